From an optimization exercise on the open Yosys and OpenROAD flow, aimed at small area and a short achievable clock period; shortcuts taken in it are not production practice.
At most, simulation tests tie the RTL to the original design; equivalence was not proved.
The runs stand in the order in which they began. Some may have run side by side, so a run need not build on the results above it, and the first need not be the original design.
Some runs may be left out. An edit can pass the tests and still lose a function that they never use.
The RTL of runs 3, 5 to 7, 9 and 17 was laid out without a check of its function.
Power figures rest on the tool's default switching activity, not on a simulated workload.

File: design/flow/config.mk
export PLATFORM = sky130hd
export DESIGN_NAME = efi_dot_product_accum_top
export DESIGN_NICKNAME = efi_dot_product_accum_top
export VERILOG_FILES = /design/flow/design.v
export SDC_FILE = /design/flow/constraint.sdc
export NUM_CORES = 4
export LEC_CHECK = 0
export CAP_MARGIN = 20
export CORE_MARGIN = 2
export CORE_UTILIZATION = 40
export SLEW_MARGIN = 20
File: design/flow/run.sh
#!/bin/bash
# synth_recipe.tcl (not shown) runs the flow's synth.tcl, then flattens the netlist and writes it again
# the make line also repeats each setting of config.mk as NAME=value (left out here)
make -C /OpenROAD-flow-scripts/flow DESIGN_CONFIG=/design/flow/config.mk WORK_HOME=/design/flow/orfs CLKGATE_MAP_FILE= SYNTH_SCRIPT=/design/flow/synth_recipe.tcl finish
File: design/flow/constraint.sdc
create_clock -name core_clock -period 7.5 [get_ports {clk0}]
set_input_delay 1.5000 -clock core_clock [delete_from_list [all_inputs] [get_ports {clk0}]]
set_output_delay 1.5000 -clock core_clock [all_outputs]
set_load 0.01 [all_outputs]
File: design/flow/design.v
package efi_pe_pkg;
   typedef struct packed {
      logic valid;
      logic first;
      logic last;
   } stage_sb_t;
   function automatic int clog2(input int value);
      int r;
      r = 0;
      for (int i = 0; i < 31; i++) begin
         if ((1 << i) < value) r = i + 1;
      end
      clog2 = r;
   endfunction
   function automatic logic is_pow2(input int value);
      is_pow2 = (value > 0) && ((value & (value - 1)) == 0);
   endfunction
   function automatic int sum_w(input int data_w, input int lanes);
      sum_w = 2 * data_w + clog2(lanes);
   endfunction
   function automatic logic signed [127:0] acc_max(input int acc_w);
      acc_max = (128'sd1 <<< (acc_w - 1)) - 128'sd1;
   endfunction
   function automatic logic signed [127:0] acc_min(input int acc_w);
      acc_min = -(128'sd1 <<< (acc_w - 1));
   endfunction
endpackage
module efi_signed_adder_tree
#(
   parameter int LANES = 4,
   parameter int IN_W  = 32,
   parameter int OUT_W = IN_W + efi_pe_pkg::clog2(LANES)
) (
   input  logic                    clk0,
   input  logic                    aclr0,
   input  logic                    ena,
   input  logic [LANES*IN_W-1:0]   terms,
   output logic signed [OUT_W-1:0] sum
);
   logic signed [OUT_W-1:0] node [1:2*LANES-1];
   always_comb begin
      for (int i = 0; i < LANES; i++) begin
         node[LANES+i] = OUT_W'($signed(terms[i*IN_W +: IN_W]));
      end
      for (int k = LANES - 1; k >= 1; k--) begin
         node[k] = node[2*k] + node[2*k+1];
      end
   end
   always_ff @(posedge clk0 or posedge aclr0) begin
      if (aclr0) begin
         sum <= '0;
      end else if (ena) begin
         sum <= node[1];
      end
   end
endmodule
module efi_dot_product_accum
#(
   parameter int DATA_W = 16,
   parameter int LANES  = 4,
   parameter int ACC_W  = 48
) (
   input  logic                      clk0,
   input  logic                      aclr0,
   input  logic                      ena,
   input  logic                      in_valid,
   input  logic                      in_first,
   input  logic                      in_last,
   input  logic [LANES*DATA_W-1:0]   ax,
   input  logic [LANES*DATA_W-1:0]   ay,
   output logic                      out_valid,
   output logic signed [ACC_W-1:0]   result,
   output logic                      out_overflow
);
   localparam int PROD_W = 2 * DATA_W;
   localparam int SUM_W  = efi_pe_pkg::sum_w(DATA_W, LANES);
   if (ACC_W < SUM_W || !efi_pe_pkg::is_pow2(LANES)) begin : g_bad_cfg
      $error("efi_dot_product_accum: need ACC_W >= SUM_W and LANES a power of two");
   end
   logic [LANES*DATA_W-1:0]  ax_s1, ay_s1;
   logic [LANES*PROD_W-1:0]  prod_s2;
   logic signed [SUM_W-1:0]  sum_s3;
   efi_pe_pkg::stage_sb_t                sb_s1, sb_s2, sb_s3;
   logic signed [ACC_W-1:0]  acc, acc_base, addend, acc_raw, acc_next;
   logic                     add_ovf, grp_ovf, grp_ovf_next, emit_s4;
   always_ff @(posedge clk0 or posedge aclr0) begin
      if (aclr0) begin
         ax_s1 <= '0;
         ay_s1 <= '0;
         sb_s1 <= '0;
      end else if (ena) begin
         ax_s1       <= ax;
         ay_s1       <= ay;
         sb_s1.valid <= in_valid;
         sb_s1.first <= in_valid & in_first;
         sb_s1.last  <= in_valid & in_last;
      end
   end
   always_ff @(posedge clk0 or posedge aclr0) begin
      if (aclr0) begin
         prod_s2 <= '0;
         sb_s2   <= '0;
      end else if (ena) begin
         for (int i = 0; i < LANES; i++) begin
            prod_s2[i*PROD_W +: PROD_W] <= $signed(ax_s1[i*DATA_W +: DATA_W]) *
                                           $signed(ay_s1[i*DATA_W +: DATA_W]);
         end
         sb_s2 <= sb_s1;
      end
   end
   efi_signed_adder_tree #(
      .LANES (LANES),
      .IN_W  (PROD_W),
      .OUT_W (SUM_W)
   ) u_tree (
      .clk0  (clk0),
      .aclr0 (aclr0),
      .ena   (ena),
      .terms (prod_s2),
      .sum   (sum_s3)
   );
   always_ff @(posedge clk0 or posedge aclr0) begin
      if (aclr0) begin
         sb_s3 <= '0;
      end else if (ena) begin
         sb_s3 <= sb_s2;
      end
   end
   always_comb begin
      acc_base     = sb_s3.first ? '0 : acc;
      addend       = ACC_W'(sum_s3);
      acc_raw      = acc_base + addend;
      add_ovf      = (acc_base[ACC_W-1] == addend[ACC_W-1]) &&
                     (acc_raw[ACC_W-1] != acc_base[ACC_W-1]);
      acc_next     = acc_raw;
      grp_ovf_next = (sb_s3.first ? 1'b0 : grp_ovf) | add_ovf;
   end
   always_ff @(posedge clk0 or posedge aclr0) begin
      if (aclr0) begin
         acc     <= '0;
         grp_ovf <= 1'b0;
         emit_s4 <= 1'b0;
      end else if (ena) begin
         if (sb_s3.valid) begin
            acc     <= acc_next;
            grp_ovf <= grp_ovf_next;
         end
         emit_s4 <= sb_s3.valid & sb_s3.last;
      end
   end
   always_ff @(posedge clk0 or posedge aclr0) begin
      if (aclr0) begin
         out_valid    <= 1'b0;
         result       <= '0;
         out_overflow <= 1'b0;
      end else if (ena) begin
         out_valid <= emit_s4;
         if (emit_s4) begin
            result       <= acc;
            out_overflow <= grp_ovf;
         end
      end
   end
endmodule
module efi_dot_product_accum_top (
   input  logic         clk0,
   input  logic         aclr0,
   input  logic         ena,
   input  logic         in_valid,
   input  logic         in_first,
   input  logic         in_last,
   input  logic [63:0]  ax,
   input  logic [63:0]  ay,
   output logic         out_valid,
   output logic [47:0]  result,
   output logic         out_overflow
);
   efi_dot_product_accum #(.DATA_W(16), .LANES(4), .ACC_W(48)) u_core (
      .clk0         (clk0),
      .aclr0        (aclr0),
      .ena          (ena),
      .in_valid     (in_valid),
      .in_first     (in_first),
      .in_last      (in_last),
      .ax           (ax),
      .ay           (ay),
      .out_valid    (out_valid),
      .result       (result),
      .out_overflow (out_overflow)
   );
endmodule
==> results of run 1 <==
per-layer routing:
layer / part of all wire / routed length, µm / vias up
met2: 0.48 / 70810 / 801
met5: 0 / 0 / -
met4: 0.025 / 3723 / 0
met1: 0.44 / 64910 / 20630
li1: - / - / 18210
met3: 0.046 / 6722 / 188
flip-flops by register name, indices dropped and copies added (netlist names):
name	flops
u_core.result	48
u_core.u_tree.sum	34
u_core.ax_s1	64
u_core.out_valid	1
u_core.ay_s1	64
u_core.out_overflow	1
u_core.sb_s1	3
u_core.acc	48
u_core.grp_ovf	1
u_core.prod_s2	128
u_core.emit_s4	1
u_core.sb_s2	3
u_core.sb_s3	3
final timing paths:
path	from	endpoint	slack [ns]	cells past startpoint
max	u_core.ax_s1[7]	u_core.prod_s2[31]	0.67	24
min in group asynchronous	aclr0	u_core.acc[0]	1.13	2
max in group asynchronous	aclr0	u_core.ay_s1[38]	4.70	4
max reg2reg	u_core.ax_s1[7]	u_core.prod_s2[31]	0.67	24
min	u_core.acc[30]	u_core.acc[30]	0.50	2
min reg2reg	u_core.acc[30]	u_core.acc[30]	0.50	2
cell usage in the layout (no fill, tap or decap), drive strengths merged, types with 18 or more instances in the layout:
cell type	n
nor2	145
o21a	28
xnor2	152
mux2	303
o21bai	29
a21oi	164
clkbuf	63
fa	1114
nand3	35
dfrtp	399
a21o	93
nor2b	69
nor3	25
nand2b	31
ha	408
and2	491
xor2	55
inv	1198
and3	24
clkdlybuf4s50	182
a211oi	19
clkinv	18
nand2	616
o21ai	140
buf	52
worst max-delay path, delay by kind of cell (launching register included):
| family | cells | cell delay, ns |
|---|---|---|
| simple gates | 4 | 0.45 |
| fa+ha+maj | 7 | 3.36 |
| mux | 1 | 0.21 |
| compound gates | 7 | 1.57 |
| buf+inv | 5 | 0.25 |
| flops | 1 | 0.84 |
layout make-up:
| class | instances | area (µm²) | area share |
|---|---|---|---|
| inverters | 1192 | 4478 | 0.06926 |
| diodes | 2 | 5.005 | 0.00007740 |
| multi-input cells | 4086 | 43670 | 0.6755 |
| repair buffers | 234 | 2257 | 0.03491 |
| well taps | 1917 | 2399 | 0.03710 |
| clock inverters | 35 | 435.4 | 0.006734 |
| flip-flops and latches | 399 | 9985 | 0.1544 |
| clock buffers | 63 | 1425 | 0.02204 |
cell families after synthesis:
family | count (synthesis) | synth area share
XOR/XNOR | 207 | 0.03079
multiplexers | 305 | 0.05834
adder cells (fa/ha/maj) | 1522 | 0.4654
AO/OA/AOI/OAI | 576 | 0.06338
buffers and inverters | 1395 | 0.08894
flip-flops | 399 | 0.1695
AND/OR/NAND/NOR | 1476 | 0.1237
per-stage QoR:
step	setup slack, ns	utilization	std cells
after detailed placement	0.7505	0.4303	7828
after floorplan	0.6282	-	5880
after CTS	0.6747	0.4431	7926
after global routing	0.2153	0.4431	7926
after global placement	0.8152	0.4303	7828
final	0.6664	0.4431	7928
==> impl_metrics.env, run 1 <==
export IMPL_wl_per_cell_um=18.44
export IMPL_die_area_um2=150300
export IMPL_dr_pass1_iters=5
export IMPL_crit_path_cell_trace="nand2_1 -> fa_1 -> inv_1 -> fa_1 -> inv_1 -> fa_1 -> inv_1 -> fa_1 -> fa_1 -> inv_1 -> fa_1 -> inv_1 -> ha_1 -> o21a_1 -> o21ai_0 -> nand2b_1 -> a21oi_1 -> nand3b_1 -> o21ba_2 -> o2111ai_1 -> a41oi_1 -> o41ai_2 -> mux2i_1 -> nand2_1"
export IMPL_fin_worst_skew_ns=0.05385
export IMPL_cp_arrival_ns=7.38
export IMPL_cts_made_buffers=54
export IMPL_synth_seq_cells=399
export IMPL_ys_top_cells_by_area="fa_1 38%, dfrtp_1 17%, ha_1 8.7%"
export IMPL_holdBufCountCts=0
export IMPL_overflow=0
export IMPL_outcome="no timing/DRC/antenna violations"
export IMPL_netlist_instances=5880
export IMPL_post_cts_buffers=0
export IMPL_start_util=0.4036
export IMPL_end_kind="flip-flop"
export IMPL_clock_latency_ns=0.70
export IMPL_fin_setup_tns_ns=0
export IMPL_final_hold_viol_count=0
export IMPL_busiest_layer="met2"
export IMPL_finalSetupViolCount=0
export IMPL_hold_ws_ns=0.4959
export IMPL_ys_flop_type="dfrtp_1"
export IMPL_fillCellCount=13980
export IMPL_cts_tree="built"
export IMPL_grt_pass1_wl_um=240000
export IMPL_area_delta_synth_final_pct=9.792
export IMPL_drc_errors=0
export IMPL_syn_cell_area_um2=58890
export IMPL_min_period_ns=6.834
export IMPL_relSlewSlack=0.3037
export IMPL_clk_pin_slew_worst_paths_ns=0.06
export IMPL_grt_max_degree=137
export IMPL_num_io_pins=184
export IMPL_tightest_slew_ns=1.044
export IMPL_hp_class="flip-flop to flip-flop"
export IMPL_nets=7623
export IMPL_cts_sinks=399
export IMPL_maxCapViolations=0
export IMPL_grt_pass1_vias=43370
export IMPL_place_congestion=0.8742
export IMPL_synth_area_per_cell_um2=10.02
export IMPL_antenna_found_initial=3
export IMPL_track_usage=0.2018
export IMPL_drive_above_1_share=0.07905
export IMPL_ant_nets=0
export IMPL_synth_warnings=3
export IMPL_gr_usage_met3=0.02697
export IMPL_critical_path_class="flip-flop to flip-flop"
export IMPL_port_buffers=183
export IMPL_die_y_um=387.7
export IMPL_fmax_mhz=146.3
export IMPL_vias=39830
export IMPL_synth_seq_area_share=0.1695
export IMPL_routed_wl_um=146200
export IMPL_worst_path_max_delay_cell="dfrtp_1"
export IMPL_async_reset_ff_frac=1.000
export IMPL_first_iter_violations=1887
export IMPL_critPathMaxFanout=17
export IMPL_synth_nets=7536
export IMPL_die_x_um=387.7
export IMPL_design_area_um2=64660
export IMPL_synth_top_area_share=0.3787
export IMPL_coreArea_um2=145900
export IMPL_cpPeakStageDelay_ns=0.84
export IMPL_synth_edf_count=0
export IMPL_synth_top_cells_by_count="1192 x inv_1, 1114 x fa_1, 616 x nand2_1, 491 x and2_1, 408 x ha_1"
export IMPL_htreeDepth=2
export IMPL_yosysMostFrequentCell="inv_1"
export IMPL_use_met1=0.2736
export IMPL_slew_violations=0
export IMPL_required_ns=8.05
export IMPL_place_area_um2=62790
export IMPL_clk_path_buf_depth=3
export IMPL_cts_root_buffer="clkbuf_16"
export IMPL_fp_row_count=140
export IMPL_synth_distinct_cells=80
export IMPL_vias_per_cell=5.023
export IMPL_crit_top_cell="fa_1"
export IMPL_period_share=0.9112
export IMPL_dp_hpwl_um=118800
export IMPL_cp_start_kind="flip-flop"
export IMPL_rsz0062_at_grt="false"
export IMPL_grtUsageMet2=0.3400
export IMPL_yosys_area_top_type="fa_1"
export IMPL_cts_resized=0
Power of run 1 is left out: the tool's default activity adds up to more than one toggle a clock period on the data nets, which glitch-free logic cannot reach.
==> run 2: too many edits to list; what changed since run 1 <==
design/flow/design.v: 191 -> 1850 lines; modules unchanged: 0
  efi_fa: new, 10 lines
  efi_bsel: new, 10 lines
  efi_bseln: new, 10 lines
  efi_dot_product_accum: edited, 108 -> 1766 lines, shown in part
  efi_dot_product_accum_top: edited, 27 -> 27 lines
  removed: efi_signed_adder_tree
==> module efi_fa as of run 2 <==
module efi_fa (
   input  logic a,
   input  logic b,
   input  logic c,
   output logic s,
   output logic co
);
   assign s  = a ^ b ^ c;
   assign co = (a & b) | (a & c) | (b & c);
endmodule
==> module efi_bsel as of run 2 <==
module efi_bsel (
   input  logic one,
   input  logic two,
   input  logic neg,
   input  logic xi,
   input  logic xim1,
   output logic pp
);
   assign pp = ((one & xi) | (two & xim1)) ^ neg;
endmodule
==> module efi_bseln as of run 2 <==
module efi_bseln (
   input  logic one,
   input  logic two,
   input  logic neg,
   input  logic xi,
   input  logic xim1,
   output logic pp
);
   assign pp = ~(((one & xi) | (two & xim1)) ^ neg);
endmodule
==> module efi_dot_product_accum, changes in run 2, first 47 of 1856 lines <==
@@ -1,106 +1,1764 @@
-module efi_dot_product_accum
-#(
-   parameter int DATA_W = 16,
-   parameter int LANES  = 4,
-   parameter int ACC_W  = 48
-) (
-   input  logic                      clk0,
-   input  logic                      aclr0,
-   input  logic                      ena,
-   input  logic                      in_valid,
-   input  logic                      in_first,
-   input  logic                      in_last,
-   input  logic [LANES*DATA_W-1:0]   ax,
-   input  logic [LANES*DATA_W-1:0]   ay,
-   output logic                      out_valid,
-   output logic signed [ACC_W-1:0]   result,
-   output logic                      out_overflow
+module efi_dot_product_accum (
+   input  logic         clk0,
+   input  logic         aclr0,
+   input  logic         ena,
+   input  logic         in_valid,
+   input  logic         in_first,
+   input  logic         in_last,
+   input  logic [63:0]  ax,
+   input  logic [63:0]  ay,
+   output logic         out_valid,
+   output logic [47:0]  result,
+   output logic         out_overflow
 );
-   localparam int PROD_W = 2 * DATA_W;
-   localparam int SUM_W  = efi_pe_pkg::sum_w(DATA_W, LANES);
-   if (ACC_W < SUM_W || !efi_pe_pkg::is_pow2(LANES)) begin : g_bad_cfg
-      $error("efi_dot_product_accum: need ACC_W >= SUM_W and LANES a power of two");
+   logic [63:0] ax_s0, ay_s0;
+   always_ff @(posedge clk0) if (ena) begin
+      ax_s0 <= ax;
+      ay_s0 <= ay;
    end
-   logic [LANES*DATA_W-1:0]  ax_s1, ay_s1;
-   logic [LANES*PROD_W-1:0]  prod_s2;
-   logic signed [SUM_W-1:0]  sum_s3;
-   efi_pe_pkg::stage_sb_t                sb_s1, sb_s2, sb_s3;
-   logic signed [ACC_W-1:0]  acc, acc_base, addend, acc_raw, acc_next;
-   logic                     add_ovf, grp_ovf, grp_ovf_next, emit_s4;
+   logic [2:0] sb [0:3];    
==> module efi_dot_product_accum_top, changes in run 2 <==
@@ -12,5 +12,5 @@
    output logic         out_overflow
 );
-   efi_dot_product_accum #(.DATA_W(16), .LANES(4), .ACC_W(48)) u_core (
+   efi_dot_product_accum u_core (
       .clk0         (clk0),
       .aclr0        (aclr0),
--- a/design/flow/config.mk
+++ b/design/flow/config.mk
@@ -6,6 +6,8 @@
 export NUM_CORES = 4
 export LEC_CHECK = 0
+export ABC_AREA = 1
 export CAP_MARGIN = 20
 export CORE_MARGIN = 2
 export CORE_UTILIZATION = 40
 export SLEW_MARGIN = 20
+export SYNTH_HIERARCHICAL = 1
==> run 2 against run 1 <==
Effect of this change:
- critical endpoint is now u_core.r1[139]
- flip-flop and latch count up 136
- hold slack worse by 0.076 ns
- synthesized cell count decreased by 27%
- synthesized area fell by 25%
- routed wire length grew 8.0%
- sequential share of layout area rose by 16 points
- critical path type unchanged
- final cell count down 26%
- fmax rose by 57%
- first-iteration DRC count grew 78%
- global-route usage is 7.9 points higher
- clock skew is 0.018 ns lower
- count of clock-buffer cells in the layout grew 18
==> impl_metrics.env, run 2 <==
export IMPL_outcome="no timing/DRC/antenna violations"
export IMPL_vias=33470
export IMPL_worstHoldPathCells=0
export IMPL_startpoint="u_core.ay_s0[15]"
export IMPL_routed_wl_um=157800
export IMPL_start_util=0.4033
export IMPL_area_delta_synth_final_pct=12.37
export IMPL_critPathMaxFanout=18
export IMPL_drive_above_1_share=0.05727
export IMPL_cts_resized=0
export IMPL_htreeDepth=3
export IMPL_netlist_instances=4298
export IMPL_cts_root_buffer="clkbuf_16"
export IMPL_async_reset_ff_frac=0.2075
export IMPL_vias_per_cell=5.721
export IMPL_die_x_um=335.3
export IMPL_post_cts_buffers=0
export IMPL_reg2reg_depth=7
export IMPL_overflow=0
export IMPL_cp_start_kind="flip-flop"
export IMPL_synthSimpleGateAreaFrac=0.1099
export IMPL_synthMuxAreaShare=0.0005130
export IMPL_rsz0062_at_grt="false"
export IMPL_relSlewSlack=0.2124
export IMPL_pre_cts_slack_ns=3.234
export IMPL_synth_seq_area_share=0.3533
export IMPL_ys_top_cells_by_area="edfxtp_1 29%, fa_1 23%, xor2_1 9.8%"
export IMPL_finalSetupViolCount=0
export IMPL_final_hold_viol_count=0
export IMPL_p_per_area_nw_per_um2=508.6
export IMPL_synth_area_per_cell_um2=10.21
export IMPL_critical_path_class="flip-flop to flip-flop"
export IMPL_coreArea_um2=108900
export IMPL_cts_sinks=535
export IMPL_ys_flop_type="edfxtp_1"
export IMPL_num_io_pins=184
export IMPL_fin_setup_tns_ns=0
export IMPL_yosysMostFrequentCell="nand2_1"
export IMPL_synth_compound_area_share=0.1127
export IMPL_synth_top_cells_by_count="665 x nand2_1, 512 x fa_1, 491 x xor2_1, 434 x o22ai_1, 424 x edfxtp_1"
export IMPL_synth_xor_area_frac=0.1011
export IMPL_yosys_area_share_adder=0.2651
export IMPL_fp_row_count=121
export IMPL_cpPeakStageDelay_ns=1.07
export IMPL_synth_top_area_share=0.2900
export IMPL_power_leakage_nw=20.30
export IMPL_nets=5135
export IMPL_port_buffers=183
export IMPL_dr_pass1_iters=6
export IMPL_cts_tree="built"
export IMPL_worst_hold_path_endpoint="u_core.r2[0]"
export IMPL_ant_nets=0
export IMPL_grt_max_degree=139
export IMPL_reg2reg_slack_ns=3.14
export IMPL_clk_path_buf_depth=3
export IMPL_first_iter_violations=3366
export IMPL_syn_cell_area_um2=43900
export IMPL_worst_path_max_delay_cell="edfxtp_1"
export IMPL_largest_register_ffs=197
export IMPL_grt_pass1_wl_um=230300
export IMPL_synth_nets=5055
export IMPL_clk_pin_slew_worst_paths_ns=0.06
export IMPL_r2r_start="u_core.ay_s0[15]"
export IMPL_cts_made_buffers=69
export IMPL_top_regs="u_core.r1 (197), u_core.r2 (65)"
export IMPL_dp_hpwl_um=122400
export IMPL_tightest_slew_ns=1.181
export IMPL_min_period_ns=4.356
export IMPL_largest_register="u_core.r1"
export IMPL_most_common_layout_cells="665 x nand2_1, 512 x fa_1, 491 x xor2_1"
export IMPL_fin_ws_ns=3.144
export IMPL_clock_latency_ns=0.67
export IMPL_die_area_um2=112400
export IMPL_crit_path_cell_trace="inv_1 -> o21ai_2 -> o22ai_1 -> xor2_1 -> fa_1 -> fa_1 -> fa_1"
export IMPL_required_ns=7.90
export IMPL_fillCellCount=10280
export IMPL_place_congestion=0.9874
export IMPL_slew_violations=0
export IMPL_track_usage=0.2810
export IMPL_wl_per_cell_um=26.98
export IMPL_period_share=0.5809
export IMPL_final_common_cell="nand2_1"
export IMPL_die_y_um=335.3
export IMPL_holdBufCountCts=0
export IMPL_antenna_found_initial=3
export IMPL_synth_edf_count=424
export IMPL_fmax_mhz=229.5
export IMPL_synth_comb_area_leader="adder cells"
export IMPL_synth_warnings=8
export IMPL_synth_distinct_cells=46
export IMPL_r2r_end="u_core.r1[139]"
export IMPL_fin_worst_skew_ns=0.03597
export IMPL_maxCapViolations=0
export IMPL_fin_util=0.4532
export IMPL_ir_worst_vdd_v=0.0002252
export IMPL_cp_arrival_ns=4.75
export IMPL_end_kind="flip-flop"
export IMPL_hp_class="flip-flop to flip-flop"
export IMPL_yosys_area_top_type="edfxtp_1"
export IMPL_grt_pass1_vias=33610
export IMPL_drc_errors=0
export IMPL_crit_top_cell="fa_1"
export IMPL_synth_seq_cells=535
export IMPL_min_from="u_core.r1[0]"
run 2: cell count changes in the layout (fill, tap and decap cells not counted), sizes merged, moves of 84 or more:
cell    change
nor2      +142
nand3      +84
o22ai     +431
edfxtp    +424
and2      -491
xnor2     -136
inv       -790
a21o       -84
dfrtp     -288
ha        -297
mux2      -301
xor2      +436
fa        -602
run 2: cell type report:
cell class,count,area (µm²),share of cell area
Clock inverter,47,523.0,0.01060
Inverter,406,1526,0.03094
Tap cell,1414,1769,0.03586
Antenna cell,1,2.502,0.00005072
Multi-Input combinational cell,3129,25930,0.5255
Sequential cell,535,15510,0.3144
Timing Repair Buffer,237,2266,0.04593
Clock buffer,81,1812,0.03672
run 2: layer usage:
layer | global-route usage | vias up | part of all wire
met5 | 0 | - | 0.00016
met4 | 0.1008 | 4 | 0.039
met3 | 0.07022 | 331 | 0.10
met2 | 0.4530 | 1921 | 0.46
met1 | 0.3669 | 16570 | 0.40
li1 | - | 14640 | -
run 2: per-stage QoR:
step / instance area [µm²] / hold WS [ns] / cells / total power, W
CTS: 49330 / 0.4201 / 5849 / 0.02506
floorplan: 43900 / 0.4003 / 4298 / 0.01602
global route: 49330 / 0.4381 / 5849 / 0.02724
finish: 49330 / 0.4202 / 5850 / 0.02509
global placement: 46960 / 0.4013 / 5719 / 0.02110
detailed placement: 47000 / 0.4062 / 5721 / 0.02151
run 2: power by group:
group	switching (W)	total (W)	leakage (nW)	internal, W
logic	0.00903	0.0151	13.6	0.00605
clock network	0.00142	0.00345	1.14	0.00203
registers	0.000806	0.00655	5.52	0.00574
total	0.0113	0.0251	20.3	0.0138
run 2: worst max-delay path, delay by kind of cell, from the launching register on:
family	cells	cell delay [ns]
AO/OA/AOI/OAI	2	0.92
XOR/XNOR	1	0.20
adder cells (fa/ha/maj)	3	1.58
buffers and inverters	1	0.30
flip-flops	1	1.07
run 2: kinds of logic (layout without fill, tap and decap cells):
| kind of cell | count (synthesis) | in the layout |
|---|---|---|
| flip-flops | 535 | 535 |
| buffers and inverters | 634 | 771 |
| AND/OR/NAND/NOR | 1158 | 1158 |
| AO/OA/AOI/OAI | 839 | 839 |
| XOR/XNOR | 507 | 507 |
| adder cells (fa/ha/maj) | 623 | 623 |
| other | 0 | 1 |
| multiplexers | 2 | 2 |
run 2: how the worst max path moves through the flow:
stage / slack, ns / cells past startpoint / endpoint
global placement: 2.48 / 7 / u_core.r1[139]
finish: 3.14 / 7 / u_core.r1[139]
detailed placement: 3.23 / 7 / u_core.r1[139]
floorplan: 3.07 / 1 / u_core.acc[0]
global route: 3.01 / 7 / u_core.r1[139]
CTS: 3.22 / 7 / u_core.r1[139]
run 2: modules after synthesis, one instance, submodules excluded, a selection:
module	flops+latches	area, µm²
efi_fa	0	20.02
efi_dot_product_accum	535	33670
==> run 3: too many edits to list; what changed since run 2 <==
design/flow/design.v: 1850 -> 1803 lines; modules unchanged: 4
  efi_dot_product_accum: edited, 1766 -> 1719 lines, shown in part
==> module efi_dot_product_accum, changes in run 3, first 46 of 2957 lines <==
@@ -12,8 +12,25 @@
    output logic         out_overflow
 );
-   logic [63:0] ax_s0, ay_s0;
+   logic [63:0] ax_s0;
+   logic [31:0] bone_s0, btwo_s0, bneg_s0;
+   logic [31:0] bone_d, btwo_d, bneg_d;
+   always_comb begin
+      for (int l = 0; l < 4; l++) begin
+         for (int j = 0; j < 8; j++) begin
+            logic y2, y1, y0;
+            y2 = ay[16*l + 2*j + 1];
+            y1 = ay[16*l + 2*j];
+            y0 = (j == 0) ? 1'b0 : ay[16*l + 2*j - 1];
+            bone_d[8*l + j] = y1 ^ y0;
+            btwo_d[8*l + j] = (y2 & ~y1 & ~y0) | (~y2 & y1 & y0);
+            bneg_d[8*l + j] = y2;
+         end
+      end
+   end
    always_ff @(posedge clk0) if (ena) begin
-      ax_s0 <= ax;
-      ay_s0 <= ay;
+      ax_s0   <= ax;
+      bone_s0 <= bone_d;
+      btwo_s0 <= btwo_d;
+      bneg_s0 <= bneg_d;
    end
    logic [2:0] sb [0:3];    
@@ -31,1701 +48,1637 @@
       end
    end
-   wire bo0 = ay_s0[0] ^ 1'b0;
-   wire bt1 = (ay_s0[1] & ~ay_s0[0] & ~1'b0) | (~ay_s0[1] & ay_s0[0] & 1'b0);
-   wire p2 = ((bo0 & ax_s0[0]) | (bt1 & 1'b0)) ^ ay_s0[1];
-   wire p3 = ((bo0 & ax_s0[1]) | (bt1 & ax_s0[0])) ^ ay_s0[1];
-   wire p4 = ((bo0 & ax_s0[2]) | (bt1 & ax_s0[1])) ^ ay_s0[1];
-   wire p5 = ((bo0 & ax_s0[3]) | (bt1 & ax_s0[2])) ^ ay_s0[1];
-   wire p6 = ((bo0 & ax_s0[4]) | (bt1 & ax_s0[3])) ^ ay_s0[1];
-   wire p7 = ((bo0 & ax_s0[5]) | (bt1 & ax_s0[4])) ^ ay_s0[1];
-   wire p8 = ((bo0 & ax_s0[6]) | (bt1 & ax_s0[5])) ^ ay_s0[1];
-   wire p9 = ((bo0 & ax_s0[7]) | (bt1 & ax_s0[6])) ^ ay_s0[1];
-   wire p10 = ((bo0 & ax_s0[8]) | (bt1 & ax_s0[7])) ^ ay_s0[1];
-   wire p11 = ((bo0 & ax_s0[9]) | (bt1 & ax_s0[8])) ^ ay_s0[1];
-   wire p12 = ((bo0 & ax_s0[10]) | (bt1 & ax_s0[9])) ^ ay_s0[1];
-   wire p13 = ((bo0 & ax_s0[11]) | (bt1 & ax_s0[10])) ^ ay_s0[1];
--- a/design/flow/config.mk
+++ b/design/flow/config.mk
@@ -10,4 +10,5 @@
 export CORE_MARGIN = 2
 export CORE_UTILIZATION = 40
+export SETUP_SLACK_MARGIN = 4.0
 export SLEW_MARGIN = 20
 export SYNTH_HIERARCHICAL = 1
==> run 3 against run 2 <==
Effect of this change:
- die area up 2.3%
- register-to-register slack better by 0.88 ns
- via count down 2.1%
- sequential share of layout area up 1.3 points
- routed wire length down 3.2%
- core utilization about the same
- hold slack better by 0.0067 ns
- first-iteration DRC count up 8.6%
- final cell count up 0.58%
- critical endpoint is now u_core.r1[167]
==> impl_metrics.env, run 3 <==
export IMPL_synthMuxAreaShare=0.007016
export IMPL_ys_top_cells_by_area="edfxtp_1 30%, fa_1 23%, xor2_1 11%"
export IMPL_worst_hold_path_endpoint="u_core.r2[64]"
export IMPL_slew_violations=0
export IMPL_synth_warnings=8
export IMPL_synthSimpleGateAreaFrac=0.09653
export IMPL_r2r_end="u_core.r1[167]"
export IMPL_worstHoldPathCells=0
export IMPL_synth_edf_count=456
export IMPL_area_delta_synth_final_pct=12.08
export IMPL_nets=5104
export IMPL_netlist_instances=4268
export IMPL_die_x_um=339.2
export IMPL_start_util=0.4044
export IMPL_fin_setup_tns_ns=0
export IMPL_critical_path_class="flip-flop to flip-flop"
export IMPL_clock_latency_ns=0.65
export IMPL_die_area_um2=115000
export IMPL_relSlewSlack=0.2155
export IMPL_maxCapViolations=0
export IMPL_largest_register="u_core.r1"
export IMPL_overflow=0
export IMPL_synth_top_area_share=0.3047
export IMPL_synth_area_per_cell_um2=10.53
export IMPL_synth_compound_area_share=0.09831
export IMPL_cp_start_kind="flip-flop"
export IMPL_crit_path_cell_trace="inv_1 -> o22ai_1 -> xor2_1 -> fa_1 -> fa_1 -> fa_1"
export IMPL_cts_tree="built"
export IMPL_async_reset_ff_frac=0.1958
export IMPL_top_regs="u_core.r1 (197), u_core.r2 (65), u_core.ax_s0 (64)"
export IMPL_crit_top_cell="fa_1"
export IMPL_syn_cell_area_um2=44940
export IMPL_dp_hpwl_um=119100
export IMPL_largest_register_ffs=197
export IMPL_min_period_ns=3.478
export IMPL_ant_nets=0
export IMPL_drc_errors=0
export IMPL_clk_path_buf_depth=3
export IMPL_place_congestion=1.026
export IMPL_grt_max_degree=157
export IMPL_yosys_area_share_adder=0.2590
export IMPL_place_area_um2=47950
export IMPL_fin_util=0.4533
export IMPL_synth_seq_cells=567
export IMPL_port_buffers=183
export IMPL_synth_comb_area_leader="adder cells"
export IMPL_rsz0062_at_grt="true"
export IMPL_outcome="no timing/DRC/antenna violations"
export IMPL_track_usage=0.2638
export IMPL_min_from="u_core.r1[196]"
export IMPL_cpPeakStageDelay_ns=0.85
export IMPL_fp_row_count=122
export IMPL_hp_class="flip-flop to flip-flop"
export IMPL_htreeDepth=3
export IMPL_grt_pass1_vias=33120
export IMPL_grt_pass1_wl_um=223400
export IMPL_yosys_area_top_type="edfxtp_1"
export IMPL_num_io_pins=184
export IMPL_synth_top_cells_by_count="612 x nand2_1, 544 x xor2_1, 512 x fa_1, 480 x o22ai_1, 465 x inv_1"
export IMPL_end_kind="flip-flop"
export IMPL_tightest_slew_ns=1.177
export IMPL_reg2reg_slack_ns=4.02
export IMPL_synth_distinct_cells=45
export IMPL_fin_worst_skew_ns=0.02708
export IMPL_r2r_start="u_core.bone_s0[28]"
export IMPL_drive_above_1_share=0.05005
export IMPL_most_common_layout_cells="612 x nand2_1, 544 x xor2_1, 512 x fa_1"
export IMPL_cp_arrival_ns=3.85
export IMPL_synth_seq_area_share=0.3665
export IMPL_coreArea_um2=111100
export IMPL_cts_made_buffers=66
export IMPL_ys_flop_type="edfxtp_1"
export IMPL_synth_xor_area_frac=0.1138
export IMPL_first_iter_violations=3656
export IMPL_period_share=0.4637
export IMPL_yosysMostFrequentCell="nand2_1"
export IMPL_final_hold_viol_count=0
export IMPL_finalSetupViolCount=0
export IMPL_routed_wl_um=152800
export IMPL_reg2reg_depth=6
export IMPL_n_antenna_cell=0
export IMPL_dr_pass1_iters=6
export IMPL_final_common_cell="nand2_1"
export IMPL_die_y_um=339.2
export IMPL_holdBufCountCts=0
export IMPL_synth_nets=5025
export IMPL_required_ns=7.87
export IMPL_wl_per_cell_um=25.96
export IMPL_antenna_found_initial=6
export IMPL_fmax_mhz=287.5
export IMPL_cts_sinks=567
export IMPL_vias_per_cell=5.568
export IMPL_critPathMaxFanout=15
export IMPL_clk_pin_slew_worst_paths_ns=0.06
export IMPL_cts_root_buffer="clkbuf_16"
export IMPL_worst_path_max_delay_cell="xor2_1"
export IMPL_design_area_um2=50370
export IMPL_vias=32760
run 3: final cells by class:
cell class | instances | area (µm²)
fill | 10550 | 60760
clock inverter | 31 | 416.7
sequential | 567 | 16470
clock buffer | 86 | 1798
tap | 1488 | 1862
timing repair buffer | 226 | 2226
inverter | 468 | 1770
multi-input combinational | 3018 | 25820
run 3: metrics by stage:
step	hold WS (ns)	setup WS, ns	std cells
final	0.4268	4.022	5884
after global routing	0.4236	3.979	5884
after CTS	0.4276	4.071	5865
after detailed placement	0.4147	3.483	5748
after global placement	0.4045	3.547	5748
after floorplan	0.4003	4.571	4268
run 3: metal layers:
layer  track usage  share of wire
met4        0.1495          0.070
met2        0.4151           0.45
met1        0.3385           0.39
met3       0.05645          0.091
met5             0              0
run 3: worst max path at each step:
stage | from | endpoint | slack (ns)
3_5_place_dp | ena | u_core.result[3] | 3.48
4_1_cts | u_core.bneg_s0[27] | u_core.r1[152] | 4.07
3_3_place_gp | ena | u_core.r1[2] | 3.55
2_1_floorplan | u_core.bneg_s0[0] | u_core.r1[32] | 4.57
6_report | u_core.bone_s0[28] | u_core.r1[167] | 4.02
5_1_grt | u_core.btwo_s0[28] | u_core.r1[167] | 3.98
run 3: modules after synthesis, one instance, submodules excluded, a selection:
module                 times used  cells  flip-flops and latches
efi_fa                        511      1                       0
efi_dot_product_accum           1   3757                     567
run 3: cell families (layout without fill, tap and decap cells):
family                     after synthesis  count (layout)
adders and majority gates              623             623
muxes                                   28              28
xor gates and xnor gates               584             584
DFF                                    567             567
AOI/OAI and AO/OA                      740             740
buffers and inverters                  683             811
and+or+nand+nor                       1043            1043
run 3: repair_timing:
item / in CTS / in global routing
setup endpoints to repair: 0 / 55
setup buffers: 0 / 14
gates resized for setup: 0 / 5
run 3: worst max-delay path, delay by kind of cell, from the launching register on:
kind / cells / cell delay, ns
DFF: 1 / 0.42
xor gates and xnor gates: 1 / 0.85
AOI/OAI and AO/OA: 1 / 0.18
adders and majority gates: 3 / 1.23
buffers and inverters: 1 / 0.51
Power of run 3 is not shown: the default activity estimate is doubtful for this run.
==> run 4, diff against run 3 <==
==> design/flow/design.v: back to that of run 2 <==
==> run 4 against run 3 <==
Effect of this change:
- final cell count increased by 0.61%
- global-route usage up 1.7 points
- largest cell class unchanged
- fmax shrank 1.5%
- clock skew up 0.0061 ns
- final area grew 1.1%
- still clean
- sequential share of layout area is 2.3 points lower
==> impl_metrics.env, run 4 <==
export IMPL_tightest_slew_ns=1.064
export IMPL_fin_setup_tns_ns=0
export IMPL_reg2reg_depth=6
export IMPL_grt_max_degree=71
export IMPL_die_area_um2=112400
export IMPL_track_usage=0.2807
export IMPL_wl_per_cell_um=26.78
export IMPL_cts_root_buffer="clkbuf_16"
export IMPL_num_io_pins=184
export IMPL_vias_per_cell=5.726
export IMPL_grt_pass1_vias=34100
export IMPL_clk_pin_slew_worst_paths_ns=0.06
export IMPL_clock_latency_ns=0.65
export IMPL_async_reset_ff_frac=0.2075
export IMPL_htreeDepth=3
export IMPL_yosysMostFrequentCell="nand2_1"
export IMPL_maxCapViolations=0
export IMPL_fp_row_count=121
export IMPL_synth_area_per_cell_um2=10.21
export IMPL_fin_worst_skew_ns=0.03320
export IMPL_cp_start_kind="flip-flop"
export IMPL_design_area_um2=50950
export IMPL_die_x_um=335.3
export IMPL_synth_top_area_share=0.2900
export IMPL_reg2reg_slack_ns=3.97
export IMPL_rsz0062_at_grt="true"
export IMPL_clk_path_buf_depth=3
export IMPL_overflow=0
export IMPL_largest_register="u_core.r1"
export IMPL_synth_seq_cells=535
export IMPL_nets=5212
export IMPL_netlist_instances=4298
export IMPL_place_congestion=0.9725
export IMPL_cp_arrival_ns=3.92
export IMPL_synth_top_cells_by_count="665 x nand2_1, 512 x fa_1, 491 x xor2_1, 434 x o22ai_1, 424 x edfxtp_1"
export IMPL_period_share=0.4706
export IMPL_vias=33900
export IMPL_hp_class="flip-flop to flip-flop"
export IMPL_antenna_found_initial=4
export IMPL_place_area_um2=47010
export IMPL_ant_nets=0
export IMPL_n_antenna_cell=0
export IMPL_cts_made_buffers=68
export IMPL_coreArea_um2=108900
export IMPL_synth_nets=5055
export IMPL_top_regs="u_core.r1 (197), u_core.r2 (65)"
export IMPL_port_buffers=183
export IMPL_yosys_area_top_type="edfxtp_1"
export IMPL_worstHoldPathCells=0
export IMPL_ys_top_cells_by_area="edfxtp_1 29%, fa_1 23%, xor2_1 9.8%"
export IMPL_most_common_layout_cells="633 x nand2_1, 497 x fa_1, 478 x xor2_1"
export IMPL_cts_sinks=535
export IMPL_final_common_cell="nand2_1"
export IMPL_layout_cells_non_filler=5920
export IMPL_routed_wl_um=158600
export IMPL_outcome="no timing/DRC/antenna violations"
export IMPL_synth_distinct_cells=46
export IMPL_ir_worst_vdd_v=0.0002935
export IMPL_first_iter_violations=3227
export IMPL_area_delta_synth_final_pct=16.04
export IMPL_critical_path_class="flip-flop to flip-flop"
export IMPL_synth_seq_area_share=0.3533
export IMPL_critPathMaxFanout=14
export IMPL_fillCellCount=10230
export IMPL_final_hold_viol_count=0
export IMPL_placed_cells=5727
export IMPL_synth_edf_count=424
export IMPL_end_kind="flip-flop"
export IMPL_power_leakage_nw=20.83
export IMPL_die_y_um=335.3
export IMPL_dp_hpwl_um=120600
export IMPL_start_util=0.4033
export IMPL_ys_flop_type="edfxtp_1"
export IMPL_finalSetupViolCount=0
export IMPL_dr_pass1_iters=9
export IMPL_p_per_area_nw_per_um2=495.7
export IMPL_largest_register_ffs=197
export IMPL_relSlewSlack=0.2904
export IMPL_drc_errors=0
export IMPL_min_period_ns=3.530
export IMPL_slew_violations=0
export IMPL_required_ns=7.89
export IMPL_syn_cell_area_um2=43900
export IMPL_holdBufCountCts=0
export IMPL_synth_warnings=8
export IMPL_grt_pass1_wl_um=229900
export IMPL_fmax_mhz=283.3
export IMPL_drive_above_1_share=0.09521
export IMPL_cts_tree="built"
run 4: changes by cell type in the layout (fill, tap and decap cells not counted), sizes merged, moves of 46 or more:
| cell | before | now |
|---|---|---|
| xor2 | 544 | 491 |
| o22ai | 480 | 434 |
| a21oi | 96 | 187 |
| inv | 471 | 397 |
| nand2 | 634 | 690 |
| buf | 44 | 124 |
| nor2 | 228 | 287 |
run 4: final cells by class:
class,instances,area (µm²),area share
Clock buffer,82,1795,0.03524
Clock inverter,39,462.9,0.009087
Inverter,406,1574,0.03090
Multi-Input combinational cell,3129,26530,0.5208
Sequential cell,535,15510,0.3044
Tap cell,1414,1769,0.03473
Timing Repair Buffer,312,3279,0.06437
Timing Repair inverter,3,20.02,0.0003930
run 4: stage by stage:
stage          power, W  setup WS, ns  hold slack (ns)    util
3_5_place_dp    0.02149         3.087           0.4045  0.4319
3_3_place_gp    0.02110         3.121           0.4071  0.4319
4_1_cts         0.02505         3.964           0.4135  0.4608
2_1_floorplan   0.01602         4.278           0.4003       -
5_1_grt         0.02738         3.947           0.4343  0.4680
6_report        0.02525         3.970           0.4202  0.4680
run 4: per-module statistics from Yosys (local to each module, per instance), excerpt:
| module | copies in the design | flip-flops and latches |
|---|---|---|
| efi_dot_product_accum | 1 | 535 |
| efi_fa | 511 | 0 |
run 4: worst max-delay path, cell delays in order, from the launching register on:
cell	delay, ns
edfxtp_1	0.66
inv_1	0.46
nor2_1	0.31
xor2_2	0.29
fa_1	0.54
fa_1	0.48
fa_1	0.50
run 4: final timing paths:
kind | start | end
min in group asynchronous | aclr0 | u_core.out_valid
max in group asynchronous | aclr0 | u_core.acc[6]
setup / recovery | u_core.ax_s0[16] | u_core.r1[53]
hold reg to reg | u_core.r1[2] | u_core.r2[2]
hold / removal | u_core.r1[2] | u_core.r2[2]
setup reg to reg | u_core.ax_s0[16] | u_core.r1[53]
run 4: kinds of logic (layout without fill, tap and decap cells):
group / Yosys count / after routing / synth area share
and+or+nand+nor: 1158 / 1158 / 0.1099
buffers and inverters: 634 / 842 / 0.05731
adders and majority gates: 623 / 623 / 0.2651
AOI/OAI and AO/OA: 839 / 839 / 0.1127
muxes: 2 / 2 / 0.0005129
xor gates and xnor gates: 507 / 507 / 0.1011
DFF: 535 / 535 / 0.3533
run 4: layer usage:
metal  track usage  routed length [µm]  vias up
li1              -                   -    14790
met1        0.3507               60470    16740
met2        0.4546               72970     1943
met3       0.08420               17270      426
met4        0.1128                7824        4
met5             0                  28        -
run 4: repair_timing:
action,in CTS,in global routing
setup buffers,44,23
cloned,1,4
endpoints found under the setup margin,168,115
resized for setup,89,141
pin swaps,8,19
run 4: report_power, final:
| group | switching [W] | leakage [nW] | internal (W) |
|---|---|---|---|
| Sequential | 0.000731 | 5.52 | 0.00574 |
| Clock | 0.00137 | 1.11 | 0.00203 |
| Combinational | 0.00918 | 14.2 | 0.00620 |
==> run 5: too many edits to list; what changed since run 4 <==
design/flow/design.v: 1850 -> 1803 lines; modules unchanged: 4
  efi_dot_product_accum: edited, 1766 -> 1719 lines, shown in part
==> module efi_dot_product_accum, changes in run 5, first 46 of 2958 lines <==
@@ -12,8 +12,25 @@
    output logic         out_overflow
 );
-   logic [63:0] ax_s0, ay_s0;
+   logic [63:0] ax_s0;
+   logic [31:0] bone_s0, btwo_s0, bneg_s0;
+   logic [31:0] bone_d, btwo_d, bneg_d;
+   always_comb begin
+      for (int l = 0; l < 4; l++) begin
+         for (int j = 0; j < 8; j++) begin
+            logic y2, y1, y0;
+            y2 = ay[16*l + 2*j + 1];
+            y1 = ay[16*l + 2*j];
+            y0 = (j == 0) ? 1'b0 : ay[16*l + 2*j - 1];
+            bone_d[8*l + j] = y1 ^ y0;
+            btwo_d[8*l + j] = (y2 & ~y1 & ~y0) | (~y2 & y1 & y0);
+            bneg_d[8*l + j] = y2;
+         end
+      end
+   end
    always_ff @(posedge clk0) if (ena) begin
-      ax_s0 <= ax;
-      ay_s0 <= ay;
+      ax_s0   <= ax;
+      bone_s0 <= bone_d;
+      btwo_s0 <= btwo_d;
+      bneg_s0 <= bneg_d;
    end
    logic [2:0] sb [0:3];    
@@ -31,1704 +48,1640 @@
       end
    end
-   wire bo0 = ay_s0[0] ^ 1'b0;
-   wire bt1 = (ay_s0[1] & ~ay_s0[0] & ~1'b0) | (~ay_s0[1] & ay_s0[0] & 1'b0);
-   wire p2 = ((bo0 & ax_s0[0]) | (bt1 & 1'b0)) ^ ay_s0[1];
-   wire p3 = ((bo0 & ax_s0[1]) | (bt1 & ax_s0[0])) ^ ay_s0[1];
-   wire p4 = ((bo0 & ax_s0[2]) | (bt1 & ax_s0[1])) ^ ay_s0[1];
-   wire p5 = ((bo0 & ax_s0[3]) | (bt1 & ax_s0[2])) ^ ay_s0[1];
-   wire p6 = ((bo0 & ax_s0[4]) | (bt1 & ax_s0[3])) ^ ay_s0[1];
-   wire p7 = ((bo0 & ax_s0[5]) | (bt1 & ax_s0[4])) ^ ay_s0[1];
-   wire p8 = ((bo0 & ax_s0[6]) | (bt1 & ax_s0[5])) ^ ay_s0[1];
-   wire p9 = ((bo0 & ax_s0[7]) | (bt1 & ax_s0[6])) ^ ay_s0[1];
-   wire p10 = ((bo0 & ax_s0[8]) | (bt1 & ax_s0[7])) ^ ay_s0[1];
-   wire p11 = ((bo0 & ax_s0[9]) | (bt1 & ax_s0[8])) ^ ay_s0[1];
-   wire p12 = ((bo0 & ax_s0[10]) | (bt1 & ax_s0[9])) ^ ay_s0[1];
-   wire p13 = ((bo0 & ax_s0[11]) | (bt1 & ax_s0[10])) ^ ay_s0[1];
--- a/design/flow/config.mk
+++ b/design/flow/config.mk
@@ -10,5 +10,5 @@
 export CORE_MARGIN = 2
 export CORE_UTILIZATION = 40
-export SETUP_SLACK_MARGIN = 4.0
+export SETUP_SLACK_MARGIN = 4.3
 export SLEW_MARGIN = 20
 export SYNTH_HIERARCHICAL = 1
==> run 5 against run 4 <==
Effect of this change:
- still clean
- via count grew 2.0%
- setup slack lost 0.042 ns
- first-iteration DRC count grew 5.5%
- sequential share of layout area shrank 4.2 points
- combinational power grew 18%
- non-clock buffer count grew 380
- hold slack lost 0.00064 ns
- die area shrank 1.7%
- synthesized cell count shrank 3.0%
- critical path type unchanged
==> impl_metrics.env, run 5 <==
export IMPL_synth_top_area_share=0.2790
export IMPL_final_common_cell="nand2_1"
export IMPL_yosysMostFrequentCell="nand2_1"
export IMPL_fin_setup_tns_ns=0
export IMPL_cp_arrival_ns=4.00
export IMPL_routed_wl_um=161700
export IMPL_gr_usage_met3=0.04483
export IMPL_worst_path_max_delay_cell="fa_1"
export IMPL_power_w=0.02708
export IMPL_track_usage=0.2835
export IMPL_synth_seq_cells=512
export IMPL_busiest_layer="met2"
export IMPL_port_buffers=183
export IMPL_critPathMaxFanout=6
export IMPL_worstHoldPathCells=0
export IMPL_most_common_layout_cells="574 x nand2_1, 461 x xor2_1, 401 x edfxtp_1"
export IMPL_grtUsageMet2=0.4690
export IMPL_cts_sinks=512
export IMPL_use_met1=0.3469
export IMPL_synth_area_per_cell_um2=10.36
export IMPL_vias_per_cell=5.609
export IMPL_top_regs="u_core.r1 (143), u_core.ax_s0 (64), u_core.r2 (64)"
export IMPL_grt_max_degree=160
export IMPL_die_y_um=332.5
export IMPL_synth_top_cells_by_count="574 x nand2_1, 540 x xor2_1, 513 x fa_1, 480 x o22ai_1, 451 x inv_1"
export IMPL_hp_class="flip-flop to flip-flop"
export IMPL_htreeDepth=2
export IMPL_synth_nets=4923
export IMPL_ys_flop_type="edfxtp_1"
export IMPL_cts_root_buffer="clkbuf_16"
export IMPL_slew_violations=0
export IMPL_pre_cts_slack_ns=2.967
export IMPL_nets=5472
export IMPL_die_x_um=332.5
export IMPL_first_iter_violations=3405
export IMPL_finalSetupViolCount=0
export IMPL_min_period_ns=3.572
export IMPL_fp_row_count=120
export IMPL_relSlewSlack=0.2490
export IMPL_outcome="no timing/DRC/antenna violations"
export IMPL_cpPeakStageDelay_ns=0.54
export IMPL_reg2reg_depth=8
export IMPL_synth_seq_area_share=0.3433
export IMPL_cts_made_buffers=57
export IMPL_antenna_found_initial=2
export IMPL_ant_nets=0
export IMPL_yosys_area_top_type="edfxtp_1"
export IMPL_crit_path_cell_trace="buf_4 -> clkinvlp_4 -> o22ai_2 -> xor2_2 -> fa_2 -> fa_1 -> fa_1 -> fa_2"
export IMPL_num_io_pins=184
export IMPL_wl_per_cell_um=26.22
export IMPL_ir_worst_vdd_v=0.0003104
export IMPL_ys_top_cells_by_area="edfxtp_1 28%, fa_1 24%, xor2_1 11%"
export IMPL_period_share=0.4762
export IMPL_final_hold_viol_count=0
export IMPL_fmax_mhz=280.0
export IMPL_tightest_slew_ns=1.123
export IMPL_dp_hpwl_um=116000
export IMPL_largest_register_ffs=143
export IMPL_maxCapViolations=0
export IMPL_p_per_area_nw_per_um2=480.3
export IMPL_rsz0062_at_grt="true"
export IMPL_holdBufCountCts=0
export IMPL_area_delta_synth_final_pct=30.63
export IMPL_design_area_um2=56380
export IMPL_place_area_um2=46070
export IMPL_critical_path_class="flip-flop to flip-flop"
export IMPL_cp_start_kind="flip-flop"
export IMPL_drc_errors=0
export IMPL_grt_pass1_vias=35030
export IMPL_dr_pass1_iters=8
export IMPL_place_congestion=1.005
export IMPL_synth_distinct_cells=46
export IMPL_die_area_um2=110600
export IMPL_clk_path_buf_depth=3
export IMPL_clock_latency_ns=0.70
export IMPL_fin_worst_skew_ns=0.06077
export IMPL_cts_tree="built"
export IMPL_overflow=0
export IMPL_power_leakage_nw=22.51
export IMPL_synth_edf_count=401
export IMPL_vias=34590
export IMPL_end_kind="flip-flop"
export IMPL_grt_pass1_wl_um=230400
export IMPL_coreArea_um2=107100
export IMPL_start_util=0.4032
export IMPL_fillCellCount=9223
export IMPL_syn_cell_area_um2=43160
export IMPL_async_reset_ff_frac=0.2168
export IMPL_largest_register="u_core.r1"
export IMPL_fin_ws_ns=3.928
export IMPL_synth_warnings=8
export IMPL_clk_pin_slew_worst_paths_ns=0.06
export IMPL_drive_above_1_share=0.2836
export IMPL_netlist_instances=4167
export IMPL_required_ns=7.93
-- run 5: per-stage QoR --
stage | hold WS [ns] | util | cells
after floorplan | 0.4003 | - | 4167
after global placement | 0.4042 | 0.4303 | 5557
after detailed placement | 0.4045 | 0.4303 | 5557
after CTS | 0.4188 | 0.5051 | 6093
after global routing | 0.4342 | 0.5267 | 6166
final | 0.4196 | 0.5267 | 6167
-- run 5: final timing paths --
check / startpoint / to / slack [ns]
worst min register to register: u_core.r1[2] / u_core.r2[2] / 0.42
min in group asynchronous: aclr0 / u_core.grp_ovf / 1.35
worst max-delay path: u_core.bone_s0[0] / u_core.r1[8] / 3.93
worst max register to register: u_core.bone_s0[0] / u_core.r1[8] / 3.93
max in group asynchronous: aclr0 / u_core.acc[8] / 4.87
worst min-delay path: u_core.r1[2] / u_core.r2[2] / 0.42
-- run 5: routing by layer --
layer | routed length [µm] | vias up
met3 | 13700 | 581
met5 | 0 | -
met4 | 13920 | 0
met1 | 59040 | 16980
li1 | - | 15000
met2 | 75010 | 2037
-- run 5: critical path, delay by kind of cell (launching register included) --
family                     cells  cell delay, ns
AOI/OAI and AO/OA              1            0.29
xor gates and xnor gates       1            0.31
adders and majority gates      4            2.02
DFF                            1            0.37
buffers and inverters          2            0.35
-- run 5: report_power, final --
group	total, W	leakage, nW	switching, W	internal, W
sequential	0.00591	5.29	0.000532	0.00538
clock	0.00299	0.981	0.00124	0.00176
combinational	0.0182	16.2	0.0106	0.00761
-- run 5: cell type report --
| type | count | area (µm²) | share of cell area |
|---|---|---|---|
| Clock buffer | 69 | 1587 | 0.02814 |
| Inverter | 454 | 2183 | 0.03872 |
| Sequential cell | 512 | 14820 | 0.2628 |
| Antenna cell | 1 | 2.502 | 0.00004438 |
| Clock inverter | 37 | 442.9 | 0.007855 |
| Tap cell | 1403 | 1755 | 0.03113 |
| Timing Repair Buffer | 692 | 7119 | 0.1263 |
| Multi-Input combinational cell | 2986 | 28380 | 0.5033 |
| Timing Repair inverter | 13 | 95.09 | 0.001686 |
-- run 5: Yosys stat by module (local to each module, per instance), excerpt --
module                 area [µm²]  times used  cells inside
efi_fa                      20.02         512             1
efi_dot_product_accum       32910           1          3655
-- run 5: cells by family after synthesis --
| kind of cell | Yosys count | share of synthesized area |
|---|---|---|
| simple gates | 1003 | 0.09743 |
| compound gates | 744 | 0.1033 |
| buf+inv | 670 | 0.05954 |
| fa+ha+maj | 622 | 0.2695 |
| xor+xnor | 586 | 0.1191 |
| flops | 512 | 0.3433 |
| mux | 30 | 0.007826 |
-- run 5: timing repair --
item / in CTS / in global routing
resized for setup: 436 / 329
pin swaps: 119 / 205
setup endpoints to repair: 185 / 241
cloned: 12 / 3
setup buffers: 418 / 70
==> run 6: too many edits to list; what changed since run 5 <==
design/flow/design.v: 1803 -> 2073 lines; modules unchanged: 4
  efi_dot_product_accum: edited, 1719 -> 1989 lines, shown in part
==> module efi_dot_product_accum as of run 6, first 46 of 1989 lines <==
module efi_dot_product_accum (
   input  logic         clk0,
   input  logic         aclr0,
   input  logic         ena,
   input  logic         in_valid,
   input  logic         in_first,
   input  logic         in_last,
   input  logic [63:0]  ax,
   input  logic [63:0]  ay,
   output logic         out_valid,
   output logic [47:0]  result,
   output logic         out_overflow
);
   logic [63:0] ax_s0, ay_s0;
   always_ff @(posedge clk0) if (ena) begin
      ax_s0 <= ax;
      ay_s0 <= ay;
   end
   logic [2:0] sb [0:3];    
   always_ff @(posedge clk0 or posedge aclr0) begin
      if (aclr0) begin
         sb[0] <= 3'b000;
         sb[1] <= 3'b000;
         sb[2] <= 3'b000;
         sb[3] <= 3'b000;
      end else if (ena) begin
         sb[0] <= {in_valid, in_valid & in_first, in_valid & in_last};
         sb[1] <= sb[0];
         sb[2] <= sb[1];
         sb[3] <= sb[2];
      end
   end
   wire bo0 = ay_s0[0] ^ 1'b0;
   wire bt1 = (ay_s0[1] & ~ay_s0[0] & ~1'b0) | (~ay_s0[1] & ay_s0[0] & 1'b0);
   wire p2 = ((bo0 & ax_s0[0]) | (bt1 & 1'b0)) ^ ay_s0[1];
   wire p3 = ((bo0 & ax_s0[1]) | (bt1 & ax_s0[0])) ^ ay_s0[1];
   wire p4 = ((bo0 & ax_s0[2]) | (bt1 & ax_s0[1])) ^ ay_s0[1];
   wire p5 = ((bo0 & ax_s0[3]) | (bt1 & ax_s0[2])) ^ ay_s0[1];
   wire p6 = ((bo0 & ax_s0[4]) | (bt1 & ax_s0[3])) ^ ay_s0[1];
   wire p7 = ((bo0 & ax_s0[5]) | (bt1 & ax_s0[4])) ^ ay_s0[1];
   wire p8 = ((bo0 & ax_s0[6]) | (bt1 & ax_s0[5])) ^ ay_s0[1];
   wire p9 = ((bo0 & ax_s0[7]) | (bt1 & ax_s0[6])) ^ ay_s0[1];
   wire p10 = ((bo0 & ax_s0[8]) | (bt1 & ax_s0[7])) ^ ay_s0[1];
   wire p11 = ((bo0 & ax_s0[9]) | (bt1 & ax_s0[8])) ^ ay_s0[1];
   wire p12 = ((bo0 & ax_s0[10]) | (bt1 & ax_s0[9])) ^ ay_s0[1];
   wire p13 = ((bo0 & ax_s0[11]) | (bt1 & ax_s0[10])) ^ ay_s0[1];
--- a/design/flow/config.mk
+++ b/design/flow/config.mk
@@ -10,5 +10,5 @@
 export CORE_MARGIN = 2
 export CORE_UTILIZATION = 40
-export SETUP_SLACK_MARGIN = 4.3
+export SETUP_SLACK_MARGIN = 3.6
 export SLEW_MARGIN = 20
 export SYNTH_HIERARCHICAL = 1
==> run 6 against run 5 <==
Effect of this change:
- still clean on timing, DRC and antenna
- non-clock buffer count decreased by 435
- clock power increased by 17%
- routed wire length decreased by 9.2%
- clock skew decreased by 0.032 ns
- final cell count decreased by 9.7%
- sequential share of layout area increased by 6.1 points
- largest power group unchanged
==> impl_metrics.env, run 6 <==
export IMPL_critical_path_class="flip-flop to flip-flop"
export IMPL_async_reset_ff_frac=0.1194
export IMPL_p_per_area_nw_per_um2=499.9
export IMPL_intPower_w=0.01386
export IMPL_synth_area_per_cell_um2=10.75
export IMPL_r2r_start="u_core.ay_s0[51]"
export IMPL_min_period_ns=3.894
export IMPL_ys_top_cells_by_area="edfxtp_1 33%, fa_1 25%, xor2_1 9.9%"
export IMPL_grt_pass1_vias=31740
export IMPL_cts_tree="built"
export IMPL_ir_worst_vdd_v=0.0002269
export IMPL_cts_sinks=536
export IMPL_power_w=0.02437
export IMPL_clk_pin_slew_worst_paths_ns=0.06
export IMPL_die_y_um=331.7
export IMPL_cts_made_buffers=69
export IMPL_critPathMaxFanout=23
export IMPL_coreArea_um2=106800
export IMPL_pwr_share_seq=0.272
export IMPL_nets=4879
export IMPL_most_common_layout_cells="539 x nand2_1, 528 x fa_1, 487 x xor2_1"
export IMPL_tightest_slew_ns=1.078
export IMPL_hold_ws_ns=0.4204
export IMPL_placed_cells=5425
export IMPL_vias=31420
export IMPL_largest_register="u_core.r1"
export IMPL_synth_edf_count=472
export IMPL_fin_util=0.4568
export IMPL_drive_above_1_share=0.06107
export IMPL_grt_max_degree=174
export IMPL_area_delta_synth_final_pct=13.51
export IMPL_synth_distinct_cells=45
export IMPL_syn_cell_area_um2=42960
export IMPL_synth_top_area_share=0.3299
export IMPL_yosysMostFrequentCell="nand2_1"
export IMPL_min_from="u_core.r1[5]"
export IMPL_period_share=0.5193
export IMPL_grt_pass1_wl_um=216200
export IMPL_final_common_cell="nand2_1"
export IMPL_p_sw_frac=0.4312
export IMPL_ant_nets=0
export IMPL_place_congestion=1.018
export IMPL_largest_register_ffs=197
export IMPL_htreeDepth=3
export IMPL_dp_hpwl_um=113000
export IMPL_first_iter_violations=3236
export IMPL_cts_root_buffer="clkbuf_16"
export IMPL_netlist_instances=3998
export IMPL_num_io_pins=184
export IMPL_maxCapViolations=0
export IMPL_ys_flop_type="edfxtp_1"
export IMPL_drc_errors=0
export IMPL_port_buffers=183
export IMPL_final_hold_viol_count=0
export IMPL_power_leakage_nw=19.86
export IMPL_die_x_um=331.7
export IMPL_vias_per_cell=5.645
export IMPL_antenna_found_initial=1
export IMPL_fp_row_count=120
export IMPL_routed_wl_um=146800
export IMPL_relSlewSlack=0.2812
export IMPL_finalSetupViolCount=0
export IMPL_fin_setup_tns_ns=0
export IMPL_cp_start_kind="flip-flop"
export IMPL_cp_arrival_ns=4.28
export IMPL_yosys_area_top_type="edfxtp_1"
export IMPL_outcome="no timing/DRC/antenna violations"
export IMPL_dr_pass1_iters=6
export IMPL_clock_latency_ns=0.66
export IMPL_track_usage=0.2658
export IMPL_pwr_share_clk=0.144
export IMPL_synth_warnings=8
export IMPL_rsz0062_at_grt="true"
export IMPL_clk_path_buf_depth=3
export IMPL_hp_class="flip-flop to flip-flop"
export IMPL_synth_seq_cells=536
export IMPL_synth_seq_area_share=0.3672
export IMPL_fmax_mhz=256.8
export IMPL_end_kind="flip-flop"
export IMPL_fin_worst_skew_ns=0.02907
export IMPL_switching_power_w=0.01051
export IMPL_die_area_um2=110000
export IMPL_synth_top_cells_by_count="554 x nand2_1, 528 x fa_1, 487 x xor2_1, 472 x edfxtp_1, 434 x o22ai_1"
export IMPL_top_regs="u_core.r1 (197), u_core.r2 (65)"
export IMPL_startpoint="u_core.ay_s0[51]"
export IMPL_holdBufCountCts=0
export IMPL_comb_power_share=0.584
export IMPL_layout_cells_non_filler=5566
export IMPL_overflow=0
export IMPL_synth_nets=4770
export IMPL_start_util=0.4024
export IMPL_slew_violations=0
export IMPL_required_ns=7.89
export IMPL_wl_per_cell_um=26.38
## run 6: changes by cell type in the layout (fill, tap and decap cells not counted), moves of 74 or more
| cell | before | now |
|---|---|---|
| buf_12 | 98 | 3 |
| buf_4 | 359 | 66 |
| fa_1 | 245 | 528 |
| xor2_2 | 75 | 1 |
| o22ai_1 | 324 | 434 |
| fa_2 | 268 | 0 |
| o22ai_2 | 124 | 0 |
| clkinvlp_4 | 142 | 6 |
## run 6: path summary, 6_finish.rpt
path                       cells past startpoint                 to  slack [ns]
max                                            9     u_core.r1[131]        3.61
min                                            0       u_core.r2[4]        0.42
max reg2reg                                    9     u_core.r1[131]        3.61
min reg2reg                                    0       u_core.r2[4]        0.42
max in group asynchronous                      3  u_core.result[12]        5.54
min in group asynchronous                      3    u_core.sb[0][1]        1.41
## run 6: modules after synthesis, one instance, submodules excluded, excerpt
module	copies in the design	flops+latches
efi_dot_product_accum	1	536
efi_fa	511	0
## run 6: metal layers
metal | track usage | share of wire
met2 | 0.4096 | 0.44
met1 | 0.3590 | 0.41
met5 | 0 | 0
met4 | 0.09220 | 0.038
met3 | 0.07654 | 0.11
## run 6: final cells by class
type                    instances  area, µm²
diodes                          4      10.01
clock buffers                  83       1852
clock inverters                40      509.2
fillers                      9882      57990
inverters                     380       1440
multi-input cells            2863      24960
flip-flops and latches        536      15780
well taps                    1403       1755
repair buffers                257       2460
## run 6: power groups by stage
stage          registers (W)  clock network [W]  logic (W)
2_1_floorplan        0.00641                  0    0.00917
3_3_place_gp         0.00670                  0     0.0136
3_5_place_dp         0.00670                  0     0.0141
4_1_cts              0.00664            0.00358     0.0141
5_1_grt              0.00675            0.00368     0.0162
6_report             0.00663            0.00350     0.0142
## run 6: timing repair
action	4_1_cts	5_1_grt
endpoints found under the hold margin	0	0
setup endpoints to repair	134	87
setup buffers	8	6
gates resized for setup	6	26
## run 6: cells by family after synthesis
group	count (synthesis)	synth area share
AND/OR/NAND/NOR	968	0.09221
adder cells (fa/ha/maj)	638	0.2781
flip-flops	536	0.3672
AO/OA/AOI/OAI	754	0.1040
buffers and inverters	599	0.05563
multiplexers	2	0.0005242
XOR/XNOR	501	0.1023
## run 6: worst max-delay path: stages (launching register included)
cell	delay [ns]
edfxtp_1	0.32
buf_4	0.36
nor2_1	0.19
inv_1	0.08
nand2_1	0.47
o22ai_1	0.42
xor2_1	0.25
fa_1	0.49
fa_1	0.58
fa_1	0.42
## run 6: metrics by stage
step | instance area [µm²] | setup WS [ns]
finish | 48760 | 3.606
global route | 48750 | 3.562
CTS | 48570 | 3.603
detailed placement | 46130 | 3.142
global placement | 46050 | 2.674
floorplan | 42960 | 4.278
==> run 7, diff against run 6 <==
--- a/design/flow/config.mk
+++ b/design/flow/config.mk
@@ -9,6 +9,6 @@
 export CAP_MARGIN = 20
 export CORE_MARGIN = 2
-export CORE_UTILIZATION = 40
-export SETUP_SLACK_MARGIN = 3.6
+export CORE_UTILIZATION = 60
+export SETUP_SLACK_MARGIN = 4.0
 export SLEW_MARGIN = 20
 export SYNTH_HIERARCHICAL = 1
==> run 7 against run 6 <==
Effect of this change:
- still clean on timing, DRC and antenna
- count of clock-buffer cells in the layout down 12
- first-iteration DRC count increased by 39%
- synthesized area unchanged
- final area up 1.2%
- power is 2.6% higher
- critical path depth is 3 lower
- highest routed layer is now met5
==> impl_metrics.env, run 7 <==
export IMPL_overflow=0
export IMPL_cts_root_buffer="clkbuf_16"
export IMPL_num_io_pins=184
export IMPL_synthSimpleGateAreaFrac=0.09221
export IMPL_synth_nets=4770
export IMPL_multi_input_area_um2=25390
export IMPL_fin_ws_ns=3.933
export IMPL_netlist_instances=3998
export IMPL_n_antenna_cell=0
export IMPL_vias_per_cell=6.501
export IMPL_htreeDepth=2
export IMPL_pwr_share_clk=0.120
export IMPL_synth_comb_area_leader="adder cells"
export IMPL_die_y_um=271.6
export IMPL_synth_warnings=8
export IMPL_first_iter_violations=4495
export IMPL_fillCellCount=5197
export IMPL_intPower_w=0.01386
export IMPL_end_kind="flip-flop"
export IMPL_r2r_start="u_core.ax_s0[16]"
export IMPL_area_delta_synth_final_pct=14.82
export IMPL_grtUsageMet2=0.6571
export IMPL_pwr_share_seq=0.264
export IMPL_startpoint="u_core.ax_s0[16]"
export IMPL_finalSetupViolCount=0
export IMPL_design_area_um2=49330
export IMPL_hp_class="flip-flop to flip-flop"
export IMPL_synth_xor_area_frac=0.1023
export IMPL_busiest_layer="met2"
export IMPL_tightest_slew_ns=1.072
export IMPL_yosys_area_top_type="edfxtp_1"
export IMPL_synth_edf_count=472
export IMPL_fp_row_count=98
export IMPL_yosysMostFrequentCell="nand2_1"
export IMPL_synth_top_area_share=0.3299
export IMPL_async_reset_ff_frac=0.1194
export IMPL_relSlewSlack=0.2854
export IMPL_clk_pin_slew_worst_paths_ns=0.06
export IMPL_cts_tree="built"
export IMPL_switching_power_w=0.01114
export IMPL_top_regs="u_core.r1 (197), u_core.r2 (65)"
export IMPL_p_sw_frac=0.4455
export IMPL_vias=33650
export IMPL_cpPeakStageDelay_ns=0.58
export IMPL_syn_cell_area_um2=42960
export IMPL_power_leakage_nw=20.26
export IMPL_grt_pass1_wl_um=220600
export IMPL_required_ns=7.91
export IMPL_crit_top_cell="fa_1"
export IMPL_fmax_mhz=280.3
export IMPL_coreArea_um2=71240
export IMPL_worst_path_max_delay_cell="inv_1"
export IMPL_grt_max_degree=192
export IMPL_nets=4950
export IMPL_register_area_um2=15780
export IMPL_rsz0062_at_grt="true"
export IMPL_power_w=0.02501
export IMPL_largest_register="u_core.r1"
export IMPL_clk_path_buf_depth=3
export IMPL_crit_path_cell_trace="inv_1 -> o22ai_1 -> xor2_1 -> fa_1 -> fa_1 -> fa_1"
export IMPL_ys_flop_type="edfxtp_1"
export IMPL_place_area_um2=45540
export IMPL_grt_pass1_vias=33800
export IMPL_ant_nets=0
export IMPL_fin_worst_skew_ns=0.05037
export IMPL_yosys_area_share_adder=0.2781
export IMPL_critPathMaxFanout=14
export IMPL_pre_cts_slack_ns=3.046
export IMPL_synth_top_cells_by_count="554 x nand2_1, 528 x fa_1, 487 x xor2_1, 472 x edfxtp_1, 434 x o22ai_1"
export IMPL_synth_area_per_cell_um2=10.75
export IMPL_slew_violations=0
export IMPL_start_util=0.6030
export IMPL_placed_cells=4969
export IMPL_final_hold_viol_count=0
export IMPL_maxCapViolations=0
export IMPL_die_x_um=271.6
export IMPL_ys_top_cells_by_area="edfxtp_1 33%, fa_1 25%, xor2_1 9.9%"
export IMPL_drive_above_1_share=0.09418
export IMPL_track_usage=0.4113
export IMPL_layout_cells_non_filler=5176
export IMPL_period_share=0.4757
export IMPL_largest_register_ffs=197
export IMPL_outcome="no timing/DRC/antenna violations"
export IMPL_cts_sinks=536
export IMPL_synth_compound_area_share=0.1040
export IMPL_synthMuxAreaShare=0.0005243
export IMPL_synth_seq_cells=536
export IMPL_min_from="u_core.r1[2]"
export IMPL_drc_errors=0
export IMPL_fin_setup_tns_ns=0
export IMPL_min_period_ns=3.567
export IMPL_wl_per_cell_um=29.75
export IMPL_final_common_cell="nand2_1"
export IMPL_routed_wl_um=154000
export IMPL_ir_worst_vdd_v=0.0003078
export IMPL_cts_made_buffers=60
export IMPL_dr_pass1_iters=9
export IMPL_comb_power_share=0.615
export IMPL_gr_usage_met3=0.1292
export IMPL_holdBufCountCts=0
export IMPL_most_common_layout_cells="517 x nand2_1, 516 x fa_1, 476 x xor2_1"
export IMPL_place_congestion=1.037
export IMPL_synth_distinct_cells=45
export IMPL_port_buffers=183
export IMPL_critical_path_class="flip-flop to flip-flop"
export IMPL_die_area_um2=73750
export IMPL_clock_latency_ns=0.68
export IMPL_cp_start_kind="flip-flop"
export IMPL_p_per_area_nw_per_um2=506.9
export IMPL_antenna_found_initial=3
export IMPL_synth_seq_area_share=0.3672
export IMPL_use_met1=0.5103
export IMPL_cp_arrival_ns=3.98
export IMPL_dp_hpwl_um=113700
-- run 7: cell types whose count changed in the layout (fill, tap and decap cells not counted), sizes merged --
cell	previous run	this run
buf	75	148
clkbuf	83	76
clkinvlp	6	15
bufinv	9	6
diode	4	0
bufbuf	0	1
clkinv	23	28
inv	382	371
-- run 7: timing repair --
| action | CTS | global route |
|---|---|---|
| setup endpoints to repair | 250 | 242 |
| pin swaps | 11 | 30 |
| cloned | 1 | 8 |
| gates resized for setup | 85 | 132 |
| setup buffers | 45 | 43 |
-- run 7: worst paths after layout --
check	end	slack (ns)	cells past startpoint
setup / recovery	u_core.r1[20]	3.93	6
hold / removal	u_core.r2[2]	0.43	0
setup reg to reg	u_core.r1[20]	3.93	6
hold reg to reg	u_core.r2[2]	0.43	0
max in group asynchronous	u_core.result[18]	5.48	3
min in group asynchronous	u_core.result[17]	1.45	3
-- run 7: cell type report --
cell class,count,area share
repair inverters,1,0.0001522
repair buffers,336,0.07085
clock buffers,71,0.03168
flip-flops and latches,536,0.3198
inverters,380,0.02988
well taps,950,0.02410
clock inverters,39,0.008852
multi-input cells,2863,0.5147
-- run 7: power by group through the flow --
stage / Sequential [W] / Combinational, W / Clock (W)
3_3_place_gp: 0.00662 / 0.0137 / 0
2_1_floorplan: 0.00641 / 0.00917 / 0
5_1_grt: 0.00670 / 0.0167 / 0.00315
6_report: 0.00661 / 0.0154 / 0.00300
3_5_place_dp: 0.00666 / 0.0146 / 0
4_1_cts: 0.00659 / 0.0148 / 0.00303
-- run 7: worst max-delay path: cells and delay by family, from the launching register on --
| family | cells | cell delay, ns |
|---|---|---|
| adders and majority gates | 3 | 1.53 |
| buffers and inverters | 1 | 0.58 |
| DFF | 1 | 0.53 |
| xor gates and xnor gates | 1 | 0.47 |
| AOI/OAI and AO/OA | 1 | 0.23 |
-- run 7: stage by stage --
| step | hold WS [ns] | util |
|---|---|---|
| global route | 0.4357 | 0.6924 |
| floorplan | 0.4003 | - |
| finish | 0.4256 | 0.6924 |
| CTS | 0.4240 | 0.6788 |
| detailed placement | 0.4099 | 0.6392 |
| global placement | 0.4045 | 0.6381 |
-- run 7: cell families (layout without fill, tap and decap cells) --
kind of cell	Yosys count	count (layout)
simple gates	968	968
compound gates	754	754
fa+ha+maj	638	638
buf+inv	599	827
flops	536	536
xor+xnor	501	501
mux	2	2
-- run 7: Yosys stat by module (local to each module, per instance), a selection --
module	area, µm²	copies in the design
efi_dot_product_accum	32730	1
efi_fa	20.02	511
-- run 7: per-layer routing --
layer / part of all wire / wire, µm / vias up
li1: - / - / 13820
met1: 0.34 / 52660 / 16510
met2: 0.46 / 70100 / 2633
met3: 0.13 / 20420 / 683
met4: 0.070 / 10780 / 6
met5: 0.00029 / 44 / -
==> run 8: too many edits to list; what changed since run 7 <==
design/flow/design.v: 2073 -> 2031 lines; modules unchanged: 4
  efi_dot_product_accum: edited, 1989 -> 1947 lines, shown in part
==> module efi_dot_product_accum, changes in run 8, first 46 of 3420 lines <==
@@ -12,8 +12,25 @@
    output logic         out_overflow
 );
-   logic [63:0] ax_s0, ay_s0;
+   logic [63:0] ax_s0;
+   logic [31:0] bone_s0, btwo_s0, bneg_s0;
+   logic [31:0] bone_d, btwo_d, bneg_d;
+   always_comb begin
+      for (int l = 0; l < 4; l++) begin
+         for (int j = 0; j < 8; j++) begin
+            logic y2, y1, y0;
+            y2 = ay[16*l + 2*j + 1];
+            y1 = ay[16*l + 2*j];
+            y0 = (j == 0) ? 1'b0 : ay[16*l + 2*j - 1];
+            bone_d[8*l + j] = y1 ^ y0;
+            btwo_d[8*l + j] = (y2 & ~y1 & ~y0) | (~y2 & y1 & y0);
+            bneg_d[8*l + j] = y2;
+         end
+      end
+   end
    always_ff @(posedge clk0) if (ena) begin
-      ax_s0 <= ax;
-      ay_s0 <= ay;
+      ax_s0   <= ax;
+      bone_s0 <= bone_d;
+      btwo_s0 <= btwo_d;
+      bneg_s0 <= bneg_d;
    end
    logic [2:0] sb [0:3];    
@@ -31,1930 +48,1871 @@
       end
    end
-   wire bo0 = ay_s0[0] ^ 1'b0;
-   wire bt1 = (ay_s0[1] & ~ay_s0[0] & ~1'b0) | (~ay_s0[1] & ay_s0[0] & 1'b0);
-   wire p2 = ((bo0 & ax_s0[0]) | (bt1 & 1'b0)) ^ ay_s0[1];
-   wire p3 = ((bo0 & ax_s0[1]) | (bt1 & ax_s0[0])) ^ ay_s0[1];
-   wire p4 = ((bo0 & ax_s0[2]) | (bt1 & ax_s0[1])) ^ ay_s0[1];
-   wire p5 = ((bo0 & ax_s0[3]) | (bt1 & ax_s0[2])) ^ ay_s0[1];
-   wire p6 = ((bo0 & ax_s0[4]) | (bt1 & ax_s0[3])) ^ ay_s0[1];
-   wire p7 = ((bo0 & ax_s0[5]) | (bt1 & ax_s0[4])) ^ ay_s0[1];
-   wire p8 = ((bo0 & ax_s0[6]) | (bt1 & ax_s0[5])) ^ ay_s0[1];
-   wire p9 = ((bo0 & ax_s0[7]) | (bt1 & ax_s0[6])) ^ ay_s0[1];
-   wire p10 = ((bo0 & ax_s0[8]) | (bt1 & ax_s0[7])) ^ ay_s0[1];
-   wire p11 = ((bo0 & ax_s0[9]) | (bt1 & ax_s0[8])) ^ ay_s0[1];
-   wire p12 = ((bo0 & ax_s0[10]) | (bt1 & ax_s0[9])) ^ ay_s0[1];
-   wire p13 = ((bo0 & ax_s0[11]) | (bt1 & ax_s0[10])) ^ ay_s0[1];
--- a/design/flow/config.mk
+++ b/design/flow/config.mk
@@ -9,5 +9,6 @@
 export CAP_MARGIN = 20
 export CORE_MARGIN = 2
-export CORE_UTILIZATION = 60
+export CORE_UTILIZATION = 40
+export CTS_BUF_LIST = sky130_fd_sc_hd__clkbuf_8
 export SETUP_SLACK_MARGIN = 4.0
 export SLEW_MARGIN = 20
==> run 8 against run 7 <==
Effect of this change:
- die area grew 53%
- setup slack better by 0.041 ns
- sequential power rose by 0.6%
- first-iteration DRC count shrank 31%
- via count decreased by 7.0%
- synthesized area increased by 2.7%
- final cell count is 9.7% higher
- count of clock-buffer cells in the layout up 37
- register-to-register slack gained 0.04 ns
- non-clock buffer count down 102
- highest routed layer unchanged
==> impl_metrics.env, run 8 <==
export IMPL_outcome="no timing/DRC/antenna violations"
export IMPL_synth_edf_count=504
export IMPL_grt_max_degree=154
export IMPL_fin_worst_skew_ns=0.06807
export IMPL_end_kind="flip-flop"
export IMPL_die_x_um=336.1
export IMPL_area_delta_synth_final_pct=11.84
export IMPL_ant_nets=0
export IMPL_first_iter_violations=3098
export IMPL_required_ns=7.97
export IMPL_vias=31290
export IMPL_fin_setup_tns_ns=0
export IMPL_place_area_um2=47210
export IMPL_synth_top_area_share=0.3431
export IMPL_synth_top_cells_by_count="542 x xor2_1, 528 x fa_1, 510 x nand2_1, 504 x edfxtp_1, 480 x o22ai_1"
export IMPL_die_y_um=336.1
export IMPL_ys_flop_type="edfxtp_1"
export IMPL_track_usage=0.2612
export IMPL_coreArea_um2=109200
export IMPL_final_hold_viol_count=0
export IMPL_nets=4889
export IMPL_wl_per_cell_um=26.02
export IMPL_top_regs="u_core.r1 (197), u_core.r2 (65), u_core.ax_s0 (64)"
export IMPL_slew_violations=0
export IMPL_syn_cell_area_um2=44120
export IMPL_rsz0062_at_grt="true"
export IMPL_hp_class="flip-flop to flip-flop"
export IMPL_fp_row_count=121
export IMPL_tightest_slew_ns=1.165
export IMPL_cts_made_buffers=101
export IMPL_synth_seq_area_share=0.3800
export IMPL_htreeDepth=3
export IMPL_cp_arrival_ns=4.00
export IMPL_fin_util=0.4520
export IMPL_largest_register_ffs=197
export IMPL_synth_nets=4758
export IMPL_dp_hpwl_um=113700
export IMPL_cts_sinks=569
export IMPL_cts_tree="built"
export IMPL_yosysMostFrequentCell="xor2_1"
export IMPL_synth_warnings=8
export IMPL_place_congestion=1.012
export IMPL_die_area_um2=113000
export IMPL_grt_pass1_wl_um=213700
export IMPL_design_area_um2=49340
export IMPL_drive_above_1_share=0.06105
export IMPL_critical_path_class="flip-flop to flip-flop"
export IMPL_synth_distinct_cells=45
export IMPL_critPathMaxFanout=9
export IMPL_synth_area_per_cell_um2=11.07
export IMPL_period_share=0.4702
export IMPL_ir_worst_vdd_v=0.0002792
export IMPL_final_common_cell="xor2_1"
export IMPL_netlist_instances=3986
export IMPL_overflow=0
export IMPL_cts_root_buffer="clkbuf_8"
export IMPL_maxCapViolations=0
export IMPL_num_io_pins=184
export IMPL_finalSetupViolCount=0
export IMPL_port_buffers=183
export IMPL_drc_errors=0
export IMPL_clk_pin_slew_worst_paths_ns=0.06
export IMPL_synth_seq_cells=569
export IMPL_p_per_area_nw_per_um2=481.0
export IMPL_most_common_layout_cells="541 x xor2_1, 528 x fa_1, 510 x nand2_1"
export IMPL_fmax_mhz=283.6
export IMPL_clk_path_buf_depth=3
export IMPL_largest_register="u_core.r1"
export IMPL_grt_pass1_vias=31790
export IMPL_routed_wl_um=147700
export IMPL_clock_latency_ns=0.78
export IMPL_ys_top_cells_by_area="edfxtp_1 34%, fa_1 24%, xor2_1 11%"
export IMPL_relSlewSlack=0.2231
export IMPL_antenna_found_initial=11
export IMPL_yosys_area_top_type="edfxtp_1"
export IMPL_dr_pass1_iters=6
export IMPL_cp_start_kind="flip-flop"
export IMPL_async_reset_ff_frac=0.1142
export IMPL_vias_per_cell=5.513
export IMPL_power_leakage_nw=20.37
export IMPL_min_period_ns=3.527
export IMPL_start_util=0.4042
-- run 8: cell types whose count changed after synthesis, sizes merged, moves of 46 or more --
cell   previous run  this run
a21oi           166        71
nor2            275       203
inv             377       451
xor2            488       542
buf             134        86
o22ai           434       480
-- run 8: kinds of logic (layout without fill, tap and decap cells) --
logic type / after synthesis / after routing / synth area share
flip-flops: 569 / 569 / 0.3800
multiplexers: 28 / 28 / 0.007147
other: 0 / 7 / 0
AND/OR/NAND/NOR: 869 / 869 / 0.08154
adder cells (fa/ha/maj): 638 / 638 / 0.2708
XOR/XNOR: 580 / 580 / 0.1151
buffers and inverters: 658 / 865 / 0.05712
AO/OA/AOI/OAI: 644 / 644 / 0.08829
-- run 8: path summary, 6_finish.rpt --
| path | startpoint | endpoint | slack [ns] | depth (start not counted) |
|---|---|---|---|---|
| hold reg to reg | u_core.r1[0] | u_core.r2[0] | 0.42 | 0 |
| hold / removal | u_core.r1[0] | u_core.r2[0] | 0.42 | 0 |
| setup reg to reg | u_core.ax_s0[63] | u_core.r1[131] | 3.97 | 6 |
| max in group asynchronous | aclr0 | u_core.result[13] | 5.60 | 3 |
| setup / recovery | u_core.ax_s0[63] | u_core.r1[131] | 3.97 | 6 |
| min in group asynchronous | aclr0 | u_core.result[32] | 1.33 | 3 |
-- run 8: area by class of cell --
type	count	area [µm²]
clock inverters	71	399.1
multi-input cells	2759	24850
flip-flops and latches	569	16760
diodes	7	17.52
repair buffers	234	2268
inverters	452	1707
clock buffers	108	1486
well taps	1476	1847
fillers	10250	59820
-- run 8: through the flow --
step / setup slack [ns] / power (W) / std cells / hold WS, ns
after floorplan: 4.377 / 0.01504 / 3986 / 0.4003
after global placement: 3.684 / 0.02047 / 5465 / 0.4082
after detailed placement: 3.645 / 0.02082 / 5466 / 0.4120
after CTS: 4.011 / 0.02362 / 5645 / 0.4254
after global routing: 3.990 / 0.02560 / 5670 / 0.4272
final: 3.973 / 0.02373 / 5676 / 0.4233
-- run 8: metal layers --
metal,part of all wire,vias to the layer above,GRT usage
met5,0.00020,-,0
met4,0.061,4,0.1330
met2,0.44,1709,0.3965
li1,-,13630,-
met1,0.40,15550,0.3378
met3,0.11,400,0.08016
-- run 8: critical path, cell delays in order, from the launching register on --
cell and delay, ns:
edfxtp_1 0.53, inv_1 0.30, o22ai_1 0.33, xor2_2 0.50, fa_1 0.57, fa_1 0.56
fa_1 0.42
-- run 8: Yosys stat by module, one instance, submodules excluded, excerpt --
module,times used,cells,area [µm²]
efi_dot_product_accum,1,3475,33890
efi_fa,511,1,20.02
-- run 8: repair_timing --
action	in CTS	in global routing
endpoints found under the setup margin	0	21
resized for setup	0	5
setup buffers	0	24
hold buffers	0	0
-- run 8: power by group --
group / internal [W] / switching (W)
combinational: 0.00588 / 0.00849
clock: 0.00140 / 0.00132
sequential: 0.00601 / 0.000637
total: 0.0133 / 0.0104
==> run 9: too many edits to list; what changed since run 8 <==
design/flow/design.v: 2031 -> 2031 lines; modules unchanged: 4
  efi_dot_product_accum: edited, 1947 -> 1947 lines, shown in part
==> module efi_dot_product_accum, changes in run 9, first 45 of 1127 lines <==
@@ -12,7 +12,7 @@
    output logic         out_overflow
 );
-   logic [63:0] ax_s0;
-   logic [31:0] bone_s0, btwo_s0, bneg_s0;
-   logic [31:0] bone_d, btwo_d, bneg_d;
+   logic [63:0] axn_s0;
+   logic [31:0] bonen_s0, btwon_s0, bneg_s0;
+   logic [31:0] bonen_d, btwon_d, bneg_d;
    always_comb begin
       for (int l = 0; l < 4; l++) begin
@@ -22,15 +22,15 @@
             y1 = ay[16*l + 2*j];
             y0 = (j == 0) ? 1'b0 : ay[16*l + 2*j - 1];
-            bone_d[8*l + j] = y1 ^ y0;
-            btwo_d[8*l + j] = (y2 & ~y1 & ~y0) | (~y2 & y1 & y0);
-            bneg_d[8*l + j] = y2;
+            bonen_d[8*l + j] = ~(y1 ^ y0);
+            btwon_d[8*l + j] = ~((y2 & ~y1 & ~y0) | (~y2 & y1 & y0));
+            bneg_d[8*l + j]  = y2;
          end
       end
    end
    always_ff @(posedge clk0) if (ena) begin
-      ax_s0   <= ax;
-      bone_s0 <= bone_d;
-      btwo_s0 <= btwo_d;
-      bneg_s0 <= bneg_d;
+      axn_s0   <= ~ax;
+      bonen_s0 <= bonen_d;
+      btwon_s0 <= btwon_d;
+      bneg_s0  <= bneg_d;
    end
    logic [2:0] sb [0:3];    
@@ -48,548 +48,548 @@
       end
    end
-   wire p0 = ((bone_s0[0] & ax_s0[0]) | (btwo_s0[0] & 1'b0)) ^ bneg_s0[0];
-   wire p1 = ((bone_s0[0] & ax_s0[1]) | (btwo_s0[0] & ax_s0[0])) ^ bneg_s0[0];
-   wire p2 = ((bone_s0[0] & ax_s0[2]) | (btwo_s0[0] & ax_s0[1])) ^ bneg_s0[0];
-   wire p3 = ((bone_s0[0] & ax_s0[3]) | (btwo_s0[0] & ax_s0[2])) ^ bneg_s0[0];
-   wire p4 = ((bone_s0[0] & ax_s0[4]) | (btwo_s0[0] & ax_s0[3])) ^ bneg_s0[0];
-   wire p5 = ((bone_s0[0] & ax_s0[5]) | (btwo_s0[0] & ax_s0[4])) ^ bneg_s0[0];
-   wire p6 = ((bone_s0[0] & ax_s0[6]) | (btwo_s0[0] & ax_s0[5])) ^ bneg_s0[0];
-   wire p7 = ((bone_s0[0] & ax_s0[7]) | (btwo_s0[0] & ax_s0[6])) ^ bneg_s0[0];
removed: design/flow/run.sh
==> design/flow/flow/run.sh (new file) <==
#!/bin/bash
# The standard layout (standard.sh, unchanged synthesis), with the
# port buffers that placement inserts made plain buf_2 cells instead of the
# delay buffers buffer_ports picks by default.
set -euo pipefail
export BUFFER_PORTS_ARGS="-buffer_cell sky130_fd_sc_hd__buf_2"
bash standard.sh > standard.log 2>&1
==> design/flow/standard.sh (new file) <==
#!/bin/bash
# synth_recipe.tcl (not shown) runs the flow's synth.tcl, then flattens the netlist and writes it again
# the make line also repeats each setting of config.mk as NAME=value (left out here)
make -C /OpenROAD-flow-scripts/flow DESIGN_CONFIG=/design/flow/config.mk WORK_HOME=/design/flow/orfs CLKGATE_MAP_FILE= SYNTH_SCRIPT=/design/flow/synth_recipe.tcl "${@:-finish}"
==> run 9 against run 8 <==
Effect of this change:
- die area rose by 0.70%
- via count fell by 1.4%
- fmax rose by 0.65%
- global-route usage fell by 2.4 points
- routed wire length fell by 9.0%
- clock power fell by 1%
- count of clock-buffer cells in the layout fell by 7
- critical path depth fell by 1
- final area fell by 2.6%
- sequential share of layout area rose by 0.92 points
- largest cell class unchanged
- largest power group unchanged
==> impl_metrics.env, run 9 <==
export IMPL_design_area_um2=48040
export IMPL_crit_end="u_core.r1[54]"
export IMPL_fin_setup_tns_ns=0
export IMPL_fin_worst_skew_ns=0.04829
export IMPL_startpoint="u_core.axn_s0[26]"
export IMPL_relSlewSlack=0.2175
export IMPL_start_util=0.4026
export IMPL_htreeDepth=3
export IMPL_grt_pass1_vias=30920
export IMPL_drc_errors=0
export IMPL_comb_power_share=0.585
export IMPL_overflow=0
export IMPL_dp_hpwl_um=101800
export IMPL_intPower_w=0.01321
export IMPL_rsz0062_at_grt="false"
export IMPL_port_buffers=183
export IMPL_p_per_area_nw_per_um2=488.3
export IMPL_fp_row_count=122
export IMPL_die_y_um=337.3
export IMPL_netlist_instances=4052
export IMPL_r2r_start="u_core.axn_s0[26]"
export IMPL_cts_root_buffer="clkbuf_8"
export IMPL_synth_nets=4824
export IMPL_drive_above_1_share=0.09910
export IMPL_fmax_mhz=285.4
export IMPL_final_common_cell="xor2_1"
export IMPL_synth_warnings=8
export IMPL_synth_seq_area_share=0.3773
export IMPL_track_usage=0.2371
export IMPL_worst_path_max_delay_cell="edfxtp_1"
export IMPL_post_cts_buffers=0
export IMPL_hp_class="flip-flop to flip-flop"
export IMPL_ir_worst_vdd_v=0.0002664
export IMPL_pre_cts_slack_ns=3.449
export IMPL_clk_pin_slew_worst_paths_ns=0.06
export IMPL_area_delta_synth_final_pct=8.139
export IMPL_maxCapViolations=0
export IMPL_ys_flop_type="edfxtp_1"
export IMPL_pwr_share_seq=0.300
export IMPL_largest_register="u_core.r1"
export IMPL_cp_arrival_ns=3.96
export IMPL_synth_edf_count=504
export IMPL_syn_cell_area_um2=44430
export IMPL_critPathMaxFanout=16
export IMPL_synth_top_cells_by_count="539 x xor2_1, 528 x fa_1, 504 x edfxtp_1, 480 x o22ai_1, 474 x nand2_1"
export IMPL_r2r_end="u_core.r1[54]"
export IMPL_min_period_ns=3.504
export IMPL_place_area_um2=46190
export IMPL_vias=30850
export IMPL_first_iter_violations=3805
export IMPL_dr_pass1_iters=9
export IMPL_most_common_layout_cells="539 x xor2_1, 528 x fa_1, 504 x edfxtp_1"
export IMPL_cts_sinks=569
export IMPL_final_hold_viol_count=0
export IMPL_outcome="no timing/DRC/antenna violations"
export IMPL_critical_path_class="flip-flop to flip-flop"
export IMPL_yosysMostFrequentCell="xor2_1"
export IMPL_fin_util=0.4353
export IMPL_yosys_area_top_type="edfxtp_1"
export IMPL_tightest_slew_ns=1.174
export IMPL_end_kind="flip-flop"
export IMPL_place_congestion=0.9620
export IMPL_fillCellCount=10520
export IMPL_coreArea_um2=110400
export IMPL_ys_top_cells_by_area="edfxtp_1 34%, fa_1 24%, xor2_1 11%"
export IMPL_routed_wl_um=134500
export IMPL_synth_seq_cells=569
export IMPL_power_w=0.02346
export IMPL_p_sw_frac=0.4368
export IMPL_grt_max_degree=177
export IMPL_switching_power_w=0.01025
export IMPL_cts_made_buffers=98
export IMPL_reg2reg_slack_ns=4.00
export IMPL_wl_per_cell_um=24.02
export IMPL_grt_pass1_wl_um=199900
export IMPL_pwr_share_clk=0.114
export IMPL_cp_start_kind="flip-flop"
export IMPL_clk_path_buf_depth=3
export IMPL_clock_latency_ns=0.76
export IMPL_holdBufCountCts=0
export IMPL_synth_distinct_cells=45
export IMPL_die_area_um2=113800
export IMPL_synth_top_area_share=0.3406
export IMPL_synth_area_per_cell_um2=10.96
export IMPL_fin_ws_ns=3.996
export IMPL_cts_tree="built"
export IMPL_slew_violations=0
export IMPL_top_regs="u_core.r1 (197), u_core.r2 (65), u_core.axn_s0 (64)"
export IMPL_reg2reg_depth=5
export IMPL_finalSetupViolCount=0
export IMPL_crit_top_cell="fa_1"
export IMPL_num_io_pins=184
export IMPL_cpPeakStageDelay_ns=1.06
export IMPL_period_share=0.4672
export IMPL_antenna_found_initial=7
export IMPL_async_reset_ff_frac=0.1142
export IMPL_largest_register_ffs=197
export IMPL_nets=4803
export IMPL_ant_nets=0
export IMPL_die_x_um=337.3
export IMPL_vias_per_cell=5.511
export IMPL_required_ns=7.96
export IMPL_crit_path_cell_trace="o22ai_1 -> xor2_1 -> fa_1 -> fa_1 -> fa_1"
export IMPL_power_leakage_nw=19.79
==> run 9: changes by cell type after synthesis, sizes merged, moves of 2 or more <==
cell	delta
inv	-89
o21ai	-30
xnor2	+29
nor2	+25
nand2	-29
mux2	-28
buf	-23
o21bai	-2
clkbuf	+155
a21oi	+63
==> run 9: critical path: cells and delay by family (launching register included) <==
kind	cells	cell delay (ns)
compound gates	1	0.18
fa+ha+maj	3	1.74
xor+xnor	1	0.22
flops	1	1.06
==> run 9: worst min-delay path by stage <==
| stage | start | endpoint | slack, ns | cells past startpoint |
|---|---|---|---|---|
| after floorplan | u_core.r1[0] | u_core.r2[0] | 0.40 | 0 |
| after global placement | u_core.r1[0] | u_core.r2[0] | 0.41 | 0 |
| after detailed placement | u_core.r1[1] | u_core.r2[1] | 0.41 | 0 |
| after CTS | u_core.r1[1] | u_core.r2[1] | 0.42 | 0 |
| after global routing | u_core.r1[1] | u_core.r2[1] | 0.43 | 0 |
| final | u_core.r1[1] | u_core.r2[1] | 0.43 | 0 |
==> run 9: timing repair <==
action	CTS	global route
hold endpoints to repair	0	0
setup endpoints to repair	0	4
resized for setup	0	1
==> run 9: per-stage QoR <==
stage          std cells  hold slack, ns
3_3_place_gp        5416          0.4059
4_1_cts             5595          0.4239
6_report            5598          0.4258
5_1_grt             5598          0.4295
3_5_place_dp        5419          0.4084
2_1_floorplan       4052          0.4003
==> run 9: cell families (layout without fill, tap and decap cells) <==
logic type,after synthesis,count (layout),synth area share
AOI/OAI and AO/OA,673,673,0.09102
buffers and inverters,700,755,0.06029
other,0,3,0
adders and majority gates,638,638,0.2689
and+or+nand+nor,863,863,0.08159
DFF,569,569,0.3773
xor gates and xnor gates,609,609,0.1209
==> run 9: layer usage <==
metal | share of wire | global-route usage
met3 | 0.11 | 0.06430
met1 | 0.41 | 0.3222
met5 | 0.00015 | 0
met2 | 0.44 | 0.3621
met4 | 0.041 | 0.08986
==> run 9: power by group through the flow <==
stage | Combinational [W] | Clock [W] | Sequential (W)
2_1_floorplan | 0.00869 | 0 | 0.00653
3_3_place_gp | 0.0133 | 0 | 0.00707
3_5_place_dp | 0.0136 | 0 | 0.00709
4_1_cts | 0.0136 | 0.00278 | 0.00703
5_1_grt | 0.0155 | 0.00291 | 0.00716
6_report | 0.0137 | 0.00268 | 0.00705
==> run 9: modules after synthesis, one instance, submodules excluded, a selection <==
module	flops+latches	times used	cells inside	area (µm²)
efi_dot_product_accum	569	1	3541	34200
efi_fa	0	511	1	20.02
==> run 9: layout make-up <==
type | count | area [µm²] | area share
Tap cell | 1488 | 1862 | 0.03875
Multi-Input combinational cell | 2783 | 24990 | 0.5202
Inverter | 362 | 1359 | 0.02828
Clock inverter | 75 | 449.2 | 0.009349
Timing Repair Buffer | 217 | 1220 | 0.02539
Sequential cell | 569 | 16760 | 0.3489
Clock buffer | 101 | 1390 | 0.02893
Antenna cell | 3 | 7.507 | 0.0001563
==> run 10, diff against run 9 <==
==> design/flow/design.v: back to that of run 8 <==
==> run 10 against run 9 <==
Effect of this change:
- global-route usage increased by 2.1 points
- core utilization increased by 0.81 points
- clock power is 3% higher
- sequential power fell by 6.0%
- final cell count up 1.3%
- register-to-register slack hardly changed
- still clean
- final area grew 0.75%
- critical path depth is 1 lower
- fmax about the same
- highest routed layer unchanged
- synthesized area decreased by 0.70%
- setup slack improved by 0.0023 ns
==> impl_metrics.env, run 10 <==
export IMPL_clock_latency_ns=0.77
export IMPL_ir_worst_vdd_v=0.0002833
export IMPL_required_ns=7.98
export IMPL_critical_path_class="flip-flop to flip-flop"
export IMPL_grt_pass1_wl_um=212600
export IMPL_num_io_pins=184
export IMPL_rsz0062_at_grt="false"
export IMPL_holdBufCountCts=0
export IMPL_vias=31310
export IMPL_syn_cell_area_um2=44120
export IMPL_tightest_slew_ns=1.196
export IMPL_ant_nets=0
export IMPL_cpPeakStageDelay_ns=1.14
export IMPL_reg2reg_slack_ns=4.00
export IMPL_start_util=0.4042
export IMPL_register_area_um2=16760
export IMPL_routed_wl_um=145800
export IMPL_synth_seq_cells=569
export IMPL_gr_usage_met3=0.07566
export IMPL_relSlewSlack=0.2025
export IMPL_r2r_end="u_core.r1[130]"
export IMPL_vias_per_cell=5.519
export IMPL_finalSetupViolCount=0
export IMPL_die_x_um=336.1
export IMPL_drive_above_1_share=0.1011
export IMPL_worst_path_max_delay_cell="edfxtp_1"
export IMPL_r2r_start="u_core.bneg_s0[25]"
export IMPL_pwr_share_seq=0.281
export IMPL_hp_class="flip-flop to flip-flop"
export IMPL_async_reset_ff_frac=0.1142
export IMPL_min_from="u_core.r1[196]"
export IMPL_place_congestion=1.028
export IMPL_cts_tree="built"
export IMPL_antenna_found_initial=8
export IMPL_end_kind="flip-flop"
export IMPL_port_buffers=183
export IMPL_fmax_mhz=285.6
export IMPL_most_common_layout_cells="542 x xor2_1, 528 x fa_1, 510 x nand2_1"
export IMPL_netlist_instances=3986
export IMPL_dp_hpwl_um=110900
export IMPL_area_delta_synth_final_pct=9.716
export IMPL_clk_path_buf_depth=3
export IMPL_synth_area_per_cell_um2=11.07
export IMPL_fin_worst_skew_ns=0.04323
export IMPL_slew_violations=0
export IMPL_crit_top_cell="fa_1"
export IMPL_comb_power_share=0.603
export IMPL_synth_top_cells_by_count="542 x xor2_1, 528 x fa_1, 510 x nand2_1, 504 x edfxtp_1, 480 x o22ai_1"
export IMPL_cp_start_kind="flip-flop"
export IMPL_wl_per_cell_um=25.70
export IMPL_ys_top_cells_by_area="edfxtp_1 34%, fa_1 24%, xor2_1 11%"
export IMPL_cts_made_buffers=100
export IMPL_die_y_um=336.1
export IMPL_first_iter_violations=3455
export IMPL_largest_register="u_core.r1"
export IMPL_cts_root_buffer="clkbuf_8"
export IMPL_busiest_layer="met2"
export IMPL_synth_nets=4758
export IMPL_fillCellCount=10240
export IMPL_placed_cells=5466
export IMPL_worstHoldPathCells=0
export IMPL_synth_edf_count=504
export IMPL_ys_flop_type="edfxtp_1"
export IMPL_cp_arrival_ns=3.98
export IMPL_min_period_ns=3.501
export IMPL_htreeDepth=3
export IMPL_top_regs="u_core.r1 (197), u_core.r2 (65), u_core.ax_s0 (64)"
export IMPL_die_area_um2=113000
export IMPL_power_leakage_nw=20.44
export IMPL_place_area_um2=46290
export IMPL_crit_path_cell_trace="xor2_1 -> fa_1 -> fa_1 -> fa_1"
export IMPL_overflow=0
export IMPL_grt_pass1_vias=31800
export IMPL_nets=4887
export IMPL_clk_pin_slew_worst_paths_ns=0.06
export IMPL_outcome="no timing/DRC/antenna violations"
export IMPL_yosysMostFrequentCell="xor2_1"
export IMPL_pwr_share_clk=0.117
export IMPL_final_hold_viol_count=0
export IMPL_intPower_w=0.01315
export IMPL_synth_warnings=8
export IMPL_grt_max_degree=175
export IMPL_grtUsageMet2=0.3875
export IMPL_p_sw_frac=0.4426
export IMPL_fin_setup_tns_ns=0
export IMPL_synth_top_area_share=0.3431
export IMPL_period_share=0.4669
export IMPL_synth_distinct_cells=45
export IMPL_fp_row_count=121
export IMPL_use_met1=0.3368
export IMPL_cts_sinks=569
export IMPL_largest_register_ffs=197
export IMPL_dr_pass1_iters=6
export IMPL_worst_hold_path_endpoint="u_core.r2[64]"
export IMPL_switching_power_w=0.01045
export IMPL_final_common_cell="xor2_1"
export IMPL_p_per_area_nw_per_um2=487.5
export IMPL_yosys_area_top_type="edfxtp_1"
export IMPL_reg2reg_depth=4
export IMPL_maxCapViolations=0
export IMPL_multi_input_area_um2=24850
export IMPL_synth_seq_area_share=0.3800
export IMPL_design_area_um2=48400
export IMPL_drc_errors=0
export IMPL_critPathMaxFanout=18
export IMPL_track_usage=0.2578
export IMPL_layout_cells_non_filler=5672
export IMPL_coreArea_um2=109200
run 10: stage by stage:
step	utilization	hold slack, ns	power (W)	setup WS, ns
6_report	0.4434	0.4150	0.02360	3.999
5_1_grt	0.4434	0.4237	0.02551	4.002
4_1_cts	0.4413	0.4170	0.02349	4.077
3_5_place_dp	0.4241	0.4098	0.02066	3.649
3_3_place_gp	0.4241	0.4060	0.02035	3.687
2_1_floorplan	-	0.4003	0.01504	4.377
run 10: per-module statistics from Yosys, one instance, submodules excluded, excerpt:
module / flip-flops and latches / copies in the design
efi_dot_product_accum: 569 / 1
efi_fa: 0 / 511
run 10: worst max-delay path: cells and delay by family, from the launching register on:
| kind | cells | cell delay (ns) |
|---|---|---|
| DFF | 1 | 1.14 |
| xor gates and xnor gates | 1 | 0.52 |
| adders and majority gates | 3 | 1.57 |
run 10: worst max-delay path by stage:
stage / startpoint / endpoint / slack (ns) / depth (start not counted)
detailed placement: ena / u_core.r1[142] / 3.65 / 3
global placement: ena / u_core.r1[22] / 3.69 / 3
global route: u_core.ax_s0[12] / u_core.r1[71] / 4.00 / 6
finish: u_core.bneg_s0[25] / u_core.r1[130] / 4.00 / 4
CTS: u_core.bneg_s0[15] / u_core.r1[81] / 4.08 / 5
floorplan: aclr0 / u_core.grp_ovf / 4.38 / 1
run 10: power by group through the flow:
stage	combinational [W]	clock (W)	sequential (W)
after detailed placement	0.0139	0	0.00672
after global placement	0.0137	0	0.00669
final	0.0142	0.00275	0.00663
after floorplan	0.00852	0	0.00652
after CTS	0.0140	0.00285	0.00667
after global routing	0.0158	0.00298	0.00675
run 10: timing repair:
item | in CTS | in global routing
resized for setup | 0 | 4
setup buffers | 0 | 21
endpoints found under the setup margin | 0 | 12
run 10: cells by family (layout without fill, tap and decap cells):
logic type | Yosys count | in the layout | share of synthesized area
other cells | 0 | 4 | 0
compound gates | 644 | 644 | 0.08829
simple gates | 869 | 869 | 0.08154
buf+inv | 658 | 864 | 0.05712
mux | 28 | 28 | 0.007147
flops | 569 | 569 | 0.3800
fa+ha+maj | 638 | 638 | 0.2708
xor+xnor | 580 | 580 | 0.1151
run 10: area by class of cell:
class,instances,area share
Multi-Input combinational cell,2759,0.5134
Sequential cell,569,0.3463
Tap cell,1476,0.03815
Inverter,452,0.03515
Clock buffer,101,0.02872
Timing Repair Buffer,233,0.02779
Clock inverter,78,0.01024
Antenna cell,4,0.0002068
run 10: metal layers:
layer	wire (µm)	share of wire	up-vias
met3	15670	0.11	372
met5	26	0.00018	-
met4	9191	0.063	6
li1	-	-	13620
met1	57570	0.39	15520
met2	63340	0.43	1790
## Run 11: large edit since run 10, in outline
design/flow/design.v: 2031 -> 2431 lines; modules unchanged: 4
  efi_dot_product_accum: edited, 1947 -> 2347 lines, shown in part
==> module efi_dot_product_accum, changes in run 11, first 45 of 1536 lines <==
@@ -12,7 +12,7 @@
    output logic         out_overflow
 );
-   logic [63:0] ax_s0;
-   logic [31:0] bone_s0, btwo_s0, bneg_s0;
-   logic [31:0] bone_d, btwo_d, bneg_d;
+   logic [63:0] axn_s0;
+   logic [31:0] bonen_s0, btwon_s0, bneg_s0;
+   logic [31:0] bonen_d, btwon_d, bneg_d;
    always_comb begin
       for (int l = 0; l < 4; l++) begin
@@ -22,15 +22,15 @@
             y1 = ay[16*l + 2*j];
             y0 = (j == 0) ? 1'b0 : ay[16*l + 2*j - 1];
-            bone_d[8*l + j] = y1 ^ y0;
-            btwo_d[8*l + j] = (y2 & ~y1 & ~y0) | (~y2 & y1 & y0);
-            bneg_d[8*l + j] = y2;
+            bonen_d[8*l + j] = ~(y1 ^ y0);
+            btwon_d[8*l + j] = ~((y2 & ~y1 & ~y0) | (~y2 & y1 & y0));
+            bneg_d[8*l + j]  = y2;
          end
       end
    end
    always_ff @(posedge clk0) if (ena) begin
-      ax_s0   <= ax;
-      bone_s0 <= bone_d;
-      btwo_s0 <= btwo_d;
-      bneg_s0 <= bneg_d;
+      axn_s0   <= ~ax;
+      bonen_s0 <= bonen_d;
+      btwon_s0 <= btwon_d;
+      bneg_s0  <= bneg_d;
    end
    logic [2:0] sb [0:3];    
@@ -48,548 +48,548 @@
       end
    end
-   wire p0 = ((bone_s0[0] & ax_s0[0]) | (btwo_s0[0] & 1'b0)) ^ bneg_s0[0];
-   wire p1 = ((bone_s0[0] & ax_s0[1]) | (btwo_s0[0] & ax_s0[0])) ^ bneg_s0[0];
-   wire p2 = ((bone_s0[0] & ax_s0[2]) | (btwo_s0[0] & ax_s0[1])) ^ bneg_s0[0];
-   wire p3 = ((bone_s0[0] & ax_s0[3]) | (btwo_s0[0] & ax_s0[2])) ^ bneg_s0[0];
-   wire p4 = ((bone_s0[0] & ax_s0[4]) | (btwo_s0[0] & ax_s0[3])) ^ bneg_s0[0];
-   wire p5 = ((bone_s0[0] & ax_s0[5]) | (btwo_s0[0] & ax_s0[4])) ^ bneg_s0[0];
-   wire p6 = ((bone_s0[0] & ax_s0[6]) | (btwo_s0[0] & ax_s0[5])) ^ bneg_s0[0];
-   wire p7 = ((bone_s0[0] & ax_s0[7]) | (btwo_s0[0] & ax_s0[6])) ^ bneg_s0[0];
==> run 11 against run 10 <==
Effect of this change:
- global-route usage is 3.0 points lower
- still clean
- sequential share of layout area grew 1.4 points
- routed wire length decreased by 14%
- synthesized cell count fell by 8.4%
- via count fell by 8.1%
- core utilization decreased by 0.75 points
- first-iteration DRC count is 5.6% lower
- clock skew shrank 0.0023 ns
- final area decreased by 3.9%
- non-clock buffer count fell by 17
- critical path type unchanged
- sequential power up 6.5%
- setup slack gained 0.049 ns
==> impl_metrics.env, run 11 <==
export IMPL_min_period_ns=3.453
export IMPL_tightest_slew_ns=1.176
export IMPL_end_kind="flip-flop"
export IMPL_fin_util=0.4359
export IMPL_pwr_share_seq=0.301
export IMPL_met3RoutedLength_um=14760
export IMPL_final_hold_viol_count=0
export IMPL_finalSetupViolCount=0
export IMPL_slew_violations=0
export IMPL_synth_warnings=8
export IMPL_ys_top_cells_by_area="edfxtp_1 35%, fa_1 25%, xor2_1 11%"
export IMPL_drc_errors=0
export IMPL_pre_cts_slack_ns=3.548
export IMPL_port_buffers=183
export IMPL_synth_distinct_cells=48
export IMPL_clk_pin_slew_worst_paths_ns=0.06
export IMPL_switching_power_w=0.01011
export IMPL_fmax_mhz=289.6
export IMPL_rsz0062_at_grt="false"
export IMPL_synth_seq_cells=569
export IMPL_die_x_um=331.6
export IMPL_most_common_layout_cells="537 x xor2_1, 533 x fa_1, 504 x edfxtp_1"
export IMPL_worst_path_max_delay_cell="edfxtp_1"
export IMPL_synth_top_cells_by_count="537 x xor2_1, 533 x fa_1, 504 x edfxtp_1, 480 x o22ai_1, 321 x nand2_1"
export IMPL_netlist_instances=3652
export IMPL_largest_register_ffs=197
export IMPL_relSlewSlack=0.2159
export IMPL_synth_top_area_share=0.3526
export IMPL_p_sw_frac=0.4310
export IMPL_coreArea_um2=106800
export IMPL_place_congestion=0.9352
export IMPL_fin_setup_tns_ns=0
export IMPL_cts_sinks=569
export IMPL_track_usage=0.2281
export IMPL_dr_pass1_iters=7
export IMPL_grt_pass1_wl_um=188800
export IMPL_async_reset_ff_frac=0.1142
export IMPL_routed_wl_um=125700
export IMPL_largest_register="u_core.r1"
export IMPL_layout_cells_non_filler=5120
export IMPL_htreeDepth=3
export IMPL_ir_worst_vdd_v=0.0003274
export IMPL_nets=4405
export IMPL_cpPeakStageDelay_ns=1.06
export IMPL_antenna_found_initial=5
export IMPL_vias_per_cell=5.618
export IMPL_hp_class="flip-flop to flip-flop"
export IMPL_top_regs="u_core.r1 (197), u_core.r2 (65), u_core.axn_s0 (64)"
export IMPL_routed_top_layer="met5"
export IMPL_area_delta_synth_final_pct=8.410
export IMPL_period_share=0.4603
export IMPL_power_leakage_nw=18.85
export IMPL_place_area_um2=44550
export IMPL_die_area_um2=109900
export IMPL_cts_root_buffer="clkbuf_8"
export IMPL_intPower_w=0.01334
export IMPL_cts_made_buffers=98
export IMPL_drive_above_1_share=0.1078
export IMPL_critical_path_class="flip-flop to flip-flop"
export IMPL_grt_max_degree=161
export IMPL_pwr_share_clk=0.118
export IMPL_die_y_um=331.6
export IMPL_crit_top_cell="fa_1"
export IMPL_crit_path_cell_trace="o22ai_1 -> xor2_1 -> fa_1 -> fa_1 -> fa_1"
export IMPL_first_iter_violations=3262
export IMPL_dp_hpwl_um=92640
export IMPL_critPathMaxFanout=16
export IMPL_wl_per_cell_um=24.54
export IMPL_wl_met1_um=52400
export IMPL_cp_arrival_ns=3.92
export IMPL_yosysMostFrequentCell="xor2_1"
export IMPL_start_util=0.4021
export IMPL_placed_cells=4930
export IMPL_overflow=0
export IMPL_maxCapViolations=0
export IMPL_synth_nets=4428
export IMPL_design_area_um2=46530
export IMPL_wl_met2_um=53490
export IMPL_vias=28770
export IMPL_clock_latency_ns=0.76
export IMPL_yosys_area_top_type="edfxtp_1"
export IMPL_comb_power_share=0.581
export IMPL_grt_pass1_vias=29070
export IMPL_p_per_area_nw_per_um2=504.0
export IMPL_final_common_cell="xor2_1"
export IMPL_cts_tree="built"
export IMPL_required_ns=7.96
export IMPL_clk_path_buf_depth=3
export IMPL_fp_row_count=120
export IMPL_synth_seq_area_share=0.3905
export IMPL_ys_flop_type="edfxtp_1"
export IMPL_synth_area_per_cell_um2=11.75
export IMPL_fin_ws_ns=4.047
export IMPL_synth_edf_count=504
export IMPL_ant_nets=0
export IMPL_syn_cell_area_um2=42920
export IMPL_cp_start_kind="flip-flop"
export IMPL_fin_worst_skew_ns=0.04091
export IMPL_outcome="no timing/DRC/antenna violations"
export IMPL_num_io_pins=184
## run 11: changes by cell type in the layout (fill, tap and decap cells not counted), sizes merged, moves of 30 or more
cell	delta
a21oi	+35
inv	-201
nand2	-187
nor2	-40
o21ai	-54
xnor2	+30
## run 11: per-stage QoR
| stage | total power (W) | hold WS (ns) |
|---|---|---|
| 6_report | 0.02345 | 0.4151 |
| 5_1_grt | 0.02553 | 0.4238 |
| 3_3_place_gp | 0.02014 | 0.4057 |
| 4_1_cts | 0.02338 | 0.4182 |
| 3_5_place_dp | 0.02056 | 0.4045 |
| 2_1_floorplan | 0.01510 | 0.4003 |
## run 11: worst paths after layout
check | start | end | slack (ns) | cells after the start
worst max-delay path | u_core.axn_s0[25] | u_core.r1[91] | 4.05 | 5
worst min-delay path | u_core.r1[2] | u_core.r2[2] | 0.42 | 0
worst max register to register | u_core.axn_s0[25] | u_core.r1[91] | 4.05 | 5
worst min register to register | u_core.r1[2] | u_core.r2[2] | 0.42 | 0
max in group asynchronous | aclr0 | u_core.result[24] | 5.92 | 3
min in group asynchronous | aclr0 | u_core.result[4] | 1.00 | 3
## run 11: area by class of cell
type	count	area [µm²]
antenna	7	17.52
clock buffer	103	1418
clock inverter	78	506.7
fill	9920	60220
inverter	259	973.4
multi-input combinational	2485	23850
sequential	569	16770
tap	1403	1755
timing repair buffer	216	1242
## run 11: per-layer routing
metal,up-vias,track usage
li1,12320,-
met1,14370,0.3159
met2,1721,0.3340
met3,353,0.07419
met4,2,0.08375
met5,-,0
## run 11: Yosys stat by module, one instance, submodules excluded, a selection
module / cells inside / area [µm²] / times used
efi_dot_product_accum: 3141 / 32690 / 1
efi_fa: 1 / 20.02 / 511
## run 11: power groups by stage
stage | clock [W] | combinational (W) | sequential (W)
floorplan | 0 | 0.00854 | 0.00656
global placement | 0 | 0.0131 | 0.00709
detailed placement | 0 | 0.0134 | 0.00712
CTS | 0.00286 | 0.0135 | 0.00706
global route | 0.00300 | 0.0153 | 0.00719
finish | 0.00276 | 0.0136 | 0.00706
## run 11: logic make-up after synthesis
logic type	count (synthesis)	synth area share
buffers and inverters	598	0.05393
AND/OR/NAND/NOR	603	0.06069
AO/OA/AOI/OAI	632	0.08990
XOR/XNOR	608	0.1246
adder cells (fa/ha/maj)	642	0.2804
flip-flops	569	0.3905
## run 11: worst max-delay path: cells and delay by family, from the launching register on
kind	cells	cell delay, ns
XOR/XNOR	1	0.24
AO/OA/AOI/OAI	1	0.19
flip-flops	1	1.06
adder cells (fa/ha/maj)	3	1.65
## run 11: what timing repair did
| item | CTS | global route |
|---|---|---|
| resized for setup | 1 | 0 |
| pin swaps | 0 | 0 |
| hold buffers | 0 | 0 |
| endpoints found under the hold margin | 0 | 0 |
| setup endpoints to repair | 36 | 4 |
| setup buffers | 1 | 1 |
==> run 12, diff against run 11 <==
--- a/design/flow/config.mk
+++ b/design/flow/config.mk
@@ -11,5 +11,6 @@
 export CORE_UTILIZATION = 40
 export CTS_BUF_LIST = sky130_fd_sc_hd__clkbuf_8
-export SETUP_SLACK_MARGIN = 4.0
+export SETUP_SLACK_MARGIN = 4.3
 export SLEW_MARGIN = 20
 export SYNTH_HIERARCHICAL = 1
+export TNS_END_PERCENT = 10
==> run 12 against run 11 <==
Effect of this change:
- first-iteration DRC count is 1.8% higher
- sequential power shrank 4.4%
- clock skew grew 0.0013 ns
- core utilization rose by 2.6 points
- final cell count is 3.8% higher
- non-clock buffer count grew 196
- critical path depth unchanged
- routed wire length increased by 1.4%
- critical path type unchanged
- critical endpoint is now u_core.r1[139]
- largest power group unchanged
==> impl_metrics.env, run 12 <==
export IMPL_coreArea_um2=106800
export IMPL_fin_worst_skew_ns=0.04222
export IMPL_holdBufCountCts=0
export IMPL_ys_top_cells_by_area="edfxtp_1 35%, fa_1 25%, xor2_1 11%"
export IMPL_ir_worst_vdd_v=0.0003277
export IMPL_place_congestion=0.9352
export IMPL_worst_path_stages=5
export IMPL_synth_seq_area_share=0.3905
export IMPL_ys_flop_type="edfxtp_1"
export IMPL_grt_pass1_vias=29120
export IMPL_yosys_area_top_type="edfxtp_1"
export IMPL_track_usage=0.2284
export IMPL_outcome="no timing/DRC/antenna violations"
export IMPL_cp_start_kind="flip-flop"
export IMPL_drc_errors=0
export IMPL_relSlewSlack=0.2854
export IMPL_layout_cells_non_filler=5314
export IMPL_synth_top_area_share=0.3526
export IMPL_slew_violations=0
export IMPL_clock_latency_ns=0.77
export IMPL_power_w=0.02381
export IMPL_largest_register_ffs=197
export IMPL_area_delta_synth_final_pct=14.99
export IMPL_final_common_cell="xor2_1"
export IMPL_fillCellCount=9654
export IMPL_clk_path_buf_depth=3
export IMPL_grt_pass1_wl_um=189100
export IMPL_num_io_pins=184
export IMPL_fin_ws_ns=4.273
export IMPL_min_period_ns=3.227
export IMPL_required_ns=7.96
export IMPL_crit_top_cell="fa_1"
export IMPL_clk_pin_slew_worst_paths_ns=0.06
export IMPL_nets=4601
export IMPL_crit_path_cell_trace="o22ai_1 -> xor2_1 -> fa_1 -> fa_1 -> fa_1"
export IMPL_yosysMostFrequentCell="xor2_1"
export IMPL_syn_cell_area_um2=42920
export IMPL_port_buffers=183
export IMPL_pre_cts_slack_ns=3.548
export IMPL_cts_sinks=569
export IMPL_r2r_end="u_core.r1[139]"
export IMPL_synth_edf_count=504
export IMPL_vias_per_cell=5.576
export IMPL_critPathMaxFanout=16
export IMPL_end_kind="flip-flop"
export IMPL_netlist_instances=3652
export IMPL_path_delay_family="adder cells"
export IMPL_synth_nets=4428
export IMPL_reg2reg_depth=5
export IMPL_die_x_um=331.6
export IMPL_async_reset_ff_frac=0.1142
export IMPL_dr_pass1_iters=6
export IMPL_critical_path_class="flip-flop to flip-flop"
export IMPL_die_y_um=331.6
export IMPL_top_regs="u_core.r1 (197), u_core.r2 (65), u_core.axn_s0 (64)"
export IMPL_wl_per_cell_um=23.97
export IMPL_rsz0062_at_grt="true"
export IMPL_final_hold_viol_count=0
export IMPL_finalSetupViolCount=0
export IMPL_first_iter_violations=3320
export IMPL_synth_seq_cells=569
export IMPL_synth_distinct_cells=48
export IMPL_power_leakage_nw=20.29
export IMPL_reg2reg_slack_ns=4.27
export IMPL_synth_top_cells_by_count="537 x xor2_1, 533 x fa_1, 504 x edfxtp_1, 480 x o22ai_1, 321 x nand2_1"
export IMPL_period_share=0.4303
export IMPL_r2r_start="u_core.axn_s0[61]"
export IMPL_startpoint="u_core.axn_s0[61]"
export IMPL_fp_row_count=120
export IMPL_cp_num_buf_inv=0
export IMPL_hp_class="flip-flop to flip-flop"
export IMPL_ant_nets=0
export IMPL_cts_root_buffer="clkbuf_8"
export IMPL_htreeDepth=3
export IMPL_cts_tree="built"
export IMPL_routed_wl_um=127400
export IMPL_placed_cells=4930
export IMPL_start_util=0.4021
export IMPL_die_area_um2=109900
export IMPL_synth_warnings=8
export IMPL_drive_above_1_share=0.1526
export IMPL_p_per_area_nw_per_um2=482.4
export IMPL_cp_arrival_ns=3.69
export IMPL_overflow=0
export IMPL_fmax_mhz=309.9
export IMPL_crit_end="u_core.r1[139]"
export IMPL_largest_register="u_core.r1"
export IMPL_cts_made_buffers=98
export IMPL_antenna_found_initial=4
export IMPL_synth_area_per_cell_um2=11.75
export IMPL_maxCapViolations=0
export IMPL_cpPeakStageDelay_ns=1.02
export IMPL_dp_hpwl_um=92640
export IMPL_grt_max_degree=161
export IMPL_most_common_layout_cells="537 x xor2_1, 533 x fa_1, 504 x edfxtp_1"
export IMPL_tightest_slew_ns=1.072
export IMPL_fin_setup_tns_ns=0
export IMPL_fin_util=0.4624
export IMPL_worst_path_max_delay_cell="edfxtp_1"
export IMPL_vias=29630
==> run 12: cell counts after synthesis <==
Identical to the previous run, type by type.
==> run 12: modules after synthesis (local to each module, per instance), a selection <==
module                 cells inside  flops+latches  cell area [µm²]  copies in the design
efi_fa                            1              0            20.02                   511
efi_dot_product_accum          3141            569            32690                     1
==> run 12: routing by layer <==
layer,global-route usage,share of wire,vias up
met2,0.3353,0.43,1827
met4,0.08443,0.040,2
met1,0.3161,0.41,14710
li1,-,-,12700
met3,0.07325,0.12,391
met5,0,0.000063,-
==> run 12: where the power goes <==
part	total, W	switching, W	internal, W
Sequential	0.00675	0.000694	0.00606
Combinational	0.0143	0.00816	0.00613
Clock	0.00277	0.00133	0.00143
Total	0.0238	0.0102	0.0136
==> run 12: worst min path at each step <==
| stage | from | to | slack, ns | depth (start not counted) |
|---|---|---|---|---|
| 5_1_grt | u_core.r1[2] | u_core.r2[2] | 0.42 | 0 |
| 3_5_place_dp | u_core.r1[196] | u_core.r2[64] | 0.40 | 0 |
| 3_3_place_gp | u_core.r1[0] | u_core.r2[0] | 0.41 | 0 |
| 2_1_floorplan | u_core.r1[0] | u_core.r2[0] | 0.40 | 0 |
| 6_report | u_core.r1[2] | u_core.r2[2] | 0.42 | 0 |
| 4_1_cts | u_core.r1[196] | u_core.r2[64] | 0.42 | 0 |
==> run 12: logic make-up after synthesis <==
family                   count (synthesis)  share of synthesized area
XOR/XNOR                               608                     0.1246
adder cells (fa/ha/maj)                642                     0.2804
flip-flops                             569                     0.3905
AO/OA/AOI/OAI                          632                    0.08990
AND/OR/NAND/NOR                        603                    0.06069
buffers and inverters                  598                    0.05393
==> run 12: final cells by class <==
| class | count | area (µm²) | area share |
|---|---|---|---|
| antenna | 5 | 12.51 | 0.0002535 |
| clock buffer | 103 | 1418 | 0.02872 |
| clock inverter | 78 | 506.7 | 0.01027 |
| inverter | 259 | 973.4 | 0.01972 |
| multi-input combinational | 2485 | 23860 | 0.4833 |
| sequential | 569 | 16770 | 0.3397 |
| tap | 1403 | 1755 | 0.03556 |
| timing repair buffer | 412 | 4069 | 0.08243 |
==> run 12: metrics by stage <==
stage          instance area (µm²)  hold slack, ns
3_5_place_dp                 44550          0.4045
2_1_floorplan                42920          0.4003
5_1_grt                      49360          0.4238
3_3_place_gp                 44530          0.4057
4_1_cts                      46650          0.4182
6_report                     49360          0.4153
==> run 12: timing repair <==
action | in CTS | in global routing
setup buffers | 15 | 183
pin swaps | 1 | 0
hold endpoints to repair | 0 | 0
gates resized for setup | 1 | 2
setup endpoints to repair | 95 | 117
==> run 13, diff against run 12 <==
--- a/design/flow/config.mk
+++ b/design/flow/config.mk
@@ -11,6 +11,7 @@
 export CORE_UTILIZATION = 40
 export CTS_BUF_LIST = sky130_fd_sc_hd__clkbuf_8
-export SETUP_SLACK_MARGIN = 4.3
+export CTS_CLUSTER_DIAMETER = 100
+export CTS_CLUSTER_SIZE = 14
+export SETUP_SLACK_MARGIN = 4.0
 export SLEW_MARGIN = 20
 export SYNTH_HIERARCHICAL = 1
-export TNS_END_PERCENT = 10
==> run 13 against run 12 <==
Effect of this change:
- routed wire length fell by 1.7%
- first-iteration DRC count rose by 0.42%
- flip-flop and latch count did not move
- fmax fell by 5.8%
- critical path depth did not move
- hold slack improved by 0.011 ns
- die area did not move
- critical endpoint is now u_core.r1[81]
- largest cell class unchanged
==> impl_metrics.env, run 13 <==
export IMPL_outcome="no timing/DRC/antenna violations"
export IMPL_antenna_found_initial=4
export IMPL_fin_setup_tns_ns=0
export IMPL_worst_hold_path_endpoint="u_core.r2[64]"
export IMPL_maxCapViolations=0
export IMPL_wl_per_cell_um=24.99
export IMPL_coreArea_um2=106800
export IMPL_place_area_um2=44550
export IMPL_fin_ws_ns=4.075
export IMPL_most_common_layout_cells="537 x xor2_1, 533 x fa_1, 504 x edfxtp_1"
export IMPL_grt_max_degree=161
export IMPL_vias=28200
export IMPL_hp_class="flip-flop to flip-flop"
export IMPL_synth_edf_count=504
export IMPL_first_iter_violations=3334
export IMPL_port_buffers=183
export IMPL_design_area_um2=45410
export IMPL_clk_path_buf_depth=3
export IMPL_period_share=0.4567
export IMPL_clk_pin_slew_worst_paths_ns=0.09
export IMPL_die_x_um=331.6
export IMPL_register_area_um2=16770
export IMPL_fillCellCount=9973
export IMPL_fin_worst_skew_ns=0.02073
export IMPL_largest_register_ffs=197
export IMPL_htreeDepth=2
export IMPL_die_y_um=331.6
export IMPL_r2r_end="u_core.r1[81]"
export IMPL_synth_distinct_cells=48
export IMPL_relSlewSlack=0.2163
export IMPL_min_period_ns=3.425
export IMPL_syn_cell_area_um2=42920
export IMPL_synth_seq_area_share=0.3905
export IMPL_reg2reg_depth=5
export IMPL_slew_violations=0
export IMPL_ys_top_cells_by_area="edfxtp_1 35%, fa_1 25%, xor2_1 11%"
export IMPL_critPathMaxFanout=17
export IMPL_place_congestion=0.9352
export IMPL_grt_pass1_wl_um=188200
export IMPL_largest_register="u_core.r1"
export IMPL_cts_made_buffers=47
export IMPL_fp_row_count=120
export IMPL_end_kind="flip-flop"
export IMPL_start_util=0.4021
export IMPL_yosys_area_top_type="edfxtp_1"
export IMPL_multi_input_area_um2=23870
export IMPL_yosysMostFrequentCell="xor2_1"
export IMPL_netlist_instances=3652
export IMPL_cts_root_buffer="clkbuf_8"
export IMPL_track_usage=0.2269
export IMPL_final_common_cell="xor2_1"
export IMPL_synth_nets=4428
export IMPL_ys_flop_type="edfxtp_1"
export IMPL_clock_latency_ns=0.73
export IMPL_synth_top_cells_by_count="537 x xor2_1, 533 x fa_1, 504 x edfxtp_1, 480 x o22ai_1, 321 x nand2_1"
export IMPL_nets=4354
export IMPL_pre_cts_slack_ns=3.548
export IMPL_worstHoldPathCells=0
export IMPL_synth_area_per_cell_um2=11.75
export IMPL_cts_tree="built"
export IMPL_overflow=0
export IMPL_async_reset_ff_frac=0.1142
export IMPL_area_delta_synth_final_pct=5.789
export IMPL_reg2reg_slack_ns=4.07
export IMPL_drive_above_1_share=0.08849
export IMPL_tightest_slew_ns=1.176
export IMPL_synth_seq_cells=569
export IMPL_required_ns=7.95
export IMPL_holdBufCountCts=0
export IMPL_num_io_pins=184
export IMPL_fin_util=0.4254
export IMPL_fmax_mhz=292.0
export IMPL_cts_sinks=569
export IMPL_critical_path_class="flip-flop to flip-flop"
export IMPL_vias_per_cell=5.627
export IMPL_die_area_um2=109900
export IMPL_cp_start_kind="flip-flop"
export IMPL_routed_wl_um=125200
export IMPL_drc_errors=0
export IMPL_final_hold_viol_count=0
export IMPL_rsz0062_at_grt="false"
export IMPL_grt_pass1_vias=28660
export IMPL_synth_top_area_share=0.3526
export IMPL_dr_pass1_iters=5
export IMPL_cp_arrival_ns=3.88
export IMPL_min_from="u_core.r1[196]"
export IMPL_finalSetupViolCount=0
export IMPL_dp_hpwl_um=92640
export IMPL_synth_warnings=8
export IMPL_ant_nets=0
export IMPL_r2r_start="u_core.bonen_s0[2]"
export IMPL_top_regs="u_core.r1 (197), u_core.r2 (65), u_core.axn_s0 (64)"
-- run 13: cell counts after synthesis --
No cell type changed its count.
-- run 13: worst max path at each step --
stage	to	depth (start not counted)	slack, ns	startpoint
3_3_place_gp	u_core.acc[32]	15	3.57	u_core.bz
4_1_cts	u_core.result[33]	17	4.07	u_core.bz
3_5_place_dp	u_core.acc[33]	15	3.55	u_core.bz
5_1_grt	u_core.r1[181]	5	4.08	u_core.bneg_s0[5]
2_1_floorplan	u_core.acc[0]	3	4.37	ena
6_report	u_core.r1[81]	5	4.07	u_core.bonen_s0[2]
-- run 13: cell families (layout without fill, tap and decap cells) --
logic type,after synthesis,count (layout),synth area share
adders and majority gates,642,642,0.2804
AOI/OAI and AO/OA,632,632,0.08990
xor gates and xnor gates,608,608,0.1246
and+or+nand+nor,603,603,0.06069
buffers and inverters,598,551,0.05393
DFF,569,569,0.3905
other,0,3,0
-- run 13: critical path, cell delays in order, from the launching register on --
cell and delay [ns]:
edfxtp_1 0.92, o22ai_1 0.22, xor2_1 0.21, fa_1 0.73
fa_1 0.51, fa_1 0.55
-- run 13: area by class of cell --
| cell class | count | area share |
|---|---|---|
| diodes | 3 | 0.0001653 |
| clock buffers | 47 | 0.01425 |
| clock inverters | 29 | 0.003279 |
| inverters | 259 | 0.02144 |
| multi-input cells | 2485 | 0.5256 |
| flip-flops and latches | 569 | 0.3693 |
| well taps | 1403 | 0.03866 |
| repair buffers | 216 | 0.02736 |
-- run 13: repair_timing --
| action | CTS | global route |
|---|---|---|
| pin swaps | 0 | 0 |
| gates resized for setup | 1 | 2 |
| setup endpoints to repair | 39 | 5 |
| hold endpoints to repair | 0 | 0 |
| setup buffers | 1 | 1 |
-- run 13: metrics by stage --
stage          hold WS, ns  std cells
3_3_place_gp        0.4057       4929
2_1_floorplan       0.4003       3652
3_5_place_dp        0.4045       4930
4_1_cts             0.4277       5007
6_report            0.4262       5011
5_1_grt             0.4399       5009
-- run 13: layer usage --
layer	part of all wire	global-route usage	vias up
li1	-	-	12160
met1	0.42	0.3165	14060
met2	0.43	0.3342	1671
met3	0.12	0.07091	312
met4	0.037	0.07860	2
met5	0.000064	0	-
-- run 13: per-module statistics from Yosys (local to each module, per instance), a selection --
module,cells inside,times used,cell area (µm²),flip-flops and latches
efi_dot_product_accum,3141,1,32690,569
efi_fa,1,511,20.02,0
Power of run 13 is not shown: the default activity estimate is doubtful for this run.
==> run 14, diff against run 13 <==
==> design/flow/flow/run.sh (replaced) <==
#!/bin/bash
# The standard layout (standard.sh, unchanged synthesis), with the
# port buffers that placement inserts made plain buf_1 cells instead of the
# delay buffers buffer_ports picks by default.
set -euo pipefail
export BUFFER_PORTS_ARGS="-buffer_cell sky130_fd_sc_hd__buf_1"
bash standard.sh > standard.log 2>&1
--- a/design/flow/config.mk
+++ b/design/flow/config.mk
@@ -13,5 +13,6 @@
 export CTS_CLUSTER_DIAMETER = 100
 export CTS_CLUSTER_SIZE = 14
-export SETUP_SLACK_MARGIN = 4.0
+export SETUP_SLACK_MARGIN = 4.2
 export SLEW_MARGIN = 20
 export SYNTH_HIERARCHICAL = 1
+export TNS_END_PERCENT = 10
==> run 14 against run 13 <==
Effect of this change:
- global-route usage rose by 0.37 points
- critical path depth unchanged
- fmax increased by 1.1%
- final area rose by 3.0%
- die area is the same
- non-clock buffer count is 126 higher
- routed wire length rose by 2.6%
- critical path type unchanged
==> impl_metrics.env, run 14 <==
export IMPL_outcome="no timing/DRC/antenna violations"
export IMPL_overflow=0
export IMPL_dr_pass1_iters=5
export IMPL_min_period_ns=3.389
export IMPL_netlist_instances=3652
export IMPL_required_ns=7.96
export IMPL_most_common_layout_cells="537 x xor2_1, 533 x fa_1, 504 x edfxtp_1"
export IMPL_fin_worst_skew_ns=0.03855
export IMPL_ys_flop_type="edfxtp_1"
export IMPL_drc_errors=0
export IMPL_final_hold_viol_count=0
export IMPL_fin_setup_tns_ns=0
export IMPL_clk_pin_slew_worst_paths_ns=0.10
export IMPL_coreArea_um2=106800
export IMPL_drive_above_1_share=0.07149
export IMPL_cts_tree="built"
export IMPL_track_usage=0.2306
export IMPL_period_share=0.4519
export IMPL_end_kind="flip-flop"
export IMPL_synth_top_cells_by_count="537 x xor2_1, 533 x fa_1, 504 x edfxtp_1, 480 x o22ai_1, 321 x nand2_1"
export IMPL_start_util=0.4021
export IMPL_cp_arrival_ns=3.85
export IMPL_critPathMaxFanout=16
export IMPL_syn_cell_area_um2=42920
export IMPL_hp_class="flip-flop to flip-flop"
export IMPL_place_area_um2=44320
export IMPL_synth_top_area_share=0.3526
export IMPL_power_w=0.02260
export IMPL_grt_pass1_vias=28760
export IMPL_cts_sinks=569
export IMPL_register_area_um2=16770
export IMPL_grt_pass1_wl_um=190400
export IMPL_synth_seq_cells=569
export IMPL_power_leakage_nw=18.57
export IMPL_largest_register_ffs=197
export IMPL_ant_nets=0
export IMPL_port_buffers=183
export IMPL_clk_path_buf_depth=3
export IMPL_wl_per_cell_um=25.00
export IMPL_die_area_um2=109900
export IMPL_tightest_slew_ns=1.146
export IMPL_die_x_um=331.6
export IMPL_ys_top_cells_by_area="edfxtp_1 35%, fa_1 25%, xor2_1 11%"
export IMPL_cts_made_buffers=48
export IMPL_slew_violations=0
export IMPL_top_regs="u_core.r1 (197), u_core.r2 (65), u_core.axn_s0 (64)"
export IMPL_largest_register="u_core.r1"
export IMPL_p_per_area_nw_per_um2=483.2
export IMPL_num_io_pins=184
export IMPL_relSlewSlack=0.2358
export IMPL_clock_latency_ns=0.75
export IMPL_grt_max_degree=177
export IMPL_synth_distinct_cells=48
export IMPL_synth_edf_count=504
export IMPL_antenna_found_initial=8
export IMPL_place_congestion=0.9467
export IMPL_critical_path_class="flip-flop to flip-flop"
export IMPL_synth_seq_area_share=0.3905
export IMPL_ir_worst_vdd_v=0.0003185
export IMPL_dp_hpwl_um=93540
export IMPL_first_iter_violations=3525
export IMPL_cts_root_buffer="clkbuf_8"
export IMPL_fillCellCount=9806
export IMPL_vias_per_cell=5.617
export IMPL_maxCapViolations=0
export IMPL_design_area_um2=46770
export IMPL_final_common_cell="xor2_1"
export IMPL_fmax_mhz=295.1
export IMPL_yosys_area_top_type="edfxtp_1"
export IMPL_rsz0062_at_grt="true"
export IMPL_area_delta_synth_final_pct=8.961
export IMPL_vias=28870
export IMPL_holdBufCountCts=0
export IMPL_yosysMostFrequentCell="xor2_1"
export IMPL_synth_area_per_cell_um2=11.75
export IMPL_die_y_um=331.6
export IMPL_multi_input_area_um2=23870
export IMPL_synth_warnings=8
export IMPL_synth_nets=4428
export IMPL_finalSetupViolCount=0
export IMPL_async_reset_ff_frac=0.1142
export IMPL_routed_wl_um=128500
export IMPL_fp_row_count=120
export IMPL_htreeDepth=2
export IMPL_cp_start_kind="flip-flop"
export IMPL_nets=4481
-- run 14: cells by family after synthesis --
group,Yosys count,synth area share
adders and majority gates,642,0.2804
AOI/OAI and AO/OA,632,0.08990
xor gates and xnor gates,608,0.1246
and+or+nand+nor,603,0.06069
buffers and inverters,598,0.05393
DFF,569,0.3905
-- run 14: worst max-delay path, stage by stage, from the launching register on --
cell,delay [ns]
edfxtp_1,1.04
o22ai_1,0.19
xor2_1,0.21
fa_1,0.55
fa_1,0.52
fa_1,0.57
-- run 14: path summary, 6_finish.rpt --
kind	from	depth (start not counted)	slack [ns]	end
max	u_core.axn_s0[58]	5	4.11	u_core.r1[146]
max reg2reg	u_core.axn_s0[58]	5	4.11	u_core.r1[146]
min in group asynchronous	aclr0	3	0.99	u_core.result[6]
min reg2reg	u_core.r1[0]	0	0.42	u_core.r2[0]
max in group asynchronous	aclr0	3	5.94	u_core.sb[2][0]
min	u_core.r1[0]	0	0.42	u_core.r2[0]
-- run 14: metal layers --
layer / vias to the layer above / share of wire / global-route usage
li1: 12420 / - / -
met1: 14370 / 0.41 / 0.3167
met2: 1741 / 0.43 / 0.3480
met3: 338 / 0.12 / 0.06782
met4: 6 / 0.039 / 0.08132
met5: - / 0.00031 / 0
-- run 14: what timing repair did --
item	CTS	global route
resized for setup	1	3
setup buffers	2	120
pin swaps	0	1
setup endpoints to repair	67	52
-- run 14: cell type report --
cell class,count,share of cell area
multi-input cells,2485,0.5105
flip-flops and latches,569,0.3585
repair buffers,342,0.05423
well taps,1403,0.03753
inverters,259,0.02081
clock buffers,48,0.01413
clock inverters,32,0.004227
diodes,2,0.0001070
-- run 14: metrics by stage --
stage	hold WS, ns	utilization	std cells	worst slack [ns]
floorplan	0.4003	-	3652	4.372
global placement	0.4072	0.4152	4934	3.580
detailed placement	0.4089	0.4152	4934	3.547
CTS	0.4196	0.4235	5016	4.131
global route	0.4462	0.4381	5139	4.176
finish	0.4172	0.4381	5140	4.111
-- run 14: Yosys stat by module, one instance, submodules excluded, excerpt --
module | cell area [µm²] | cells inside | flip-flops and latches | times used
efi_dot_product_accum | 32690 | 3141 | 569 | 1
efi_fa | 20.02 | 1 | 0 | 511
-- run 14: power by group --
part / leakage (nW) / total (W) / switching [W] / internal (W)
Clock: 0.528 / 0.00175 / 0.00111 / 0.000643
Sequential: 5.73 / 0.00687 / 0.000826 / 0.00604
Combinational: 12.3 / 0.0140 / 0.00801 / 0.00597
==> run 15, diff against run 14 <==
--- a/design/flow/config.mk
+++ b/design/flow/config.mk
@@ -13,6 +13,5 @@
 export CTS_CLUSTER_DIAMETER = 100
 export CTS_CLUSTER_SIZE = 14
-export SETUP_SLACK_MARGIN = 4.2
+export SETUP_SLACK_MARGIN = 4.0
 export SLEW_MARGIN = 20
 export SYNTH_HIERARCHICAL = 1
-export TNS_END_PERCENT = 10
==> run 15 against run 14 <==
Effect of this change:
- highest routed layer unchanged
- clock skew is 0.0090 ns higher
- largest power group unchanged
- core utilization is 1.4 points lower
- power is 0.59% lower
- largest cell class unchanged
- final cell count is 2.3% lower
- flip-flop and latch count stayed put
==> impl_metrics.env, run 15 <==
export IMPL_outcome="no timing/DRC/antenna violations"
export IMPL_slew_violations=0
export IMPL_largest_register_ffs=197
export IMPL_syn_cell_area_um2=42920
export IMPL_rsz0062_at_grt="false"
export IMPL_synth_top_area_share=0.3526
export IMPL_wl_per_cell_um=25.50
export IMPL_drive_above_1_share=0.04039
export IMPL_p_sw_frac=0.4421
export IMPL_most_common_layout_cells="537 x xor2_1, 533 x fa_1, 504 x edfxtp_1"
export IMPL_layout_cells_non_filler=5021
export IMPL_ys_flop_type="edfxtp_1"
export IMPL_ir_worst_vdd_v=0.0003184
export IMPL_cts_root_buffer="clkbuf_8"
export IMPL_drc_errors=0
export IMPL_synth_seq_cells=569
export IMPL_required_ns=7.98
export IMPL_synth_area_per_cell_um2=11.75
export IMPL_die_x_um=331.6
export IMPL_fin_setup_tns_ns=0
export IMPL_synth_seq_area_share=0.3905
export IMPL_intPower_w=0.01253
export IMPL_vias_per_cell=5.679
export IMPL_placed_cells=4934
export IMPL_port_buffers=183
export IMPL_start_util=0.4021
export IMPL_critical_path_class="flip-flop to flip-flop"
export IMPL_cts_tree="built"
export IMPL_coreArea_um2=106800
export IMPL_synth_distinct_cells=48
export IMPL_antenna_found_initial=8
export IMPL_maxCapViolations=0
export IMPL_clk_path_buf_depth=3
export IMPL_min_period_ns=3.463
export IMPL_dr_pass1_iters=5
export IMPL_hp_class="flip-flop to flip-flop"
export IMPL_synth_warnings=8
export IMPL_final_common_cell="xor2_1"
export IMPL_comb_power_share=0.608
export IMPL_fp_row_count=120
export IMPL_clock_latency_ns=0.76
export IMPL_synth_edf_count=504
export IMPL_finalSetupViolCount=0
export IMPL_cp_start_kind="flip-flop"
export IMPL_register_area_um2=16770
export IMPL_die_y_um=331.6
export IMPL_ant_nets=0
export IMPL_synth_nets=4428
export IMPL_vias=28520
export IMPL_grt_pass1_wl_um=190200
export IMPL_pwr_share_clk=0.078
export IMPL_grt_max_degree=177
export IMPL_ys_top_cells_by_area="edfxtp_1 35%, fa_1 25%, xor2_1 11%"
export IMPL_grt_pass1_vias=28800
export IMPL_p_per_area_nw_per_um2=496.4
export IMPL_multi_input_area_um2=23860
export IMPL_period_share=0.4617
export IMPL_nets=4361
export IMPL_fmax_mhz=288.8
export IMPL_async_reset_ff_frac=0.1142
export IMPL_fillCellCount=9931
export IMPL_top_regs="u_core.r1 (197), u_core.r2 (65), u_core.axn_s0 (64)"
export IMPL_netlist_instances=3652
export IMPL_largest_register="u_core.r1"
export IMPL_htreeDepth=2
export IMPL_track_usage=0.2304
export IMPL_yosysMostFrequentCell="xor2_1"
export IMPL_cp_arrival_ns=3.94
export IMPL_switching_power_w=0.009932
export IMPL_clk_pin_slew_worst_paths_ns=0.10
export IMPL_fin_util=0.4240
export IMPL_critPathMaxFanout=16
export IMPL_end_kind="flip-flop"
export IMPL_final_hold_viol_count=0
export IMPL_cts_made_buffers=48
export IMPL_overflow=0
export IMPL_area_delta_synth_final_pct=5.439
export IMPL_power_leakage_nw=17.76
export IMPL_num_io_pins=184
export IMPL_fin_worst_skew_ns=0.04751
export IMPL_pwr_share_seq=0.314
export IMPL_tightest_slew_ns=1.167
export IMPL_relSlewSlack=0.2222
export IMPL_dp_hpwl_um=93540
export IMPL_synth_top_cells_by_count="537 x xor2_1, 533 x fa_1, 504 x edfxtp_1, 480 x o22ai_1, 321 x nand2_1"
export IMPL_die_area_um2=109900
export IMPL_routed_wl_um=128100
export IMPL_place_congestion=0.9467
export IMPL_first_iter_violations=3664
export IMPL_yosys_area_top_type="edfxtp_1"
export IMPL_cts_sinks=569
==> run 15: final timing paths <==
kind | to | from | slack [ns] | cells past startpoint
worst max-delay path | u_core.r1[112] | u_core.btwon_s0[11] | 4.04 | 5
worst max register to register | u_core.r1[112] | u_core.btwon_s0[11] | 4.04 | 5
max in group asynchronous | u_core.sb[2][0] | aclr0 | 5.94 | 3
worst min register to register | u_core.r2[0] | u_core.r1[0] | 0.42 | 0
min in group asynchronous | u_core.result[6] | aclr0 | 1.00 | 3
worst min-delay path | u_core.r2[0] | u_core.r1[0] | 0.42 | 0
==> run 15: metal layers <==
layer	wire length [µm]	track usage
met5	23	0.003040
met4	4828	0.08277
met3	14940	0.06524
met2	55610	0.3467
met1	52650	0.3180
==> run 15: kinds of logic after synthesis <==
logic type / count (synthesis) / share of synthesized area
fa+ha+maj: 642 / 0.2804
compound gates: 632 / 0.08990
xor+xnor: 608 / 0.1246
simple gates: 603 / 0.06069
buf+inv: 598 / 0.05393
flops: 569 / 0.3905
==> run 15: power groups by stage <==
stage               registers, W  logic (W)  clock network [W]
floorplan                0.00656    0.00854                  0
detailed placement       0.00712     0.0134                  0
CTS                      0.00705     0.0135            0.00183
global route             0.00716     0.0153            0.00192
global placement         0.00709     0.0131                  0
finish                   0.00705     0.0137            0.00175
==> run 15: Yosys stat by module (local to each module, per instance), a selection <==
| module | times used | cells inside | flops+latches | area [µm²] |
|---|---|---|---|---|
| efi_dot_product_accum | 1 | 3141 | 569 | 32690 |
| efi_fa | 511 | 1 | 0 | 20.02 |
==> run 15: what timing repair did <==
item / 4_1_cts / 5_1_grt
setup buffers: 1 / 1
gates resized for setup: 1 / 1
hold buffers: 0 / 0
endpoints found under the setup margin: 39 / 4
cloned: 0 / 0
==> run 15: stage by stage <==
step / instance area [µm²] / power (W) / setup WS (ns) / hold slack (ns)
after global placement: 44320 / 0.02015 / 3.580 / 0.4072
final: 45260 / 0.02247 / 4.037 / 0.4176
after detailed placement: 44320 / 0.02056 / 3.547 / 0.4089
after global routing: 45250 / 0.02439 / 4.012 / 0.4462
after floorplan: 42920 / 0.01510 / 4.372 / 0.4003
after CTS: 45200 / 0.02234 / 4.080 / 0.4196
==> run 15: cell type report <==
type | count | area share
timing repair buffer | 222 | 0.02286
clock buffer | 48 | 0.01460
clock inverter | 32 | 0.004368
antenna | 3 | 0.0001659
tap | 1403 | 0.03879
inverter | 259 | 0.02151
sequential | 569 | 0.3705
multi-input combinational | 2485 | 0.5272
==> run 15: worst max-delay path: stages, from the launching register on <==
cell      delay, ns
edfxtp_1       1.05
o22ai_1        0.23
xor2_1         0.22
fa_1           0.52
fa_1           0.67
fa_1           0.51
==> run 16, diff against run 15 <==
==> design/flow/flow/run.sh (replaced) <==
#!/bin/bash
# The standard layout (standard.sh, unchanged synthesis), with the
# port buffers that placement inserts made plain buf_2 cells instead of the
# delay buffers buffer_ports picks by default.
set -euo pipefail
export BUFFER_PORTS_ARGS="-buffer_cell sky130_fd_sc_hd__buf_2"
bash standard.sh > standard.log 2>&1
--- a/design/flow/config.mk
+++ b/design/flow/config.mk
@@ -9,9 +9,9 @@
 export CAP_MARGIN = 20
 export CORE_MARGIN = 2
-export CORE_UTILIZATION = 40
+export CORE_UTILIZATION = 55
 export CTS_BUF_LIST = sky130_fd_sc_hd__clkbuf_8
 export CTS_CLUSTER_DIAMETER = 100
 export CTS_CLUSTER_SIZE = 14
-export SETUP_SLACK_MARGIN = 4.0
+export SETUP_SLACK_MARGIN = 3.85
 export SLEW_MARGIN = 20
 export SYNTH_HIERARCHICAL = 1
==> run 16 against run 15 <==
Effect of this change:
- still clean on timing, DRC and antenna
- critical path depth down 1
- sequential share of layout area is 0.28 points higher
- combinational power about the same
- non-clock buffer count rose by 1
- via count is 1.5% higher
- clock skew decreased by 0.0031 ns
- synthesized cell count unchanged
- count of clock-buffer cells in the layout shrank 2
- global-route usage rose by 9.1 points
- first-iteration DRC count decreased by 21%
- hold slack improved by 0.0063 ns
- setup slack lost 0.073 ns
- largest power group unchanged
==> impl_metrics.env, run 16 <==
export IMPL_power_leakage_nw=18.24
export IMPL_synthMuxAreaShare=0
export IMPL_yosys_area_top_type="edfxtp_1"
export IMPL_p_per_area_nw_per_um2=494.1
export IMPL_holdBufCountCts=0
export IMPL_synth_compound_area_share=0.08990
export IMPL_vias=28930
export IMPL_top_regs="u_core.r1 (197), u_core.r2 (65), u_core.axn_s0 (64)"
export IMPL_cpPeakStageDelay_ns=1.11
export IMPL_start_util=0.5550
export IMPL_synthSimpleGateAreaFrac=0.06069
export IMPL_first_iter_violations=2893
export IMPL_use_met1=0.4503
export IMPL_r2r_end="u_core.r1[101]"
export IMPL_area_delta_synth_final_pct=4.652
export IMPL_synth_area_per_cell_um2=11.75
export IMPL_cts_sinks=569
export IMPL_track_usage=0.3217
export IMPL_place_congestion=0.9852
export IMPL_nets=4360
export IMPL_busiest_layer="met2"
export IMPL_worst_path_max_delay_cell="edfxtp_1"
export IMPL_netlist_instances=3652
export IMPL_clk_path_buf_depth=3
export IMPL_synth_seq_cells=569
export IMPL_reg2reg_depth=4
export IMPL_synth_comb_area_leader="adder cells"
export IMPL_cp_start_kind="flip-flop"
export IMPL_synth_xor_area_frac=0.1246
export IMPL_ir_worst_vdd_v=0.0002630
export IMPL_final_hold_viol_count=0
export IMPL_synth_top_area_share=0.3526
export IMPL_synth_edf_count=504
export IMPL_largest_register="u_core.r1"
export IMPL_num_io_pins=184
export IMPL_synth_top_cells_by_count="537 x xor2_1, 533 x fa_1, 504 x edfxtp_1, 480 x o22ai_1, 321 x nand2_1"
export IMPL_async_reset_ff_frac=0.1142
export IMPL_reg2reg_slack_ns=3.96
export IMPL_fp_row_count=102
export IMPL_slew_violations=0
export IMPL_finalSetupViolCount=0
export IMPL_clk_pin_slew_worst_paths_ns=0.10
export IMPL_dp_hpwl_um=95140
export IMPL_ant_nets=0
export IMPL_cts_root_buffer="clkbuf_8"
export IMPL_pwr_share_clk=0.073
export IMPL_intPower_w=0.01246
export IMPL_most_common_layout_cells="537 x xor2_1, 533 x fa_1, 504 x edfxtp_1"
export IMPL_period_share=0.4714
export IMPL_design_area_um2=44920
export IMPL_ys_flop_type="edfxtp_1"
export IMPL_min_from="u_core.r1[5]"
export IMPL_dr_pass1_iters=8
export IMPL_die_area_um2=80290
export IMPL_comb_power_share=0.611
export IMPL_rsz0062_at_grt="false"
export IMPL_fin_setup_tns_ns=0
export IMPL_grt_pass1_vias=29650
export IMPL_drc_errors=0
export IMPL_synth_seq_area_share=0.3905
export IMPL_worstHoldPathCells=0
export IMPL_yosys_area_share_adder=0.2804
export IMPL_vias_per_cell=6.221
export IMPL_required_ns=7.90
export IMPL_switching_power_w=0.009741
export IMPL_fin_worst_skew_ns=0.04444
export IMPL_grt_pass1_wl_um=192100
export IMPL_cts_made_buffers=46
export IMPL_hp_class="flip-flop to flip-flop"
export IMPL_r2r_start="u_core.bneg_s0[0]"
export IMPL_end_kind="flip-flop"
export IMPL_maxCapViolations=0
export IMPL_critPathMaxFanout=18
export IMPL_syn_cell_area_um2=42920
export IMPL_gr_usage_met3=0.09928
export IMPL_antenna_found_initial=6
export IMPL_synth_distinct_cells=48
export IMPL_overflow=0
export IMPL_largest_register_ffs=197
export IMPL_crit_top_cell="fa_1"
export IMPL_port_buffers=183
export IMPL_relSlewSlack=0.1956
export IMPL_place_area_um2=44100
export IMPL_drive_above_1_share=0.08983
export IMPL_die_y_um=283.4
export IMPL_critical_path_class="flip-flop to flip-flop"
export IMPL_min_period_ns=3.535
export IMPL_cts_tree="built"
export IMPL_worst_hold_path_endpoint="u_core.r2[4]"
export IMPL_grt_max_degree=85
export IMPL_synth_warnings=8
export IMPL_p_sw_frac=0.4389
export IMPL_outcome="no timing/DRC/antenna violations"
export IMPL_synth_nets=4428
export IMPL_final_common_cell="xor2_1"
export IMPL_routed_wl_um=128800
export IMPL_die_x_um=283.4
export IMPL_fmax_mhz=282.9
export IMPL_cp_arrival_ns=3.94
export IMPL_grtUsageMet2=0.4843
export IMPL_crit_path_cell_trace="xnor2_1 -> fa_1 -> fa_1 -> fa_1"
export IMPL_pwr_share_seq=0.317
export IMPL_htreeDepth=2
export IMPL_yosysMostFrequentCell="xor2_1"
export IMPL_clock_latency_ns=0.71
export IMPL_wl_per_cell_um=27.68
export IMPL_coreArea_um2=77340
export IMPL_ys_top_cells_by_area="edfxtp_1 35%, fa_1 25%, xor2_1 11%"
export IMPL_tightest_slew_ns=1.207
## run 16: how the worst max path moves through the flow
stage	start	end	slack, ns	depth (start not counted)
2_1_floorplan	ena	u_core.acc[0]	4.37	3
3_3_place_gp	u_core.bz	u_core.result[33]	3.33	17
3_5_place_dp	u_core.bz	u_core.result[33]	3.31	17
4_1_cts	u_core.bz	u_core.result[33]	4.02	17
5_1_grt	u_core.bz	u_core.result[33]	3.86	17
6_report	u_core.bneg_s0[0]	u_core.r1[101]	3.96	4
## run 16: power by group through the flow
stage,sequential [W],clock (W),combinational [W]
final,0.00703,0.00161,0.0136
after detailed placement,0.00709,0,0.0134
after global placement,0.00705,0,0.0128
after CTS,0.00702,0.00169,0.0134
after global routing,0.00715,0.00180,0.0151
after floorplan,0.00656,0,0.00854
## run 16: modules after synthesis (local to each module, per instance), a selection
module	flip-flops and latches	copies in the design	cells
efi_fa	0	511	1
efi_dot_product_accum	569	1	3141
## run 16: kinds of logic after synthesis
kind of cell	Yosys count
compound gates	632
xor+xnor	608
fa+ha+maj	642
buf+inv	598
flops	569
simple gates	603
## run 16: routing by layer
metal  wire [µm]  part of all wire
met1       52340              0.41
met4        4251             0.033
met3       15340              0.12
met2       56800              0.44
met5          23           0.00018
## run 16: layout make-up
type | instances | area [µm²]
fill | 6465 | 32420
antenna | 4 | 10.01
clock buffer | 46 | 633.1
multi-input combinational | 2485 | 23850
clock inverter | 25 | 128.9
sequential | 569 | 16770
timing repair buffer | 223 | 1254
tap | 1040 | 1301
inverter | 259 | 973.4
## run 16: what timing repair did
item | 4_1_cts | 5_1_grt
endpoints found under the setup margin | 46 | 0
setup buffers | 2 | 0
gates resized for setup | 1 | 0
## run 16: per-stage QoR
step,util,total power [W],setup slack (ns),hold slack [ns],cells
after global placement,0.5702,0.01981,3.335,0.4111,4574
final,0.5808,0.02220,3.965,0.4239,4651
after floorplan,-,0.01510,4.372,0.4003,3652
after detailed placement,0.5702,0.02044,3.312,0.4218,4574
after global routing,0.5808,0.02403,3.864,0.4361,4649
after CTS,0.5807,0.02209,4.023,0.4321,4647
## run 16: critical path: cells and delay by family, from the launching register on
family / cells / cell delay, ns
fa+ha+maj: 3 / 1.86
flops: 1 / 1.11
xor+xnor: 1 / 0.24
==> run 17, diff against run 16 <==
--- a/design/flow/design.v
+++ b/design/flow/design.v
@@ -85,9 +85,16 @@
       end
    end
-   always_ff @(posedge clk0) if (ena) begin
-      axn_s0   <= ~ax;
-      bonen_s0 <= bonen_d;
-      btwon_s0 <= btwon_d;
-      bneg_s0  <= bneg_d;
+   always_ff @(posedge clk0 or posedge aclr0) begin
+      if (aclr0) begin
+         axn_s0   <= '1;
+         bonen_s0 <= '1;
+         btwon_s0 <= '1;
+         bneg_s0  <= '0;
+      end else if (ena) begin
+         axn_s0   <= ~ax;
+         bonen_s0 <= bonen_d;
+         btwon_s0 <= btwon_d;
+         bneg_s0  <= bneg_d;
+      end
    end
    logic [2:0] sb [0:3];    
--- a/design/flow/config.mk
+++ b/design/flow/config.mk
@@ -9,5 +9,5 @@
 export CAP_MARGIN = 20
 export CORE_MARGIN = 2
-export CORE_UTILIZATION = 55
+export CORE_UTILIZATION = 40
 export CTS_BUF_LIST = sky130_fd_sc_hd__clkbuf_8
 export CTS_CLUSTER_DIAMETER = 100
==> run 17 against run 16 <==
Effect of this change:
- highest routed layer is now met4
- critical endpoint unchanged
- final cell count is 14% higher
- still clean
- fmax is 1.5% lower
- global-route usage is 9.0 points lower
- final area is 2.2% higher
==> impl_metrics.env, run 17 <==
export IMPL_overflow=0
export IMPL_outcome="no timing/DRC/antenna violations"
export IMPL_largest_register="u_core.r1"
export IMPL_final_common_cell="xor2_1"
export IMPL_grt_pass1_wl_um=195500
export IMPL_gr_usage_met3=0.06390
export IMPL_required_ns=7.97
export IMPL_clk_pin_slew_worst_paths_ns=0.09
export IMPL_cts_resized=0
export IMPL_fillCellCount=10240
export IMPL_die_area_um2=111500
export IMPL_die_y_um=334.0
export IMPL_place_area_um2=44980
export IMPL_cp_arrival_ns=4.06
export IMPL_cts_root_buffer="clkbuf_8"
export IMPL_routed_wl_um=129500
export IMPL_yosysMostFrequentCell="xor2_1"
export IMPL_final_hold_viol_count=0
export IMPL_vias=30150
export IMPL_drive_above_1_share=0.1152
export IMPL_track_usage=0.2312
export IMPL_most_common_layout_cells="561 x xor2_1, 533 x fa_1, 481 x nand2_1"
export IMPL_min_period_ns=3.590
export IMPL_syn_cell_area_um2=43550
export IMPL_synth_top_cells_by_count="561 x xor2_1, 533 x fa_1, 481 x nand2_1, 480 x o22ai_1, 344 x edfxtp_1"
export IMPL_relSlewSlack=0.2195
export IMPL_pre_cts_slack_ns=3.378
export IMPL_end_kind="flip-flop"
export IMPL_holdBufCountCts=0
export IMPL_synth_seq_cells=569
export IMPL_rsz0062_at_grt="false"
export IMPL_fin_worst_skew_ns=0.08916
export IMPL_cts_made_buffers=50
export IMPL_dr_pass1_iters=6
export IMPL_coreArea_um2=108400
export IMPL_drc_errors=0
export IMPL_tightest_slew_ns=1.171
export IMPL_fin_setup_tns_ns=0
export IMPL_synth_distinct_cells=42
export IMPL_busiest_layer="met2"
export IMPL_use_met1=0.3361
export IMPL_period_share=0.4787
export IMPL_synth_edf_count=344
export IMPL_post_cts_buffers=0
export IMPL_ys_flop_type="edfxtp_1"
export IMPL_cp_start_kind="flip-flop"
export IMPL_cts_sinks=569
export IMPL_dp_hpwl_um=97500
export IMPL_async_reset_ff_frac=0.3954
export IMPL_synth_warnings=8
export IMPL_synth_nets=4738
export IMPL_design_area_um2=45920
export IMPL_die_x_um=334.0
export IMPL_layout_cells_non_filler=5305
export IMPL_slew_violations=0
export IMPL_critPathMaxFanout=18
export IMPL_grt_max_degree=149
export IMPL_clock_latency_ns=0.81
export IMPL_fmax_mhz=278.5
export IMPL_hp_class="flip-flop to flip-flop"
export IMPL_area_delta_synth_final_pct=5.453
export IMPL_synth_area_per_cell_um2=10.99
export IMPL_finalSetupViolCount=0
export IMPL_fp_row_count=121
export IMPL_grt_pass1_vias=29820
export IMPL_clk_path_buf_depth=3
export IMPL_wl_per_cell_um=24.42
export IMPL_maxCapViolations=0
export IMPL_yosys_area_top_type="fa_1"
export IMPL_first_iter_violations=3336
export IMPL_largest_register_ffs=197
export IMPL_htreeDepth=2
export IMPL_synth_seq_area_share=0.3702
export IMPL_num_io_pins=184
export IMPL_antenna_found_initial=1
export IMPL_port_buffers=183
export IMPL_top_regs="u_core.r1 (197), u_core.r2 (65), u_core.axn_s0 (64)"
export IMPL_vias_per_cell=5.683
export IMPL_ant_nets=0
export IMPL_synth_top_area_share=0.2450
export IMPL_critical_path_class="flip-flop to flip-flop"
export IMPL_fin_ws_ns=3.910
export IMPL_cts_tree="built"
export IMPL_place_congestion=0.9504
export IMPL_netlist_instances=3962
export IMPL_start_util=0.4017
export IMPL_grtUsageMet2=0.3441
export IMPL_ys_top_cells_by_area="fa_1 25%, edfxtp_1 24%, xor2_1 11%"
export IMPL_placed_cells=5209
export IMPL_nets=4623
-- run 17: per-stage QoR --
stage / util / hold WS (ns)
final: 0.4237 / 0.4271
after global placement: 0.4150 / 0.4024
after detailed placement: 0.4150 / 0.4054
after floorplan: - / 0.4003
after CTS: 0.4235 / 0.4331
after global routing: 0.4236 / 0.4411
-- run 17: area by class of cell --
type / instances / area [µm²] / area share
clock buffers: 52 / 715.7 / 0.01558
repair buffers: 208 / 1130 / 0.02460
multi-input cells: 2779 / 25060 / 0.5456
clock inverters: 42 / 212.7 / 0.004632
well taps: 1414 / 1769 / 0.03852
flip-flops and latches: 569 / 16130 / 0.3512
diodes: 2 / 5.005 / 0.0001090
inverters: 239 / 908.4 / 0.01978
-- run 17: kinds of logic (layout without fill, tap and decap cells) --
kind of cell	after synthesis	count (layout)	share of synthesized area
flip-flops	569	569	0.3702
XOR/XNOR	581	581	0.1177
AND/OR/NAND/NOR	765	765	0.07263
adder cells (fa/ha/maj)	642	642	0.2763
AO/OA/AOI/OAI	791	791	0.1085
buffers and inverters	614	541	0.05459
other	0	2	0
-- run 17: worst paths after layout --
check	start	to	slack [ns]	cells past startpoint
min	u_core.r1[196]	u_core.r2[64]	0.43	0
min in group asynchronous	aclr0	u_core.sb[3][1]	0.73	2
max reg2reg	u_core.bneg_s0[8]	u_core.r1[101]	3.91	5
max in group asynchronous	aclr0	u_core.bneg_s0[0]	5.24	4
max	u_core.bneg_s0[8]	u_core.r1[101]	3.91	5
min reg2reg	u_core.r1[196]	u_core.r2[64]	0.43	0
-- run 17: per-layer routing --
metal	share of wire	vias up	wire (µm)
met5	0	-	0
met4	0.023	0	3026
met3	0.11	243	14810
met2	0.43	1701	55920
met1	0.43	15160	55790
li1	-	13040	-
-- run 17: worst max-delay path: stages, from the launching register on --
cell and delay (ns):
dfrtp_1 1.02, inv_1 0.24, xor2_1 0.41, fa_1 0.53, fa_1 0.61, fa_1 0.47
-- run 17: Yosys stat by module (local to each module, per instance), a selection --
module                 flops+latches  cells
efi_fa                             0      1
efi_dot_product_accum            569   3451
Power of run 17 is not shown: the default activity estimate is doubtful for this run.
==> run 18, diff against run 17 <==
--- a/design/flow/design.v
+++ b/design/flow/design.v
@@ -85,16 +85,9 @@
       end
    end
-   always_ff @(posedge clk0 or posedge aclr0) begin
-      if (aclr0) begin
-         axn_s0   <= '1;
-         bonen_s0 <= '1;
-         btwon_s0 <= '1;
-         bneg_s0  <= '0;
-      end else if (ena) begin
-         axn_s0   <= ~ax;
-         bonen_s0 <= bonen_d;
-         btwon_s0 <= btwon_d;
-         bneg_s0  <= bneg_d;
-      end
+   always_ff @(posedge clk0) if (ena) begin
+      axn_s0   <= ~ax;
+      bonen_s0 <= bonen_d;
+      btwon_s0 <= btwon_d;
+      bneg_s0  <= bneg_d;
    end
    logic [2:0] sb [0:3];    
==> design/flow/flow/run.sh (replaced) <==
#!/bin/bash
# The standard layout (standard.sh, unchanged synthesis), with the
# port buffers that placement inserts made plain buf_1 cells instead of the
# delay buffers buffer_ports picks by default.
set -euo pipefail
export BUFFER_PORTS_ARGS="-buffer_cell sky130_fd_sc_hd__buf_1"
bash standard.sh > standard.log 2>&1
--- a/design/flow/config.mk
+++ b/design/flow/config.mk
@@ -13,5 +13,5 @@
 export CTS_CLUSTER_DIAMETER = 100
 export CTS_CLUSTER_SIZE = 14
-export SETUP_SLACK_MARGIN = 3.85
+export SETUP_SLACK_MARGIN = 3.7
 export SLEW_MARGIN = 20
 export SYNTH_HIERARCHICAL = 1
==> run 18 against run 17 <==
Effect of this change:
- core utilization about the same
- critical path depth is the same
- count of clock-buffer cells in the layout down 4
- non-clock buffer count grew 13
- final area down 1.5%
- critical endpoint is now u_core.r1[91]
- largest cell class unchanged
==> impl_metrics.env, run 18 <==
export IMPL_end_kind="flip-flop"
export IMPL_cts_tree="built"
export IMPL_clk_path_buf_depth=3
export IMPL_synth_seq_cells=569
export IMPL_fin_ws_ns=4.041
export IMPL_syn_cell_area_um2=42920
export IMPL_start_util=0.4021
export IMPL_crit_path_cell_trace="o22ai_1 -> xor2_1 -> fa_1 -> fa_1 -> fa_1"
export IMPL_critical_path_class="flip-flop to flip-flop"
export IMPL_slew_violations=0
export IMPL_pre_cts_slack_ns=3.547
export IMPL_outcome="no timing/DRC/antenna violations"
export IMPL_crit_top_cell="fa_1"
export IMPL_worst_path_max_delay_cell="edfxtp_1"
export IMPL_htreeDepth=2
export IMPL_min_from="u_core.r1[0]"
export IMPL_clock_latency_ns=0.75
export IMPL_netlist_instances=3652
export IMPL_r2r_start="u_core.btwon_s0[11]"
export IMPL_rsz0062_at_grt="false"
export IMPL_ir_worst_vdd_v=0.0003179
export IMPL_final_common_cell="xor2_1"
export IMPL_required_ns=7.94
export IMPL_first_iter_violations=3483
export IMPL_antenna_found_initial=8
export IMPL_ys_top_cells_by_area="edfxtp_1 35%, fa_1 25%, xor2_1 11%"
export IMPL_r2r_end="u_core.r1[91]"
export IMPL_most_common_layout_cells="537 x xor2_1, 533 x fa_1, 504 x edfxtp_1"
export IMPL_yosysMostFrequentCell="xor2_1"
export IMPL_cts_root_buffer="clkbuf_8"
export IMPL_fin_worst_skew_ns=0.04503
export IMPL_largest_register_ffs=197
export IMPL_fmax_mhz=289.1
export IMPL_placed_cells=4934
export IMPL_grt_pass1_wl_um=190100
export IMPL_p_per_area_nw_per_um2=496.2
export IMPL_overflow=0
export IMPL_synth_top_cells_by_count="537 x xor2_1, 533 x fa_1, 504 x edfxtp_1, 480 x o22ai_1, 321 x nand2_1"
export IMPL_fp_row_count=120
export IMPL_synth_edf_count=504
export IMPL_hold_ws_ns=0.4169
export IMPL_design_area_um2=45250
export IMPL_place_congestion=0.9467
export IMPL_async_reset_ff_frac=0.1142
export IMPL_die_area_um2=109900
export IMPL_grt_max_degree=177
export IMPL_synth_warnings=8
export IMPL_track_usage=0.2302
export IMPL_clk_pin_slew_worst_paths_ns=0.10
export IMPL_cp_arrival_ns=3.90
export IMPL_synth_seq_area_share=0.3905
export IMPL_tightest_slew_ns=1.138
export IMPL_synth_distinct_cells=48
export IMPL_die_y_um=331.6
export IMPL_synth_nets=4428
export IMPL_cp_start_kind="flip-flop"
export IMPL_largest_register="u_core.r1"
export IMPL_period_share=0.4612
export IMPL_area_delta_synth_final_pct=5.416
export IMPL_drive_above_1_share=0.04012
export IMPL_ys_flop_type="edfxtp_1"
export IMPL_drc_errors=0
export IMPL_dr_pass1_iters=6
export IMPL_ant_nets=0
export IMPL_nets=4360
export IMPL_worstHoldPathCells=0
export IMPL_reg2reg_slack_ns=4.04
export IMPL_critPathMaxFanout=16
export IMPL_hp_class="flip-flop to flip-flop"
export IMPL_top_regs="u_core.r1 (197), u_core.r2 (65), u_core.axn_s0 (64)"
export IMPL_finalSetupViolCount=0
export IMPL_layout_cells_non_filler=5019
export IMPL_grt_pass1_vias=28830
export IMPL_fin_setup_tns_ns=0
export IMPL_relSlewSlack=0.2411
export IMPL_yosys_area_top_type="edfxtp_1"
export IMPL_power_leakage_nw=17.76
export IMPL_wl_per_cell_um=25.48
export IMPL_final_hold_viol_count=0
export IMPL_cts_made_buffers=48
export IMPL_cpPeakStageDelay_ns=1.06
export IMPL_place_area_um2=44320
export IMPL_synth_top_area_share=0.3526
export IMPL_dp_hpwl_um=93540
export IMPL_vias_per_cell=5.661
export IMPL_synth_area_per_cell_um2=11.75
export IMPL_port_buffers=183
export IMPL_worst_hold_path_endpoint="u_core.r2[0]"
export IMPL_cts_sinks=569
export IMPL_maxCapViolations=0
export IMPL_routed_wl_um=127900
export IMPL_vias=28410
export IMPL_coreArea_um2=106800
export IMPL_reg2reg_depth=5
export IMPL_num_io_pins=184
export IMPL_min_period_ns=3.459
export IMPL_die_x_um=331.6
[run 18: changes by cell type after synthesis, sizes merged, moves of 12 or more]
| cell | delta |
|---|---|
| clkbuf | -12 |
| nand2 | -157 |
| buf | -24 |
| o31ai | -27 |
| o21ai | -128 |
| xnor2 | +53 |
| edfxtp | +160 |
| xor2 | -26 |
| inv | +18 |
| dfrtp | -32 |
| dfstp | -128 |
[run 18: per-module statistics from Yosys (local to each module, per instance), a selection]
module	cells inside	cell area, µm²
efi_fa	1	20.02
efi_dot_product_accum	3141	32690
[run 18: worst max-delay path, delay by kind of cell (launching register included)]
| kind | cells | cell delay, ns |
|---|---|---|
| DFF | 1 | 1.06 |
| AOI/OAI and AO/OA | 1 | 0.22 |
| adders and majority gates | 3 | 1.67 |
| xor gates and xnor gates | 1 | 0.21 |
[run 18: cell type report]
cell class / count / area (µm²)
Antenna cell: 2 / 5.005
Sequential cell: 569 / 16770
Fill cell: 9930 / 61500
Multi-Input combinational cell: 2485 / 23850
Timing Repair Buffer: 221 / 1036
Inverter: 259 / 973.4
Tap cell: 1403 / 1755
Clock buffer: 48 / 660.6
Clock inverter: 32 / 197.7
[run 18: layer usage]
metal  track usage  share of wire
met1        0.3164           0.41
met2        0.3473           0.44
met3       0.06647           0.12
met4       0.08219          0.036
met5      0.003040        0.00041
[run 18: logic make-up after synthesis]
kind of cell,count (synthesis),share of synthesized area
adders and majority gates,642,0.2804
AOI/OAI and AO/OA,632,0.08990
xor gates and xnor gates,608,0.1246
and+or+nand+nor,603,0.06069
buffers and inverters,598,0.05393
DFF,569,0.3905
[run 18: repair_timing]
item,CTS,global route
pin swaps,0,0
setup buffers,0,1
gates resized for setup,1,0
cloned,0,0
endpoints found under the hold margin,0,0
hold buffers,0,0
endpoints found under the setup margin,4,2
[run 18: per-stage QoR]
| stage | power [W] | utilization |
|---|---|---|
| after floorplan | 0.01510 | - |
| after global placement | 0.02015 | 0.4152 |
| after detailed placement | 0.02056 | 0.4152 |
| after CTS | 0.02234 | 0.4233 |
| after global routing | 0.02438 | 0.4238 |
| final | 0.02245 | 0.4239 |
[run 18: worst max path at each step]
stage / start / depth (start not counted) / endpoint
after floorplan: ena / 3 / u_core.acc[0]
after global placement: u_core.bz / 15 / u_core.acc[32]
after detailed placement: ena / 3 / u_core.r1[4]
after CTS: u_core.bz / 17 / u_core.result[33]
after global routing: u_core.bz / 17 / u_core.result[33]
final: u_core.btwon_s0[11] / 5 / u_core.r1[91]
[run 18: power breakdown]
group          internal [W]  switching [W]  total [W]
Combinational       0.00584        0.00782     0.0137
Sequential          0.00604        0.00100    0.00705
Clock              0.000643        0.00110    0.00175
Total                0.0125        0.00993     0.0225
==> run 19, diff against run 18 <==
--- a/design/flow/config.mk
+++ b/design/flow/config.mk
@@ -13,5 +13,5 @@
 export CTS_CLUSTER_DIAMETER = 100
 export CTS_CLUSTER_SIZE = 14
-export SETUP_SLACK_MARGIN = 3.7
+export SETUP_SLACK_MARGIN = 3.85
 export SLEW_MARGIN = 20
 export SYNTH_HIERARCHICAL = 1
==> run 19 against run 18 <==
Effect of this change:
- core utilization hardly changed
- final area hardly changed
- fmax is 0.27% lower
- via count is 0.39% higher
- critical endpoint unchanged
- register-to-register slack hardly changed
- synthesized area stayed put
- power hardly changed
- still clean on timing, DRC and antenna
- combinational power hardly changed
- setup slack worse by 0.0092 ns
- hold slack hardly changed
- flip-flop and latch count stayed put
==> impl_metrics.env, run 19 <==
export IMPL_wl_per_cell_um=25.52
export IMPL_largest_register_ffs=197
export IMPL_overflow=0
export IMPL_first_iter_violations=3570
export IMPL_ant_nets=0
export IMPL_critical_path_class="flip-flop to flip-flop"
export IMPL_synth_top_cells_by_count="537 x xor2_1, 533 x fa_1, 504 x edfxtp_1, 480 x o22ai_1, 321 x nand2_1"
export IMPL_track_usage=0.2302
export IMPL_dp_hpwl_um=93540
export IMPL_placed_cells=4934
export IMPL_vias_per_cell=5.682
export IMPL_die_area_um2=109900
export IMPL_ys_top_cells_by_area="edfxtp_1 35%, fa_1 25%, xor2_1 11%"
export IMPL_period_share=0.4624
export IMPL_fp_row_count=120
export IMPL_relSlewSlack=0.2373
export IMPL_top_regs="u_core.r1 (197), u_core.r2 (65), u_core.axn_s0 (64)"
export IMPL_fin_ws_ns=4.032
export IMPL_fin_setup_tns_ns=0
export IMPL_clk_path_buf_depth=3
export IMPL_reg2reg_slack_ns=4.03
export IMPL_ir_worst_vdd_v=0.0003177
export IMPL_grt_max_degree=177
export IMPL_clk_pin_slew_worst_paths_ns=0.10
export IMPL_fin_worst_skew_ns=0.04132
export IMPL_htreeDepth=2
export IMPL_layout_cells_non_filler=5020
export IMPL_p_per_area_nw_per_um2=496.5
export IMPL_dr_pass1_iters=6
export IMPL_maxCapViolations=0
export IMPL_async_reset_ff_frac=0.1142
export IMPL_hp_class="flip-flop to flip-flop"
export IMPL_drc_errors=0
export IMPL_finalSetupViolCount=0
export IMPL_die_y_um=331.6
export IMPL_synth_warnings=8
export IMPL_start_util=0.4021
export IMPL_startpoint="u_core.axn_s0[25]"
export IMPL_cp_arrival_ns=3.91
export IMPL_num_io_pins=184
export IMPL_coreArea_um2=106800
export IMPL_tightest_slew_ns=1.144
export IMPL_synth_edf_count=504
export IMPL_min_period_ns=3.468
export IMPL_synth_seq_cells=569
export IMPL_fillCellCount=9931
export IMPL_rsz0062_at_grt="false"
export IMPL_largest_register="u_core.r1"
export IMPL_grt_pass1_wl_um=190100
export IMPL_yosys_area_top_type="edfxtp_1"
export IMPL_end_kind="flip-flop"
export IMPL_worstHoldPathCells=0
export IMPL_critPathMaxFanout=16
export IMPL_antenna_found_initial=8
export IMPL_cts_tree="built"
export IMPL_synth_area_per_cell_um2=11.75
export IMPL_area_delta_synth_final_pct=5.442
export IMPL_routed_wl_um=128100
export IMPL_r2r_end="u_core.r1[91]"
export IMPL_outcome="no timing/DRC/antenna violations"
export IMPL_ys_flop_type="edfxtp_1"
export IMPL_cts_made_buffers=48
export IMPL_fmax_mhz=288.4
export IMPL_clock_latency_ns=0.76
export IMPL_power_leakage_nw=17.77
export IMPL_yosysMostFrequentCell="xor2_1"
export IMPL_pre_cts_slack_ns=3.547
export IMPL_vias=28520
export IMPL_die_x_um=331.6
export IMPL_synth_top_area_share=0.3526
export IMPL_synth_nets=4428
export IMPL_cts_root_buffer="clkbuf_8"
export IMPL_place_congestion=0.9467
export IMPL_drive_above_1_share=0.04039
export IMPL_grt_pass1_vias=28830
export IMPL_most_common_layout_cells="537 x xor2_1, 533 x fa_1, 504 x edfxtp_1"
export IMPL_reg2reg_depth=5
export IMPL_slew_violations=0
export IMPL_final_hold_viol_count=0
export IMPL_final_common_cell="xor2_1"
export IMPL_synth_seq_area_share=0.3905
export IMPL_r2r_start="u_core.axn_s0[25]"
export IMPL_synth_distinct_cells=48
export IMPL_required_ns=7.94
export IMPL_cts_sinks=569
export IMPL_nets=4361
export IMPL_cp_start_kind="flip-flop"
export IMPL_port_buffers=183
export IMPL_netlist_instances=3652
export IMPL_crit_end="u_core.r1[91]"
export IMPL_syn_cell_area_um2=42920
[run 19: cell counts after synthesis]
Identical to the previous run, type by type.
[run 19: logic make-up after synthesis]
| logic type | share of synthesized area |
|---|---|
| fa+ha+maj | 0.2804 |
| buf+inv | 0.05393 |
| compound gates | 0.08990 |
| flops | 0.3905 |
| simple gates | 0.06069 |
| xor+xnor | 0.1246 |
[run 19: worst max-delay path, stage by stage (launching register included)]
cell and delay [ns]:
edfxtp_1 1.08, o22ai_1 0.19, xor2_1 0.21, fa_1 0.54, fa_1 0.53, fa_1 0.60
[run 19: report_power, final]
part	switching, W	internal (W)	total, W	leakage, nW
logic	0.00783	0.00585	0.0137	11.5
registers	0.00100	0.00604	0.00705	5.73
clock network	0.00111	0.000643	0.00175	0.528
total	0.00994	0.0125	0.0225	17.8
[run 19: routing by layer]
metal | global-route usage | wire [µm]
met5 | 0.003040 | 23
met4 | 0.08219 | 4771
met3 | 0.06647 | 14870
met2 | 0.3473 | 55600
met1 | 0.3164 | 52850
[run 19: layout make-up]
cell class,count,area (µm²),area share
antenna,2,5.005,0.0001106
clock buffer,48,660.6,0.01460
clock inverter,32,197.7,0.004368
inverter,259,973.4,0.02151
multi-input combinational,2485,23850,0.5270
sequential,569,16770,0.3705
tap,1403,1755,0.03879
timing repair buffer,222,1047,0.02314
[run 19: metrics by stage]
stage / hold slack [ns] / power (W) / cell area, µm² / utilization
after floorplan: 0.4003 / 0.01510 / 42920 / -
after global placement: 0.4072 / 0.02015 / 44320 / 0.4152
after detailed placement: 0.4089 / 0.02056 / 44320 / 0.4152
after CTS: 0.4196 / 0.02234 / 45190 / 0.4233
after global routing: 0.4462 / 0.02438 / 45260 / 0.4239
final: 0.4167 / 0.02247 / 45260 / 0.4240
[run 19: worst min-delay path by stage]
| stage | start | to | slack (ns) |
|---|---|---|---|
| finish | u_core.r1[0] | u_core.r2[0] | 0.42 |
| global route | u_core.r1[1] | u_core.r2[1] | 0.45 |
| CTS | u_core.r1[0] | u_core.r2[0] | 0.42 |
| detailed placement | u_core.r1[196] | u_core.r2[64] | 0.41 |
| global placement | u_core.r1[196] | u_core.r2[64] | 0.41 |
| floorplan | u_core.r1[0] | u_core.r2[0] | 0.40 |
[run 19: what timing repair did]
action / CTS / global route
hold buffers: 0 / 0
resized for setup: 1 / 0
setup endpoints to repair: 18 / 4
setup buffers: 0 / 2
[run 19: per-module statistics from Yosys (local to each module, per instance), a selection]
module,cells,copies in the design
efi_dot_product_accum,3141,1
efi_fa,1,511
==> run 20, diff against run 19 <==
==> design/flow/flow/run.sh (replaced) <==
#!/bin/bash
# The standard layout (standard.sh, unchanged synthesis), with the
# port buffers that placement inserts made plain buf_2 cells instead of the
# delay buffers buffer_ports picks by default.
set -euo pipefail
export BUFFER_PORTS_ARGS="-buffer_cell sky130_fd_sc_hd__buf_2"
bash standard.sh > standard.log 2>&1
==> run 20 against run 19 <==
Effect of this change:
- sequential share of layout area down 0.11 points
- highest routed layer unchanged
- via count down 0.80%
- still clean on timing, DRC and antenna
- die area unchanged
- critical path depth unchanged
- largest cell class unchanged
==> impl_metrics.env, run 20 <==
export IMPL_yosysMostFrequentCell="xor2_1"
export IMPL_routed_wl_um=125200
export IMPL_fmax_mhz=294.2
export IMPL_end_kind="flip-flop"
export IMPL_holdBufCountCts=0
export IMPL_grt_max_degree=161
export IMPL_die_y_um=331.6
export IMPL_top_regs="u_core.r1 (197), u_core.r2 (65), u_core.axn_s0 (64)"
export IMPL_layout_cells_non_filler=5012
export IMPL_ys_flop_type="edfxtp_1"
export IMPL_largest_register_ffs=197
export IMPL_first_iter_violations=3243
export IMPL_syn_cell_area_um2=42920
export IMPL_p_per_area_nw_per_um2=492.5
export IMPL_wl_per_cell_um=24.98
export IMPL_synth_distinct_cells=48
export IMPL_netlist_instances=3652
export IMPL_cts_root_buffer="clkbuf_8"
export IMPL_grt_pass1_wl_um=188000
export IMPL_design_area_um2=45400
export IMPL_synth_seq_cells=569
export IMPL_slew_violations=0
export IMPL_largest_register="u_core.r1"
export IMPL_ant_nets=0
export IMPL_power_leakage_nw=18.23
export IMPL_clock_latency_ns=0.73
export IMPL_synth_warnings=8
export IMPL_r2r_start="u_core.axn_s0[25]"
export IMPL_fin_worst_skew_ns=0.02168
export IMPL_dp_hpwl_um=92640
export IMPL_ys_top_cells_by_area="edfxtp_1 35%, fa_1 25%, xor2_1 11%"
export IMPL_cts_tree="built"
export IMPL_cp_arrival_ns=3.86
export IMPL_required_ns=7.96
export IMPL_outcome="no timing/DRC/antenna violations"
export IMPL_hp_class="flip-flop to flip-flop"
export IMPL_fin_util=0.4253
export IMPL_vias=28300
export IMPL_cpPeakStageDelay_ns=1.04
export IMPL_track_usage=0.2267
export IMPL_placed_cells=4930
export IMPL_cp_start_kind="flip-flop"
export IMPL_min_from="u_core.r1[196]"
export IMPL_fillCellCount=9973
export IMPL_final_hold_viol_count=0
export IMPL_synth_seq_area_share=0.3905
export IMPL_fin_setup_tns_ns=0
export IMPL_die_x_um=331.6
export IMPL_critPathMaxFanout=16
export IMPL_clk_pin_slew_worst_paths_ns=0.09
export IMPL_fin_ws_ns=4.101
export IMPL_synth_nets=4428
export IMPL_cp_num_buf_inv=0
export IMPL_async_reset_ff_frac=0.1142
export IMPL_area_delta_synth_final_pct=5.763
export IMPL_yosys_area_top_type="edfxtp_1"
export IMPL_finalSetupViolCount=0
export IMPL_worstHoldPathCells=0
export IMPL_drc_errors=0
export IMPL_cts_made_buffers=47
export IMPL_synth_top_cells_by_count="537 x xor2_1, 533 x fa_1, 504 x edfxtp_1, 480 x o22ai_1, 321 x nand2_1"
export IMPL_ir_worst_vdd_v=0.0002647
export IMPL_crit_path_cell_trace="o22ai_1 -> xor2_1 -> fa_1 -> fa_1 -> fa_1"
export IMPL_place_area_um2=44550
export IMPL_cts_sinks=569
export IMPL_clk_path_buf_depth=3
export IMPL_synth_edf_count=504
export IMPL_critical_path_class="flip-flop to flip-flop"
export IMPL_dr_pass1_iters=6
export IMPL_worst_path_max_delay_cell="edfxtp_1"
export IMPL_place_congestion=0.9352
export IMPL_relSlewSlack=0.2263
export IMPL_pre_cts_slack_ns=3.548
export IMPL_coreArea_um2=106800
export IMPL_reg2reg_slack_ns=4.10
export IMPL_grt_pass1_vias=28660
export IMPL_tightest_slew_ns=1.161
export IMPL_rsz0062_at_grt="false"
export IMPL_start_util=0.4021
export IMPL_die_area_um2=109900
export IMPL_htreeDepth=2
export IMPL_vias_per_cell=5.646
export IMPL_path_delay_family="adder cells"
export IMPL_maxCapViolations=0
export IMPL_synth_top_area_share=0.3526
export IMPL_period_share=0.4532
export IMPL_r2r_end="u_core.r1[54]"
export IMPL_drive_above_1_share=0.08849
export IMPL_fp_row_count=120
export IMPL_most_common_layout_cells="537 x xor2_1, 533 x fa_1, 504 x edfxtp_1"
export IMPL_reg2reg_depth=5
export IMPL_nets=4354
export IMPL_final_common_cell="xor2_1"
export IMPL_crit_top_cell="fa_1"
export IMPL_port_buffers=183
export IMPL_synth_area_per_cell_um2=11.75
export IMPL_antenna_found_initial=4
export IMPL_worst_hold_path_endpoint="u_core.r2[64]"
export IMPL_overflow=0
export IMPL_min_period_ns=3.399
export IMPL_num_io_pins=184
[run 20: worst max-delay path by stage]
stage                           start                 to  cells past startpoint
floorplan                         ena      u_core.acc[0]                      3
global placement            u_core.bz     u_core.acc[32]                     15
detailed placement          u_core.bz     u_core.acc[33]                     15
CTS                         u_core.bz  u_core.result[33]                     17
global route                u_core.bz  u_core.result[33]                     17
finish              u_core.axn_s0[25]      u_core.r1[54]                      5
[run 20: final cells by class]
class	count	area, µm²	share of cell area
sequential	569	16770	0.3693
clock buffer	47	646.9	0.01425
clock inverter	29	148.9	0.003280
inverter	259	973.4	0.02144
timing repair buffer	216	1242	0.02737
antenna	4	10.01	0.0002205
tap	1403	1755	0.03867
multi-input combinational	2485	23850	0.5254
[run 20: through the flow]
step	hold WS (ns)	total power, W
after floorplan	0.4003	0.01510
after global placement	0.4057	0.02014
after detailed placement	0.4045	0.02056
after CTS	0.4277	0.02224
after global routing	0.4399	0.02438
final	0.4263	0.02236
[run 20: where the power goes]
part           total [W]  switching [W]  internal, W
logic             0.0136        0.00778      0.00586
registers        0.00705        0.00101      0.00604
clock network    0.00167        0.00108     0.000593
[run 20: repair_timing]
action / CTS / global route
pin swaps: 0 / 0
setup buffers: 0 / 2
setup endpoints to repair: 21 / 10
resized for setup: 1 / 0
[run 20: routing by layer]
metal | wire [µm] | track usage | up-vias
met4 | 4645 | 0.07918 | 2
met1 | 52160 | 0.3157 | 14120
met2 | 53350 | 0.3342 | 1697
li1 | - | - | 12160
met5 | 8 | 0 | -
met3 | 15020 | 0.07103 | 318
[run 20: logic make-up (layout without fill, tap and decap cells)]
kind of cell	count (synthesis)	in the layout	share of synthesized area
AOI/OAI and AO/OA	632	632	0.08990
xor gates and xnor gates	608	608	0.1246
buffers and inverters	598	551	0.05393
other	0	4	0
DFF	569	569	0.3905
adders and majority gates	642	642	0.2804
and+or+nand+nor	603	603	0.06069
[run 20: Yosys stat by module, one instance, submodules excluded, excerpt]
module,area (µm²),times used
efi_dot_product_accum,32690,1
efi_fa,20.02,511
[run 20: worst reg2reg max path: stages, from the launching register on]
cell and delay, ns:
edfxtp_1 1.04, o22ai_1 0.21, xor2_1 0.21, fa_1 0.49, fa_1 0.66, fa_1 0.52
==> run 21, diff against run 20 <==
--- a/design/flow/config.mk
+++ b/design/flow/config.mk
@@ -16,2 +16,3 @@
 export SLEW_MARGIN = 20
 export SYNTH_HIERARCHICAL = 1
+export TNS_END_PERCENT = 10
==> run 21 against run 20 <==
Effect of this change:
- die area stayed put
- combinational power barely moved
- core utilization is the same
- critical path type unchanged
- largest power group unchanged
- highest routed layer unchanged
==> impl_metrics.env, run 21 <==
export IMPL_most_common_layout_cells="537 x xor2_1, 533 x fa_1, 504 x edfxtp_1"
export IMPL_ir_worst_vdd_v=0.0002647
export IMPL_critical_path_class="flip-flop to flip-flop"
export IMPL_final_hold_viol_count=0
export IMPL_r2r_start="u_core.axn_s0[25]"
export IMPL_first_iter_violations=3243
export IMPL_dr_pass1_iters=6
export IMPL_async_reset_ff_frac=0.1142
export IMPL_cts_root_buffer="clkbuf_8"
export IMPL_pwr_share_seq=0.315
export IMPL_tightest_slew_ns=1.161
export IMPL_ys_top_cells_by_area="edfxtp_1 35%, fa_1 25%, xor2_1 11%"
export IMPL_min_period_ns=3.399
export IMPL_fin_worst_skew_ns=0.02168
export IMPL_htreeDepth=2
export IMPL_outcome="no timing/DRC/antenna violations"
export IMPL_synth_warnings=8
export IMPL_end_kind="flip-flop"
export IMPL_slew_violations=0
export IMPL_crit_top_cell="fa_1"
export IMPL_port_buffers=183
export IMPL_critPathMaxFanout=16
export IMPL_drc_errors=0
export IMPL_multi_input_area_um2=23850
export IMPL_yosysMostFrequentCell="xor2_1"
export IMPL_min_from="u_core.r1[196]"
export IMPL_yosys_area_top_type="edfxtp_1"
export IMPL_cp_start_kind="flip-flop"
export IMPL_cts_made_buffers=47
export IMPL_nets=4354
export IMPL_vias_per_cell=5.646
export IMPL_dp_hpwl_um=92640
export IMPL_start_util=0.4021
export IMPL_reg2reg_slack_ns=4.10
export IMPL_worst_hold_path_endpoint="u_core.r2[64]"
export IMPL_netlist_instances=3652
export IMPL_synth_seq_cells=569
export IMPL_synth_nets=4428
export IMPL_coreArea_um2=106800
export IMPL_relSlewSlack=0.2263
export IMPL_fmax_mhz=294.2
export IMPL_cts_sinks=569
export IMPL_synth_top_cells_by_count="537 x xor2_1, 533 x fa_1, 504 x edfxtp_1, 480 x o22ai_1, 321 x nand2_1"
export IMPL_drive_above_1_share=0.08849
export IMPL_worstHoldPathCells=0
export IMPL_ys_flop_type="edfxtp_1"
export IMPL_num_io_pins=184
export IMPL_pwr_share_clk=0.075
export IMPL_p_sw_frac=0.4411
export IMPL_r2r_end="u_core.r1[54]"
export IMPL_register_area_um2=16770
export IMPL_finalSetupViolCount=0
export IMPL_area_delta_synth_final_pct=5.763
export IMPL_top_regs="u_core.r1 (197), u_core.r2 (65), u_core.axn_s0 (64)"
export IMPL_track_usage=0.2267
export IMPL_fin_setup_tns_ns=0
export IMPL_grt_pass1_wl_um=188000
export IMPL_ant_nets=0
export IMPL_clk_pin_slew_worst_paths_ns=0.09
export IMPL_switching_power_w=0.009861
export IMPL_synth_area_per_cell_um2=11.75
export IMPL_die_x_um=331.6
export IMPL_fillCellCount=9973
export IMPL_cp_arrival_ns=3.86
export IMPL_synth_seq_area_share=0.3905
export IMPL_routed_wl_um=125200
export IMPL_hp_class="flip-flop to flip-flop"
export IMPL_grt_pass1_vias=28660
export IMPL_fp_row_count=120
export IMPL_hold_ws_ns=0.4263
export IMPL_die_area_um2=109900
export IMPL_largest_register="u_core.r1"
export IMPL_cpPeakStageDelay_ns=1.04
export IMPL_power_leakage_nw=18.23
export IMPL_syn_cell_area_um2=42920
export IMPL_synth_top_area_share=0.3526
export IMPL_required_ns=7.96
export IMPL_place_congestion=0.9352
export IMPL_final_common_cell="xor2_1"
export IMPL_clock_latency_ns=0.73
export IMPL_grt_max_degree=161
export IMPL_clk_path_buf_depth=3
export IMPL_period_share=0.4532
export IMPL_wl_per_cell_um=24.98
export IMPL_synth_distinct_cells=48
export IMPL_p_per_area_nw_per_um2=492.5
export IMPL_comb_power_share=0.610
export IMPL_overflow=0
export IMPL_rsz0062_at_grt="false"
export IMPL_crit_path_cell_trace="o22ai_1 -> xor2_1 -> fa_1 -> fa_1 -> fa_1"
export IMPL_holdBufCountCts=0
export IMPL_antenna_found_initial=4
export IMPL_intPower_w=0.01250
export IMPL_reg2reg_depth=5
export IMPL_cts_tree="built"
export IMPL_synth_edf_count=504
export IMPL_vias=28300
export IMPL_die_y_um=331.6
export IMPL_largest_register_ffs=197
export IMPL_maxCapViolations=0
export IMPL_worst_path_max_delay_cell="edfxtp_1"
==> run 21: cell counts in the layout (fill, tap and decap cells not counted) <==
Identical to the previous run, type by type.
==> run 21: power by group through the flow <==
stage	Combinational (W)	Sequential [W]	Clock, W
2_1_floorplan	0.00854	0.00656	0
3_3_place_gp	0.0131	0.00709	0
3_5_place_dp	0.0134	0.00712	0
4_1_cts	0.0134	0.00705	0.00175
5_1_grt	0.0154	0.00717	0.00185
6_report	0.0136	0.00705	0.00167
==> run 21: through the flow <==
step / utilization / total power, W / setup WS (ns) / cells / instance area (µm²)
floorplan: - / 0.01510 / 4.372 / 3652 / 42920
global placement: 0.4172 / 0.02014 / 3.571 / 4929 / 44530
detailed placement: 0.4173 / 0.02056 / 3.548 / 4930 / 44550
CTS: 0.4248 / 0.02224 / 3.870 / 5006 / 45350
global route: 0.4252 / 0.02438 / 3.961 / 5009 / 45390
finish: 0.4253 / 0.02236 / 4.101 / 5012 / 45400
==> run 21: modules after synthesis, one instance, submodules excluded, excerpt <==
| module | cells | copies in the design | flip-flops and latches |
|---|---|---|---|
| efi_dot_product_accum | 3141 | 1 | 569 |
| efi_fa | 1 | 511 | 0 |
==> run 21: layout make-up <==
type | instances | area share
diodes | 4 | 0.0002205
clock buffers | 47 | 0.01425
well taps | 1403 | 0.03867
multi-input cells | 2485 | 0.5254
repair buffers | 216 | 0.02737
flip-flops and latches | 569 | 0.3693
clock inverters | 29 | 0.003280
inverters | 259 | 0.02144
==> run 21: per-layer routing <==
layer / up-vias / part of all wire / track usage / wire length [µm]
met5: - / 0.000064 / 0 / 8
met4: 2 / 0.037 / 0.07918 / 4645
met3: 318 / 0.12 / 0.07103 / 15020
met2: 1697 / 0.43 / 0.3342 / 53350
met1: 14120 / 0.42 / 0.3157 / 52160
li1: 12160 / - / - / -
==> run 21: logic make-up after synthesis <==
group | synth area share
AO/OA/AOI/OAI | 0.08990
XOR/XNOR | 0.1246
adder cells (fa/ha/maj) | 0.2804
buffers and inverters | 0.05393
flip-flops | 0.3905
AND/OR/NAND/NOR | 0.06069
==> run 21: worst max-delay path, delay by kind of cell, from the launching register on <==
family                     cells  cell delay, ns
AOI/OAI and AO/OA              1            0.19
xor gates and xnor gates       1            0.21
DFF                            1            1.04
adders and majority gates      3            1.67
==> run 21: repair_timing <==
action	CTS	global route
endpoints found under the setup margin	21	10
setup buffers	0	2
gates resized for setup	1	0
==> run 21: worst max path at each step <==
stage / start / endpoint / slack [ns]
2_1_floorplan: ena / u_core.acc[0] / 4.37
3_3_place_gp: u_core.bz / u_core.acc[32] / 3.57
3_5_place_dp: u_core.bz / u_core.acc[33] / 3.55
4_1_cts: u_core.bz / u_core.result[33] / 3.87
5_1_grt: u_core.bz / u_core.result[33] / 3.96
6_report: u_core.axn_s0[25] / u_core.r1[54] / 4.10

## re-timing with driven ports
In the flow no input, the clock included, has a driving cell. The finished layouts below were timed again as built, in two steps. Step 1 (the two cells are an assumption about what drives the block):
set clk [get_ports {clk0}]
set_driving_cell -lib_cell sky130_fd_sc_hd__clkbuf_16 $clk
set_driving_cell -lib_cell sky130_fd_sc_hd__buf_2 [delete_from_list [all_inputs] $clk]
Step 2 times the ports against the registers' clock, not the clock port: input delays grow and output delays shrink by t, the midpoint of the rising clock arrivals with the driver on. Three values: ideal, step 1, step 2; two values: the first two.
run	shift t [ns]	setup WS [ns]	worst hold slack (ns)	worst slew at a driven data input, ns
run 1	0.752	0.666 / 0.666 / 0.666	0.496 / 0.496 / 0.496	0.11
run 2	0.721	3.144 / 3.144 / 3.144	0.420 / 0.420 / 0.420	0.07
run 3	0.701	4.022 / 4.022 / 3.516	0.427 / 0.427 / 0.427	0.06
run 4	0.714	3.970 / 3.970 / 3.503	0.420 / 0.420 / 0.420	0.06
run 5	0.744	3.928 / 3.928 / 3.736	0.420 / 0.420 / 0.420	0.06
run 6	0.718	3.606 / 3.606 / 3.606	0.420 / 0.420 / 0.420	0.06
run 7	0.728	3.933 / 3.933 / 3.552	0.426 / 0.426 / 0.426	0.07
run 8	0.823	3.973 / 3.973 / 3.593	0.423 / 0.423 / 0.423	0.05
run 9	0.804	3.996 / 3.996 / 3.402	0.426 / 0.426 / 0.426	0.07
run 10	0.825	3.999 / 3.999 / 3.581	0.415 / 0.415 / 0.415	0.08
run 11	0.819	4.047 / 4.047 / 3.844	0.415 / 0.415 / 0.415	0.05
run 12	0.819	4.273 / 4.273 / 3.825	0.415 / 0.415 / 0.415	0.05
run 13	0.789	4.075 / 4.075 / 3.822	0.426 / 0.426 / 0.426	0.05
run 14	0.799	4.111 / 4.111 / 3.560	0.417 / 0.417 / 0.417	0.05
run 15	0.801	4.037 / 4.037 / 3.561	0.418 / 0.418 / 0.418	0.05
run 16	0.760	3.965 / 3.965 / 3.665	0.424 / 0.424 / 0.424	0.06
run 17	0.835	3.910 / 3.910 / 3.292	0.427 / 0.427 / 0.427	0.08
run 18	0.801	4.041 / 4.041 / 3.565	0.417 / 0.417 / 0.417	0.05
run 19	0.803	4.032 / 4.032 / 3.558	0.417 / 0.417 / 0.417	0.05
run 20	0.790	4.101 / 4.101 / 3.823	0.426 / 0.426 / 0.426	0.05
run 21	0.790	4.101 / 4.101 / 3.823	0.426 / 0.426 / 0.426	0.05
After both steps every run listed still meets setup and hold. The setup slack of run 17, which loses most, moves by 0.000 ns with the drivers and by -0.618 ns with both steps.
